Background: an optimization exercise with open tools, aiming at small area and a short achievable clock period. Do not read the settings as production practice.
Where RTL was checked, it was by simulation tests only, not by an equivalence proof against the original.
Runs are listed by start time; runs that overlapped did not see each other's results, and the first one shown may already differ from the original design.
The series may have gaps, and a smaller design here may also do less where the tests do not look.
Function not checked in runs 3 to 6, 10 and 21 to 23: the RTL went through the layout flow alone.

==> flow/design.v <==
package wb_packer_pkg;
  localparam int BURST_LEN = 8;
  localparam int HW_W      = 16;
  localparam int DATA_W    = HW_W * BURST_LEN;
  localparam int IDX_W     = $clog2(BURST_LEN);
  localparam int DATA_LSB  = 0;
  localparam int STRB_LSB  = DATA_W;
  localparam int LAST_BIT  = DATA_W + BURST_LEN;
  localparam int ENTRY_W   = LAST_BIT + 1;
  typedef logic [ENTRY_W-1:0] entry_t;
  function automatic entry_t pack_entry(input logic last,
                                        input logic [BURST_LEN-1:0] strb,
                                        input logic [DATA_W-1:0] data);
    pack_entry = {last, strb, data};
  endfunction
endpackage
module wb_fifo #(
  parameter int DEPTH = 16,
  parameter int WIDTH = 8
) (
  input  logic             clk,
  input  logic             rst_n,
  input  logic             push,
  input  logic             pop,
  input  logic [WIDTH-1:0] din,
  output logic [WIDTH-1:0] dout,
  output logic             full,
  output logic             empty
);
  localparam int PTR_W = $clog2(DEPTH);
  logic [WIDTH-1:0] mem [DEPTH];
  logic [PTR_W:0]   wptr, rptr;
  logic             do_push, do_pop;
  assign empty   = (wptr == rptr);
  assign full    = (wptr[PTR_W] != rptr[PTR_W]) && (wptr[PTR_W-1:0] == rptr[PTR_W-1:0]);
  assign do_pop  = pop && !empty;
  assign do_push = push && (!full || do_pop);
  assign dout    = mem[rptr[PTR_W-1:0]];
  always_ff @(posedge clk or negedge rst_n) begin
    if (!rst_n) begin
      wptr <= '0;
      rptr <= '0;
    end else begin
      if (do_push) wptr <= wptr + 1'b1;
      if (do_pop)  rptr <= rptr + 1'b1;
    end
  end
  always_ff @(posedge clk) begin
    if (do_push) mem[wptr[PTR_W-1:0]] <= din;
  end
endmodule
module wb_packer #(
  parameter int DEPTH  = 16,
  parameter int ADDR_W = 16
) (
  input  logic              clk,
  input  logic              rst_n,
  input  logic              op_start,
  input  logic [ADDR_W-1:0] base_addr,
  input  logic              output_en,
  input  logic [wb_packer_pkg::HW_W-1:0] output_data,
  input  logic              gemm_finish,
  output logic              wr_valid,
  input  logic              wr_ready,
  output logic [wb_packer_pkg::DATA_W-1:0] wr_data,
  output logic [wb_packer_pkg::BURST_LEN-1:0] wr_strb,
  output logic [ADDR_W-1:0] wr_addr,
  output logic              wr_last,
  output logic              busy,
  output logic              overflow,
  output logic [15:0]       word_count
);
  logic [wb_packer_pkg::DATA_W-1:0]    stage_data;
  logic [wb_packer_pkg::BURST_LEN-1:0] stage_strb;
  logic [wb_packer_pkg::IDX_W-1:0]     idx;
  logic                 gf_q, flush_pending;
  logic                 fin_rise, stage_full, flush_go;
  logic                 push, pop, full, empty;
  logic [ADDR_W-1:0]    addr_q;
  wb_packer_pkg::entry_t               push_entry, head;
  assign fin_rise   = gemm_finish & ~gf_q;
  assign stage_full = &stage_strb;
  assign flush_go   = flush_pending & ~output_en & ~op_start;
  assign push       = ~op_start & ((output_en & stage_full) | (flush_go & (|stage_strb)));
  assign push_entry = wb_packer_pkg::pack_entry(flush_go, stage_strb, stage_data);
  assign pop        = ~empty & wr_ready;
  always_ff @(posedge clk or negedge rst_n) begin
    if (!rst_n) gf_q <= 1'b0;
    else        gf_q <= gemm_finish;
  end
  always_ff @(posedge clk or negedge rst_n) begin
    if (!rst_n) begin
      stage_data    <= '0;
      stage_strb    <= '0;
      idx           <= '0;
      flush_pending <= 1'b0;
    end else if (op_start) begin
      stage_data    <= '0;
      stage_strb    <= '0;
      idx           <= '0;
      flush_pending <= 1'b0;
    end else if (output_en) begin
      if (stage_full) begin
        stage_data <= wb_packer_pkg::DATA_W'(output_data);
        stage_strb <= wb_packer_pkg::BURST_LEN'(1);
        idx        <= wb_packer_pkg::IDX_W'(1);
      end else begin
        stage_data[idx*wb_packer_pkg::HW_W +: wb_packer_pkg::HW_W] <= output_data;
        stage_strb[idx]              <= 1'b1;
        idx                          <= idx + 1'b1;
      end
      if (fin_rise) flush_pending <= 1'b1;
    end else begin
      if (flush_pending) begin
        stage_data <= '0;
        stage_strb <= '0;
        idx        <= '0;
      end
      flush_pending <= fin_rise;
    end
  end
  always_ff @(posedge clk or negedge rst_n) begin
    if (!rst_n) begin
      addr_q     <= '0;
      word_count <= '0;
      overflow   <= 1'b0;
    end else if (op_start) begin
      addr_q     <= base_addr;
      word_count <= '0;
      overflow   <= 1'b0;
    end else begin
      if (pop) begin
        addr_q <= addr_q + 1'b1;
        if (word_count != 16'hFFFF) word_count <= word_count + 1'b1;
      end
      if (push && full && !pop) overflow <= 1'b1;
    end
  end
  wb_fifo #(.DEPTH(DEPTH), .WIDTH(wb_packer_pkg::ENTRY_W)) u_fifo (
    .clk   (clk),
    .rst_n (rst_n),
    .push  (push),
    .pop   (pop),
    .din   (push_entry),
    .dout  (head),
    .full  (full),
    .empty (empty)
  );
  assign wr_valid = ~empty;
  assign wr_data  = empty ? '0 : head[wb_packer_pkg::DATA_LSB +: wb_packer_pkg::DATA_W];
  assign wr_strb  = empty ? '0 : head[wb_packer_pkg::STRB_LSB +: wb_packer_pkg::BURST_LEN];
  assign wr_last  = ~empty & head[wb_packer_pkg::LAST_BIT];
  assign wr_addr  = addr_q;
  assign busy        = (|stage_strb) | ~empty | flush_pending;
endmodule
==> flow/run.sh <==
#!/bin/bash
# synth_recipe.tcl (not shown) runs the flow's synth.tcl, then flattens the netlist and writes it again
# the make line also repeats each setting of config.mk as NAME=value (left out here)
make -C /OpenROAD-flow-scripts/flow DESIGN_CONFIG=/design/flow/config.mk WORK_HOME=/design/flow/orfs CLKGATE_MAP_FILE= SYNTH_SCRIPT=/design/flow/synth_recipe.tcl finish
==> flow/config.mk <==
export PLATFORM = sky130hd
export DESIGN_NAME = wb_packer
export DESIGN_NICKNAME = wb_packer
export VERILOG_FILES = /design/flow/design.v
export SDC_FILE = /design/flow/constraint.sdc
export NUM_CORES = 4
export LEC_CHECK = 0
export CAP_MARGIN = 20
export CORE_MARGIN = 2
export CORE_UTILIZATION = 40
export SLEW_MARGIN = 20
==> flow/constraint.sdc <==
create_clock -name core_clock -period 5.0 [get_ports {clk}]
set_input_delay 1.0000 -clock core_clock [delete_from_list [all_inputs] [get_ports {clk}]]
set_output_delay 1.0000 -clock core_clock [all_outputs]
set_load 0.01 [all_outputs]
==> run summary, run 1 <==
final hold slack=roughly 0.14 ns; Post-CTS Hold Fix Bufs=0; gr usage total=0.1933; status=timing/DRC/antenna clean; fill count=around 18000; Die Y=480.4 µm; Total Routed Length=223200 µm; nature of the critical path startpoint=register; Hold WC Path Type=in2async; Clock Tree Buf Depth=3; clock-pin slew on the worst setup and hold paths=0.06 ns; CP endpoint kind=primary output; Max Cap Viol=0; register area share after synthesis=0.7759; Antenna Nets Post-Route=0; initial antenna violation count=20; biggest cell delay along the critical path=0.56 ns; setup slack, reg-to-reg=approximately 1.3 ns; relative slew slack=0.3044; reg2reg start=stage_strb[6]$_DFFE_PN0P_; via/cell ratio=~5.6; placed inst area=between 90000 and 100000 µm²; FFs w/ async S/R, synth=0.07744; synthesized area=about 90000 µm²; crit path max fanout=40; CP required=roughly 4.0 ns; layout cell share with drive strength beyond 1=0.2754; largest net degree at the start of global routing=88; CTS tree=done; f_max=about 200 MHz; EDFF count, synth=about 2200; Die Area=230800 µm²; Arrival @ worst endpoint=3.91 ns; cell row count=about 170; Total Nets Final=4284; fin area=105400 µm²; Core Box Area=about 230000 µm²; fin crit share=0.9813; final cell utilization of the core=0.4683; skew final=0.06916 ns; CTS Buf Count=roughly 230; Final min period=4.907 ns; H-tree Lvls=4; global-route wire length before repair=318900 µm; IO Port Bufs=roughly 210; clock tree sinks=around 2400; CP cell instances=buf_12 -> buf_4 -> buf_12 -> mux4_2 -> mux4_2 -> and2_1 -> clkdlybuf4s50_1; Clock Latency Late Sink=0.89 ns; Hold Vio Cnt, Final=0; Main synth FF type=edfxtp_1; Chip Width=slightly below 500 µm; critical path's slowest cell=mux4_2; cells after synthesis=approximately 3900; post-synthesis net count=between 3000 and 4000; RD Place Congestion=roughly 0.75; Multi-input gate area=approximately 19000 µm²; clock root buffer=clkbuf_16; Yosys reg bits=between 2000 and 2500; area grow syn2layout=16.14%; I/O Pins=210; GRT overflow=0; 1st-pass router iterations=6; Reg area=a little over 70000 µm²; CP Class=reg2out; DRC Markers=0; unrepaired setup endpoints after global routing=true; post-synth cell types=46; CP startpoint=u_fifo.rptr[0]$_DFFE_PN0P_; Pins Over Slew Limit=0; vias=~42000; Initial Util=0.4032; DR WL/cell=30.03 µm; endpoints failing setup=0; drt first-iter violations=4467; Worst Tran Pin Value=between 1 and 1.5 ns; syn avg cell area=approximately 24 µm²; vias in the first global route=43370; Synth Warn #=2; hpwl dp=around 120000 µm
synthesized netlist by cell type, types with 17 or more instances:
library cell / count / area share
edfxtp_1: 2192 / 0.73
mux4_2: 685 / 0.17
dfrtp_1: 184 / 0.051
and2_1: 139 / 0.0096
a22o_1: 125 / 0.012
clkbuf_1: 107 / 0.0044
nor2_1: 56 / 0.0023
nand2_1: 48 / 0.0020
buf_1: 37 / 0.0015
buf_4: 33 / 0.0027
xnor2_1: 31 / 0.0030
buf_2: 28 / 0.0015
nor3_1: 20 / 0.0011
o21ai_0: 17 / 0.00094
registers in the layout (all words and copies together) (netlist names):
signal / count
addr_q: 16
flush_pending: 1
gf_q: 1
idx: 3
overflow: 1
stage_data: 128
stage_strb: 8
u_fifo.mem: 2192
u_fifo.rptr: 5
u_fifo.wptr: 5
word_count: 16
through the flow:
stage,setup TNS (ns),instances,setup WS [ns]
final,0,7433,0.09338
after CTS,0,7427,0.01928
after floorplan,-2711.29,3859,-1.573
after detailed placement,0,6979,0.5981
after global routing,-0.03546,7431,-0.01739
after global placement,0,6979,0.6175
worst max-delay path: cells and delay by family, from the launching register on:
kind,cells,cell delay (ns)
buffers and inverters,4,1.16
DFF,1,0.44
muxes,2,1.10
and+or+nand+nor,1,0.31
final timing paths:
path                                                     to  cells after the start
worst max-delay path                            wr_data[13]                      7
worst min-delay path             stage_data[22]$_DFFE_PN0P_                      1
worst max register to register  u_fifo.mem[6][26]$_DFFE_PP_                      8
worst min register to register    flush_pending$_DFFE_PN0P_                      2
max in group asynchronous       stage_data[114]$_DFFE_PN0P_                      2
min in group core_clock           flush_pending$_DFFE_PN0P_                      2
routing by layer:
layer | wire length, µm | vias up | share of wire | global-route usage
met5 | 101 | - | 0.00045 | 0
met4 | 5211 | 16 | 0.023 | 0.05184
met3 | 18450 | 297 | 0.083 | 0.04540
met2 | 106400 | 1660 | 0.48 | 0.3035
met1 | 92980 | 22840 | 0.42 | 0.2725
li1 | - | 17160 | - | -
cell type report:
class,count,share of cell area
clock buffer,320,0.05969
clock inverter,116,0.01186
tap,2992,0.03551
inverter,9,0.0003679
timing repair buffer,359,0.03974
antenna,4,0.00009495
sequential,2376,0.6682
multi-input combinational,1257,0.1845
timing repair:
action	CTS	global route
pin swaps	0	1
setup endpoints to repair	134	21
gates resized for setup	5	12
setup buffers	12	2
placed cells by master, fill, tap and decap left out, types with 13 or more instances in the layout:
cell type / instances
clkbuf_16: 229
nor3_1: 13
nor2_1: 45
ha_1: 14
buf_4: 70
nand3_1: 14
dfrtp_1: 180
buf_12: 74
a22o_1: 125
clkbuf_8: 22
clkinv_2: 38
nand2_1: 48
clkdlybuf4s50_1: 185
xnor2_1: 31
bufinv_16: 17
edfxtp_1: 2192
clkbuf_1: 69
and2_1: 138
o21ai_1: 14
clkinv_1: 32
mux4_2: 685
buf_2: 13
o21ai_0: 17
cell families (layout without fill, tap and decap cells):
logic type | after synthesis | in the layout | share of synthesized area
and+or+nand+nor | 336 | 336 | 0.02039
xor gates and xnor gates | 41 | 41 | 0.003956
AOI/OAI and AO/OA | 178 | 178 | 0.01548
adders and majority gates | 14 | 14 | 0.001930
DFF | 2376 | 2376 | 0.7759
muxes | 688 | 688 | 0.1703
buffers and inverters | 226 | 804 | 0.01209
other | 0 | 4 | 0
Power of run 1 is not shown: the default activity estimate is doubtful for this run.
==> inputs of run 2 (changes only) <==
==> flow/design.v (replaced) <==
package wb_packer_pkg;
  localparam int BURST_LEN = 8;
  localparam int HW_W      = 16;
  localparam int DATA_W    = HW_W * BURST_LEN;
  localparam int IDX_W     = $clog2(BURST_LEN);
  localparam int SLOTS     = 16;    
endpackage
module wb_fifo #(
  parameter int SLOTS = 16,
  parameter int LANES = 8,
  parameter int HW_W  = 16
) (
  input  logic                    clk,
  input  logic [SLOTS*LANES-1:0]  we,      
  input  logic [HW_W-1:0]         din,
  input  logic [SLOTS-1:0]        rsel,    
  output logic [LANES*HW_W-1:0]   dout
);
  logic [SLOTS-1:0][LANES-1:0][HW_W-1:0] mem;
  for (genvar j = 0; j < SLOTS; j++) begin : g_slot
    for (genvar l = 0; l < LANES; l++) begin : g_lane
      always_ff @(posedge clk) begin
        if (we[j*LANES+l]) mem[j][l] <= din;
      end
    end
  end
  always_comb begin
    dout = '0;
    for (int j = 0; j < SLOTS; j++)
      dout = dout | ({(LANES*HW_W){rsel[j]}} & mem[j]);
  end
endmodule
module wb_packer #(
  parameter int DEPTH  = 16,
  parameter int ADDR_W = 16
) (
  input  logic              clk,
  input  logic              rst_n,
  input  logic              op_start,
  input  logic [ADDR_W-1:0] base_addr,
  input  logic              output_en,
  input  logic [wb_packer_pkg::HW_W-1:0] output_data,
  input  logic              gemm_finish,
  output logic              wr_valid,
  input  logic              wr_ready,
  output logic [wb_packer_pkg::DATA_W-1:0] wr_data,
  output logic [wb_packer_pkg::BURST_LEN-1:0] wr_strb,
  output logic [ADDR_W-1:0] wr_addr,
  output logic              wr_last,
  output logic              busy,
  output logic              overflow,
  output logic [15:0]       word_count
);
  localparam int NS    = wb_packer_pkg::SLOTS;
  localparam int LANES = wb_packer_pkg::BURST_LEN;
  localparam int HW_W  = wb_packer_pkg::HW_W;
  localparam int DW    = wb_packer_pkg::DATA_W;
  logic            gf_q, flush_pending;
  logic [3:0]      n;           
  logic [NS-1:0]   ws;          
  logic [NS-1:0]   rs;          
  logic [4:0]      cnt;         
  logic            full_q;      
  logic            ring_has;    
  logic [NS-1:0]   meta_last;   
  logic [NS-1:0][2:0] meta_m;   
  logic fin_rise, n8, nz, flush_go, push, acc, pop, load, avail, take, go;
  logic [2:0] push_m, head_m;
  logic       head_last;
  logic [LANES-1:0] head_strb;
  assign fin_rise = gemm_finish & ~gf_q;
  assign n8       = n[3];
  assign nz       = |n;
  assign go       = output_en & ~op_start;
  assign flush_go = flush_pending & ~output_en & ~op_start;
  assign push     = (go & n8) | (flush_go & nz);
  assign acc      = push & (~full_q | wr_ready);
  assign pop      = wr_valid & wr_ready;
  assign load     = ~wr_valid | wr_ready;
  assign avail    = ring_has | push;
  assign take     = load & avail;
  assign push_m   = 3'(n - 4'd1);
  always_comb begin
    head_m    = push_m;
    head_last = ~output_en;
    for (int j = 0; j < NS; j++) begin
      if (ring_has && rs[j]) begin
        head_m    = meta_m[j];
        head_last = meta_last[j];
      end
    end
    for (int l = 0; l < LANES; l++)
      head_strb[l] = avail & (3'(l) <= head_m);
  end
  logic [NS*LANES-1:0] we;
  logic [DW-1:0]       rd;
  logic [NS-1:0]       ws_next;    
  assign ws_next = {ws[NS-2:0], ws[NS-1]};
  always_comb begin
    for (int j = 0; j < NS; j++) begin
      we[j*LANES] = (ws[j] & (n == 4'd0)) |
                    (go & n8 & (acc ? ws_next[j] : ws[j]));
      for (int l = 1; l < LANES; l++)
        we[j*LANES+l] = ws[j] & (n == 4'(l));
    end
  end
  wb_fifo #(.SLOTS(NS), .LANES(LANES), .HW_W(HW_W)) u_fifo (
    .clk  (clk),
    .we   (we),
    .din  (output_data),
    .rsel (rs),
    .dout (rd)
  );
  always_ff @(posedge clk) begin
    for (int j = 0; j < NS; j++) begin
      if (ws[j]) begin
        meta_m[j]    <= push_m;
        meta_last[j] <= ~output_en;
      end
    end
  end
  logic [4:0] cnt_d;
  assign cnt_d = cnt + 5'(acc) - 5'(pop);
  always_ff @(posedge clk or negedge rst_n) begin
    if (!rst_n) begin
      gf_q          <= 1'b0;
      flush_pending <= 1'b0;
      n             <= '0;
      ws            <= NS'(1);
      rs            <= NS'(1);
      cnt           <= '0;
      full_q        <= 1'b0;
      ring_has      <= 1'b0;
    end else begin
      gf_q <= gemm_finish;
      if (op_start) begin
        n             <= '0;
        flush_pending <= 1'b0;
      end else if (output_en) begin
        n <= n8 ? 4'd1 : n + 4'd1;
        if (fin_rise) flush_pending <= 1'b1;
      end else begin
        if (flush_pending) n <= '0;
        flush_pending <= fin_rise;
      end
      if (acc)  ws <= ws_next;
      if (take) rs <= {rs[NS-2:0], rs[NS-1]};
      cnt      <= cnt_d;
      full_q   <= cnt_d[4];
      ring_has <= cnt_d > 5'd1;
    end
  end
  logic busy_d, nz_d, fp_d;
  assign nz_d   = ~op_start & (output_en | (nz & ~flush_pending));
  assign fp_d   = ~op_start & (output_en ? (flush_pending | fin_rise) : fin_rise);
  assign busy_d = nz_d | fp_d | (load ? avail : wr_valid);
  always_ff @(posedge clk or negedge rst_n) begin
    if (!rst_n) begin
      wr_valid <= 1'b0;
      wr_data  <= '0;
      wr_strb  <= '0;
      wr_last  <= 1'b0;
      busy     <= 1'b0;
    end else begin
      busy <= busy_d;
      if (load) begin
        wr_valid <= avail;
        wr_strb  <= head_strb;
        wr_last  <= avail & head_last;
        for (int l = 0; l < LANES; l++)
          wr_data[l*HW_W +: HW_W] <= head_strb[l] ? rd[l*HW_W +: HW_W] : '0;
      end
    end
  end
  always_ff @(posedge clk or negedge rst_n) begin
    if (!rst_n) begin
      wr_addr    <= '0;
      word_count <= '0;
      overflow   <= 1'b0;
    end else if (op_start) begin
      wr_addr    <= base_addr;
      word_count <= '0;
      overflow   <= 1'b0;
    end else begin
      if (pop) begin
        wr_addr <= wr_addr + 1'b1;
        if (word_count != 16'hFFFF) word_count <= word_count + 1'b1;
      end
      if (push && full_q && !wr_ready) overflow <= 1'b1;
    end
  end
endmodule
==> run 2 against run 1 <==
Net effect:
- still clean
- first-iteration DRC count increased by 47%
- die area decreased by 6.4%
- clock-buffer cell count decreased by 15
- synthesized cell count increased by 26%
- critical path depth increased by 4
- via count increased by 18%
- synthesized area decreased by 6.5%
- design area decreased by 7.1%
- maximum frequency increased by 11%
- worst hold slack improved by 0.037 ns
- largest cell class unchanged
==> run summary, run 2 <==
status=timing/DRC/antenna clean; Pins Over Slew Limit=0 (unchanged); H-tree Lvls=4 (unchanged); Total Nets Final=5182 (+21%); Main synth FF type=edfxtp_1; cells after synthesis=4844 (+26%); GRT overflow=0 (unchanged); RD Place Congestion=0.8243 (+9.8%); setup slack, reg-to-reg=0.57 ns (-0.73 ns); synth top area cells=edfxtp_1 75%, dfrtp_1 6.3%, a22oi_1 5.1%, a22o_1 2.5%, a221oi_1 2.4%; clock tree sinks=2328 (-2.0%); top cells by count, synth=2112 x edfxtp_1, 580 x a22oi_1, 242 x a22o_1; CP required=5.78 ns (+1.78 ns); layout cell share with drive strength beyond 1=0.1211 (-0.1544); number of flip-flops in the largest register=2048 (-6.6%); post-synthesis net count=4894 (+25%); I/O Pins=210 (unchanged); Clock Latency Late Sink=0.91 ns (+0.02 ns); Worst Tran Pin Value=1.234 ns (+0.1926 ns); drt first-iter violations=6557 (+47%); Clock Tree Buf Depth=3 (unchanged); gr usage total=0.2271 (+0.03385); clock-pin slew on the worst setup and hold paths=0.06 ns (about the same); CP Buf/Inv Count=3 (-1); largest net degree at the start of global routing=114 (+30%); Die Y=464.6 µm (-3.3%); Synth area leader=edfxtp_1; biggest cell delay along the critical path=0.69 ns (+0.13 ns); DR WL/cell=30.88 µm (+2.8%); Antenna Nets Post-Route=0 (unchanged); 1st-pass router iterations=8 (+2); CP endpoint kind=register; nature of the critical path startpoint=register; Synth Warn #=2 (unchanged); CTS tree=done; synthesized area=84880 µm² (-6.5%); Final min period=4.429 ns (-0.4778 ns); via/cell ratio=6.071 (+7.5%); DRC Markers=0 (unchanged); post-synth cell types=68 (+48%); delay-heaviest family, CP=simple AND/OR/NAND/NOR gates; PostCTS Resize Cnt=0 (-5); Chip Width=464.6 µm (-3.3%); fill count=18020 (-2.5%); Hold WC Path Type=in2async; FFs w/ async S/R, synth=0.09278 (+0.01534); total negative slack=0 ns (unchanged); area grow syn2layout=15.40%; Yosys reg bits=2328 (-2.0%); hpwl dp=131600 µm (+12%); Die Area=215900 µm² (-6.4%); unrepaired setup endpoints after global routing=false; commonest non-fill, non-tap cell in the layout=edfxtp_1; crit path max fanout=20 (-50%); EDFF count, synth=2112 (-3.6%); Post-CTS Hold Fix Bufs=0 (unchanged); Hold Vio Cnt, Final=0 (unchanged); vias in the first global route=48250 (+11%); CP Class=reg2reg; endpoints failing setup=0 (unchanged); Core Box Area=211500 µm² (-6.1%); share of the synthesized area in the top cell type=0.7472 (+0.02209); R2R cell count=11 (+3); CP cell instances=inv_1 -> ha_1 -> xor2_1 -> buf_4 -> a221o_1 -> a32o_1 -> a221oi_2 -> nor2_2 -> nand2_2 -> buf_4 -> o31ai_1; register area share after synthesis=0.8109 (+0.03508); skew final=0.05475 ns (-0.01441 ns); most frequent cell after synthesis=edfxtp_1; critical path's slowest cell=ha_1; initial antenna violation count=15 (-25%); cell row count=169 (-2.9%); Total Routed Length=251800 µm (+13%); most frequent cells in the layout=2112 x edfxtp_1, 580 x a22oi_1, 242 x a22o_1; f_max=225.8 MHz (+11%); IO Port Bufs=209 (unchanged); syn avg cell area=17.52 µm² (-26%); clock root buffer=clkbuf_16; Post-CTS Setup Bufs=0 (-12); Initial Util=0.4014 (-0.001848); Arrival @ worst endpoint=5.21 ns (+1.30 ns); Crit path top cell by count=buf_4; Crit. path cell count=11 (+4); fin crit share=0.8858 (-0.09557); global-route wire length before repair=355300 µm (+11%); vias=49510 (+18%); Max Cap Viol=0 (unchanged); relative slew slack=0.1777 (-0.1267); CTS Buf Count=224 (-2.2%)
[run 2: layer usage]
metal	global-route usage	wire length, µm
met5	0	8
met4	0.07118	7175
met3	0.03625	22820
met2	0.3668	120500
met1	0.3163	101400
[run 2: logic make-up (layout without fill, tap and decap cells)]
kind of cell	after synthesis	after routing	synth area share
compound gates	1307	1307	0.1188
fa+ha+maj	12	12	0.001857
mux	30	30	0.003921
xor+xnor	34	34	0.003508
buf+inv	358	842	0.01653
simple gates	775	775	0.04445
flops	2328	2328	0.8109
other cells	0	6	0
[run 2: final cells by class]
type	count	area [µm²]	share of cell area
clock buffer	305	6162	0.06291
clock inverter	117	1027	0.01049
tap	2821	3530	0.03604
sequential	2328	68890	0.7033
timing repair buffer	388	3471	0.03544
multi-input combinational	2158	14730	0.1504
inverter	32	120.1	0.001226
antenna	6	15.01	0.0001533
[run 2: path summary, 6_finish.rpt]
path / from / endpoint
worst max-delay path: n[0]$_DFFE_PN0P_ / wr_data[118]$_DFFE_PN0N_
worst min-delay path: rst_n / wr_data[10]$_DFFE_PN0N_
worst max register to register: n[0]$_DFFE_PN0P_ / wr_data[118]$_DFFE_PN0N_
worst min register to register: wr_data[62]$_DFFE_PN0N_ / wr_data[62]$_DFFE_PN0N_
max in group asynchronous: rst_n / wr_data[103]$_DFFE_PN0N_
min in group core_clock: output_data[6] / u_fifo.mem[1254]$_DFFE_PP_
[run 2: metrics by stage]
stage          hold WS [ns]  std cells  worst slack, ns    util  area [µm²]
6_report             0.1727       8155           0.5712  0.4632       97950
3_5_place_dp         0.4697       7727           0.6805  0.4290       90720
4_1_cts              0.2135       8149           0.6890  0.4630       97910
5_1_grt              0.2073       8150           0.2832  0.4632       97940
3_3_place_gp         0.4645       7727           0.7225  0.4289       90690
2_1_floorplan        0.4557       4844            1.149       -       84880
Power of run 2 is not shown: the default activity estimate is doubtful for this run.
==> inputs of run 3 (changes only) <==
--- a/flow/design.v
+++ b/flow/design.v
@@ -59,2 +59,3 @@
   logic [3:0]      n;           
+  logic [2:0]      pm;          
   logic [NS-1:0]   ws;          
@@ -81,3 +82,3 @@
   assign take     = load & avail;
-  assign push_m   = 3'(n - 4'd1);
+  assign push_m   = pm;
   always_comb begin
@@ -128,2 +129,3 @@
       n             <= '0;
+      pm            <= 3'd7;
       ws            <= NS'(1);
@@ -137,8 +139,13 @@
         n             <= '0;
+        pm            <= 3'd7;
         flush_pending <= 1'b0;
       end else if (output_en) begin
-        n <= n8 ? 4'd1 : n + 4'd1;
+        n  <= n8 ? 4'd1 : n + 4'd1;
+        pm <= pm + 3'd1;
         if (fin_rise) flush_pending <= 1'b1;
       end else begin
-        if (flush_pending) n <= '0;
+        if (flush_pending) begin
+          n  <= '0;
+          pm <= 3'd7;
+        end
         flush_pending <= fin_rise;
--- a/flow/config.mk
+++ b/flow/config.mk
@@ -9,3 +9,4 @@
 export CORE_MARGIN = 2
-export CORE_UTILIZATION = 40
+export CORE_UTILIZATION = 60
+export SETUP_SLACK_MARGIN = 2.6
 export SLEW_MARGIN = 20
==> run 3 against run 2 <==
Net effect:
- now fails the layout checks on antenna violations
- first-iteration DRC count increased by 22%
- setup slack improved by 1.7 ns
- wire length increased by 9.4%
- critical path depth increased by 3
- maximum frequency increased by 63%
- synthesized cell count increased by 0.78%
==> run summary, run 3 <==
1st-pass router iterations=6 (-2); I/O Pins=210 (unchanged); CP Class=reg2reg; unrepaired setup endpoints after global routing=true; Chip Width=381.8 µm (-18%); Hold WC Path Type=in2async; EDFF count, synth=2112 (unchanged); area grow syn2layout=19.69%; CTS tree=done; CP cell instances=nand2b_4 -> a21oi_4 -> nor4_4 -> inv_2 -> ha_4 -> inv_2 -> ha_4 -> inv_2 -> fa_2 -> inv_2 -> a21o_1 -> a21oi_2 -> xnor2_1 -> or4_1; top cells by count, synth=2112 x edfxtp_1, 426 x a22oi_1, 317 x a22o_1; R2R cell count=14 (+3); Hold Vio Cnt, Final=0 (unchanged); layout cell share with drive strength beyond 1=0.2355 (+0.1144); post-synthesis net count=4933 (+0.80%); register area share after synthesis=0.8045 (-0.006389); hpwl dp=125800 µm (-4.4%); fin crit share=0.5442 (-0.3415); total negative slack=0 ns (unchanged); H-tree Lvls=4 (unchanged); reg2reg start=n[2]$_DFFE_PN0P_; commonest non-fill, non-tap cell in the layout=edfxtp_1; Final min period=2.721 ns (-1.708 ns); skew final=0.03874 ns (-0.01601 ns); M3 GR Usage=0.07673 (+0.04048); syn avg cell area=17.54 µm² (+0.12%); Clock Latency Late Sink=0.85 ns (-0.06 ns); gr usage total=0.3678 (+0.1407); relative slew slack=0.2631 (+0.08540); most frequent cell after synthesis=edfxtp_1; f_max=367.5 MHz (+63%); Top Usage Layer GRT=met2; Failed Checks=antenna violations; Worst Tran Pin Value=1.105 ns (-0.1281 ns); Inst Count DP=6801 (-12%); Total Nets Final=5508 (+6.3%); setup slack, reg-to-reg=2.28 ns (+1.71 ns); critical path's slowest cell=dfrtp_2; Post-CTS Hold Fix Bufs=0 (unchanged); most frequent cells in the layout=2112 x edfxtp_1, 426 x a22oi_1, 347 x buf_4; Total Routed Length=275400 µm (+9.4%); vias in the first global route=50960 (+5.6%); largest net degree at the start of global routing=89 (-22%); GR Layer Usage met1=0.5202 (+0.2040); Arrival @ worst endpoint=3.43 ns (-1.78 ns); crit path max fanout=7 (-65%); clock tree sinks=2331 (+0.13%); Max Cap Viol=0 (unchanged); RD Place Congestion=0.7775 (-5.7%); cells after synthesis=4882 (+0.78%); synth top area cells=edfxtp_1 74%, dfrtp_1 6.3%, a22oi_1 3.7%, a22o_1 3.2%, a221oi_1 3.1%; synthesized area=85650 µm² (+0.91%); CP endpoint kind=register; global-route wire length before repair=378300 µm (+6.5%); biggest cell delay along the critical path=0.50 ns (-0.19 ns); vias=53820 (+8.7%); initial antenna violation count=11 (-4); Antenna Nets Post-Route=2 (+2); via/cell ratio=7.118 (+17%); GRT overflow=0 (unchanged); Core Box Area=141600 µm² (-33%); post-synth cell types=71 (+4.4%); Main synth FF type=edfxtp_1; Initial Util=0.6049 (+0.2035); DRC Markers=0 (unchanged); delay-heaviest family, CP=simple AND/OR/NAND/NOR gates; Crit path top cell by count=inv_2; Pins Over Slew Limit=0 (unchanged); Synth area leader=edfxtp_1; share of the synthesized area in the top cell type=0.7405 (-0.006735); Non-Filler Instances=7561 (-7.3%); Clock Tree Buf Depth=3 (unchanged); Die Area=145800 µm² (-32%); FFs w/ async S/R, synth=0.09395 (+0.001168); drt first-iter violations=8007 (+22%); Die Y=381.8 µm (-18%); clock root buffer=clkbuf_16; worst reg2reg path endpoint=ring_has$_DFF_PN0_; Synth Warn #=2 (unchanged); number of flip-flops in the largest register=2048 (unchanged); Crit. path cell count=14 (+3); IO Port Bufs=209 (unchanged); GR Util met2=0.5776 (+0.2108); Yosys reg bits=2331 (+0.13%); CP Buf/Inv Count=4 (+1); DR WL/cell=36.43 µm (+18%); CTS Buf Count=223 (-0.45%); clock-pin slew on the worst setup and hold paths=0.06 ns (about the same); endpoints failing setup=0 (unchanged); cell row count=138 (-18%); nature of the critical path startpoint=register; status=failed layout checks; CP required=5.71 ns (-0.07 ns)
[run 3: changes by cell type after synthesis, moves of 14 or more]
cell	before	now
o21ai_2	20	0
a221oi_1	231	304
nor2_1	146	80
a22oi_1	580	426
o221ai_1	2	16
buf_2	11	26
a31oi_1	3	19
a21boi_0	1	16
o21ai_0	136	94
a22o_1	242	317
o31ai_1	22	69
nand4_1	59	120
nand2_1	185	228
nand3_1	216	146
[run 3: cells by family (layout without fill, tap and decap cells)]
logic type	after synthesis	in the layout	share of synthesized area
flip-flops	2331	2331	0.8045
buffers and inverters	374	1135	0.01721
multiplexers	20	20	0.002586
adder cells (fa/ha/maj)	13	13	0.001987
AND/OR/NAND/NOR	758	762	0.04511
other	0	18	0
AO/OA/AOI/OAI	1351	1357	0.1250
XOR/XNOR	35	35	0.003579
[run 3: what timing repair did]
item	4_1_cts	5_1_grt
setup buffers	225	60
endpoints found under the setup margin	1803	646
cloned	22	14
gates resized for setup	1002	225
pin swaps	71	75
[run 3: layout make-up]
cell class                      count  area, µm²
Antenna cell                       18      45.04
Clock buffer                      321       6242
Tap cell                         1890       2365
Inverter                           24      95.09
Timing Repair inverter              1      5.005
Timing Repair Buffer              689       6824
Sequential cell                  2331      69000
Clock inverter                    100      814.5
Multi-Input combinational cell   2187      17120
Fill cell                        8723      39080
[run 3: worst max path at each step]
| stage | startpoint | endpoint |
|---|---|---|
| after floorplan | op_start | ring_has$_DFF_PN0_ |
| after global placement | output_en | ring_has$_DFF_PN0_ |
| after detailed placement | output_en | ring_has$_DFF_PN0_ |
| after CTS | n[2]$_DFFE_PN0P_ | ring_has$_DFF_PN0_ |
| after global routing | n[1]$_DFFE_PN0P_ | ring_has$_DFF_PN0_ |
| final | n[2]$_DFFE_PN0P_ | ring_has$_DFF_PN0_ |
[run 3: metrics by stage]
stage	hold WS [ns]	utilization	area, µm²	worst slack, ns
2_1_floorplan	0.5094	-	85760	1.619
3_3_place_gp	0.4581	0.6373	90230	0.5893
3_5_place_dp	0.4660	0.6376	90280	0.5470
4_1_cts	0.09356	0.7105	100600	2.198
5_1_grt	0.1074	0.7237	102500	2.190
6_report	0.07120	0.7240	102500	2.279
[run 3: per-layer routing]
layer | share of wire | wire [µm]
met5 | 0.00029 | 80
met1 | 0.37 | 102700
met3 | 0.12 | 33300
met4 | 0.038 | 10580
met2 | 0.47 | 128800
Power of run 3 is not shown: the default activity estimate is doubtful for this run.
==> inputs of run 4 (changes only) <==
--- a/flow/config.mk
+++ b/flow/config.mk
@@ -10,3 +10,2 @@
 export CORE_UTILIZATION = 60
-export SETUP_SLACK_MARGIN = 2.6
 export SLEW_MARGIN = 20
==> run 4 against run 3 <==
Net effect:
- the run now finishes clean
- global-route usage is 2.4 points lower
- setup slack worse by 1.4 ns
- synthesized area stayed put
- design area is 4.9% lower
- register-to-register slack worse by 1.4 ns
- critical path depth is 7 lower
- largest cell class unchanged
==> run summary, run 4 <==
status=timing/DRC/antenna clean; post-synth cell types=71 (unchanged); Crit path top cell by count=buf_4; vias in the first global route=49010 (-3.8%); commonest non-fill, non-tap cell in the layout=edfxtp_1; placed inst area=90420 µm² (+0.15%); Yosys reg bits=2331 (unchanged); Final Worst Setup Slack=0.9052 ns (-1.374 ns); PostCTS Resize Cnt=0 (-100%); Antenna Nets Post-Route=0 (-2); hpwl dp=126500 µm (+0.60%); Total Routed Length=251600 µm (-8.6%); nature of the critical path startpoint=register; Crit. path cell count=7 (-7); fin area=97530 µm² (-4.9%); initial antenna violation count=3 (-8); post-synthesis net count=4933 (unchanged); CTS Buf Count=222 (-0.45%); R2R cell count=7 (-7); CP startpoint=rs[0]$_DFFE_PN1P_; Chip Width=381.8 µm (unchanged); Non-Filler Instances=7252 (-4.1%); drt first-iter violations=6633 (-17%); CP Class=reg2reg; most frequent cell after synthesis=edfxtp_1; clock tree sinks=2331 (unchanged); relative slew slack=0.1920 (-0.07109); number of flip-flops in the largest register=2048 (unchanged); Reg area=68970 µm² (about the same); Worst Tran Pin Value=1.212 ns (+0.1066 ns); largest net degree at the start of global routing=119 (+34%); skew final=0.02040 ns (-0.01834 ns); DRC Markers=0 (unchanged); reg2reg start=rs[0]$_DFFE_PN1P_; RD Place Congestion=0.8040 (+3.4%); Inst Count DP=6821 (+0.29%); DR WL/cell=34.70 µm (-4.7%); Pins Over Slew Limit=0 (unchanged); register area share after synthesis=0.8045 (unchanged); via/cell ratio=6.980 (-1.9%); I/O Pins=210 (unchanged); cell row count=138 (unchanged); pre-CTS setup slack=0.7842 ns (+0.2372 ns); CP endpoint=wr_data[75]$_DFFE_PN0N_; total negative slack=0 ns (unchanged); Hold WC Path Type=in2async; Max Cap Viol=0 (unchanged); Die Y=381.8 µm (unchanged); Final min period=4.095 ns (+1.374 ns); CP required=5.70 ns (about the same); global-route wire length before repair=356000 µm (-5.9%); synthesized area=85650 µm² (unchanged); vias=50620 (-5.9%); unrepaired setup endpoints after global routing=false; area grow syn2layout=13.88%; IO Port Bufs=209 (unchanged); delay-heaviest family, CP=compound AO/OA/AOI/OAI gates; critical path's slowest cell=dfstp_4; GRT overflow=0 (unchanged); f_max=244.2 MHz (-34%); EDFF count, synth=2112 (unchanged); FFs w/ async S/R, synth=0.09395 (unchanged); fill count=9411 (+7.9%); fin crit share=0.8190 (+0.2747); CTS tree=done; endpoints failing setup=0 (unchanged); Clock Tree Buf Depth=3 (unchanged); Initial Util=0.6049 (unchanged); 1st-pass router iterations=6 (unchanged); Post-CTS Setup Bufs=0 (-100%); CP Buf/Inv Count=2 (-2); Arrival @ worst endpoint=4.79 ns (+1.36 ns); share of the synthesized area in the top cell type=0.7405 (unchanged); Hold Vio Cnt, Final=0 (unchanged); worst reg2reg path endpoint=wr_data[75]$_DFFE_PN0N_; cells after synthesis=4882 (unchanged); biggest cell delay along the critical path=1.05 ns (+0.55 ns); Synth area leader=edfxtp_1; crit path max fanout=48 (+41); clock-pin slew on the worst setup and hold paths=0.06 ns (about the same); Multi-input gate area=15390 µm² (-10%); Post-CTS Hold Fix Bufs=0 (unchanged); Total Nets Final=5208 (-5.4%); layout cell share with drive strength beyond 1=0.1151 (-0.1204); Main synth FF type=edfxtp_1; Clock Latency Late Sink=0.85 ns (about the same); Synth Warn #=2 (unchanged); Core Box Area=141600 µm² (unchanged); most frequent cells in the layout=2112 x edfxtp_1, 426 x a22oi_1, 317 x a22o_1; clock root buffer=clkbuf_16; top cells by count, synth=2112 x edfxtp_1, 426 x a22oi_1, 317 x a22o_1; gr usage total=0.3437 (-0.02417); Die Area=145800 µm² (unchanged); H-tree Lvls=4 (unchanged); CP endpoint kind=register; CP cell instances=buf_4 -> nor2b_1 -> a31oi_1 -> o21ai_0 -> a31oi_4 -> buf_4 -> o31ai_1; setup slack, reg-to-reg=0.91 ns (-1.37 ns); syn avg cell area=17.54 µm² (unchanged); synth top area cells=edfxtp_1 74%, dfrtp_1 6.3%, a22oi_1 3.7%, a22o_1 3.2%, a221oi_1 3.1%
run 4: worst min path at each step:
stage	from	to	cells past startpoint
final	rst_n	wr_data[18]$_DFFE_PN0N_	1
after global routing	rst_n	wr_data[25]$_DFFE_PN0N_	1
after CTS	rst_n	wr_data[25]$_DFFE_PN0N_	1
after detailed placement	wr_data[84]$_DFFE_PN0N_	wr_data[84]$_DFFE_PN0N_	2
after global placement	wr_data[96]$_DFFE_PN0N_	wr_data[96]$_DFFE_PN0N_	2
after floorplan	cnt[0]$_DFF_PN0_	cnt[0]$_DFF_PN0_	1
run 4: layer usage:
layer	track usage	part of all wire	wire (µm)	vias to the layer above
met3	0.05677	0.10	25490	410
met4	0.08807	0.024	6009	0
li1	-	-	-	20740
met2	0.5463	0.48	120300	3074
met5	0	0	0	-
met1	0.5030	0.40	99850	26400
run 4: logic make-up (layout without fill, tap and decap cells):
family                   after synthesis  after routing  synth area share
AND/OR/NAND/NOR                      758            758           0.04511
flip-flops                          2331           2331            0.8045
AO/OA/AOI/OAI                       1351           1351            0.1250
XOR/XNOR                              35             35          0.003579
multiplexers                          20             20          0.002586
buffers and inverters                374            845           0.01721
adder cells (fa/ha/maj)               13             13          0.001987
other                                  0              9                 0
run 4: area by class of cell:
cell class	instances	area share
clock buffer	342	0.06512
sequential	2331	0.7071
multi-input combinational	2177	0.1578
inverter	24	0.0009237
tap	1890	0.02425
clock inverter	78	0.006915
antenna	9	0.0002309
timing repair buffer	401	0.03766
run 4: metrics by stage:
stage,utilization,hold WS [ns]
global placement,0.6381,0.4618
detailed placement,0.6386,0.4661
global route,0.6887,0.1641
finish,0.6889,0.1121
CTS,0.6882,0.1496
floorplan,-,0.4557
Power of run 4 is not shown: the default activity estimate is doubtful for this run.
==> inputs of run 5 (changes only) <==
--- a/flow/design.v
+++ b/flow/design.v
@@ -14,3 +14,3 @@
   input  logic [SLOTS*LANES-1:0]  we,      
-  input  logic [HW_W-1:0]         din,
+  input  logic [LANES*HW_W-1:0]   din,     
   input  logic [SLOTS-1:0]        rsel,    
@@ -22,3 +22,3 @@
       always_ff @(posedge clk) begin
-        if (we[j*LANES+l]) mem[j][l] <= din;
+        if (we[j*LANES+l]) mem[j][l] <= din[l*HW_W +: HW_W];
       end
@@ -62,5 +62,3 @@
   logic [NS-1:0]   rs;          
-  logic [4:0]      cnt;         
-  logic            full_q;      
-  logic            ring_has;    
+  logic [DEPTH:2]  qt;          
   logic [NS-1:0]   meta_last;   
@@ -68,5 +66,8 @@
   logic fin_rise, n8, nz, flush_go, push, acc, pop, load, avail, take, go;
-  logic [2:0] push_m, head_m;
+  logic ring_has, full_q, up, down;
+  logic [2:0] head_m;
   logic       head_last;
   logic [LANES-1:0] head_strb;
+  assign ring_has = qt[2];
+  assign full_q   = qt[DEPTH];
   assign fin_rise = gemm_finish & ~gf_q;
@@ -82,5 +83,6 @@
   assign take     = load & avail;
-  assign push_m   = pm;
+  assign up       = acc & ~pop;
+  assign down     = pop & ~acc;
   always_comb begin
-    head_m    = push_m;
+    head_m    = pm;
     head_last = ~output_en;
@@ -96,12 +98,15 @@
   logic [NS*LANES-1:0] we;
-  logic [DW-1:0]       rd;
+  logic [DW-1:0]       din, rd;
   logic [NS-1:0]       ws_next;    
+  logic [LANES-1:0]    lane_in;    
   assign ws_next = {ws[NS-2:0], ws[NS-1]};
   always_comb begin
-    for (int j = 0; j < NS; j++) begin
-      we[j*LANES] = (ws[j] & (n == 4'd0)) |
-                    (go & n8 & (acc ? ws_next[j] : ws[j]));
-      for (int l = 1; l < LANES; l++)
-        we[j*LANES+l] = ws[j] & (n == 4'(l));
-    end
+    for (int l = 0; l < LANES; l++) begin
+      lane_in[l] = go & (n8 ? (l == 0) : (n == 4'(l)));
+      din[l*HW_W +: HW_W] = lane_in[l] ? output_data : '0;
+    end
+    for (int j = 0; j < NS; j++)
+      for (int l = 0; l < LANES; l++)
+        we[j*LANES+l] = (ws[j] & ~n8 & (n <= 4'(l))) |
+                        (go & n8 & (acc ? ws_next[j] : ws[j]));
   end
@@ -110,3 +115,3 @@
     .we   (we),
-    .din  (output_data),
+    .din  (din),
     .rsel (rs),
@@ -117,3 +122,3 @@
       if (ws[j]) begin
-        meta_m[j]    <= push_m;
+        meta_m[j]    <= pm;
         meta_last[j] <= ~output_en;
@@ -122,4 +127,2 @@
   end
-  logic [4:0] cnt_d;
-  assign cnt_d = cnt + 5'(acc) - 5'(pop);
   always_ff @(posedge clk or negedge rst_n) begin
@@ -132,5 +135,3 @@
       rs            <= NS'(1);
-      cnt           <= '0;
-      full_q        <= 1'b0;
-      ring_has      <= 1'b0;
+      qt            <= '0;
     end else begin
@@ -154,5 +155,6 @@
       if (take) rs <= {rs[NS-2:0], rs[NS-1]};
-      cnt      <= cnt_d;
-      full_q   <= cnt_d[4];
-      ring_has <= cnt_d > 5'd1;
+      for (int k = 2; k <= DEPTH; k++) begin
+        if (up)   qt[k] <= (k == 2) ? wr_valid : qt[k-1];
+        if (down) qt[k] <= (k == DEPTH) ? 1'b0 : qt[k+1];
+      end
     end
@@ -176,4 +178,3 @@
         wr_last  <= avail & head_last;
-        for (int l = 0; l < LANES; l++)
-          wr_data[l*HW_W +: HW_W] <= head_strb[l] ? rd[l*HW_W +: HW_W] : '0;
+        wr_data  <= avail ? rd : '0;
       end
--- a/flow/config.mk
+++ b/flow/config.mk
@@ -10,2 +10,3 @@
 export CORE_UTILIZATION = 60
+export SETUP_SLACK_MARGIN = 2.6
 export SLEW_MARGIN = 20
==> run 5 against run 4 <==
Net effect:
- critical path depth is 4 lower
- synthesized cell count shrank 1.7%
- first-iteration DRC count grew 27%
- critical path type unchanged
- via count rose by 9.9%
- wire length grew 17%
- die area is 0.34% higher
- clock skew rose by 0.0091 ns
- largest cell class unchanged
- sequential share of layout area decreased by 5.9 points
- global-route usage up 4.6 points
- worst hold slack lost 0.049 ns
==> run summary, run 5 <==
status=timing/DRC/antenna clean; GRT overflow=0 (unchanged); total negative slack=0 ns (unchanged); Synth area leader=edfxtp_1; Total Routed Length=293400 µm (+17%); Inst Count DP=6659 (-2.4%); Chip Width=382.5 µm (+0.17%); Total Nets Final=5546 (+6.5%); Final min period=2.899 ns (-1.196 ns); area grow syn2layout=24.19%; CTS Buf Count=222 (unchanged); number of flip-flops in the largest register=2048 (unchanged); Non-Filler Instances=7628 (+5.2%); Initial Util=0.6055 (about the same); post-synth cell types=59 (-17%); fin area=106700 µm² (+9.4%); layout cell share with drive strength beyond 1=0.2509 (+0.1358); crit path max fanout=10 (-79%); M3 GR Usage=0.1095 (+0.05271); CP Class=reg2reg; CP startpoint=ws[4]$_DFFE_PN0P_; Main synth FF type=edfxtp_1; fin crit share=0.5798 (-0.2391); CP required=5.56 ns (-0.14 ns); Pins Over Slew Limit=0 (unchanged); Hold WC Path Type=in2async; Yosys reg bits=2340 (+0.39%); share of the synthesized area in the top cell type=0.7380 (-0.002523); Clock Tree Buf Depth=3 (unchanged); vias=55610 (+9.9%); final cell utilization of the core=0.7520 (+0.06314); cells after synthesis=4798 (-1.7%); EDFF count, synth=2112 (unchanged); f_max=344.9 MHz (+41%); hpwl dp=133800 µm (+5.8%); RD Place Congestion=0.8529 (+6.1%); I/O Pins=210 (unchanged); Core Box Area=141900 µm² (+0.24%); CP cell instances=nand2_2 -> o21ai_4 -> clkbuf_16; DRC Markers=0 (unchanged); H-tree Lvls=4 (unchanged); most frequent cell after synthesis=edfxtp_1; Die Y=382.5 µm (+0.17%); clock-pin slew on the worst setup and hold paths=0.07 ns (about the same); 1st-pass router iterations=6 (unchanged); nature of the critical path startpoint=register; CTS tree=done; delay-heaviest family, CP=flip-flops; skew final=0.02950 ns (+0.009099 ns); Max Cap Viol=0 (unchanged); clock root buffer=clkbuf_16; top cells by count, synth=2112 x edfxtp_1, 641 x a22o_1, 515 x a221oi_1; reg2reg start=ws[4]$_DFFE_PN0P_; critical path's slowest cell=dfrtp_1; largest net degree at the start of global routing=90 (-24%); unrepaired setup endpoints after global routing=true; post-synthesis net count=4844 (-1.8%); most frequent cells in the layout=2112 x edfxtp_1, 641 x a22o_1, 505 x a221oi_1; register area share after synthesis=0.8044 (about the same); Clock Latency Late Sink=0.87 ns (+0.02 ns); CP endpoint kind=register; endpoints failing setup=0 (unchanged); GR Util met2=0.5772 (+0.03096); GR Layer Usage met1=0.5359 (+0.03295); Hold Vio Cnt, Final=0 (unchanged); vias in the first global route=51770 (+5.6%); commonest non-fill, non-tap cell in the layout=edfxtp_1; initial antenna violation count=15 (+12); DR WL/cell=38.46 µm (+11%); IO Port Bufs=209 (unchanged); synthesized area=85940 µm² (+0.34%); Synth Warn #=2 (unchanged); Top Usage Layer GRT=met2; FFs w/ async S/R, synth=0.09744 (+0.003485); via/cell ratio=7.291 (+4.4%); syn avg cell area=17.91 µm² (+2.1%); drt first-iter violations=8438 (+27%); Arrival @ worst endpoint=3.46 ns (-1.33 ns); CP Buf/Inv Count=1 (-1); Die Area=146300 µm² (+0.34%); biggest cell delay along the critical path=0.96 ns (-0.09 ns); Worst Tran Pin Value=1.086 ns (-0.1256 ns); global-route wire length before repair=397900 µm (+12%); clock tree sinks=2340 (+0.39%); Antenna Nets Post-Route=0 (unchanged); gr usage total=0.3899 (+0.04619); synth top area cells=edfxtp_1 74%, a22o_1 6.5%, dfrtp_1 6.5%, a221oi_1 5.2%, clkbuf_1 1.2%; cell row count=138 (unchanged); placed inst area=91480 µm² (+1.2%); relative slew slack=0.2757 (+0.08375)
-- run 5: cell count changes after synthesis, sizes merged, moves of 46 or more --
cell / previous run / this run
a221oi: 305 / 515
a22o: 317 / 641
a22oi: 427 / 0
and2: 4 / 98
and3: 112 / 44
buf: 113 / 54
clkbuf: 237 / 283
nand3: 147 / 18
nor2: 81 / 35
o31ai: 71 / 6
-- run 5: cell type report --
class                           count  area [µm²]
Antenna cell                       43       107.6
Clock buffer                      321        6206
Clock inverter                     98       830.8
Fill cell                        8255       35200
Inverter                           36       145.1
Multi-Input combinational cell   2156       19120
Sequential cell                  2340       69210
Tap cell                         1890        2365
Timing Repair Buffer              743        8736
Timing Repair inverter              1       7.507
-- run 5: kinds of logic after synthesis --
group / after synthesis / share of synthesized area
flip-flops: 2340 / 0.8044
AO/OA/AOI/OAI: 1354 / 0.1313
AND/OR/NAND/NOR: 663 / 0.03988
buffers and inverters: 373 / 0.01661
multiplexers: 32 / 0.003727
XOR/XNOR: 28 / 0.002854
adder cells (fa/ha/maj): 8 / 0.001165
-- run 5: final timing paths --
check | end | slack [ns] | cells past startpoint
max in group asynchronous | rs[2]$_DFFE_PN0P_ | 3.94 | 2
worst max register to register | u_fifo.mem[557]$_DFFE_PP_ | 2.10 | 3
min in group core_clock | wr_strb[5]$_DFFE_PN0N_ | 0.48 | 2
worst min-delay path | wr_data[111]$_DFFE_PN0N_ | 0.06 | 1
worst min register to register | wr_strb[5]$_DFFE_PN0N_ | 0.48 | 2
worst max-delay path | u_fifo.mem[557]$_DFFE_PP_ | 2.10 | 3
-- run 5: timing repair --
item,4_1_cts,5_1_grt
setup buffers,301,113
gates cloned,77,16
hold buffers,0,0
pin swaps,60,20
gates resized for setup,1010,151
hold endpoints to repair,0,0
endpoints found under the setup margin,4450,4293
-- run 5: per-stage QoR --
step,hold WS [ns],setup WS (ns)
5_1_grt,0.07206,2.166
2_1_floorplan,0.4609,2.164
3_3_place_gp,0.4674,0.5250
4_1_cts,0.03580,2.270
6_report,0.06260,2.101
3_5_place_dp,0.4716,0.5317
-- run 5: routing by layer --
metal / up-vias / part of all wire / wire, µm
li1: 21650 / - / -
met1: 28260 / 0.36 / 104300
met2: 4812 / 0.45 / 131500
met3: 892 / 0.14 / 41660
met4: 4 / 0.054 / 15920
met5: - / 0.00012 / 35
-- run 5: worst register-to-register path, stage by stage, from the launching register on --
cell and delay (ns):
dfrtp_1 0.96, nand2_2 0.79, o21ai_4 0.56, clkbuf_16 0.27
Power of run 5 is not shown: the default activity estimate is doubtful for this run.
==> inputs of run 6 (changes only) <==
--- a/flow/config.mk
+++ b/flow/config.mk
@@ -9,4 +9,5 @@
 export CORE_MARGIN = 2
-export CORE_UTILIZATION = 60
-export SETUP_SLACK_MARGIN = 2.6
+export CORE_UTILIZATION = 70
+export PLACE_DENSITY = 0.8
+export SETUP_SLACK_MARGIN = 2.7
 export SLEW_MARGIN = 20
==> run 6 against run 5 <==
Net effect:
- synthesized area stayed put
- the flow now stops in 5_1_grt
- synthesized cell count unchanged
==> run summary, run 6 <==
status=did not finish; Exit stage=5_1_grt; stop err=[ERROR GRT-0232] Routing congestion too high. Check the congestion heatmap in the GUI.; clock root buffer=clkbuf_16; gr usage total=0.8076; Chip Width=354.4 µm (-7.3%); GRT overflow=26; Initial Util=0.7051 (+0.09963); synth top area cells=edfxtp_1 74%, a22o_1 6.5%, dfrtp_1 6.5%, a221oi_1 5.2%, clkbuf_1 1.2%; Clock Tree Buf Depth=3 (unchanged); IO Port Bufs=209 (unchanged); post-synth cell types=59 (unchanged); Main synth FF type=edfxtp_1; synthesized area=85940 µm² (unchanged); cells after synthesis=4798 (unchanged); Synth Warn #=2 (unchanged); Worst EP Category=register data pin; Synth area leader=edfxtp_1; most frequent cell after synthesis=edfxtp_1; Yosys reg bits=2340 (unchanged); cell row count=128 (-7.2%); syn avg cell area=17.91 µm² (unchanged); largest net degree at the start of global routing=93; H-tree Lvls=4 (unchanged); top cells by count, synth=2112 x edfxtp_1, 641 x a22o_1, 515 x a221oi_1; pre-CTS setup slack=0.3296 ns (-0.2021 ns); share of the synthesized area in the top cell type=0.7380 (unchanged); I/O Pins=210 (unchanged); initial antenna violation count=between 60 and 70; RD Place Congestion=0.9046 (+6.1%); Die Y=354.4 µm (-7.3%); post-synthesis net count=4844 (unchanged); hpwl dp=134200 µm (+0.27%); clock tree sinks=2340 (unchanged); CTS Buf Count=213 (-4.1%); register area share after synthesis=0.8044 (unchanged); FFs w/ async S/R, synth=0.09744 (unchanged); EDFF count, synth=2112 (unchanged); worst_ep grt=u_fifo.mem[832]$_DFFE_PP_/DE
==> run 6: timing repair <==
action	in CTS
hold buffers	0
pin swaps	55
gates resized for setup	1086
setup buffers	385
setup endpoints to repair	4464
cloned	77
==> run 6: stage by stage <==
stage	instances	hold WS [ns]	util	cell area (µm²)
CTS	7246	0.1180	0.8600	104800
floorplan	4798	0.4609	-	87730
detailed placement	6381	0.4805	0.7469	91030
global placement	6381	0.4600	0.7468	91020
==> run 6: cell families after synthesis <==
family	Yosys count	synth area share
buf+inv	373	0.01661
flops	2340	0.8044
fa+ha+maj	8	0.001165
simple gates	663	0.03988
mux	32	0.003727
xor+xnor	28	0.002854
compound gates	1354	0.1313
==> run 6: per-layer routing <==
layer  GRT overflow  track usage
met5              0       0.5736
met4              9       0.7590
met3              0       0.7415
met2             16       0.9144
met1              1       0.7977
==> run 6: how the worst min path moves through the flow <==
stage                     slack (ns)  depth (start not counted)                        to
after CTS                       0.12                          1  wr_data[107]$_DFFE_PN0N_
after detailed placement        0.48                          2    wr_strb[6]$_DFFE_PN0N_
after global placement          0.46                          2    wr_strb[4]$_DFFE_PN0N_
after floorplan                 0.46                          2        qt[16]$_DFFE_PN0P_
==> inputs of run 7 (changes only) <==
--- a/flow/design.v
+++ b/flow/design.v
@@ -58,2 +58,3 @@
   logic            gf_q, flush_pending;
+  logic            fresh;       
   logic [3:0]      n;           
@@ -107,6 +108,8 @@
     end
-    for (int j = 0; j < NS; j++)
-      for (int l = 0; l < LANES; l++)
-        we[j*LANES+l] = (ws[j] & ~n8 & (n <= 4'(l))) |
-                        (go & n8 & (acc ? ws_next[j] : ws[j]));
+    for (int j = 0; j < NS; j++) begin
+      we[j*LANES] = (ws[j] & (n == 4'd0)) |
+                    (go & n8 & (acc ? ws_next[j] : ws[j]));
+      for (int l = 1; l < LANES; l++)
+        we[j*LANES+l] = ws[j] & ~n8 & (n <= 4'(l));
+    end
   end
@@ -130,2 +133,3 @@
       gf_q          <= 1'b0;
+      fresh         <= 1'b0;
       flush_pending <= 1'b0;
@@ -137,3 +141,4 @@
     end else begin
-      gf_q <= gemm_finish;
+      gf_q  <= gemm_finish;
+      fresh <= go & n8;
       if (op_start) begin
@@ -178,3 +183,4 @@
         wr_last  <= avail & head_last;
-        wr_data  <= avail ? rd : '0;
+        wr_data[HW_W-1:0]  <= avail ? rd[HW_W-1:0] : '0;
+        wr_data[DW-1:HW_W] <= (avail & ~(fresh & ~ring_has)) ? rd[DW-1:HW_W] : '0;
       end
--- a/flow/config.mk
+++ b/flow/config.mk
@@ -7,7 +7,7 @@
 export LEC_CHECK = 0
+export ABC_CLOCK_PERIOD_IN_PS = 2200
 export CAP_MARGIN = 20
 export CORE_MARGIN = 2
-export CORE_UTILIZATION = 70
-export PLACE_DENSITY = 0.8
-export SETUP_SLACK_MARGIN = 2.7
+export CORE_UTILIZATION = 55
+export SETUP_SLACK_MARGIN = 2.5
 export SLEW_MARGIN = 20
==> run 7 against run 6 <==
Net effect:
- now clean on timing, DRC and antenna
- synthesized cell count shrank 2.7%
- synthesized area shrank 0.58%
==> run summary, run 7 <==
status=timing/DRC/antenna clean; Final min period=about 2.7 ns; hpwl dp=132200 µm (-1.5%); Max Cap Viol=0; post-synth cell types=66 (+12%); DRC Markers=0; fin area=between 100000 and 150000 µm²; unrepaired setup endpoints after global routing=true; Main synth FF type=edfxtp_1; f_max=between 300 and 400 MHz; fin crit share=0.5342; CP startpoint=rs[3]$_DFFE_PN0P_; Hold Vio Cnt, Final=0; CP Class=reg2reg; Clock Tree Buf Depth=3 (unchanged); relative slew slack=0.2005; DR WL/cell=about 37 µm; cell row count=144 (+13%); Worst Tran Pin Value=around 1.2 ns; 1st-pass router iterations=7; share of the synthesized area in the top cell type=0.7422 (+0.004279); gr usage total=0.3443; largest net degree at the start of global routing=slightly below 90; Total Nets Final=between 5000 and 6000; synth top area cells=edfxtp_1 74%, a22o_1 6.8%, dfrtp_1 6.6%, a221oi_1 5.3%, clkbuf_1 1.2%; Die Area=approximately 160000 µm²; Yosys reg bits=2341 (+0.043%); cells after synthesis=4668 (-2.7%); layout cell share with drive strength beyond 1=0.2052; Die Y=398.2 µm (+12%); Final Worst Setup Slack=roughly 2.3 ns; post-synthesis net count=4713 (-2.7%); area grow syn2layout=17.43%; pre-CTS setup slack=1.009 ns (+0.6795 ns); clock root buffer=clkbuf_16; register area share after synthesis=0.8094 (+0.004958); Hold WC Path Type=in2async; number of flip-flops in the largest register=2048; most frequent cell after synthesis=edfxtp_1; initial antenna violation count=17; FFs w/ async S/R, synth=0.09782 (+0.0003855); CP endpoint kind=register; via/cell ratio=between 6 and 7; GRT overflow=0; Synth Warn #=2 (unchanged); vias in the first global route=slightly below 50000; placed inst area=90990 µm² (about the same); endpoints failing setup=0; setup slack, reg-to-reg=about 2.3 ns; Antenna Nets Post-Route=0; IO Port Bufs=209 (unchanged); vias=a little over 50000; syn avg cell area=18.30 µm² (+2.2%); Arrival @ worst endpoint=3.42 ns; drt first-iter violations=a little over 7000; nature of the critical path startpoint=register; most frequent cells in the layout=2112 x edfxtp_1, 644 x a22o_1, 516 x a221oi_1; reg2reg start=rs[3]$_DFFE_PN0P_; total negative slack=0 ns; Total Routed Length=around 280000 µm; top cells by count, synth=2112 x edfxtp_1, 660 x a22o_1, 516 x a221oi_1; I/O Pins=210 (unchanged); RD Place Congestion=0.8414 (-7.0%); commonest non-fill, non-tap cell in the layout=edfxtp_1; clock-pin slew on the worst setup and hold paths=~0.060 ns; Initial Util=0.5540 (-0.1511); skew final=0.03088 ns; EDFF count, synth=2112 (unchanged); Core Box Area=~150000 µm²; CP required=5.75 ns; Chip Width=398.2 µm (+12%); clock tree sinks=2341 (+0.043%); Synth area leader=edfxtp_1; H-tree Lvls=4 (unchanged); global-route wire length before repair=roughly 380000 µm; Pins Over Slew Limit=0; CTS Buf Count=228 (+7.0%); Inst Count DP=6775 (+6.2%); crit path max fanout=86; CTS tree=done; Clock Latency Late Sink=approximately 0.86 ns; synthesized area=85440 µm² (-0.58%); Non-Filler Instances=7431
[run 7: final cells by class]
type,count,area [µm²]
fillers,10780,53890
flip-flops and latches,2341,69250
clock buffers,321,6360
diodes,51,127.6
repair buffers,537,4715
well taps,2044,2557
multi-input cells,1984,16000
inverters,38,187.7
clock inverters,115,1141
[run 7: logic make-up after synthesis]
group                    count (synthesis)  synth area share
XOR/XNOR                                29          0.002973
AO/OA/AOI/OAI                         1318            0.1308
buffers and inverters                  359           0.01627
adder cells (fa/ha/maj)                  7          0.001025
flip-flops                            2341            0.8094
multiplexers                            31          0.003866
AND/OR/NAND/NOR                        583           0.03572
[run 7: metrics by stage]
stage | utilization | hold slack, ns
finish | 0.6506 | 0.1242
global route | 0.6499 | 0.1495
CTS | 0.6467 | 0.1033
detailed placement | 0.5900 | 0.4898
global placement | 0.5896 | 0.4752
floorplan | - | 0.4612
[run 7: worst paths after layout]
kind	endpoint	cells after the start
worst max register to register	wr_data[16]$_DFFE_PN0N_	5
max in group asynchronous	wr_data[65]$_DFFE_PN0N_	2
worst min register to register	wr_data[37]$_DFFE_PN0N_	1
min in group core_clock	wr_data[37]$_DFFE_PN0N_	1
worst max-delay path	wr_data[16]$_DFFE_PN0N_	5
worst min-delay path	wr_data[97]$_DFFE_PN0N_	1
[run 7: what timing repair did]
action	in CTS	in global routing
pin swaps	15	8
hold endpoints to repair	0	0
setup buffers	131	16
endpoints found under the setup margin	3964	553
cloned	14	8
hold buffers	0	0
gates resized for setup	781	45
[run 7: layer usage]
| metal | wire length, µm | vias up | part of all wire | GRT usage |
|---|---|---|---|---|
| met4 | 9900 | 6 | 0.036 | 0.1239 |
| met2 | 130500 | 3504 | 0.47 | 0.5413 |
| met5 | 38 | - | 0.00014 | 0 |
| met3 | 31330 | 545 | 0.11 | 0.06006 |
| met1 | 105900 | 27100 | 0.38 | 0.4895 |
| li1 | - | 20720 | - | - |
[run 7: critical path: stages, from the launching register on]
cell and delay [ns]:
dfrtp_4 0.66, buf_12 0.28, a22o_1 0.43, a221oi_1 0.22, nand4_1 0.29, a22o_1 0.29
Power of run 7 is not shown: the default activity estimate is doubtful for this run.
==> inputs of run 8 (changes only) <==
--- a/flow/config.mk
+++ b/flow/config.mk
@@ -7,6 +7,5 @@
 export LEC_CHECK = 0
-export ABC_CLOCK_PERIOD_IN_PS = 2200
 export CAP_MARGIN = 20
 export CORE_MARGIN = 2
-export CORE_UTILIZATION = 55
+export CORE_UTILIZATION = 60
 export SETUP_SLACK_MARGIN = 2.5
==> run 8 against run 7 <==
Net effect:
- still clean
- sequential share of layout area increased by 0.36 points
- die area decreased by 8.3%
- sequential cell count unchanged
- worst hold slack got worse by 0.060 ns
- maximum frequency increased by 1.3%
- utilization increased by 5.5 points
- highest routed layer unchanged
==> run summary, run 8 <==
Clock Tree Buf Depth=3 (unchanged); clock root buffer=clkbuf_16; Post-CTS Hold Fix Bufs=0 (unchanged); register area share after synthesis=0.8094 (unchanged); Synth area leader=edfxtp_1; reg2reg start=n[3]$_DFFE_PN0P_; status=timing/DRC/antenna clean; Pins Over Slew Limit=0 (unchanged); gr usage total=0.3679 (+0.02359); cells after synthesis=4668 (unchanged); CP cell instances=clkinv_4 -> nand2_1 -> buf_4 -> nor2_2 -> buf_6; global-route wire length before repair=373900 µm (-1.3%); synth top area cells=edfxtp_1 74%, a22o_1 6.8%, dfrtp_1 6.6%, a221oi_1 5.3%, clkbuf_1 1.2%; CP startpoint=n[3]$_DFFE_PN0P_; Clock Latency Late Sink=0.87 ns (about the same); H-tree Lvls=4 (unchanged); Total Nets Final=5163 (-0.23%); placed inst area=90850 µm² (-0.16%); crit path max fanout=19 (-78%); cell row count=138 (-4.2%); largest net degree at the start of global routing=97 (+11%); Core Box Area=141400 µm² (-8.3%); Multi-input gate area=15970 µm² (-0.22%); DRC Markers=0 (unchanged); biggest cell delay along the critical path=0.55 ns (-0.11 ns); post-synthesis compound-gate area fraction=0.1308 (unchanged); RD Place Congestion=0.8582 (+2.0%); delay-heaviest family, CP=buffers and inverters; endpoints failing setup=0 (unchanged); CP required=5.53 ns (-0.22 ns); fill count=8829 (-18%); Worst Tran Pin Value=1.197 ns (-0.0008402 ns); via/cell ratio=7.191 (+3.0%); Final min period=2.638 ns (-0.03338 ns); post-synthesis simple-gate area fraction=0.03572 (unchanged); DR WL/cell=37.39 µm (about the same); drt first-iter violations=7306 (+3.5%); M3 GR Usage=0.07266 (+0.01260); Max Cap Viol=0 (unchanged); Main synth FF type=edfxtp_1; relative slew slack=0.2011 (+0.0005610); Hold Vio Cnt, Final=0 (unchanged); Chip Width=381.4 µm (-4.2%); Initial Util=0.6042 (+0.05020); final cell utilization of the core=0.7058 (+0.05521); f_max=379.1 MHz (+1.3%); most frequent cells in the layout=2112 x edfxtp_1, 644 x a22o_1, 513 x a221oi_1; Reg area=69240 µm² (about the same); CP endpoint kind=register; CTS Buf Count=223 (-2.2%); R2R cell count=5 (unchanged); area grow syn2layout=16.81%; IO Port Bufs=209 (unchanged); synthesized area=85440 µm² (unchanged); Yosys reg bits=2341 (unchanged); I/O Pins=210 (unchanged); clock tree sinks=2341 (unchanged); Inst Count DP=6635 (-2.1%); unrepaired setup endpoints after global routing=true; combinational family with the most area after synthesis=compound AO/OA/AOI/OAI gates; XOR/XNOR Fraction of Synth Area=0.002973 (unchanged); Antenna Nets Post-Route=0 (unchanged); fin area=99810 µm² (-0.53%); nature of the critical path startpoint=register; Synth Warn #=2 (unchanged); Total Routed Length=270700 µm (-2.5%); GR Util met2=0.5707 (+0.02948); GRT overflow=0 (unchanged); clock-pin slew on the worst setup and hold paths=0.06 ns (about the same); fin crit share=0.5276 (-0.006676); number of flip-flops in the largest register=2048 (unchanged); Top Usage Layer GRT=met2; initial antenna violation count=17 (unchanged); critical path's slowest cell=dfrtp_1; Non-Filler Instances=7241 (-2.6%); Arrival @ worst endpoint=3.16 ns (-0.26 ns); commonest non-fill, non-tap cell in the layout=edfxtp_1; Crit. path cell count=5 (unchanged); post-synthesis mux area share=0.003866 (unchanged); Die Area=145400 µm² (-8.3%); CP Class=reg2reg; CTS tree=done; post-synthesis net count=4713 (unchanged); top cells by count, synth=2112 x edfxtp_1, 660 x a22o_1, 516 x a221oi_1; CP Buf/Inv Count=3 (+2); post-synth cell types=66 (unchanged); vias=52070 (+0.37%); 1st-pass router iterations=7 (unchanged); post-synthesis adder-cell area fraction=0.001025 (unchanged); syn avg cell area=18.30 µm² (unchanged); layout cell share with drive strength beyond 1=0.2011 (-0.004081); vias in the first global route=49680 (+1.5%); hpwl dp=132400 µm (+0.17%); total negative slack=0 ns (unchanged); GR Layer Usage met1=0.5164 (+0.02687); FFs w/ async S/R, synth=0.09782 (unchanged); Hold WC Path Type=in2async; EDFF count, synth=2112 (unchanged); most frequent cell after synthesis=edfxtp_1; share of the synthesized area in the top cell type=0.7422 (unchanged); Die Y=381.4 µm (-4.2%); skew final=0.02144 ns (-0.009433 ns)
## run 8: cell count changes in the layout (fill, tap and decap cells not counted), moves of 7 or more
cell	before	now
and2_1	79	63
and2_2	1	17
buf_2	141	126
buf_4	258	247
buf_8	3	11
clkbuf_16	235	227
clkdlybuf4s15_1	0	8
clkdlybuf4s15_2	29	36
clkdlybuf4s50_1	19	26
dfrtp_1	185	193
dfrtp_2	24	16
diode_2	51	36
inv_1	29	22
## run 8: final cells by class
type	instances	area share
flip-flops and latches	2341	0.6937
inverters	38	0.002169
clock inverters	104	0.009803
repair buffers	531	0.04691
clock buffers	318	0.06284
well taps	1890	0.02369
diodes	36	0.0009026
multi-input cells	1983	0.1600
## run 8: path summary, 6_finish.rpt
| kind | slack, ns | end |
|---|---|---|
| setup / recovery | 2.36 | u_fifo.mem[1597]$_DFFE_PP_ |
| hold / removal | 0.06 | wr_data[100]$_DFFE_PN0N_ |
| max in group asynchronous | 3.89 | wr_data[64]$_DFFE_PN0N_ |
| hold reg to reg | 0.49 | wr_last$_DFFE_PN0N_ |
| min in group core_clock | 0.49 | wr_last$_DFFE_PN0N_ |
| setup reg to reg | 2.36 | u_fifo.mem[1597]$_DFFE_PP_ |
## run 8: cells by family (layout without fill, tap and decap cells)
family          Yosys count  in the layout
fa+ha+maj                 7              7
mux                      31             31
other cells               0             36
flops                  2341           2341
buf+inv                 359            991
xor+xnor                 29             29
simple gates            583            585
compound gates         1318           1331
## run 8: metal layers
layer	share of wire	up-vias
met1	0.37	26850
li1	-	20640
met2	0.47	3948
met3	0.12	626
met5	0.000089	-
met4	0.046	4
## run 8: worst reg2reg max path, cell delays in order (launching register included)
cell	delay, ns
dfrtp_1	0.55
clkinv_4	0.27
nand2_1	0.31
buf_4	0.32
nor2_2	0.50
buf_6	0.35
## run 8: per-stage QoR
step,setup slack (ns),hold slack [ns]
after floorplan,2.297,0.4612
after global placement,0.9970,0.4866
after detailed placement,0.8773,0.4821
after CTS,2.442,0.06239
after global routing,2.405,0.1029
final,2.362,0.06467
## run 8: timing repair
item                                    4_1_cts  5_1_grt
gates cloned                                 19        1
endpoints found under the setup margin     3991     1363
setup buffers                               100       25
gates resized for setup                     765       43
endpoints found under the hold margin         0        0
pin swaps                                    14        3
Power of run 8 is not shown: the default activity estimate is doubtful for this run.
==> inputs of run 9 (changes only) <==
--- a/flow/design.v
+++ b/flow/design.v
@@ -59,3 +59,3 @@
   logic            fresh;       
-  logic [3:0]      n;           
+  logic [LANES-1:0] lt;         
   logic [2:0]      pm;          
@@ -74,4 +74,4 @@
   assign fin_rise = gemm_finish & ~gf_q;
-  assign n8       = n[3];
-  assign nz       = |n;
+  assign n8       = ~lt[LANES-1];
+  assign nz       = ~lt[0];
   assign go       = output_en & ~op_start;
@@ -105,3 +105,3 @@
     for (int l = 0; l < LANES; l++) begin
-      lane_in[l] = go & (n8 ? (l == 0) : (n == 4'(l)));
+      lane_in[l] = go & (n8 ? (l == 0) : (lt[l] & ((l == 0) | ~lt[(l+LANES-1)%LANES])));
       din[l*HW_W +: HW_W] = lane_in[l] ? output_data : '0;
@@ -109,6 +109,6 @@
     for (int j = 0; j < NS; j++) begin
-      we[j*LANES] = (ws[j] & (n == 4'd0)) |
+      we[j*LANES] = (ws[j] & lt[0]) |
                     (go & n8 & (acc ? ws_next[j] : ws[j]));
       for (int l = 1; l < LANES; l++)
-        we[j*LANES+l] = ws[j] & ~n8 & (n <= 4'(l));
+        we[j*LANES+l] = ws[j] & lt[l];
     end
@@ -135,3 +135,3 @@
       flush_pending <= 1'b0;
-      n             <= '0;
+      lt            <= '1;
       pm            <= 3'd7;
@@ -144,3 +144,3 @@
       if (op_start) begin
-        n             <= '0;
+        lt            <= '1;
         pm            <= 3'd7;
@@ -148,3 +148,3 @@
       end else if (output_en) begin
-        n  <= n8 ? 4'd1 : n + 4'd1;
+        lt <= n8 ? {{(LANES-1){1'b1}}, 1'b0} : {lt[LANES-2:0], 1'b0};
         pm <= pm + 3'd1;
@@ -153,3 +153,3 @@
         if (flush_pending) begin
-          n  <= '0;
+          lt <= '1;
           pm <= 3'd7;
==> run 9 against run 8 <==
Net effect:
- final cell count is 0.73% lower
- register-to-register slack better by 0.098 ns
- wire length is 0.74% lower
- worst hold slack better by 0.052 ns
- still clean
- synthesized cell count hardly changed
- sequential share of layout area is 0.40 points higher
- design area is 0.42% lower
- via count is 1.8% lower
- setup slack better by 0.026 ns
- die area is 0.54% higher
- critical path depth is 3 lower
- critical endpoint is now u_fifo.mem[1420]$_DFFE_PP_
- clock skew is 0.0055 ns higher
==> run summary, run 9 <==
clock tree sinks=2345 (+0.17%); vias in the first global route=48660 (-2.1%); Pins Over Slew Limit=0 (unchanged); cell row count=138 (unchanged); layout cell share with drive strength beyond 1=0.1679 (-0.03326); number of flip-flops in the largest register=2048 (unchanged); IO Port Bufs=209 (unchanged); GR Layer Usage met1=0.5094 (-0.006988); Crit. path cell count=2 (-3); largest net degree at the start of global routing=86 (-11%); f_max=382.9 MHz (+0.99%); CTS Buf Count=225 (+0.90%); drt first-iter violations=7353 (+0.64%); vias=51120 (-1.8%); EDFF count, synth=2112 (unchanged); initial antenna violation count=20 (+3); relative slew slack=0.1903 (-0.01074); Core Box Area=141800 µm² (+0.24%); RD Place Congestion=0.8428 (-1.8%); synth top area cells=edfxtp_1 74%, a22o_1 6.7%, dfrtp_1 6.4%, a221oi_1 5.2%, and2_1 1.8%; fin crit share=0.5224 (-0.005182); Synth Warn #=2 (unchanged); Final min period=2.612 ns (-0.02591 ns); syn avg cell area=18.40 µm² (+0.52%); CTS tree=done; hpwl dp=136700 µm (+3.2%); Arrival @ worst endpoint=3.10 ns (-0.06 ns); Max Cap Viol=0 (unchanged); synthesized area=85910 µm² (+0.54%); cells after synthesis=4669 (+0.021%); Clock Tree Buf Depth=3 (unchanged); endpoints failing setup=0 (unchanged); R2R cell count=1 (-4); unrepaired setup endpoints after global routing=true; Hold WC Path Type=in2async; post-synthesis net count=4711 (-0.042%); FFs w/ async S/R, synth=0.09936 (+0.001539); DRC Markers=0 (unchanged); total negative slack=0 ns (unchanged); skew final=0.02690 ns (+0.005462 ns); Main synth FF type=edfxtp_1; CP endpoint kind=register; global-route wire length before repair=370200 µm (-1.0%); Antenna Nets Post-Route=0 (unchanged); crit path max fanout=16 (-3); share of the synthesized area in the top cell type=0.7382 (-0.004021); gr usage total=0.3627 (-0.005232); most frequent cell after synthesis=edfxtp_1; critical path's slowest cell=clkdlybuf4s50_1; Initial Util=0.6060 (+0.001811); DR WL/cell=37.39 µm (about the same); GR Util met2=0.5624 (-0.008347); reg2reg start=ws[5]$_DFFE_PN0P_; CP cell instances=clkdlybuf4s50_1 -> and2_1; 1st-pass router iterations=8 (+1); most frequent cells in the layout=2112 x edfxtp_1, 640 x a22o_1, 505 x a221oi_1; M3 GR Usage=0.07928 (+0.006625); Hold Vio Cnt, Final=0 (unchanged); status=timing/DRC/antenna clean; CP required=5.49 ns (-0.04 ns); Total Nets Final=5109 (-1.0%); via/cell ratio=7.112 (-1.1%); I/O Pins=210 (unchanged); commonest non-fill, non-tap cell in the layout=edfxtp_1; Yosys reg bits=2345 (+0.17%); clock-pin slew on the worst setup and hold paths=0.06 ns (about the same); post-synth cell types=67 (+1.5%); top cells by count, synth=2112 x edfxtp_1, 656 x a22o_1, 514 x a221oi_1; CP Buf/Inv Count=1 (-2); CP Class=in2reg; Clock Latency Late Sink=0.84 ns (-0.03 ns); worst reg2reg path endpoint=u_fifo.mem[742]$_DFFE_PP_; Die Area=146200 µm² (+0.54%); Die Y=382.4 µm (+0.27%); nature of the critical path startpoint=input pin; final hold slack=0.1169 ns (+0.05218 ns); Synth area leader=edfxtp_1; Worst Tran Pin Value=1.214 ns (+0.01743 ns); H-tree Lvls=4 (unchanged); Top Usage Layer GRT=met2; biggest cell delay along the critical path=1.18 ns (+0.63 ns); GRT overflow=0 (unchanged); area grow syn2layout=15.70%; Post-CTS Hold Fix Bufs=0 (unchanged); register area share after synthesis=0.8063 (-0.003103); setup slack, reg-to-reg=2.46 ns (+0.10 ns); Chip Width=382.4 µm (+0.27%); clock root buffer=clkbuf_16; delay-heaviest family, CP=buffers and inverters; Total Routed Length=268700 µm (-0.74%)
[run 9: layout make-up]
cell class                      instances  area [µm²]
Fill cell                            9129       42360
Clock inverter                        118        1037
Tap cell                             1890        2365
Timing Repair Buffer                  488        4496
Multi-Input combinational cell       1997       15800
Inverter                               10       43.79
Clock buffer                          302        6216
Antenna cell                           38       95.09
Sequential cell                      2345       69350
[run 9: metrics by stage]
stage / setup WS [ns] / cell area, µm² / std cells / util
floorplan: 2.180 / 86110 / 4669 / -
global placement: 1.078 / 90820 / 6640 / 0.6407
detailed placement: 1.029 / 90870 / 6643 / 0.6410
CTS: 2.482 / 99040 / 7128 / 0.6986
global route: 2.463 / 99310 / 7153 / 0.7005
finish: 2.388 / 99390 / 7188 / 0.7012
[run 9: layer usage]
| layer | wire length, µm | up-vias |
|---|---|---|
| met5 | 129 | - |
| met4 | 11070 | 16 |
| met3 | 31670 | 563 |
| met2 | 125600 | 3534 |
| met1 | 100300 | 26560 |
| li1 | - | 20460 |
[run 9: how the worst max path moves through the flow]
stage | slack (ns) | startpoint | endpoint
2_1_floorplan | 2.18 | output_en | u_fifo.mem[0]$_DFFE_PP_
3_3_place_gp | 1.08 | output_en | u_fifo.mem[1280]$_DFFE_PP_
3_5_place_dp | 1.03 | output_en | u_fifo.mem[1676]$_DFFE_PP_
4_1_cts | 2.48 | wr_last$_DFFE_PN0N_ | wr_last
5_1_grt | 2.46 | lt[0]$_DFFE_PN1P_ | u_fifo.mem[1167]$_DFFE_PP_
6_report | 2.39 | output_data[12] | u_fifo.mem[1420]$_DFFE_PP_
[run 9: timing repair]
action / 4_1_cts / 5_1_grt
pin swaps: 2 / 4
gates cloned: 2 / 2
setup endpoints to repair: 2473 / 763
resized for setup: 583 / 34
setup buffers: 63 / 19
[run 9: cells by family (layout without fill, tap and decap cells)]
logic type,after synthesis,count (layout),share of synthesized area
compound gates,1298,1301,0.1286
fa+ha+maj,4,4,0.0005826
buf+inv,330,918,0.01531
other cells,0,38,0
xor+xnor,28,28,0.002855
mux,33,33,0.004471
simple gates,631,631,0.04187
flops,2345,2345,0.8063
Power of run 9 is not shown: the default activity estimate is doubtful for this run.
==> inputs of run 10 (changes only) <==
--- a/flow/design.v
+++ b/flow/design.v
@@ -15,2 +15,3 @@
   input  logic [LANES*HW_W-1:0]   din,     
+  input  logic [SLOTS-1:0]        rsel0,   
   input  logic [SLOTS-1:0]        rsel,    
@@ -29,3 +30,3 @@
     for (int j = 0; j < SLOTS; j++)
-      dout = dout | ({(LANES*HW_W){rsel[j]}} & mem[j]);
+      dout = dout | ({{((LANES-1)*HW_W){rsel[j]}}, {HW_W{rsel0[j]}}} & mem[j]);
   end
@@ -102,2 +103,5 @@
   logic [LANES-1:0]    lane_in;    
+  logic [NS-1:0]       rs_lo, rs_hi;
+  assign rs_lo = rs & {NS{take}};
+  assign rs_hi = rs & {NS{take & ~(fresh & ~ring_has)}};
   assign ws_next = {ws[NS-2:0], ws[NS-1]};
@@ -119,3 +123,4 @@
     .din  (din),
-    .rsel (rs),
+    .rsel0(rs_lo),
+    .rsel (rs_hi),
     .dout (rd)
@@ -178,3 +183,4 @@
     end else begin
-      busy <= busy_d;
+      busy    <= busy_d;
+      wr_data <= rd | ({DW{~load}} & wr_data);
       if (load) begin
@@ -183,4 +189,2 @@
         wr_last  <= avail & head_last;
-        wr_data[HW_W-1:0]  <= avail ? rd[HW_W-1:0] : '0;
-        wr_data[DW-1:HW_W] <= (avail & ~(fresh & ~ring_has)) ? rd[DW-1:HW_W] : '0;
       end
--- a/flow/config.mk
+++ b/flow/config.mk
@@ -10,3 +10,5 @@
 export CORE_UTILIZATION = 60
-export SETUP_SLACK_MARGIN = 2.5
+export CTS_CLUSTER_DIAMETER = 100
+export CTS_CLUSTER_SIZE = 24
+export SETUP_SLACK_MARGIN = 2.65
 export SLEW_MARGIN = 20
==> run 10 against run 9 <==
Net effect:
- critical path type is now reg2reg
- die area is 0.27% lower
- largest cell class unchanged
- design area is 1.5% higher
- utilization is 1.1 points higher
==> run summary, run 10 <==
Arrival @ worst endpoint=3.29 ns (+0.19 ns); relative slew slack=0.1020 (-0.08837); clock-pin slew on the worst setup and hold paths=0.10 ns (+0.04 ns); via/cell ratio=7.503 (+5.5%); most frequent cells in the layout=2112 x edfxtp_1, 504 x a22oi_1, 323 x buf_4; Die Y=381.9 µm (-0.14%); IO Port Bufs=209 (unchanged); initial antenna violation count=36 (+80%); H-tree Lvls=3 (-1); EDFF count, synth=2112 (unchanged); fill count=8924 (-2.2%); I/O Pins=210 (unchanged); endpoints failing setup=0 (unchanged); nature of the critical path startpoint=register; global-route wire length before repair=430000 µm (+16%); Reg area=69380 µm² (about the same); share of the synthesized area in the top cell type=0.7403 (+0.002059); layout cell share with drive strength beyond 1=0.2324 (+0.06455); CP cell instances=or3b_4 -> buf_4 -> buf_6 -> a21oi_4 -> nor2b_4 -> buf_12 -> mux2_4 -> a22o_4; syn avg cell area=17.77 µm² (-3.4%); 1st-pass router iterations=10 (+2); area grow syn2layout=17.76%; DRC Markers=0 (unchanged); Worst Tran Pin Value=1.347 ns (+0.1326 ns); Total Nets Final=5438 (+6.4%); vias in the first global route=51250 (+5.3%); CTS tree=done; Total Routed Length=322600 µm (+20%); Clock Latency Late Sink=0.79 ns (-0.05 ns); critical path's slowest cell=dfstp_4; Hold Vio Cnt, Final=0 (unchanged); gr usage total=0.4352 (+0.07251); Yosys reg bits=2345 (unchanged); Multi-input gate area=16690 µm² (+5.7%); commonest non-fill, non-tap cell in the layout=edfxtp_1; post-synth cell types=69 (+3.0%); post-synthesis net count=4863 (+3.2%); Antenna Nets Post-Route=0 (unchanged); clock root buffer=clkbuf_16; Pins Over Slew Limit=0 (unchanged); synthesized area=85670 µm² (-0.28%); CTS Buf Count=107 (-52%); GRT overflow=0 (unchanged); CP Class=reg2reg; Max Cap Viol=0 (unchanged); Main synth FF type=edfxtp_1; Final min period=2.784 ns (+0.1726 ns); drt first-iter violations=10660 (+45%); CP endpoint kind=register; register area share after synthesis=0.8085 (+0.002249); Die Area=145800 µm² (-0.27%); most frequent cell after synthesis=edfxtp_1; Synth Warn #=2 (unchanged); number of flip-flops in the largest register=2048 (unchanged); hpwl dp=145200 µm (+6.3%); total negative slack=0 ns (unchanged); RD Place Congestion=0.8150 (-3.3%); Inst Count DP=6794 (+2.3%); largest net degree at the start of global routing=74 (-14%); cell row count=138 (unchanged); Initial Util=0.6051 (-0.0009488); delay-heaviest family, CP=simple AND/OR/NAND/NOR gates; Non-Filler Instances=7417 (+3.2%); crit path max fanout=8 (-8); FFs w/ async S/R, synth=0.09936 (unchanged); Hold WC Path Type=in2async; Chip Width=381.9 µm (-0.14%); Post-CTS Hold Fix Bufs=0 (unchanged); Clock Tree Buf Depth=3 (unchanged); synth top area cells=edfxtp_1 74%, dfrtp_1 6.4%, a22oi_1 5.2%, a222oi_1 2.1%, and2_1 1.8%; unrepaired setup endpoints after global routing=true; Core Box Area=141600 µm² (-0.12%); cells after synthesis=4821 (+3.3%); DR WL/cell=43.50 µm (+16%); top cells by count, synth=2112 x edfxtp_1, 590 x a22oi_1, 241 x and2_1; CP Buf/Inv Count=3 (+2); status=timing/DRC/antenna clean; Synth area leader=edfxtp_1; vias=55650 (+8.9%); f_max=359.1 MHz (-6.2%); CP required=5.50 ns (about the same); clock tree sinks=2345 (unchanged); biggest cell delay along the critical path=0.48 ns (-0.70 ns); skew final=0.03322 ns (+0.006313 ns); final cell utilization of the core=0.7126 (+0.01141); fin crit share=0.5569 (+0.03451)
-- run 10: cell types whose count changed in the layout (fill, tap and decap cells not counted), sizes merged, moves of 85 or more --
cell,delta
clkdlybuf4s15,-120
nand3,+129
a22o,-523
buf,+402
a221oi,-378
a22oi,+589
clkinv,-85
clkbuf,-108
a222oi,+180
-- run 10: through the flow --
step	hold WS [ns]	area, µm²	setup slack (ns)
after global placement	0.4327	90970	0.8938
after global routing	0.2192	100800	2.196
after detailed placement	0.4385	91010	0.8572
after CTS	0.1916	99680	2.357
after floorplan	0.4273	86100	2.120
final	0.1699	100900	2.216
-- run 10: cell families after synthesis --
family                     Yosys count  synth area share
adders and majority gates            4         0.0005842
muxes                               32          0.003972
buffers and inverters              339           0.01612
xor gates and xnor gates            27          0.002760
AOI/OAI and AO/OA                 1268            0.1170
DFF                               2345            0.8085
and+or+nand+nor                    806           0.05107
-- run 10: worst paths after layout --
path                                                 start                         end  slack [ns]  depth (start not counted)
max in group asynchronous                            rst_n           rs[9]$_DFFE_PN0N_        3.72                          2
worst min register to register  u_fifo.mem[1710]$_DFFE_PP_       wr_data[46]$_DFF_PN0_        0.47                          2
min in group core_clock         u_fifo.mem[1710]$_DFFE_PP_       wr_data[46]$_DFF_PN0_        0.47                          2
worst max register to register           lt[0]$_DFFE_PN1P_  u_fifo.mem[1155]$_DFFE_PP_        2.22                          8
worst max-delay path                     lt[0]$_DFFE_PN1P_  u_fifo.mem[1155]$_DFFE_PP_        2.22                          8
worst min-delay path                                 rst_n      wr_addr[8]$_DFFE_PN0P_        0.17                          1
-- run 10: routing by layer --
| metal | routed length (µm) | track usage |
|---|---|---|
| met1 | 108200 | 0.5848 |
| met2 | 141400 | 0.6369 |
| met3 | 50260 | 0.1360 |
| met4 | 22430 | 0.2447 |
| met5 | 305 | 0 |
-- run 10: cell type report --
class | instances | area share
flip-flops and latches | 2345 | 0.6877
multi-input cells | 2153 | 0.1654
repair buffers | 766 | 0.09055
clock buffers | 197 | 0.03031
well taps | 1890 | 0.02344
inverters | 23 | 0.0009921
diodes | 37 | 0.0009177
clock inverters | 6 | 0.0006697
-- run 10: timing repair --
action,in CTS,in global routing
gates resized for setup,1124,130
setup buffers,247,37
setup endpoints to repair,2748,1580
cloned,90,8
pin swaps,102,66
Power of run 10 is not shown: the default activity estimate is doubtful for this run.
==> inputs of run 11 (changes only) <==
--- a/flow/design.v
+++ b/flow/design.v
@@ -15,3 +15,2 @@
   input  logic [LANES*HW_W-1:0]   din,     
-  input  logic [SLOTS-1:0]        rsel0,   
   input  logic [SLOTS-1:0]        rsel,    
@@ -30,3 +29,3 @@
     for (int j = 0; j < SLOTS; j++)
-      dout = dout | ({{((LANES-1)*HW_W){rsel[j]}}, {HW_W{rsel0[j]}}} & mem[j]);
+      dout = dout | ({(LANES*HW_W){rsel[j]}} & mem[j]);
   end
@@ -103,5 +102,2 @@
   logic [LANES-1:0]    lane_in;    
-  logic [NS-1:0]       rs_lo, rs_hi;
-  assign rs_lo = rs & {NS{take}};
-  assign rs_hi = rs & {NS{take & ~(fresh & ~ring_has)}};
   assign ws_next = {ws[NS-2:0], ws[NS-1]};
@@ -123,4 +119,3 @@
     .din  (din),
-    .rsel0(rs_lo),
-    .rsel (rs_hi),
+    .rsel (rs),
     .dout (rd)
@@ -183,4 +178,3 @@
     end else begin
-      busy    <= busy_d;
-      wr_data <= rd | ({DW{~load}} & wr_data);
+      busy <= busy_d;
       if (load) begin
@@ -189,2 +183,4 @@
         wr_last  <= avail & head_last;
+        wr_data[HW_W-1:0]  <= avail ? rd[HW_W-1:0] : '0;
+        wr_data[DW-1:HW_W] <= (avail & ~(fresh & ~ring_has)) ? rd[DW-1:HW_W] : '0;
       end
--- a/flow/config.mk
+++ b/flow/config.mk
@@ -11,4 +11,4 @@
 export CTS_CLUSTER_DIAMETER = 100
-export CTS_CLUSTER_SIZE = 24
-export SETUP_SLACK_MARGIN = 2.65
+export CTS_CLUSTER_SIZE = 30
+export SETUP_SLACK_MARGIN = 2.5
 export SLEW_MARGIN = 20
==> run 11 against run 10 <==
Net effect:
- sequential cell count is the same
- critical path depth is 7 lower
- synthesized area grew 0.28%
- final cell count fell by 6.4%
- design area decreased by 5.8%
- worst hold slack worse by 0.00091 ns
- setup slack improved by 0.20 ns
- register-to-register slack improved by 0.20 ns
- wire length is 17% lower
- maximum frequency is 7.5% higher
- clock skew grew 0.0058 ns
==> run summary, run 11 <==
skew final=0.03899 ns (+0.005771 ns); Clock Latency Late Sink=0.75 ns (-0.04 ns); layout cell share with drive strength beyond 1=0.1289 (-0.1036); vias in the first global route=47400 (-7.5%); cell row count=138 (unchanged); CTS tree=done; Post-CTS Hold Fix Bufs=0 (unchanged); most frequent cell after synthesis=edfxtp_1; Hold Vio Cnt, Final=0 (unchanged); delay-heaviest family, CP=flip-flops; setup slack, reg-to-reg=2.41 ns (+0.20 ns); DR WL/cell=38.55 µm (-11%); synth top area cells=edfxtp_1 74%, a22o_1 6.7%, dfrtp_1 6.4%, a221oi_1 5.2%, and2_1 1.8%; Non-Filler Instances=6942 (-6.4%); Top Usage Layer GRT=met2; number of flip-flops in the largest register=2048 (unchanged); biggest cell delay along the critical path=1.11 ns (+0.63 ns); Yosys reg bits=2345 (unchanged); Die Area=146200 µm² (+0.27%); CP cell instances=and2_1; final hold slack=0.1689 ns (-0.0009090 ns); area grow syn2layout=10.68%; global-route wire length before repair=367300 µm (-15%); share of the synthesized area in the top cell type=0.7382 (-0.002059); GR Layer Usage met1=0.5114 (-0.07338); Chip Width=382.4 µm (+0.14%); crit path max fanout=16 (+8); vias=50540 (-9.2%); post-synthesis net count=4711 (-3.1%); fin crit share=0.5179 (-0.03904); IO Port Bufs=209 (unchanged); H-tree Lvls=3 (unchanged); Arrival @ worst endpoint=2.94 ns (-0.35 ns); synthesized area=85910 µm² (+0.28%); Antenna Nets Post-Route=0 (unchanged); Total Routed Length=267600 µm (-17%); relative slew slack=0.1733 (+0.07133); CP Buf/Inv Count=0 (-3); critical path's slowest cell=dfrtp_1; largest net degree at the start of global routing=86 (+16%); final cell utilization of the core=0.6707 (-0.04182); clock tree sinks=2345 (unchanged); post-synth cell types=67 (-2.9%); Synth Warn #=2 (unchanged); GRT overflow=0 (unchanged); CTS Buf Count=88 (-18%); clock-pin slew on the worst setup and hold paths=0.12 ns (+0.02 ns); Final min period=2.589 ns (-0.1952 ns); Pins Over Slew Limit=0 (unchanged); I/O Pins=210 (unchanged); f_max=386.2 MHz (+7.5%); clock root buffer=clkbuf_16; GR Util met2=0.5576 (-0.07931); Core Box Area=141800 µm² (+0.12%); DRC Markers=0 (unchanged); Hold WC Path Type=in2async; nature of the critical path startpoint=register; initial antenna violation count=20 (-44%); status=timing/DRC/antenna clean; top cells by count, synth=2112 x edfxtp_1, 656 x a22o_1, 514 x a221oi_1; CP endpoint kind=register; cells after synthesis=4669 (-3.2%); Initial Util=0.6060 (+0.0009488); register area share after synthesis=0.8063 (-0.002249); M3 GR Usage=0.07284 (-0.06319); 1st-pass router iterations=6 (-4); Inst Count DP=6643 (-2.2%); EDFF count, synth=2112 (unchanged); via/cell ratio=7.280 (-3.0%); endpoints failing setup=0 (unchanged); most frequent cells in the layout=2112 x edfxtp_1, 640 x a22o_1, 506 x a221oi_1; gr usage total=0.3602 (-0.07504); Main synth FF type=edfxtp_1; Worst Tran Pin Value=1.240 ns (-0.1070 ns); Total Nets Final=5003 (-8.0%); Synth area leader=edfxtp_1; CP required=5.35 ns (-0.15 ns); unrepaired setup endpoints after global routing=true; Clock Tree Buf Depth=3 (unchanged); Max Cap Viol=0 (unchanged); commonest non-fill, non-tap cell in the layout=edfxtp_1; FFs w/ async S/R, synth=0.09936 (unchanged); RD Place Congestion=0.8428 (+3.4%); total negative slack=0 ns (unchanged); syn avg cell area=18.40 µm² (+3.5%); drt first-iter violations=7191 (-33%); CP Class=reg2reg; Die Y=382.4 µm (+0.14%); hpwl dp=136700 µm (-5.9%)
==> run 11: per-layer routing <==
metal  routed length, µm  up-vias  share of wire
li1                    -    20040              -
met1              101100    26530           0.38
met2              124100     3438           0.46
met3               30520      529           0.11
met4               11810        8          0.044
met5                  67        -        0.00025
==> run 11: repair_timing <==
action | in CTS | in global routing
gates cloned | 8 | 4
gates resized for setup | 380 | 61
endpoints found under the setup margin | 2637 | 1395
setup buffers | 67 | 39
pin swaps | 5 | 8
==> run 11: cell families after synthesis <==
group | count (synthesis) | synth area share
XOR/XNOR | 28 | 0.002855
adder cells (fa/ha/maj) | 4 | 0.0005826
AND/OR/NAND/NOR | 631 | 0.04187
buffers and inverters | 330 | 0.01531
multiplexers | 33 | 0.004471
AO/OA/AOI/OAI | 1298 | 0.1286
flip-flops | 2345 | 0.8063
==> run 11: worst paths after layout <==
path	startpoint	to	cells past startpoint
min in group core_clock	wr_strb[4]$_DFFE_PN0N_	wr_strb[4]$_DFFE_PN0N_	2
worst max register to register	ws[14]$_DFFE_PN0P_	u_fifo.mem[1874]$_DFFE_PP_	1
worst min register to register	wr_strb[4]$_DFFE_PN0N_	wr_strb[4]$_DFFE_PN0N_	2
worst max-delay path	ws[14]$_DFFE_PN0P_	u_fifo.mem[1874]$_DFFE_PP_	1
worst min-delay path	rst_n	wr_data[124]$_DFFE_PN0N_	1
max in group asynchronous	rst_n	wr_data[47]$_DFFE_PN0N_	2
==> run 11: cell type report <==
type / count / area, µm²
Antenna cell: 16 / 40.04
Clock buffer: 161 / 2540
Clock inverter: 4 / 56.30
Fill cell: 9650 / 46680
Inverter: 10 / 45.04
Multi-Input combinational cell: 2004 / 15920
Sequential cell: 2345 / 69350
Tap cell: 1890 / 2365
Timing Repair Buffer: 512 / 4767
==> run 11: through the flow <==
step / instance area (µm²) / setup slack (ns)
after floorplan: 86110 / 2.180
after detailed placement: 90870 / 1.029
after CTS: 94500 / 2.497
final: 95080 / 2.411
after global placement: 90820 / 1.078
after global routing: 95050 / 2.485
Power of run 11 is not shown: the default activity estimate is doubtful for this run.
==> inputs of run 12 (changes only) <==
--- a/flow/design.v
+++ b/flow/design.v
@@ -103,2 +103,5 @@
   assign ws_next = {ws[NS-2:0], ws[NS-1]};
+  logic roll_keep, roll_drop;
+  assign roll_keep = go & n8 & (~full_q | wr_ready);
+  assign roll_drop = go & n8 & full_q & ~wr_ready;
   always_comb begin
@@ -109,4 +112,3 @@
     for (int j = 0; j < NS; j++) begin
-      we[j*LANES] = (ws[j] & lt[0]) |
-                    (go & n8 & (acc ? ws_next[j] : ws[j]));
+      we[j*LANES] = (ws[j] & lt[0]) | (roll_keep & ws_next[j]) | (roll_drop & ws[j]);
       for (int l = 1; l < LANES; l++)
--- a/flow/config.mk
+++ b/flow/config.mk
@@ -9,5 +9,5 @@
 export CORE_MARGIN = 2
-export CORE_UTILIZATION = 60
+export CORE_UTILIZATION = 65
 export CTS_CLUSTER_DIAMETER = 100
-export CTS_CLUSTER_SIZE = 30
+export CTS_CLUSTER_SIZE = 24
 export SETUP_SLACK_MARGIN = 2.5
==> run 12 against run 11 <==
Net effect:
- sequential cell count unchanged
- clock-buffer cell count increased by 37
- setup slack improved by 0.027 ns
- global-route usage increased by 0.98 points
- sequential share of layout area increased by 0.42 points
- via count decreased by 0.84%
- synthesized area about the same
- critical path type unchanged
- highest routed layer unchanged
==> run summary, run 12 <==
Hold WC Path Type=in2async; Hold Vio Cnt, Final=0 (unchanged); most frequent cell after synthesis=edfxtp_1; skew final=0.03790 ns (-0.001089 ns); Clock Tree Buf Depth=3 (unchanged); Worst Tran Pin Value=1.330 ns (+0.09018 ns); initial antenna violation count=15 (-25%); global-route wire length before repair=351500 µm (-4.3%); FFs w/ async S/R, synth=0.09936 (unchanged); CP endpoint=u_fifo.mem[857]$_DFFE_PP_; Yosys reg bits=2345 (unchanged); Final Worst Setup Slack=2.438 ns (+0.02718 ns); hpwl dp=125100 µm (-8.5%); clock root buffer=clkbuf_16; endpoints failing setup=0 (unchanged); 1st-pass router iterations=8 (+2); pre-CTS setup slack=1.137 ns (+0.1085 ns); cell row count=133 (-3.6%); unrepaired setup endpoints after global routing=true; CP Buf/Inv Count=0 (unchanged); status=timing/DRC/antenna clean; CP Class=reg2reg; nature of the critical path startpoint=register; CP cell instances=and2_1; Pins Over Slew Limit=0 (unchanged); setup slack, reg-to-reg=2.44 ns (+0.03 ns); layout cell share with drive strength beyond 1=0.1181 (-0.01074); Synth area leader=edfxtp_1; vias=50120 (-0.84%); Top Usage Layer GRT=met2; Chip Width=367.6 µm (-3.9%); synthesized area=85930 µm² (about the same); relative slew slack=0.1132 (-0.06012); area grow syn2layout=10.02%; Initial Util=0.6545 (+0.04848); critical path's slowest cell=dfrtp_1; GRT overflow=0 (unchanged); Crit. path cell count=1 (unchanged); clock tree sinks=2345 (unchanged); RD Place Congestion=0.7961 (-5.5%); CP required=5.36 ns (about the same); reg2reg start=ws[6]$_DFFE_PN0P_; final cell utilization of the core=0.7201 (+0.04935); clock-pin slew on the worst setup and hold paths=0.09 ns (-0.03 ns); fin crit share=0.5124 (-0.005436); via/cell ratio=7.396 (+1.6%); most frequent cells in the layout=2112 x edfxtp_1, 643 x a22o_1, 513 x a221oi_1; Arrival @ worst endpoint=2.92 ns (-0.02 ns); cells after synthesis=4690 (+0.45%); Die Y=367.6 µm (-3.9%); Core Box Area=131300 µm² (-7.4%); crit path max fanout=16 (unchanged); Die Area=135100 µm² (-7.6%); CP endpoint kind=register; vias in the first global route=46850 (-1.2%); commonest non-fill, non-tap cell in the layout=edfxtp_1; M3 GR Usage=0.06651 (-0.006331); Antenna Nets Post-Route=0 (unchanged); IO Port Bufs=209 (unchanged); Clock Latency Late Sink=0.77 ns (+0.02 ns); largest net degree at the start of global routing=137 (+59%); DRC Markers=0 (unchanged); GR Layer Usage met1=0.5386 (+0.02724); post-synth cell types=62 (-7.5%); Max Cap Viol=0 (unchanged); top cells by count, synth=2112 x edfxtp_1, 659 x a22o_1, 514 x a221oi_1; f_max=390.3 MHz (+1.1%); synth top area cells=edfxtp_1 74%, a22o_1 6.7%, dfrtp_1 6.4%, a221oi_1 5.2%, and2_1 1.8%; drt first-iter violations=7784 (+8.2%); EDFF count, synth=2112 (unchanged); biggest cell delay along the critical path=1.12 ns (about the same); I/O Pins=210 (unchanged); Final min period=2.562 ns (-0.02718 ns); syn avg cell area=18.32 µm² (-0.42%); delay-heaviest family, CP=flip-flops; CP startpoint=ws[6]$_DFFE_PN0P_; CTS Buf Count=107 (+22%); number of flip-flops in the largest register=2048 (unchanged); Total Nets Final=4937 (-1.3%); total negative slack=0 ns (unchanged); DR WL/cell=37.46 µm (-2.8%); Synth Warn #=2 (unchanged); share of the synthesized area in the top cell type=0.7380 (about the same); gr usage total=0.3699 (+0.009773); Main synth FF type=edfxtp_1; worst reg2reg path endpoint=u_fifo.mem[857]$_DFFE_PP_; R2R cell count=1 (unchanged); Post-CTS Hold Fix Bufs=0 (unchanged); GR Util met2=0.5804 (+0.02276); post-synthesis net count=4732 (+0.45%); register area share after synthesis=0.8060 (about the same); H-tree Lvls=3 (unchanged); Total Routed Length=253800 µm (-5.2%); CTS tree=done
run 12: cell types whose count changed in the layout (fill, tap and decap cells not counted), sizes merged, moves of 6 or more:
cell / delta
clkbuf: +35
diode: +19
buf: -89
nand2b: -7
a22o: -6
nor2: +8
xor2: -6
dlygate4sd2: +10
inv: +7
nor4: +6
run 12: how the worst min path moves through the flow:
stage,start,to
2_1_floorplan,qt[16]$_DFFE_PN0P_,qt[16]$_DFFE_PN0P_
3_3_place_gp,wr_strb[4]$_DFFE_PN0N_,wr_strb[4]$_DFFE_PN0N_
3_5_place_dp,wr_strb[4]$_DFFE_PN0N_,wr_strb[4]$_DFFE_PN0N_
4_1_cts,rst_n,wr_data[5]$_DFFE_PN0N_
5_1_grt,rst_n,wr_data[7]$_DFFE_PN0N_
6_report,rst_n,wr_data[5]$_DFFE_PN0N_
run 12: cell families (layout without fill, tap and decap cells):
group,Yosys count,after routing,synth area share
flops,2345,2345,0.8060
compound gates,1300,1300,0.1287
simple gates,630,631,0.04152
buf+inv,351,646,0.01635
mux,33,33,0.004091
xor+xnor,27,27,0.002752
fa+ha+maj,4,4,0.0005824
other cells,0,35,0
run 12: repair_timing:
item / CTS / global route
setup buffers: 44 / 19
pin swaps: 1 / 3
gates resized for setup: 321 / 40
cloned: 1 / 1
endpoints found under the setup margin: 2425 / 1226
run 12: layout make-up:
class,count,area [µm²]
timing repair buffer,429,4051
antenna,35,87.58
sequential,2345,69350
tap,1755,2196
clock inverter,2,17.52
fill,8058,36750
inverter,17,71.32
clock buffer,198,3104
multi-input combinational,1995,15670
run 12: per-stage QoR:
step                hold slack, ns  cells  instance area [µm²]
detailed placement          0.4656   6476                90390
global placement            0.4612   6475                90360
CTS                         0.2075   6721                94120
global route                0.2479   6758                94500
finish                      0.2224   6776                94550
floorplan                   0.4672   4690                86120
run 12: layer usage:
layer	vias to the layer above	share of wire
met5	-	0.00012
met4	4	0.033
met3	446	0.13
met2	3673	0.47
met1	26040	0.37
li1	19960	-
Power of run 12 is not shown: the default activity estimate is doubtful for this run.
==> inputs of run 13 (changes only) <==
--- a/flow/config.mk
+++ b/flow/config.mk
@@ -9,3 +9,3 @@
 export CORE_MARGIN = 2
-export CORE_UTILIZATION = 65
+export CORE_UTILIZATION = 60
 export CTS_CLUSTER_DIAMETER = 100
==> run 13 against run 12 <==
Net effect:
- still clean on timing, DRC and antenna
- non-clock buffer count is 57 higher
- worst hold slack worse by 0.018 ns
- synthesized area stayed put
- maximum frequency is 1.0% higher
- design area is 0.79% higher
- highest routed layer unchanged
==> run summary, run 13 <==
status=timing/DRC/antenna clean; post-synth cell types=62 (unchanged); post-synthesis compound-gate area fraction=0.1287 (unchanged); DRC Markers=0 (unchanged); via/cell ratio=7.218 (-2.4%); Total Nets Final=4994 (+1.2%); CP Buf/Inv Count=5 (+5); hpwl dp=134700 µm (+7.7%); syn avg cell area=18.32 µm² (unchanged); Die Area=146300 µm² (+8.2%); most frequent cell after synthesis=edfxtp_1; unrepaired setup endpoints after global routing=true; commonest non-fill, non-tap cell in the layout=edfxtp_1; initial antenna violation count=25 (+10); Pins Over Slew Limit=0 (unchanged); nature of the critical path startpoint=input pin; Max Cap Viol=0 (unchanged); total negative slack=0 ns (unchanged); vias in the first global route=47150 (+0.64%); Worst Tran Pin Value=1.226 ns (-0.1040 ns); clock root buffer=clkbuf_16; IO Port Bufs=209 (unchanged); CTS tree=done; CTS Buf Count=107 (unchanged); Clock Latency Late Sink=0.78 ns (about the same); Yosys reg bits=2345 (unchanged); area grow syn2layout=10.89%; biggest cell delay along the critical path=0.33 ns (-0.79 ns); CP required=5.65 ns (+0.29 ns); Final min period=2.536 ns (-0.02630 ns); CP Class=in2reg; fill count=9662 (+20%); Core Box Area=141900 µm² (+8.1%); cells after synthesis=4690 (unchanged); CP startpoint=op_start; Total Routed Length=265700 µm (+4.7%); DR WL/cell=38.09 µm (+1.7%); vias=50350 (+0.46%); Die Y=382.5 µm (+4.0%); Chip Width=382.5 µm (+4.0%); Initial Util=0.6055 (-0.04904); FFs w/ async S/R, synth=0.09936 (unchanged); number of flip-flops in the largest register=2048 (unchanged); drt first-iter violations=7140 (-8.3%); post-synthesis mux area share=0.004091 (unchanged); CP endpoint kind=register; Multi-input gate area=15740 µm² (+0.48%); critical path's slowest cell=o21ai_4; global-route wire length before repair=365700 µm (+4.0%); gr usage total=0.3585 (-0.01138); Reg area=69350 µm² (about the same); endpoints failing setup=0 (unchanged); Hold WC Path Type=in2async; synthesized area=85930 µm² (unchanged); delay-heaviest family, CP=buffers and inverters; top cells by count, synth=2112 x edfxtp_1, 659 x a22o_1, 514 x a221oi_1; Clock Tree Buf Depth=3 (unchanged); clock-pin slew on the worst setup and hold paths=0.10 ns (about the same); Post-CTS Hold Fix Bufs=0 (unchanged); GRT overflow=0 (unchanged); relative slew slack=0.1825 (+0.06932); 1st-pass router iterations=6 (-2); Antenna Nets Post-Route=0 (unchanged); cell row count=138 (+3.8%); Hold Vio Cnt, Final=0 (unchanged); largest net degree at the start of global routing=95 (-31%); H-tree Lvls=3 (unchanged); clock tree sinks=2345 (unchanged); share of the synthesized area in the top cell type=0.7380 (unchanged); Synth area leader=edfxtp_1; crit path max fanout=58 (+42); I/O Pins=210 (unchanged); CP cell instances=buf_2 -> buf_8 -> buf_4 -> a21oi_4 -> o21ai_4 -> a21oi_4 -> buf_12 -> buf_16 -> a22o_1; post-synthesis simple-gate area fraction=0.04152 (unchanged); register area share after synthesis=0.8060 (unchanged); Main synth FF type=edfxtp_1; XOR/XNOR Fraction of Synth Area=0.002752 (unchanged); post-synthesis net count=4732 (unchanged); Synth Warn #=2 (unchanged); synth top area cells=edfxtp_1 74%, a22o_1 6.7%, dfrtp_1 6.4%, a221oi_1 5.2%, and2_1 1.8%; RD Place Congestion=0.8254 (+3.7%); f_max=394.4 MHz (+1.0%); final hold slack=0.2039 ns (-0.01848 ns); reg2reg start=ws[14]$_DFFE_PN0P_; Crit path top cell by count=a21oi_4; combinational family with the most area after synthesis=compound AO/OA/AOI/OAI gates; post-synthesis adder-cell area fraction=0.0005824 (unchanged); layout cell share with drive strength beyond 1=0.1334 (+0.01524); skew final=0.03235 ns (-0.005553 ns); Arrival @ worst endpoint=3.18 ns (+0.26 ns); most frequent cells in the layout=2112 x edfxtp_1, 643 x a22o_1, 509 x a221oi_1; fin crit share=0.5072 (-0.005260); EDFF count, synth=2112 (unchanged)
## run 13: kinds of logic after synthesis
| logic type | Yosys count |
|---|---|
| AO/OA/AOI/OAI | 1300 |
| flip-flops | 2345 |
| buffers and inverters | 351 |
| AND/OR/NAND/NOR | 630 |
| XOR/XNOR | 27 |
| adder cells (fa/ha/maj) | 4 |
| multiplexers | 33 |
## run 13: final cells by class
cell class                 instances  share of cell area
sequential                      2345              0.7278
multi-input combinational       1995              0.1652
timing repair buffer             486             0.04792
clock buffer                     196             0.03183
tap                             1890             0.02482
antenna                           39            0.001024
clock inverter                     7           0.0007221
inverter                          17           0.0007221
## run 13: layer usage
| metal | vias up | routed length [µm] | GRT usage |
|---|---|---|---|
| li1 | 20080 | - | - |
| met1 | 26440 | 101000 | 0.5258 |
| met2 | 3378 | 125500 | 0.5647 |
| met3 | 437 | 30920 | 0.05858 |
| met4 | 8 | 8297 | 0.1016 |
| met5 | - | 40 | 0 |
## run 13: timing repair
action	CTS	global route
pin swaps	3	0
setup buffers	66	22
gates cloned	2	0
resized for setup	384	55
endpoints found under the setup margin	2706	792
## run 13: path summary, 6_finish.rpt
check                                             endpoint  slack [ns]  depth (start not counted)
worst max-delay path               wr_data[80]$_DFFE_PN0N_        2.46                          9
worst min-delay path                wr_strb[7]$_DFFE_PN0N_        0.20                          1
worst max register to register  u_fifo.mem[1912]$_DFFE_PP_        2.47                          3
worst min register to register    wr_data[103]$_DFFE_PN0N_        0.50                          1
max in group asynchronous                lt[5]$_DFFE_PN1P_        3.88                          2
min in group core_clock           wr_data[103]$_DFFE_PN0N_        0.50                          1
## run 13: per-stage QoR
step                  util  std cells  setup slack, ns  cell area, µm²
detailed placement  0.6399       6642           0.9978           90820
floorplan                -       4690            2.204           86120
finish              0.6714       6975            2.464           95300
CTS                 0.6687       6913            2.477           94910
global placement    0.6396       6640            1.048           90780
global route        0.6709       6944            2.441           95220
## run 13: worst reg2reg max path, stage by stage, from the launching register on
cell	delay, ns
dfrtp_1	0.97
buf_4	0.34
and2_1	0.56
buf_4	0.36
Power of run 13 is not shown: the default activity estimate is doubtful for this run.
==> inputs of run 14 (changes only) <==
--- a/flow/config.mk
+++ b/flow/config.mk
@@ -12,3 +12,3 @@
 export CTS_CLUSTER_SIZE = 24
-export SETUP_SLACK_MARGIN = 2.5
+export SETUP_SLACK_MARGIN = 2.65
 export SLEW_MARGIN = 20
==> run 14 against run 13 <==
Net effect:
- clock-buffer cell count up 2
- wire length grew 2.4%
- final cell count rose by 0.97%
- utilization increased by 0.73 points
==> run summary, run 14 <==
top cells by count, synth=2112 x edfxtp_1, 659 x a22o_1, 514 x a221oi_1; f_max=408.1 MHz (+3.5%); Worst Tran Pin Value=1.204 ns (-0.02198 ns); share of the synthesized area in the top cell type=0.7380 (unchanged); Clock Tree Buf Depth=3 (unchanged); biggest cell delay along the critical path=0.52 ns (+0.19 ns); Initial Util=0.6055 (unchanged); final hold slack=0.1924 ns (-0.01150 ns); initial antenna violation count=17 (-32%); area grow syn2layout=12.09%; clock tree sinks=2345 (unchanged); Hold Vio Cnt, Final=0 (unchanged); skew final=0.02860 ns (-0.003742 ns); Total Nets Final=5090 (+1.9%); Top Usage Layer GRT=met2; Die Y=382.5 µm (unchanged); Max Cap Viol=0 (unchanged); fin area=96330 µm² (+1.1%); commonest non-fill, non-tap cell in the layout=edfxtp_1; via/cell ratio=7.238 (+0.27%); RD Place Congestion=0.7794 (-5.6%); placed inst area=90760 µm² (about the same); clock-pin slew on the worst setup and hold paths=0.10 ns (about the same); crit path max fanout=2 (-97%); cells after synthesis=4690 (unchanged); critical path's slowest cell=dfrtp_2; vias=50980 (+1.2%); Pins Over Slew Limit=0 (unchanged); GR Layer Usage met1=0.5115 (-0.01424); delay-heaviest family, CP=flip-flops; Synth Warn #=2 (unchanged); CP Class=reg2out; status=timing/DRC/antenna clean; syn avg cell area=18.32 µm² (unchanged); Antenna Nets Post-Route=0 (unchanged); CTS tree=done; Post-CTS Hold Fix Bufs=0 (unchanged); Chip Width=382.5 µm (unchanged); synth top area cells=edfxtp_1 74%, a22o_1 6.7%, dfrtp_1 6.4%, a221oi_1 5.2%, and2_1 1.8%; clock root buffer=clkbuf_16; DR WL/cell=38.62 µm (+1.4%); relative slew slack=0.1972 (+0.01465); cell row count=138 (unchanged); total negative slack=0 ns (unchanged); post-synthesis net count=4732 (unchanged); global-route wire length before repair=369400 µm (+1.0%); Hold WC Path Type=in2async; CP required=4.00 ns (-1.65 ns); vias in the first global route=48010 (+1.8%); Yosys reg bits=2345 (unchanged); endpoints failing setup=0 (unchanged); hpwl dp=124800 µm (-7.4%); CTS Buf Count=107 (unchanged); number of flip-flops in the largest register=2048 (unchanged); drt first-iter violations=7309 (+2.4%); CP Buf/Inv Count=1 (-4); GRT overflow=0 (unchanged); most frequent cell after synthesis=edfxtp_1; Clock Latency Late Sink=0.77 ns (about the same); 1st-pass router iterations=6 (unchanged); IO Port Bufs=209 (unchanged); Die Area=146300 µm² (unchanged); EDFF count, synth=2112 (unchanged); CP cell instances=buf_6; Main synth FF type=edfxtp_1; unrepaired setup endpoints after global routing=true; gr usage total=0.3631 (+0.004555); Final Worst Setup Slack=2.550 ns (+0.08553 ns); I/O Pins=210 (unchanged); pre-CTS setup slack=0.6980 ns (-0.2999 ns); register area share after synthesis=0.8060 (unchanged); fin crit share=0.4901 (-0.01711); DRC Markers=0 (unchanged); synthesized area=85930 µm² (unchanged); Synth area leader=edfxtp_1; nature of the critical path startpoint=register; post-synth cell types=62 (unchanged); Core Box Area=141900 µm² (unchanged); Arrival @ worst endpoint=1.45 ns (-1.73 ns); CP endpoint kind=primary output; most frequent cells in the layout=2112 x edfxtp_1, 643 x a22o_1, 514 x a221oi_1; GR Util met2=0.5669 (+0.002248); FFs w/ async S/R, synth=0.09936 (unchanged); Total Routed Length=272000 µm (+2.4%); largest net degree at the start of global routing=96 (+1.1%); H-tree Lvls=3 (unchanged); Final min period=2.450 ns (-0.08553 ns); M3 GR Usage=0.08123 (+0.02265); layout cell share with drive strength beyond 1=0.1800 (+0.04662)
run 14: cell counts after synthesis:
Identical to the previous run, type by type.
run 14: worst paths after layout:
path | slack [ns] | to | cells past startpoint | startpoint
min reg2reg | 0.50 | wr_data[115]$_DFFE_PN0N_ | 1 | wr_data[115]$_DFFE_PN0N_
min | 0.19 | wr_data[6]$_DFFE_PN0N_ | 1 | rst_n
max | 2.55 | wr_last | 1 | wr_last$_DFFE_PN0N_
min in group core_clock | 0.50 | wr_data[115]$_DFFE_PN0N_ | 1 | wr_data[115]$_DFFE_PN0N_
max reg2reg | 2.55 | busy$_DFF_PN0_ | 5 | lt[7]$_DFFE_PN1P_
max in group asynchronous | 3.93 | lt[6]$_DFFE_PN1P_ | 2 | rst_n
run 14: logic make-up (layout without fill, tap and decap cells):
logic type,count (synthesis),in the layout,synth area share
muxes,33,33,0.004091
buffers and inverters,351,785,0.01635
AOI/OAI and AO/OA,1300,1301,0.1287
and+or+nand+nor,630,644,0.04152
adders and majority gates,4,4,0.0005824
DFF,2345,2345,0.8060
other,0,14,0
xor gates and xnor gates,27,27,0.002752
run 14: through the flow:
step             util  instances
6_report       0.6787       7043
3_3_place_gp   0.6392       6619
2_1_floorplan       -       4690
4_1_cts        0.6720       6977
3_5_place_dp   0.6394       6621
5_1_grt        0.6785       7031
run 14: what timing repair did:
item / in CTS / in global routing
setup buffers: 129 / 45
pin swaps: 9 / 14
gates cloned: 27 / 5
endpoints found under the setup margin: 2620 / 611
resized for setup: 883 / 48
run 14: cell type report:
type,count,area [µm²]
timing repair buffer,567,5411
antenna,14,35.03
multi-input combinational,2009,15950
clock inverter,2,17.52
fill,9512,45600
sequential,2345,69360
inverter,17,75.07
timing repair inverter,1,5.005
tap,1890,2365
clock buffer,198,3104
run 14: per-layer routing:
layer | share of wire | vias to the layer above
li1 | - | 20250
met1 | 0.38 | 26670
met2 | 0.47 | 3552
met3 | 0.12 | 495
met4 | 0.035 | 12
met5 | 0.00024 | -
run 14: worst register-to-register path: stages (launching register included):
cell and delay (ns):
dfstp_4 0.81, nand2b_1 0.17, a21oi_2 0.07, buf_4 0.15, nor2_1 0.54, o2111ai_1 0.45
Power of run 14 is not shown: the default activity estimate is doubtful for this run.
==> inputs of run 15 (changes only) <==
--- a/flow/config.mk
+++ b/flow/config.mk
@@ -9,6 +9,7 @@
 export CORE_MARGIN = 2
-export CORE_UTILIZATION = 60
+export CORE_UTILIZATION = 65
 export CTS_CLUSTER_DIAMETER = 100
 export CTS_CLUSTER_SIZE = 24
-export SETUP_SLACK_MARGIN = 2.65
+export SETUP_SLACK_MARGIN = 2.6
 export SLEW_MARGIN = 20
+export TNS_END_PERCENT = 100
==> run 15 against run 14 <==
Net effect:
- final cell count down 2.9%
- critical endpoint is now wr_data[54]
- sequential share of layout area up 1.3 points
- critical path type unchanged
- utilization grew 4.2 points
- clock-buffer cell count fell by 1
- maximum frequency increased by 1.3%
- clock skew grew 0.014 ns
- synthesized area stayed put
- register-to-register slack better by 0.04 ns
- worst hold slack improved by 0.055 ns
==> run summary, run 15 <==
critical path's slowest cell=dfrtp_2; delay-heaviest family, CP=flip-flops; Chip Width=367.6 µm (-3.9%); Hold WC Path Type=in2async; Met2 Routed Length=119400 µm (-5.7%); Antenna Nets Post-Route=0 (unchanged); relative slew slack=0.1769 (-0.02026); synthesized area=85930 µm² (unchanged); Synth Warn #=2 (unchanged); H-tree Lvls=3 (unchanged); DRC Markers=0 (unchanged); layout cell share with drive strength beyond 1=0.1615 (-0.01852); post-synthesis net count=4732 (unchanged); area grow syn2layout=10.05%; DR WL/cell=37.23 µm (-3.6%); nature of the critical path startpoint=register; Total Routed Length=254600 µm (-6.4%); Metal-1 WL=92670 µm (-9.3%); most frequent cells in the layout=2112 x edfxtp_1, 643 x a22o_1, 514 x a221oi_1; CTS tree=done; CP required=4.00 ns (about the same); Die Area=135100 µm² (-7.6%); cells after synthesis=4690 (unchanged); total negative slack=0 ns (unchanged); Reg area=69350 µm² (about the same); Max Cap Viol=0 (unchanged); CP endpoint kind=primary output; GRT overflow=0 (unchanged); gr usage total=0.3707 (+0.007571); Yosys reg bits=2345 (unchanged); clock tree sinks=2345 (unchanged); vias in the first global route=47620 (-0.80%); syn avg cell area=18.32 µm² (unchanged); CP Class=reg2out; Final min period=2.419 ns (-0.03113 ns); Core Box Area=131300 µm² (-7.5%); number of flip-flops in the largest register=2048 (unchanged); Initial Util=0.6545 (+0.04904); skew final=0.04257 ns (+0.01397 ns); endpoints failing setup=0 (unchanged); largest net degree at the start of global routing=92 (-4.2%); fin crit share=0.4838 (-0.006226); clock root buffer=clkbuf_16; most frequent cell after synthesis=edfxtp_1; Worst Tran Pin Value=1.235 ns (+0.03039 ns); FFs w/ async S/R, synth=0.09936 (unchanged); CP Buf/Inv Count=1 (unchanged); register area share after synthesis=0.8060 (unchanged); Main synth FF type=edfxtp_1; status=timing/DRC/antenna clean; global-route wire length before repair=352500 µm (-4.6%); synth top area cells=edfxtp_1 74%, a22o_1 6.7%, dfrtp_1 6.4%, a221oi_1 5.2%, and2_1 1.8%; Max Used Layer=met5; Clock Latency Late Sink=0.78 ns (about the same); Clock Tree Buf Depth=3 (unchanged); Post-CTS Hold Fix Bufs=0 (unchanged); final cell utilization of the core=0.7203 (+0.04159); Final Worst Setup Slack=2.581 ns (+0.03113 ns); 1st-pass router iterations=8 (+2); top cells by count, synth=2112 x edfxtp_1, 659 x a22o_1, 514 x a221oi_1; Die Y=367.6 µm (-3.9%); metal3 WL=32690 µm (-2.2%); crit path max fanout=2 (unchanged); f_max=413.4 MHz (+1.3%); pre-CTS setup slack=0.7469 ns (+0.04896 ns); via/cell ratio=7.327 (+1.2%); cell row count=133 (-3.6%); share of the synthesized area in the top cell type=0.7380 (unchanged); biggest cell delay along the critical path=0.49 ns (-0.03 ns); post-synth cell types=62 (unchanged); drt first-iter violations=7911 (+8.2%); CTS Buf Count=107 (unchanged); unrepaired setup endpoints after global routing=true; I/O Pins=210 (unchanged); initial antenna violation count=15 (-2); IO Port Bufs=209 (unchanged); hpwl dp=122800 µm (-1.6%); vias=50100 (-1.7%); Synth area leader=edfxtp_1; Multi-input gate area=15710 µm² (-1.5%); fill count=8065 (-15%); Hold Vio Cnt, Final=0 (unchanged); Total Nets Final=4992 (-1.9%); Pins Over Slew Limit=0 (unchanged); Arrival @ worst endpoint=1.42 ns (-0.03 ns); CP cell instances=buf_6; RD Place Congestion=0.7891 (+1.2%); commonest non-fill, non-tap cell in the layout=edfxtp_1; clock-pin slew on the worst setup and hold paths=0.10 ns (about the same); EDFF count, synth=2112 (unchanged)
==> run 15: path summary, 6_finish.rpt <==
check,start,end,slack (ns),cells past startpoint
worst max-delay path,wr_data[54]$_DFFE_PN0N_,wr_data[54],2.58,1
min in group core_clock,wr_strb[7]$_DFFE_PN0N_,wr_strb[7]$_DFFE_PN0N_,0.49,2
worst max register to register,rs[9]$_DFFE_PN0P_,wr_data[18]$_DFFE_PN0N_,2.59,5
max in group asynchronous,rst_n,wr_addr[12]$_DFFE_PN0P_,3.61,2
worst min register to register,wr_strb[7]$_DFFE_PN0N_,wr_strb[7]$_DFFE_PN0N_,0.49,2
worst min-delay path,rst_n,wr_data[9]$_DFFE_PN0N_,0.25,1
==> run 15: kinds of logic after synthesis <==
logic type      after synthesis  synth area share
xor+xnor                     27          0.002752
buf+inv                     351           0.01635
mux                          33          0.004091
simple gates                630           0.04152
compound gates             1300            0.1287
flops                      2345            0.8060
fa+ha+maj                     4         0.0005824
==> run 15: metal layers <==
layer	global-route usage	vias up
met5	0	-
met4	0.1368	6
met3	0.07210	511
met2	0.5777	3665
met1	0.5299	25840
li1	-	20080
==> run 15: area by class of cell <==
class / instances / share of cell area
well taps: 1755 / 0.02322
multi-input cells: 1995 / 0.1662
repair buffers: 483 / 0.04268
flip-flops and latches: 2345 / 0.7333
clock buffers: 197 / 0.03233
diodes: 42 / 0.001111
clock inverters: 3 / 0.0002778
repair inverters: 1 / 0.00005292
inverters: 17 / 0.0008335
==> run 15: stage by stage <==
stage / area, µm² / hold slack (ns) / std cells
detailed placement: 90350 / 0.4720 / 6471
floorplan: 86150 / 0.4672 / 4690
global placement: 90280 / 0.4693 / 6467
finish: 94570 / 0.2474 / 6838
CTS: 94190 / 0.2423 / 6783
global route: 94510 / 0.2982 / 6812
==> run 15: what timing repair did <==
| action | in CTS | in global routing |
|---|---|---|
| setup endpoints to repair | 2512 | 1368 |
| resized for setup | 787 | 42 |
| cloned | 5 | 1 |
| pin swaps | 4 | 3 |
| setup buffers | 107 | 10 |
Power of run 15 is not shown: the default activity estimate is doubtful for this run.
==> inputs of run 16 (changes only) <==
--- a/flow/config.mk
+++ b/flow/config.mk
@@ -12,4 +12,3 @@
 export CTS_CLUSTER_SIZE = 24
-export SETUP_SLACK_MARGIN = 2.6
+export SETUP_SLACK_MARGIN = 2.75
 export SLEW_MARGIN = 20
-export TNS_END_PERCENT = 100
==> run 16 against run 15 <==
Net effect:
- still clean
- setup slack lost 0.032 ns
- sequential share of layout area shrank 1.7 points
- utilization grew 1.7 points
- clock-buffer cell count grew 3
- highest routed layer unchanged
==> run summary, run 16 <==
f_max=408.0 MHz (-1.3%); post-synthesis net count=4732 (unchanged); clock tree sinks=2345 (unchanged); Initial Util=0.6545 (unchanged); pre-CTS setup slack=0.9647 ns (+0.2178 ns); area grow syn2layout=12.71%; skew final=0.04793 ns (+0.005352 ns); syn avg cell area=18.32 µm² (unchanged); Antenna Nets Post-Route=0 (unchanged); Max Cap Viol=0 (unchanged); total negative slack=0 ns (unchanged); Total Nets Final=5165 (+3.5%); IO Port Bufs=209 (unchanged); most frequent cell after synthesis=edfxtp_1; Yosys reg bits=2345 (unchanged); clock root buffer=clkbuf_16; critical path's slowest cell=dfrtp_2; fin crit share=0.4902 (+0.006422); CTS tree=done; cells after synthesis=4690 (unchanged); drt first-iter violations=7936 (+0.32%); delay-heaviest family, CP=flip-flops; CP required=4.00 ns (about the same); Hold Vio Cnt, Final=0 (unchanged); Clock Latency Late Sink=0.78 ns (about the same); CP startpoint=wr_last$_DFFE_PN0N_; register area share after synthesis=0.8060 (unchanged); Final min period=2.451 ns (+0.03211 ns); RD Place Congestion=0.7958 (+0.85%); Main synth FF type=edfxtp_1; synth top area cells=edfxtp_1 74%, a22o_1 6.7%, dfrtp_1 6.4%, a221oi_1 5.2%, and2_1 1.8%; Arrival @ worst endpoint=1.45 ns (+0.03 ns); post-synthesis adder-cell area fraction=0.0005824 (unchanged); XOR/XNOR Fraction of Synth Area=0.002752 (unchanged); biggest cell delay along the critical path=0.51 ns (+0.02 ns); number of flip-flops in the largest register=2048 (unchanged); CP endpoint kind=primary output; post-synthesis compound-gate area fraction=0.1287 (unchanged); vias=51600 (+3.0%); Clock Tree Buf Depth=3 (unchanged); clock-pin slew on the worst setup and hold paths=0.10 ns (about the same); EDFF count, synth=2112 (unchanged); unrepaired setup endpoints after global routing=true; CP Class=reg2out; most frequent cells in the layout=2112 x edfxtp_1, 643 x a22o_1, 511 x a221oi_1; 1st-pass router iterations=9 (+1); endpoints failing setup=0 (unchanged); initial antenna violation count=17 (+2); Die Y=367.6 µm (unchanged); global-route wire length before repair=363100 µm (+3.0%); nature of the critical path startpoint=register; status=timing/DRC/antenna clean; post-synthesis simple-gate area fraction=0.04152 (unchanged); post-synth cell types=62 (unchanged); synthesized area=85930 µm² (unchanged); Final Worst Setup Slack=2.549 ns (-0.03211 ns); relative slew slack=0.1764 (-0.0004450); H-tree Lvls=3 (unchanged); cell row count=133 (unchanged); via/cell ratio=7.373 (+0.62%); Synth area leader=edfxtp_1; post-synthesis mux area share=0.004091 (unchanged); CP Buf/Inv Count=1 (unchanged); I/O Pins=210 (unchanged); Total Routed Length=263500 µm (+3.5%); Chip Width=367.6 µm (unchanged); gr usage total=0.3840 (+0.01337); DR WL/cell=37.66 µm (+1.1%); CTS Buf Count=107 (unchanged); largest net degree at the start of global routing=137 (+49%); Hold WC Path Type=in2async; combinational family with the most area after synthesis=compound AO/OA/AOI/OAI gates; Die Area=135100 µm² (unchanged); Core Box Area=131300 µm² (unchanged); Worst Tran Pin Value=1.235 ns (+0.0006689 ns); crit path max fanout=2 (unchanged); commonest non-fill, non-tap cell in the layout=edfxtp_1; layout cell share with drive strength beyond 1=0.1948 (+0.03331); vias in the first global route=48240 (+1.3%); FFs w/ async S/R, synth=0.09936 (unchanged); GRT overflow=0 (unchanged); reg2reg start=rs[1]$_DFFE_PN0P_; CP cell instances=buf_6; share of the synthesized area in the top cell type=0.7380 (unchanged); hpwl dp=125300 µm (+2.0%); Synth Warn #=2 (unchanged); Pins Over Slew Limit=0 (unchanged); top cells by count, synth=2112 x edfxtp_1, 659 x a22o_1, 514 x a221oi_1; DRC Markers=0 (unchanged)
## run 16: path summary, 6_finish.rpt
path	to	slack (ns)	depth (start not counted)
worst max-delay path	wr_last	2.55	1
worst min-delay path	wr_data[4]$_DFFE_PN0N_	0.20	1
worst max register to register	wr_data[27]$_DFFE_PN0N_	2.66	5
worst min register to register	wr_data[73]$_DFFE_PN0N_	0.51	1
max in group asynchronous	wr_data[74]$_DFFE_PN0N_	3.71	2
min in group core_clock	wr_data[73]$_DFFE_PN0N_	0.51	1
## run 16: layout make-up
class / count / area [µm²]
Clock inverter: 2 / 17.52
Fill cell: 7737 / 34440
Clock buffer: 200 / 3112
Antenna cell: 27 / 67.56
Tap cell: 1755 / 2196
Timing Repair Buffer: 656 / 6112
Multi-Input combinational cell: 1995 / 15910
Inverter: 17 / 72.57
Timing Repair inverter: 1 / 5.005
Sequential cell: 2345 / 69370
## run 16: stage by stage
step / std cells / hold WS (ns) / area, µm² / util
final: 6998 / 0.2046 / 96850 / 0.7377
after global routing: 6978 / 0.2467 / 96800 / 0.7373
after CTS: 6868 / 0.1950 / 95650 / 0.7285
after detailed placement: 6488 / 0.4905 / 90750 / 0.6912
after global placement: 6485 / 0.4865 / 90680 / 0.6907
after floorplan: 4690 / 0.4672 / 86410 / -
## run 16: cells by family (layout without fill, tap and decap cells)
| kind of cell | after synthesis | in the layout |
|---|---|---|
| AOI/OAI and AO/OA | 1300 | 1300 |
| xor gates and xnor gates | 27 | 27 |
| adders and majority gates | 4 | 4 |
| buffers and inverters | 351 | 876 |
| DFF | 2345 | 2345 |
| muxes | 33 | 33 |
| other | 0 | 27 |
| and+or+nand+nor | 630 | 631 |
## run 16: routing by layer
metal	global-route usage	part of all wire
met5	0	0.00019
met4	0.1439	0.041
met3	0.07883	0.13
met2	0.5860	0.46
met1	0.5570	0.37
## run 16: repair_timing
| item | 4_1_cts | 5_1_grt |
|---|---|---|
| hold endpoints to repair | 0 | 0 |
| setup buffers | 167 | 97 |
| cloned | 11 | 4 |
| resized for setup | 856 | 60 |
| pin swaps | 10 | 23 |
| hold buffers | 0 | 0 |
| setup endpoints to repair | 2631 | 492 |
Power of run 16 is not shown: the default activity estimate is doubtful for this run.
==> inputs of run 17 (changes only) <==
--- a/flow/config.mk
+++ b/flow/config.mk
@@ -9,6 +9,6 @@
 export CORE_MARGIN = 2
-export CORE_UTILIZATION = 65
+export CORE_UTILIZATION = 70
 export CTS_CLUSTER_DIAMETER = 100
 export CTS_CLUSTER_SIZE = 24
-export SETUP_SLACK_MARGIN = 2.75
+export SETUP_SLACK_MARGIN = 2.6
 export SLEW_MARGIN = 20
==> run 17 against run 16 <==
Net effect:
- still clean
- worst hold slack got worse by 0.020 ns
- final cell count decreased by 4.0%
- global-route usage up 2.2 points
- setup slack got worse by 0.062 ns
- first-iteration DRC count up 12%
- critical path depth is 1 higher
- clock-buffer cell count unchanged
- design area decreased by 1.2%
- die area decreased by 7.1%
- synthesized area unchanged
- register-to-register slack got worse by 0.17 ns
- critical endpoint is now u_fifo.mem[1368]$_DFFE_PP_
==> run summary, run 17 <==
status=timing/DRC/antenna clean; Synth Warn #=2 (unchanged); syn avg cell area=18.32 µm² (unchanged); Initial Util=0.7051 (+0.05059); Synth area leader=edfxtp_1; number of flip-flops in the largest register=2048 (unchanged); vias=51740 (+0.28%); post-synthesis compound-gate area fraction=0.1287 (unchanged); Clock Tree Buf Depth=3 (unchanged); RD Place Congestion=0.8142 (+2.3%); Arrival @ worst endpoint=2.87 ns (+1.42 ns); initial antenna violation count=20 (+3); Reg area=69360 µm² (about the same); delay-heaviest family, CP=simple AND/OR/NAND/NOR gates; share of the synthesized area in the top cell type=0.7380 (unchanged); R2R cell count=2 (-3); biggest cell delay along the critical path=1.02 ns (+0.51 ns); synth top area cells=edfxtp_1 74%, a22o_1 6.7%, dfrtp_1 6.4%, a221oi_1 5.2%, and2_1 1.8%; clock root buffer=clkbuf_16; DR WL/cell=39.00 µm (+3.6%); GRT overflow=0 (unchanged); CTS Buf Count=107 (unchanged); I/O Pins=210 (unchanged); CP Buf/Inv Count=1 (unchanged); FFs w/ async S/R, synth=0.09936 (unchanged); fin crit share=0.5027 (+0.01248); layout cell share with drive strength beyond 1=0.1555 (-0.03928); Total Routed Length=262000 µm (-0.58%); area grow syn2layout=11.37%; most frequent cells in the layout=2112 x edfxtp_1, 643 x a22o_1, 514 x a221oi_1; EDFF count, synth=2112 (unchanged); post-synthesis adder-cell area fraction=0.0005824 (unchanged); top cells by count, synth=2112 x edfxtp_1, 659 x a22o_1, 514 x a221oi_1; nature of the critical path startpoint=register; drt first-iter violations=8888 (+12%); post-synth cell types=62 (unchanged); critical path's slowest cell=and2_1; Final min period=2.514 ns (+0.06241 ns); CP Class=reg2reg; Multi-input gate area=15880 µm² (-0.17%); Chip Width=354.4 µm (-3.6%); Die Y=354.4 µm (-3.6%); Die Area=125600 µm² (-7.1%); endpoints failing setup=0 (unchanged); crit path max fanout=16 (+14); register area share after synthesis=0.8060 (unchanged); vias in the first global route=48370 (+0.27%); cell row count=128 (-3.8%); total negative slack=0 ns (unchanged); post-synthesis simple-gate area fraction=0.04152 (unchanged); IO Port Bufs=209 (unchanged); f_max=397.8 MHz (-2.5%); XOR/XNOR Fraction of Synth Area=0.002752 (unchanged); Antenna Nets Post-Route=0 (unchanged); Clock Latency Late Sink=0.76 ns (-0.02 ns); Main synth FF type=edfxtp_1; CP required=5.35 ns (+1.35 ns); CTS tree=done; via/cell ratio=7.703 (+4.5%); Total Nets Final=5011 (-3.0%); post-synthesis net count=4732 (unchanged); largest net degree at the start of global routing=137 (unchanged); global-route wire length before repair=356000 µm (-1.9%); CP endpoint kind=register; Hold WC Path Type=in2async; fill count=6491 (-16%); clock-pin slew on the worst setup and hold paths=0.10 ns (about the same); 1st-pass router iterations=6 (-3); synthesized area=85930 µm² (unchanged); commonest non-fill, non-tap cell in the layout=edfxtp_1; Pins Over Slew Limit=0 (unchanged); gr usage total=0.4060 (+0.02197); CP cell instances=buf_4 -> and2_1; clock tree sinks=2345 (unchanged); DRC Markers=0 (unchanged); relative slew slack=0.1341 (-0.04233); Core Box Area=121900 µm² (-7.2%); Yosys reg bits=2345 (unchanged); H-tree Lvls=3 (unchanged); post-synthesis mux area share=0.004091 (unchanged); most frequent cell after synthesis=edfxtp_1; Worst Tran Pin Value=1.299 ns (+0.06349 ns); Crit. path cell count=2 (+1); hpwl dp=116600 µm (-6.9%); unrepaired setup endpoints after global routing=true; combinational family with the most area after synthesis=compound AO/OA/AOI/OAI gates; Max Cap Viol=0 (unchanged); cells after synthesis=4690 (unchanged); skew final=0.03631 ns (-0.01162 ns); Hold Vio Cnt, Final=0 (unchanged)
run 17: cell counts after synthesis:
Identical to the previous run, type by type.
run 17: area by class of cell:
type,instances,area share
flip-flops and latches,2345,0.7247
multi-input cells,1995,0.1659
repair buffers,502,0.05340
clock buffers,200,0.03296
well taps,1625,0.02124
inverters,17,0.0008236
diodes,31,0.0008105
clock inverters,1,0.00009151
repair inverters,1,0.00005229
run 17: cell families (layout without fill, tap and decap cells):
logic type | Yosys count | in the layout
muxes | 33 | 33
xor gates and xnor gates | 27 | 27
AOI/OAI and AO/OA | 1300 | 1301
adders and majority gates | 4 | 4
other | 0 | 31
DFF | 2345 | 2345
and+or+nand+nor | 630 | 630
buffers and inverters | 351 | 721
run 17: worst paths after layout:
path,slack [ns],from,endpoint
setup / recovery,2.49,ws[10]$_DFFE_PN0P_,u_fifo.mem[1368]$_DFFE_PP_
hold / removal,0.18,rst_n,wr_data[5]$_DFFE_PN0N_
setup reg to reg,2.49,ws[10]$_DFFE_PN0P_,u_fifo.mem[1368]$_DFFE_PP_
hold reg to reg,0.51,wr_data[83]$_DFFE_PN0N_,wr_data[83]$_DFFE_PN0N_
max in group asynchronous,3.72,rst_n,wr_addr[2]$_DFFE_PN0P_
min in group core_clock,0.51,wr_data[83]$_DFFE_PN0N_,wr_data[83]$_DFFE_PN0N_
run 17: worst register-to-register path, delay by kind of cell, from the launching register on:
| kind | cells | cell delay, ns |
|---|---|---|
| simple gates | 1 | 1.03 |
| flops | 1 | 0.70 |
| buf+inv | 1 | 0.37 |
run 17: repair_timing:
| action | 4_1_cts | 5_1_grt |
|---|---|---|
| setup endpoints to repair | 2523 | 573 |
| hold buffers | 0 | 0 |
| gates cloned | 18 | 4 |
| pin swaps | 6 | 10 |
| setup buffers | 106 | 31 |
| resized for setup | 723 | 73 |
run 17: routing by layer:
layer / global-route usage / wire length, µm / up-vias
met4: 0.1674 / 11600 / 16
met2: 0.6249 / 120500 / 4809
met5: 0 / 103 / -
li1: - / - / 20110
met3: 0.09172 / 40560 / 729
met1: 0.5753 / 89200 / 26070
run 17: stage by stage:
step / hold WS (ns) / instance area (µm²) / instances / setup WS, ns / utilization
2_1_floorplan: 0.4672 / 86150 / 4690 / 2.209 / -
3_3_place_gp: 0.4717 / 90070 / 6320 / 1.070 / 0.7390
3_5_place_dp: 0.4846 / 90100 / 6321 / 0.9393 / 0.7393
4_1_cts: 0.2491 / 95120 / 6646 / 2.578 / 0.7804
5_1_grt: 0.2701 / 95630 / 6686 / 2.493 / 0.7846
6_report: 0.1844 / 95710 / 6717 / 2.486 / 0.7853
Power of run 17 is not shown: the default activity estimate is doubtful for this run.
==> inputs of run 18 (changes only) <==
--- a/flow/config.mk
+++ b/flow/config.mk
@@ -7,5 +7,5 @@
 export LEC_CHECK = 0
-export CAP_MARGIN = 20
+export CAP_MARGIN = 10
 export CORE_MARGIN = 2
-export CORE_UTILIZATION = 70
+export CORE_UTILIZATION = 65
 export CTS_CLUSTER_DIAMETER = 100
@@ -13,2 +13,2 @@
 export SETUP_SLACK_MARGIN = 2.6
-export SLEW_MARGIN = 20
+export SLEW_MARGIN = 10
==> run 18 against run 17 <==
Net effect:
- worst hold slack improved by 0.065 ns
- utilization is 6.6 points lower
- first-iteration DRC count fell by 15%
- still clean on timing, DRC and antenna
- clock-buffer cell count fell by 1
- setup slack better by 0.065 ns
- maximum frequency is 2.7% higher
- synthesized cell count unchanged
- register-to-register slack better by 0.07 ns
- critical path depth is 3 higher
- die area rose by 7.6%
- non-clock buffer count shrank 30
- global-route usage shrank 3.4 points
- critical path type unchanged
==> run summary, run 18 <==
FFs w/ async S/R, synth=0.09936 (unchanged); Pins Over Slew Limit=0 (unchanged); final cell utilization of the core=0.7188 (-0.06646); placed inst area=90280 µm² (+0.19%); Multi-input gate area=15710 µm² (-1.1%); Non-Filler Instances=6829 (+1.7%); relative slew slack=0.07937 (-0.05475); CP startpoint=rs[9]$_DFFE_PN0P_; Yosys reg bits=2345 (unchanged); global-route wire length before repair=353700 µm (-0.66%); Total Nets Final=4981 (-0.60%); Hold Vio Cnt, Final=0 (unchanged); Arrival @ worst endpoint=3.10 ns (+0.23 ns); R2R cell count=5 (+3); EDFF count, synth=2112 (unchanged); Worst Tran Pin Value=1.381 ns (+0.08213 ns); gr usage total=0.3725 (-0.03352); Main synth FF type=edfxtp_1; Total Routed Length=254200 µm (-3.0%); top cells by count, synth=2112 x edfxtp_1, 659 x a22o_1, 514 x a221oi_1; total negative slack=0 ns (unchanged); cells after synthesis=4690 (unchanged); syn avg cell area=18.32 µm² (unchanged); number of flip-flops in the largest register=2048 (unchanged); most frequent cells in the layout=2112 x edfxtp_1, 643 x a22o_1, 514 x a221oi_1; Die Area=135100 µm² (+7.6%); Max Cap Viol=0 (unchanged); GRT overflow=0 (unchanged); Clock Tree Buf Depth=3 (unchanged); endpoints failing setup=0 (unchanged); drt first-iter violations=7566 (-15%); clock root buffer=clkbuf_16; vias=50210 (-3.0%); status=timing/DRC/antenna clean; CTS Buf Count=107 (unchanged); synth top area cells=edfxtp_1 74%, a22o_1 6.7%, dfrtp_1 6.4%, a221oi_1 5.2%, and2_1 1.8%; Clock Latency Late Sink=0.77 ns (about the same); Reg area=69350 µm² (about the same); H-tree Lvls=3 (unchanged); Initial Util=0.6545 (-0.05059); most frequent cell after synthesis=edfxtp_1; Final min period=2.448 ns (-0.06543 ns); Post-CTS Hold Fix Bufs=0 (unchanged); crit path max fanout=50 (+34); f_max=408.5 MHz (+2.7%); area grow syn2layout=9.825%; largest net degree at the start of global routing=89 (-35%); post-synthesis net count=4732 (unchanged); RD Place Congestion=0.7891 (-3.1%); fin crit share=0.4896 (-0.01309); CP Class=reg2reg; fill count=8076 (+24%); skew final=0.03339 ns (-0.002912 ns); share of the synthesized area in the top cell type=0.7380 (unchanged); post-synth cell types=62 (unchanged); CP required=5.65 ns (+0.30 ns); DR WL/cell=37.22 µm (-4.6%); hpwl dp=122400 µm (+4.9%); reg2reg start=rs[9]$_DFFE_PN0P_; Synth Warn #=2 (unchanged); Core Box Area=131300 µm² (+7.7%); 1st-pass router iterations=5 (-1); nature of the critical path startpoint=register; Chip Width=367.6 µm (+3.7%); via/cell ratio=7.353 (-4.5%); Hold WC Path Type=in2async; IO Port Bufs=209 (unchanged); I/O Pins=210 (unchanged); Die Y=367.6 µm (+3.7%); layout cell share with drive strength beyond 1=0.1574 (+0.001921); CTS tree=done; clock tree sinks=2345 (unchanged); DRC Markers=0 (unchanged); Inst Count DP=6467 (+2.3%); Synth area leader=edfxtp_1; vias in the first global route=47670 (-1.5%); commonest non-fill, non-tap cell in the layout=edfxtp_1; Antenna Nets Post-Route=0 (unchanged); unrepaired setup endpoints after global routing=true; cell row count=133 (+3.9%); initial antenna violation count=17 (-15%); clock-pin slew on the worst setup and hold paths=0.10 ns (about the same); register area share after synthesis=0.8060 (unchanged); CP endpoint kind=register; fin area=94380 µm² (-1.4%); synthesized area=85930 µm² (unchanged)
-- run 18: final timing paths --
check	slack, ns	end
min	0.25	wr_data[9]$_DFFE_PN0N_
min in group core_clock	0.49	wr_strb[7]$_DFFE_PN0N_
max reg2reg	2.55	wr_data[18]$_DFFE_PN0N_
min reg2reg	0.49	wr_strb[7]$_DFFE_PN0N_
max in group asynchronous	3.60	wr_data[65]$_DFFE_PN0N_
max	2.55	wr_data[18]$_DFFE_PN0N_
-- run 18: per-layer routing --
metal | wire, µm | share of wire | global-route usage
met1 | 92710 | 0.36 | 0.5326
met2 | 118800 | 0.47 | 0.5785
met3 | 33080 | 0.13 | 0.07258
met4 | 9539 | 0.038 | 0.1416
met5 | 13 | 0.000051 | 0
-- run 18: critical path, cell delays in order, from the launching register on --
cell and delay [ns]:
dfrtp_4 0.72, buf_6 0.42, a22o_1 0.29, a221oi_1 0.24, nand4_1 0.31, a22o_1 0.29
-- run 18: kinds of logic after synthesis --
family	synth area share
multiplexers	0.004091
buffers and inverters	0.01635
AO/OA/AOI/OAI	0.1287
XOR/XNOR	0.002752
flip-flops	0.8060
AND/OR/NAND/NOR	0.04152
adder cells (fa/ha/maj)	0.0005824
-- run 18: cell type report --
class,instances,area share
well taps,1755,0.02327
clock buffers,199,0.03293
multi-input cells,1995,0.1665
inverters,17,0.0008352
repair buffers,472,0.04029
clock inverters,2,0.0001856
repair inverters,1,0.00005303
diodes,43,0.001140
flip-flops and latches,2345,0.7348
-- run 18: what timing repair did --
item	4_1_cts	5_1_grt
endpoints found under the setup margin	2530	1720
setup buffers	104	8
gates resized for setup	792	53
gates cloned	6	0
pin swaps	3	3
-- run 18: metrics by stage --
step / hold slack [ns] / setup slack [ns]
after floorplan: 0.4672 / 2.209
after global placement: 0.4693 / 0.9035
after detailed placement: 0.4723 / 0.7043
after CTS: 0.2459 / 2.560
after global routing: 0.2981 / 2.574
final: 0.2492 / 2.552
Power of run 18 is not shown: the default activity estimate is doubtful for this run.
==> inputs of run 19 (changes only) <==
--- a/flow/config.mk
+++ b/flow/config.mk
@@ -7,8 +7,8 @@
 export LEC_CHECK = 0
-export CAP_MARGIN = 10
+export CAP_MARGIN = 20
 export CORE_MARGIN = 2
 export CORE_UTILIZATION = 65
-export CTS_CLUSTER_DIAMETER = 100
-export CTS_CLUSTER_SIZE = 24
+export CTS_CLUSTER_DIAMETER = 60
+export CTS_CLUSTER_SIZE = 20
 export SETUP_SLACK_MARGIN = 2.6
-export SLEW_MARGIN = 10
+export SLEW_MARGIN = 20
==> run 19 against run 18 <==
Net effect:
- utilization rose by 1.5 points
- clock-buffer cell count rose by 26
- global-route usage rose by 0.27 points
- register-to-register slack improved by 0.05 ns
- first-iteration DRC count rose by 3.6%
- via count rose by 1.4%
- synthesized cell count did not move
- wire length rose by 0.49%
- non-clock buffer count rose by 11
==> run summary, run 19 <==
most frequent cells in the layout=2112 x edfxtp_1, 643 x a22o_1, 514 x a221oi_1; clock tree sinks=2345 (unchanged); unrepaired setup endpoints after global routing=true; Die Y=367.6 µm (unchanged); Hold WC Path Type=in2async; relative slew slack=0.1522 (+0.07281); Antenna Nets Post-Route=0 (unchanged); crit path max fanout=2 (-96%); critical path's slowest cell=dfrtp_2; GRT overflow=0 (unchanged); area grow syn2layout=12.04%; fill count=7839 (-2.9%); total negative slack=0 ns (unchanged); post-synth cell types=62 (unchanged); Initial Util=0.6545 (unchanged); fin crit share=0.4914 (+0.001710); 1st-pass router iterations=6 (+1); CTS Buf Count=147 (+37%); largest net degree at the start of global routing=89 (unchanged); RD Place Congestion=0.7891 (unchanged); share of the synthesized area in the top cell type=0.7380 (unchanged); CP endpoint kind=primary output; Arrival @ worst endpoint=1.46 ns (-1.64 ns); IO Port Bufs=209 (unchanged); synthesized area=85930 µm² (unchanged); drt first-iter violations=7838 (+3.6%); CP required=4.00 ns (-1.65 ns); status=timing/DRC/antenna clean; nature of the critical path startpoint=register; CP cell instances=buf_6; skew final=0.02363 ns (-0.009760 ns); Chip Width=367.6 µm (unchanged); Core Box Area=131300 µm² (unchanged); Yosys reg bits=2345 (unchanged); Pins Over Slew Limit=0 (unchanged); I/O Pins=210 (unchanged); delay-heaviest family, CP=flip-flops; register area share after synthesis=0.8060 (unchanged); post-synthesis net count=4732 (unchanged); FFs w/ async S/R, synth=0.09936 (unchanged); number of flip-flops in the largest register=2048 (unchanged); Post-CTS Hold Fix Bufs=0 (unchanged); commonest non-fill, non-tap cell in the layout=edfxtp_1; EDFF count, synth=2112 (unchanged); cell row count=133 (unchanged); vias in the first global route=48060 (+0.82%); clock-pin slew on the worst setup and hold paths=0.08 ns (-0.02 ns); vias=50890 (+1.4%); Total Nets Final=5032 (+1.0%); H-tree Lvls=4 (+1); clock root buffer=clkbuf_16; CP Class=reg2out; f_max=407.0 MHz (-0.35%); CP Buf/Inv Count=1 (unchanged); Total Routed Length=255400 µm (+0.49%); Clock Latency Late Sink=0.82 ns (+0.05 ns); CTS tree=done; Main synth FF type=edfxtp_1; Max Cap Viol=0 (unchanged); Die Area=135100 µm² (unchanged); gr usage total=0.3752 (+0.002690); DRC Markers=0 (unchanged); via/cell ratio=7.367 (+0.20%); layout cell share with drive strength beyond 1=0.1782 (+0.02082); Final min period=2.457 ns (+0.008550 ns); global-route wire length before repair=355100 µm (+0.41%); synth top area cells=edfxtp_1 74%, a22o_1 6.7%, dfrtp_1 6.4%, a221oi_1 5.2%, and2_1 1.8%; DR WL/cell=36.98 µm (-0.66%); Synth Warn #=2 (unchanged); Hold Vio Cnt, Final=0 (unchanged); cells after synthesis=4690 (unchanged); hpwl dp=122800 µm (+0.38%); most frequent cell after synthesis=edfxtp_1; top cells by count, synth=2112 x edfxtp_1, 659 x a22o_1, 514 x a221oi_1; endpoints failing setup=0 (unchanged); biggest cell delay along the critical path=0.49 ns (-0.23 ns); syn avg cell area=18.32 µm² (unchanged); Worst Tran Pin Value=1.272 ns (-0.1092 ns); initial antenna violation count=17 (unchanged); Synth area leader=edfxtp_1; Clock Tree Buf Depth=3 (unchanged)
## run 19: cell counts after synthesis
Identical to the previous run, type by type.
## run 19: worst paths after layout
kind | slack [ns] | endpoint | startpoint | cells past startpoint
min | 0.20 | wr_data[9]$_DFFE_PN0N_ | rst_n | 1
min reg2reg | 0.50 | wr_data[118]$_DFFE_PN0N_ | wr_data[118]$_DFFE_PN0N_ | 1
max | 2.54 | wr_valid | wr_valid$_DFF_PN0_ | 1
min in group core_clock | 0.50 | wr_data[118]$_DFFE_PN0N_ | wr_data[118]$_DFFE_PN0N_ | 1
max in group asynchronous | 3.67 | wr_data[76]$_DFFE_PN0N_ | rst_n | 2
max reg2reg | 2.60 | wr_data[85]$_DFFE_PN0N_ | rs[12]$_DFFE_PN0P_ | 5
## run 19: cell families (layout without fill, tap and decap cells)
logic type               Yosys count  after routing  share of synthesized area
adder cells (fa/ha/maj)            4              4                  0.0005824
flip-flops                      2345           2345                     0.8060
AO/OA/AOI/OAI                   1300           1300                     0.1287
XOR/XNOR                          27             27                   0.002752
buffers and inverters            351            771                    0.01635
other                              0             42                          0
AND/OR/NAND/NOR                  630            631                    0.04152
multiplexers                      33             33                   0.004091
## run 19: metrics by stage
| stage | setup slack, ns | cell area, µm² | hold WS [ns] | instances | utilization |
|---|---|---|---|---|---|
| CTS | 2.510 | 95800 | 0.1898 | 6849 | 0.7297 |
| detailed placement | 0.7469 | 90350 | 0.4720 | 6471 | 0.6881 |
| floorplan | 2.209 | 86150 | 0.4672 | 4690 | - |
| global placement | 0.9035 | 90280 | 0.4693 | 6467 | 0.6876 |
| global route | 2.503 | 96210 | 0.2336 | 6879 | 0.7328 |
| finish | 2.543 | 96280 | 0.2007 | 6908 | 0.7333 |
## run 19: cell type report
class / instances / area, µm² / area share
Antenna cell: 42 / 105.1 / 0.001092
Sequential cell: 2345 / 69350 / 0.7203
Inverter: 17 / 76.32 / 0.0007927
Tap cell: 1755 / 2196 / 0.02281
Clock inverter: 45 / 538.0 / 0.005588
Timing Repair inverter: 1 / 5.005 / 0.00005198
Timing Repair Buffer: 483 / 4015 / 0.04170
Multi-Input combinational cell: 1995 / 15730 / 0.1634
Clock buffer: 225 / 4267 / 0.04431
## run 19: repair_timing
| action | 4_1_cts | 5_1_grt |
|---|---|---|
| setup endpoints to repair | 2471 | 823 |
| endpoints found under the hold margin | 0 | 0 |
| resized for setup | 812 | 74 |
| pin swaps | 3 | 5 |
| cloned | 6 | 0 |
| setup buffers | 102 | 15 |
## run 19: layer usage
metal / up-vias / part of all wire / global-route usage
li1: 20220 / - / -
met1: 26150 / 0.36 / 0.5308
met2: 3929 / 0.47 / 0.5790
met3: 588 / 0.13 / 0.08151
met4: 8 / 0.038 / 0.1495
met5: - / 0.00020 / 0
Power of run 19 is not shown: the default activity estimate is doubtful for this run.
==> inputs of run 20 (changes only) <==
--- a/flow/config.mk
+++ b/flow/config.mk
@@ -10,4 +10,4 @@
 export CORE_UTILIZATION = 65
-export CTS_CLUSTER_DIAMETER = 60
-export CTS_CLUSTER_SIZE = 20
+export CTS_CLUSTER_DIAMETER = 150
+export CTS_CLUSTER_SIZE = 26
 export SETUP_SLACK_MARGIN = 2.6
==> run 20 against run 19 <==
Net effect:
- still clean
- clock-buffer cell count fell by 43
- utilization fell by 1.5 points
- global-route usage fell by 0.42 points
- final cell count fell by 1.3%
- setup slack improved by 0.013 ns
- wire length fell by 0.62%
- critical path type is now reg2reg
- critical endpoint is now wr_data[18]$_DFFE_PN0N_
==> run summary, run 20 <==
status=timing/DRC/antenna clean; vias in the first global route=47460 (-1.3%); Crit path top cell by count=a22o_1; skew final=0.03318 ns (+0.009545 ns); Multi-input gate area=15760 µm² (+0.19%); Main synth FF type=edfxtp_1; DRC Markers=0 (unchanged); register area share after synthesis=0.8060 (unchanged); biggest cell delay along the critical path=0.73 ns (+0.24 ns); vias=50180 (-1.4%); Clock Tree Buf Depth=3 (unchanged); IO Port Bufs=209 (unchanged); largest net degree at the start of global routing=89 (unchanged); layout cell share with drive strength beyond 1=0.1630 (-0.01522); H-tree Lvls=3 (-1); fill count=8092 (+3.2%); Yosys reg bits=2345 (unchanged); via/cell ratio=7.362 (about the same); crit path max fanout=50 (+48); clock tree sinks=2345 (unchanged); Hold Vio Cnt, Final=0 (unchanged); post-synth cell types=62 (unchanged); EDFF count, synth=2112 (unchanged); Reg area=69350 µm² (about the same); CTS tree=done; Die Area=135100 µm² (unchanged); Hold WC Path Type=in2async; I/O Pins=210 (unchanged); CP endpoint kind=register; drt first-iter violations=7935 (+1.2%); endpoints failing setup=0 (unchanged); Total Nets Final=4991 (-0.81%); Final min period=2.444 ns (-0.01317 ns); placed inst area=90350 µm² (unchanged); commonest non-fill, non-tap cell in the layout=edfxtp_1; total negative slack=0 ns (unchanged); Synth Warn #=2 (unchanged); nature of the critical path startpoint=register; Worst Tran Pin Value=1.251 ns (-0.02117 ns); gr usage total=0.3710 (-0.004156); Clock Latency Late Sink=0.77 ns (-0.05 ns); CP Class=reg2reg; GRT overflow=0 (unchanged); Core Box Area=131300 µm² (unchanged); clock root buffer=clkbuf_16; initial antenna violation count=17 (unchanged); Die Y=367.6 µm (unchanged); area grow syn2layout=9.768%; cells after synthesis=4690 (unchanged); Antenna Nets Post-Route=0 (unchanged); share of the synthesized area in the top cell type=0.7380 (unchanged); post-synthesis net count=4732 (unchanged); global-route wire length before repair=352500 µm (-0.76%); CP cell instances=buf_6 -> a22o_1 -> a221oi_1 -> nand4_1 -> a22o_1; most frequent cells in the layout=2112 x edfxtp_1, 643 x a22o_1, 514 x a221oi_1; fin crit share=0.4887 (-0.002634); CP required=5.66 ns (+1.66 ns); 1st-pass router iterations=5 (-1); Chip Width=367.6 µm (unchanged); synth top area cells=edfxtp_1 74%, a22o_1 6.7%, dfrtp_1 6.4%, a221oi_1 5.2%, and2_1 1.8%; Max Cap Viol=0 (unchanged); relative slew slack=0.1663 (+0.01412); Pins Over Slew Limit=0 (unchanged); DR WL/cell=37.24 µm (+0.72%); cell row count=133 (unchanged); number of flip-flops in the largest register=2048 (unchanged); FFs w/ async S/R, synth=0.09936 (unchanged); most frequent cell after synthesis=edfxtp_1; top cells by count, synth=2112 x edfxtp_1, 659 x a22o_1, 514 x a221oi_1; Initial Util=0.6545 (unchanged); synthesized area=85930 µm² (unchanged); hpwl dp=122800 µm (unchanged); syn avg cell area=18.32 µm² (unchanged); CTS Buf Count=100 (-32%); f_max=409.2 MHz (+0.54%); critical path's slowest cell=dfrtp_4; unrepaired setup endpoints after global routing=true; Synth area leader=edfxtp_1; fin area=94330 µm² (-2.0%); clock-pin slew on the worst setup and hold paths=0.10 ns (+0.02 ns); Total Routed Length=253800 µm (-0.62%); Arrival @ worst endpoint=3.10 ns (+1.64 ns); RD Place Congestion=0.7891 (unchanged)
==> run 20: area by class of cell <==
class,count,share of cell area
Sequential cell,2345,0.7352
Multi-Input combinational cell,1995,0.1671
Timing Repair Buffer,489,0.04198
Clock buffer,182,0.03002
Tap cell,1755,0.02328
Clock inverter,7,0.0008754
Inverter,17,0.0008091
Antenna cell,25,0.0006632
Timing Repair inverter,1,0.00005306
==> run 20: per-stage QoR <==
step | hold WS [ns] | setup WS (ns) | std cells | util
floorplan | 0.4672 | 2.209 | 4690 | -
global placement | 0.4693 | 0.9035 | 6467 | 0.6876
detailed placement | 0.4720 | 0.7469 | 6471 | 0.6881
CTS | 0.2491 | 2.563 | 6772 | 0.7157
global route | 0.2768 | 2.543 | 6792 | 0.7180
finish | 0.2554 | 2.556 | 6816 | 0.7184
==> run 20: repair_timing <==
action	4_1_cts	5_1_grt
hold buffers	0	0
pin swaps	3	4
setup endpoints to repair	2522	991
setup buffers	106	17
gates cloned	6	0
gates resized for setup	787	95
==> run 20: final timing paths <==
kind / startpoint / slack, ns / endpoint / cells past startpoint
worst max-delay path: rs[9]$_DFFE_PN0P_ / 2.56 / wr_data[18]$_DFFE_PN0N_ / 5
max in group asynchronous: rst_n / 3.60 / wr_data[94]$_DFFE_PN0N_ / 2
worst min register to register: wr_strb[7]$_DFFE_PN0N_ / 0.49 / wr_strb[7]$_DFFE_PN0N_ / 2
worst max register to register: rs[9]$_DFFE_PN0P_ / 2.56 / wr_data[18]$_DFFE_PN0N_ / 5
worst min-delay path: rst_n / 0.26 / wr_data[9]$_DFFE_PN0N_ / 1
min in group core_clock: wr_strb[7]$_DFFE_PN0N_ / 0.49 / wr_strb[7]$_DFFE_PN0N_ / 2
==> run 20: cells by family (layout without fill, tap and decap cells) <==
logic type / after synthesis / after routing / share of synthesized area
other: 0 / 25 / 0
AO/OA/AOI/OAI: 1300 / 1300 / 0.1287
flip-flops: 2345 / 2345 / 0.8060
XOR/XNOR: 27 / 27 / 0.002752
adder cells (fa/ha/maj): 4 / 4 / 0.0005824
buffers and inverters: 351 / 696 / 0.01635
AND/OR/NAND/NOR: 630 / 631 / 0.04152
multiplexers: 33 / 33 / 0.004091
==> run 20: worst max-delay path, delay by kind of cell, from the launching register on <==
| kind | cells | cell delay (ns) |
|---|---|---|
| AO/OA/AOI/OAI | 3 | 0.84 |
| flip-flops | 1 | 0.73 |
| buffers and inverters | 1 | 0.42 |
| AND/OR/NAND/NOR | 1 | 0.30 |
==> run 20: layer usage <==
metal  part of all wire  global-route usage
met5            0.00020                   0
met4              0.037              0.1289
met3               0.12             0.06966
met2               0.47              0.5833
met1               0.37              0.5310
Power of run 20 is not shown: the default activity estimate is doubtful for this run.
==> inputs of run 21 (changes only) <==
--- a/flow/design.v
+++ b/flow/design.v
@@ -14,3 +14,3 @@
   input  logic [SLOTS*LANES-1:0]  we,      
-  input  logic [LANES*HW_W-1:0]   din,     
+  input  logic [HW_W-1:0]         din,
   input  logic [SLOTS-1:0]        rsel,    
@@ -22,3 +22,3 @@
       always_ff @(posedge clk) begin
-        if (we[j*LANES+l]) mem[j][l] <= din[l*HW_W +: HW_W];
+        if (we[j*LANES+l]) mem[j][l] <= din;
       end
@@ -57,16 +57,16 @@
   localparam int DW    = wb_packer_pkg::DATA_W;
-  logic            gf_q, flush_pending;
-  logic            fresh;       
-  logic [LANES-1:0] lt;         
-  logic [2:0]      pm;          
-  logic [NS-1:0]   ws;          
-  logic [NS-1:0]   rs;          
-  logic [DEPTH:2]  qt;          
-  logic [NS-1:0]   meta_last;   
-  logic [NS-1:0][2:0] meta_m;   
+  logic             gf_q, flush_pending;
+  logic [LANES-1:0] lt;          
+  logic [2:0]       pm;          
+  logic [NS-1:0]    ws;          
+  logic [NS-1:0]    rs;          
+  logic [DEPTH:2]   qt;          
+  logic [NS-1:0]    meta_last;   
+  logic [NS-1:0][2:0] meta_m;    
+  logic [LANES-1:0] nx_strb;     
+  logic             nx_last;     
   logic fin_rise, n8, nz, flush_go, push, acc, pop, load, avail, take, go;
   logic ring_has, full_q, up, down;
-  logic [2:0] head_m;
-  logic       head_last;
-  logic [LANES-1:0] head_strb;
+  logic [LANES-1:0] push_strb, head_strb;
+  logic             head_last;
   assign ring_has = qt[2];
@@ -86,20 +86,11 @@
   assign down     = pop & ~acc;
-  always_comb begin
-    head_m    = pm;
-    head_last = ~output_en;
-    for (int j = 0; j < NS; j++) begin
-      if (ring_has && rs[j]) begin
-        head_m    = meta_m[j];
-        head_last = meta_last[j];
-      end
-    end
-    for (int l = 0; l < LANES; l++)
-      head_strb[l] = avail & (3'(l) <= head_m);
-  end
+  assign push_strb = ~lt;
+  assign head_strb = {LANES{avail}} & (ring_has ? nx_strb : push_strb);
+  assign head_last = avail & (ring_has ? nx_last : ~output_en);
   logic [NS*LANES-1:0] we;
-  logic [DW-1:0]       din, rd;
-  logic [NS-1:0]       ws_next;    
-  logic [LANES-1:0]    lane_in;    
-  assign ws_next = {ws[NS-2:0], ws[NS-1]};
-  logic roll_keep, roll_drop;
+  logic [DW-1:0]       rd;
+  logic [NS-1:0]       ws_next, rs_next;
+  logic                roll_keep, roll_drop;
+  assign ws_next   = {ws[NS-2:0], ws[NS-1]};
+  assign rs_next   = {rs[NS-2:0], rs[NS-1]};
   assign roll_keep = go & n8 & (~full_q | wr_ready);
@@ -107,6 +98,2 @@
   always_comb begin
-    for (int l = 0; l < LANES; l++) begin
-      lane_in[l] = go & (n8 ? (l == 0) : (lt[l] & ((l == 0) | ~lt[(l+LANES-1)%LANES])));
-      din[l*HW_W +: HW_W] = lane_in[l] ? output_data : '0;
-    end
     for (int j = 0; j < NS; j++) begin
@@ -120,3 +107,3 @@
     .we   (we),
-    .din  (din),
+    .din  (output_data),
     .rsel (rs),
@@ -132,2 +119,19 @@
   end
+  logic [2:0]       nx_m_d;
+  logic             nx_last_d;
+  logic [NS-1:0]    rs_d;
+  logic [LANES-1:0] nx_strb_d;
+  assign rs_d = take ? rs_next : rs;
+  always_comb begin
+    nx_m_d    = pm;
+    nx_last_d = ~output_en;
+    for (int j = 0; j < NS; j++) begin
+      if (rs_d[j] && !ws[j]) begin
+        nx_m_d    = meta_m[j];
+        nx_last_d = meta_last[j];
+      end
+    end
+    for (int l = 0; l < LANES; l++)
+      nx_strb_d[l] = (3'(l) <= nx_m_d);
+  end
   always_ff @(posedge clk or negedge rst_n) begin
@@ -135,3 +139,2 @@
       gf_q          <= 1'b0;
-      fresh         <= 1'b0;
       flush_pending <= 1'b0;
@@ -142,5 +145,8 @@
       qt            <= '0;
+      nx_strb       <= '0;
+      nx_last       <= 1'b0;
     end else begin
-      gf_q  <= gemm_finish;
-      fresh <= go & n8;
+      gf_q    <= gemm_finish;
+      nx_strb <= nx_strb_d;
+      nx_last <= nx_last_d;
       if (op_start) begin
@@ -161,3 +167,3 @@
       if (acc)  ws <= ws_next;
-      if (take) rs <= {rs[NS-2:0], rs[NS-1]};
+      if (take) rs <= rs_next;
       for (int k = 2; k <= DEPTH; k++) begin
@@ -184,5 +190,5 @@
         wr_strb  <= head_strb;
-        wr_last  <= avail & head_last;
-        wr_data[HW_W-1:0]  <= avail ? rd[HW_W-1:0] : '0;
-        wr_data[DW-1:HW_W] <= (avail & ~(fresh & ~ring_has)) ? rd[DW-1:HW_W] : '0;
+        wr_last  <= head_last;
+        for (int l = 0; l < LANES; l++)
+          wr_data[l*HW_W +: HW_W] <= head_strb[l] ? rd[l*HW_W +: HW_W] : '0;
       end
--- a/flow/config.mk
+++ b/flow/config.mk
@@ -10,5 +10,6 @@
 export CORE_UTILIZATION = 65
-export CTS_CLUSTER_DIAMETER = 150
-export CTS_CLUSTER_SIZE = 26
+export CTS_CLUSTER_DIAMETER = 100
+export CTS_CLUSTER_SIZE = 24
 export SETUP_SLACK_MARGIN = 2.6
 export SLEW_MARGIN = 20
+export TNS_END_PERCENT = 100
==> run 21 against run 20 <==
Net effect:
- utilization is 0.27 points higher
- sequential cell count is 8 higher
- worst hold slack worse by 0.038 ns
- critical path depth is 6 higher
- final cell count is 2.1% higher
- die area is 0.28% lower
- register-to-register slack worse by 0.37 ns
- synthesized area is 0.29% lower
- global-route usage is 0.73 points lower
- via count is 0.32% higher
- first-iteration DRC count is 5.2% lower
==> run summary, run 21 <==
CTS Buf Count=108 (+8.0%); Post-CTS Hold Fix Bufs=0 (unchanged); unrepaired setup endpoints after global routing=true; nature of the critical path startpoint=input pin; CTS tree=done; CP endpoint kind=register; skew final=0.03675 ns (+0.003570 ns); I/O Pins=210 (unchanged); critical path's slowest cell=a2111oi_2; hpwl dp=124600 µm (+1.5%); Hold Vio Cnt, Final=0 (unchanged); via/cell ratio=7.236 (-1.7%); DR WL/cell=35.85 µm (-3.7%); synth top area cells=edfxtp_1 74%, dfrtp_1 6.7%, a22oi_1 4.3%, a22o_1 2.9%, a221oi_1 2.8%; Total Nets Final=5143 (+3.0%); number of flip-flops in the largest register=2048 (unchanged); Yosys reg bits=2353 (+0.34%); CP Class=in2reg; gr usage total=0.3637 (-0.007291); FFs w/ async S/R, synth=0.1024 (+0.003062); EDFF count, synth=2112 (unchanged); final hold slack=0.2176 ns (-0.03782 ns); Antenna Nets Post-Route=0 (unchanged); most frequent cell after synthesis=edfxtp_1; Chip Width=367.1 µm (-0.14%); layout cell share with drive strength beyond 1=0.1455 (-0.01750); register area share after synthesis=0.8107 (+0.004643); most frequent cells in the layout=2112 x edfxtp_1, 494 x a22oi_1, 271 x a221oi_1; clock-pin slew on the worst setup and hold paths=0.10 ns (about the same); Arrival @ worst endpoint=3.46 ns (+0.36 ns); GRT overflow=0 (unchanged); top cells by count, synth=2112 x edfxtp_1, 495 x a22oi_1, 283 x a22o_1; biggest cell delay along the critical path=0.35 ns (-0.38 ns); Max Cap Viol=0 (unchanged); cell row count=133 (unchanged); f_max=354.9 MHz (-13%); CP Buf/Inv Count=3 (+2); CP cell instances=dlygate4sd2_1 -> nor3b_4 -> o311a_4 -> buf_12 -> buf_4 -> mux2i_4 -> and3b_1 -> a2111oi_2 -> o2111ai_2 -> o2bb2ai_4 -> nand3_1; CP required=5.65 ns (about the same); share of the synthesized area in the top cell type=0.7401 (+0.002112); clock root buffer=clkbuf_16; commonest non-fill, non-tap cell in the layout=edfxtp_1; H-tree Lvls=3 (unchanged); post-synth cell types=73 (+18%); Core Box Area=131100 µm² (-0.13%); placed inst area=90300 µm² (about the same); total negative slack=0 ns (unchanged); Initial Util=0.6535 (-0.001040); vias in the first global route=47400 (-0.13%); drt first-iter violations=7521 (-5.2%); relative slew slack=0.1676 (+0.001348); Total Routed Length=249400 µm (-1.7%); endpoints failing setup=0 (unchanged); Worst Tran Pin Value=1.249 ns (-0.002022 ns); Synth area leader=edfxtp_1; status=timing/DRC/antenna clean; delay-heaviest family, CP=compound AO/OA/AOI/OAI gates; area grow syn2layout=10.35%; Die Y=367.1 µm (-0.14%); Pins Over Slew Limit=0 (unchanged); IO Port Bufs=209 (unchanged); cells after synthesis=4828 (+2.9%); syn avg cell area=17.75 µm² (-3.1%); fin crit share=0.5635 (+0.07478); Die Area=134800 µm² (-0.28%); vias=50340 (+0.32%); initial antenna violation count=11 (-6); clock tree sinks=2353 (+0.34%); RD Place Congestion=0.8963 (+14%); DRC Markers=0 (unchanged); Final min period=2.818 ns (+0.3739 ns); Synth Warn #=2 (unchanged); Main synth FF type=edfxtp_1; largest net degree at the start of global routing=129 (+45%); post-synthesis net count=4870 (+2.9%); Hold WC Path Type=in2async; Clock Latency Late Sink=0.79 ns (+0.02 ns); fin area=94560 µm² (+0.25%); global-route wire length before repair=347100 µm (-1.5%); 1st-pass router iterations=6 (+1); crit path max fanout=12 (-76%); synthesized area=85690 µm² (-0.29%); Clock Tree Buf Depth=3 (unchanged)
## run 21: worst paths after layout
check | from | to | slack [ns] | cells after the start
worst max-delay path | output_en | nx_strb[1]$_DFF_PN0_ | 2.18 | 11
worst min register to register | wr_data[109]$_DFFE_PN0P_ | wr_data[109]$_DFFE_PN0P_ | 0.48 | 2
max in group asynchronous | rst_n | rs[13]$_DFF_PN0_ | 3.60 | 2
min in group core_clock | wr_data[109]$_DFFE_PN0P_ | wr_data[109]$_DFFE_PN0P_ | 0.48 | 2
worst max register to register | lt[7]$_DFFE_PN1P_ | nx_strb[1]$_DFF_PN0_ | 2.19 | 10
worst min-delay path | rst_n | wr_addr[3]$_DFFE_PN0P_ | 0.22 | 1
## run 21: per-stage QoR
step	std cells	util	setup WS [ns]
6_report	6957	0.7211	2.182
5_1_grt	6952	0.7210	2.104
4_1_cts	6920	0.7167	2.154
3_5_place_dp	6616	0.6886	0.7216
3_3_place_gp	6611	0.6877	0.7564
2_1_floorplan	4828	-	1.881
## run 21: cells by family after synthesis
| logic type | after synthesis | synth area share |
|---|---|---|
| flops | 2353 | 0.8107 |
| compound gates | 1292 | 0.1188 |
| buf+inv | 328 | 0.01456 |
| fa+ha+maj | 4 | 0.0005841 |
| other cells | 1 | 0.00004376 |
| mux | 58 | 0.007593 |
| simple gates | 761 | 0.04453 |
| xor+xnor | 31 | 0.003169 |
## run 21: area by class of cell
type | count | area (µm²)
clock inverter | 7 | 137.6
antenna | 7 | 17.52
clock buffer | 197 | 3058
multi-input combinational | 2148 | 15470
inverter | 17 | 67.56
timing repair buffer | 473 | 4046
fill | 8142 | 36570
tap | 1755 | 2196
sequential | 2353 | 69570
## run 21: what timing repair did
item / CTS / global route
resized for setup: 796 / 44
setup endpoints to repair: 565 / 221
pin swaps: 5 / 7
setup buffers: 98 / 26
cloned: 2 / 2
## run 21: metal layers
metal / global-route usage / part of all wire
met5: 0 / 0
met4: 0.1163 / 0.035
met3: 0.04902 / 0.11
met2: 0.5874 / 0.48
met1: 0.5251 / 0.37
Power of run 21 is not shown: the default activity estimate is doubtful for this run.
==> inputs of run 22 (changes only) <==
--- a/flow/config.mk
+++ b/flow/config.mk
@@ -9,3 +9,3 @@
 export CORE_MARGIN = 2
-export CORE_UTILIZATION = 65
+export CORE_UTILIZATION = 62
 export CTS_CLUSTER_DIAMETER = 100
@@ -14,2 +14 @@
 export SLEW_MARGIN = 20
-export TNS_END_PERCENT = 100
==> run 22 against run 21 <==
Net effect:
- via count is 0.16% higher
- wire length increased by 2.6%
- non-clock buffer count is 47 higher
- synthesized cell count is the same
==> run summary, run 22 <==
status=timing/DRC/antenna clean; Initial Util=0.6240 (-0.02946); Chip Width=375.8 µm (+2.4%); Post-CTS Hold Fix Bufs=0 (unchanged); FFs w/ async S/R, synth=0.1024 (unchanged); area grow syn2layout=11.10%; drt first-iter violations=7561 (+0.53%); Clock Latency Late Sink=0.77 ns (-0.02 ns); unrepaired setup endpoints after global routing=true; Die Area=141200 µm² (+4.8%); fill count=8942 (+9.8%); Synth area leader=edfxtp_1; initial antenna violation count=7 (-4); largest net degree at the start of global routing=99 (-23%); commonest non-fill, non-tap cell in the layout=edfxtp_1; clock-pin slew on the worst setup and hold paths=0.11 ns (about the same); Final Worst Setup Slack=2.102 ns (-0.08079 ns); clock root buffer=clkbuf_16; most frequent cell after synthesis=edfxtp_1; cells after synthesis=4828 (unchanged); GRT overflow=0 (unchanged); IO Port Bufs=209 (unchanged); hpwl dp=127300 µm (+2.1%); skew final=0.03691 ns (+0.0001634 ns); CP endpoint kind=register; most frequent cells in the layout=2112 x edfxtp_1, 494 x a22oi_1, 271 x a221oi_1, 271 x a22o_1, 251 x buf_4; share of the synthesized area in the top cell type=0.7401 (unchanged); vias=50420 (+0.16%); via/cell ratio=7.160 (-1.0%); fin crit share=0.5797 (+0.01616); Total Nets Final=5190 (+0.91%); Hold Vio Cnt, Final=0 (unchanged); Max Cap Viol=0 (unchanged); pre-CTS setup slack=0.7551 ns (+0.03348 ns); post-synthesis net count=4870 (unchanged); Core Box Area=137300 µm² (+4.7%); setup slack, reg-to-reg=2.10 ns (-0.09 ns); crit path max fanout=5 (-7); I/O Pins=210 (unchanged); Yosys reg bits=2353 (unchanged); cell row count=136 (+2.3%); RD Place Congestion=0.8787 (-2.0%); synthesized area=85690 µm² (unchanged); Synth Warn #=2 (unchanged); post-synth cell types=73 (unchanged); worst reg2reg path endpoint=nx_strb[1]$_DFF_PN0_; EDFF count, synth=2112 (unchanged); endpoints failing setup=0 (unchanged); CTS tree=done; CTS Buf Count=108 (unchanged); CP required=5.65 ns (about the same); Reg area=69560 µm² (about the same); Arrival @ worst endpoint=3.55 ns (+0.09 ns); Final min period=2.898 ns (+0.08079 ns); Worst Tran Pin Value=1.233 ns (-0.01536 ns); clock tree sinks=2353 (unchanged); number of flip-flops in the largest register=2048 (unchanged); synth top area cells=edfxtp_1 74%, dfrtp_1 6.7%, a22oi_1 4.3%, a22o_1 2.9%, a221oi_1 2.8%; reg2reg start=lt[7]$_DFFE_PN1P_; Total Routed Length=256000 µm (+2.6%); Antenna Nets Post-Route=0 (unchanged); H-tree Lvls=3 (unchanged); gr usage total=0.3577 (-0.006006); Non-Filler Instances=7042 (+1.2%); Hold WC Path Type=in2async; Pins Over Slew Limit=0 (unchanged); relative slew slack=0.1779 (+0.01024); CP Class=reg2reg; DR WL/cell=36.35 µm (+1.4%); global-route wire length before repair=355400 µm (+2.4%); syn avg cell area=17.75 µm² (unchanged); vias in the first global route=47490 (+0.18%); Die Y=375.8 µm (+2.4%); layout cell share with drive strength beyond 1=0.1541 (+0.008586); Main synth FF type=edfxtp_1; nature of the critical path startpoint=register; R2R cell count=10 (unchanged); total negative slack=0 ns (unchanged); register area share after synthesis=0.8107 (unchanged); Clock Tree Buf Depth=3 (unchanged); 1st-pass router iterations=6 (unchanged); Multi-input gate area=15550 µm² (+0.52%); top cells by count, synth=2112 x edfxtp_1, 495 x a22oi_1, 283 x a22o_1; DRC Markers=0 (unchanged); Inst Count DP=6672 (+0.85%); f_max=345.0 MHz (-2.8%)
run 22: repair_timing:
item	in CTS	in global routing
cloned	7	1
pin swaps	17	13
resized for setup	814	28
setup endpoints to repair	762	109
setup buffers	121	30
run 22: logic make-up after synthesis:
kind of cell / after synthesis / synth area share
xor+xnor: 31 / 0.003169
mux: 58 / 0.007593
flops: 2353 / 0.8107
buf+inv: 328 / 0.01456
fa+ha+maj: 4 / 0.0005841
compound gates: 1292 / 0.1188
other cells: 1 / 0.00004376
simple gates: 761 / 0.04453
run 22: area by class of cell:
| type | count | area share |
|---|---|---|
| flip-flops and latches | 2353 | 0.7307 |
| inverters | 17 | 0.0006703 |
| well taps | 1794 | 0.02358 |
| multi-input cells | 2148 | 0.1634 |
| diodes | 5 | 0.0001314 |
| repair buffers | 520 | 0.04822 |
| clock buffers | 200 | 0.03246 |
| clock inverters | 5 | 0.0008806 |
run 22: how the worst max path moves through the flow:
stage	startpoint	to	slack (ns)
2_1_floorplan	output_en	nx_strb[7]$_DFF_PN0_	1.88
3_3_place_gp	wr_ready	nx_strb[7]$_DFF_PN0_	0.79
3_5_place_dp	wr_ready	nx_strb[7]$_DFF_PN0_	0.76
4_1_cts	lt[7]$_DFFE_PN1P_	nx_strb[1]$_DFF_PN0_	2.18
5_1_grt	lt[7]$_DFFE_PN1P_	nx_strb[1]$_DFF_PN0_	2.04
6_report	lt[7]$_DFFE_PN1P_	nx_strb[1]$_DFF_PN0_	2.10
run 22: per-layer routing:
layer  global-route usage  wire, µm  vias up
li1                     -         -    20370
met1               0.5139     98370    26360
met2               0.5798    122900     3217
met3              0.04762     25050      470
met4               0.1119      9636        8
met5                    0        49        -
run 22: metrics by stage:
step | hold slack [ns] | util | area (µm²)
6_report | 0.2224 | 0.6933 | 95200
3_5_place_dp | 0.4647 | 0.6587 | 90460
4_1_cts | 0.2636 | 0.6901 | 94760
2_1_floorplan | 0.4672 | - | 86100
5_1_grt | 0.2785 | 0.6932 | 95190
3_3_place_gp | 0.4602 | 0.6584 | 90420
run 22: critical path, cell delays in order (launching register included):
cell	delay, ns
dfstp_4	0.64
nor2b_4	0.05
o311a_4	0.34
buf_12	0.16
buf_8	0.13
mux2_4	0.33
or4_4	0.42
a22oi_2	0.24
nor4_4	0.08
a21oi_2	0.26
nand3_1	0.13
Power of run 22 is not shown: the default activity estimate is doubtful for this run.
==> inputs of run 23 (changes only) <==
--- a/flow/design.v
+++ b/flow/design.v
@@ -119,19 +119,27 @@
   end
-  logic [2:0]       nx_m_d;
-  logic             nx_last_d;
-  logic [NS-1:0]    rs_d;
-  logic [LANES-1:0] nx_strb_d;
-  assign rs_d = take ? rs_next : rs;
+  logic [LANES-1:0] nx_strb_d, keep_strb, adv_strb;
+  logic             nx_last_d, keep_last, adv_last, keep_hit, adv_hit;
+  logic [2:0]       keep_m, adv_m;
   always_comb begin
-    nx_m_d    = pm;
-    nx_last_d = ~output_en;
+    keep_m = '0; keep_last = 1'b0; keep_hit = 1'b0;
+    adv_m  = '0; adv_last  = 1'b0; adv_hit  = 1'b0;
     for (int j = 0; j < NS; j++) begin
-      if (rs_d[j] && !ws[j]) begin
-        nx_m_d    = meta_m[j];
-        nx_last_d = meta_last[j];
-      end
-    end
-    for (int l = 0; l < LANES; l++)
-      nx_strb_d[l] = (3'(l) <= nx_m_d);
-  end
+      if (rs[j] && !ws[j]) begin
+        keep_m    = keep_m | meta_m[j];
+        keep_last = keep_last | meta_last[j];
+        keep_hit  = 1'b1;
+      end
+      if (rs_next[j] && !ws[j]) begin
+        adv_m    = adv_m | meta_m[j];
+        adv_last = adv_last | meta_last[j];
+        adv_hit  = 1'b1;
+      end
+    end
+    for (int l = 0; l < LANES; l++) begin
+      keep_strb[l] = keep_hit ? (3'(l) <= keep_m) : ~lt[l];
+      adv_strb[l]  = adv_hit  ? (3'(l) <= adv_m)  : ~lt[l];
+    end
+  end
+  assign nx_strb_d = take ? adv_strb : keep_strb;
+  assign nx_last_d = take ? (adv_hit ? adv_last : ~output_en) : (keep_hit ? keep_last : ~output_en);
   always_ff @(posedge clk or negedge rst_n) begin
--- a/flow/config.mk
+++ b/flow/config.mk
@@ -9,3 +9,3 @@
 export CORE_MARGIN = 2
-export CORE_UTILIZATION = 62
+export CORE_UTILIZATION = 65
 export CTS_CLUSTER_DIAMETER = 100
@@ -14 +14,2 @@
 export SLEW_MARGIN = 20
+export TNS_END_PERCENT = 100
==> run 23 against run 22 <==
Net effect:
- wire length increased by 1.4%
- sequential share of layout area increased by 0.29 points
- utilization increased by 2.8 points
- first-iteration DRC count increased by 11%
- via count increased by 1.6%
- clock-buffer cell count decreased by 2
- non-clock buffer count decreased by 30
- sequential cell count unchanged
- clock skew decreased by 0.0049 ns
- setup slack improved by 0.42 ns
- synthesized area increased by 0.43%
- critical path depth decreased by 9
==> run summary, run 23 <==
Post-CTS Hold Fix Bufs=0 (unchanged); CP Class=reg2out; area grow syn2layout=10.26%; vias=51250 (+1.6%); top cells by count, synth=2112 x edfxtp_1, 516 x a22oi_1, 281 x a22o_1; drt first-iter violations=8390 (+11%); relative slew slack=0.1219 (-0.05594); CP Buf/Inv Count=1 (-1); Die Y=367.9 µm (-2.1%); setup slack, reg-to-reg=2.54 ns (+0.44 ns); cells after synthesis=4873 (+0.93%); Die Area=135300 µm² (-4.2%); most frequent cells in the layout=2112 x edfxtp_1, 516 x a22oi_1, 265 x a22o_1, 265 x a221oi_1, 221 x buf_4; layout cell share with drive strength beyond 1=0.1453 (-0.008857); biggest cell delay along the critical path=0.56 ns (-0.08 ns); post-synthesis net count=4915 (+0.92%); I/O Pins=210 (unchanged); gr usage total=0.3806 (+0.02283); CP cell instances=buf_6; DR WL/cell=37.04 µm (+1.9%); H-tree Lvls=3 (unchanged); register area share after synthesis=0.8072 (-0.003454); delay-heaviest family, CP=flip-flops; Clock Tree Buf Depth=3 (unchanged); CTS tree=done; f_max=403.7 MHz (+17%); CTS Buf Count=108 (unchanged); initial antenna violation count=6 (-1); Antenna Nets Post-Route=0 (unchanged); total negative slack=0 ns (unchanged); GRT overflow=0 (unchanged); number of flip-flops in the largest register=2048 (unchanged); crit path max fanout=2 (-3); Total Routed Length=259600 µm (+1.4%); share of the synthesized area in the top cell type=0.7370 (-0.003153); cell row count=133 (-2.2%); FFs w/ async S/R, synth=0.1024 (unchanged); clock root buffer=clkbuf_16; global-route wire length before repair=362100 µm (+1.9%); status=timing/DRC/antenna clean; Hold WC Path Type=in2async; IO Port Bufs=209 (unchanged); clock tree sinks=2353 (unchanged); Max Cap Viol=0 (unchanged); hpwl dp=131800 µm (+3.6%); largest net degree at the start of global routing=100 (+1.0%); endpoints failing setup=0 (unchanged); Clock Latency Late Sink=0.77 ns (about the same); Yosys reg bits=2353 (unchanged); skew final=0.03200 ns (-0.004912 ns); unrepaired setup endpoints after global routing=true; fin crit share=0.4954 (-0.08430); 1st-pass router iterations=7 (+1); Total Nets Final=5194 (+0.077%); EDFF count, synth=2112 (unchanged); Initial Util=0.6546 (+0.03059); CP endpoint kind=primary output; Chip Width=367.9 µm (-2.1%); Synth area leader=edfxtp_1; clock-pin slew on the worst setup and hold paths=0.10 ns (about the same); synth top area cells=edfxtp_1 74%, dfrtp_1 6.6%, a22oi_1 4.5%, a22o_1 2.9%, a221oi_1 2.7%; nature of the critical path startpoint=register; DRC Markers=0 (unchanged); Hold Vio Cnt, Final=0 (unchanged); Worst Tran Pin Value=1.317 ns (+0.08391 ns); via/cell ratio=7.312 (+2.1%); synthesized area=86060 µm² (+0.43%); Synth Warn #=2 (unchanged); CP required=4.00 ns (-1.65 ns); RD Place Congestion=0.9251 (+5.3%); Final min period=2.477 ns (-0.4215 ns); Core Box Area=131500 µm² (-4.3%); syn avg cell area=17.66 µm² (-0.50%); Arrival @ worst endpoint=1.48 ns (-2.07 ns); Main synth FF type=edfxtp_1; most frequent cell after synthesis=edfxtp_1; commonest non-fill, non-tap cell in the layout=edfxtp_1; vias in the first global route=48440 (+2.0%); Pins Over Slew Limit=0 (unchanged); post-synth cell types=55 (-25%); critical path's slowest cell=dfrtp_2
run 23: kinds of logic (layout without fill, tap and decap cells):
group / count (synthesis) / in the layout / share of synthesized area
AND/OR/NAND/NOR: 832 / 832 / 0.05153
adder cells (fa/ha/maj): 4 / 4 / 0.0005816
multiplexers: 30 / 30 / 0.003693
XOR/XNOR: 28 / 28 / 0.002850
buffers and inverters: 328 / 700 / 0.01509
AO/OA/AOI/OAI: 1298 / 1299 / 0.1190
other: 0 / 8 / 0
flip-flops: 2353 / 2353 / 0.8072
run 23: layer usage:
layer  global-route usage  routed length (µm)  up-vias
met5                    0                  69        -
met4               0.1224                9569       10
met3              0.07745               31120      495
met2               0.5945              121900     3676
met1               0.5488               96990    26550
li1                     -                   -    20520
run 23: repair_timing:
action,4_1_cts,5_1_grt
pin swaps,2,5
gates resized for setup,813,50
endpoints found under the setup margin,848,344
setup buffers,98,31
cloned,1,1
run 23: per-stage QoR:
stage          hold slack [ns]  instance area [µm²]  utilization  std cells  setup slack [ns]
2_1_floorplan           0.4488                86210            -       4873             2.213
3_3_place_gp            0.4590                90440       0.6880       6663             1.141
3_5_place_dp            0.4626                90480       0.6882       6664             1.073
4_1_cts                 0.2718                94430       0.7183       6967             2.455
5_1_grt                 0.2619                94870       0.7216       7003             2.485
6_report                0.2164                94880       0.7218       7009             2.523
run 23: final timing paths:
path / startpoint / end / cells past startpoint
worst max-delay path: wr_data[89]$_DFFE_PN0N_ / wr_data[89] / 1
worst min-delay path: rst_n / wr_data[23]$_DFFE_PN0N_ / 1
worst max register to register: rs[5]$_DFFE_PN0P_ / nx_strb[3]$_DFF_PN0_ / 7
max in group asynchronous: rst_n / ws[3]$_DFFE_PN0P_ / 2
min in group core_clock: wr_strb[7]$_DFFE_PN0N_ / wr_strb[7]$_DFFE_PN0N_ / 2
worst min register to register: wr_strb[7]$_DFFE_PN0N_ / wr_strb[7]$_DFFE_PN0N_ / 2
run 23: layout make-up:
| class | count | area (µm²) |
|---|---|---|
| fill | 8171 | 36580 |
| sequential | 2353 | 69600 |
| clock buffer | 198 | 3104 |
| inverter | 6 | 25.02 |
| antenna | 8 | 20.02 |
| tap | 1755 | 2196 |
| clock inverter | 6 | 77.57 |
| timing repair buffer | 490 | 4260 |
| multi-input combinational | 2193 | 15600 |
Power of run 23 is not shown: the default activity estimate is doubtful for this run.
==> inputs of run 24 (changes only) <==
==> flow/design.v: back to that of run 12 <==
--- a/flow/config.mk
+++ b/flow/config.mk
@@ -12,4 +12,4 @@
 export CTS_CLUSTER_SIZE = 24
+export GPL_TIMING_DRIVEN = 0
 export SETUP_SLACK_MARGIN = 2.6
 export SLEW_MARGIN = 20
-export TNS_END_PERCENT = 100
==> run 24 against run 23 <==
Net effect:
- worst hold slack lost 0.18 ns
- maximum frequency shrank 2.7%
- sequential cell count shrank 8
- final cell count grew 1.7%
- clock-buffer cell count shrank 2
- register-to-register slack lost 0.09 ns
- die area shrank 0.14%
- largest cell class unchanged
- critical path type is now reg2reg
- still clean on timing, DRC and antenna
==> run summary, run 24 <==
status=timing/DRC/antenna clean; critical path's slowest cell=dfrtp_1; Top Usage Layer GRT=met2; Reg area=69280 µm² (-0.47%); Yosys reg bits=2345 (-0.34%); Hold WC Path Type=in2async; f_max=392.7 MHz (-2.7%); cells after synthesis=4690 (-3.8%); FFs w/ async S/R, synth=0.09936 (-0.003062); biggest cell delay along the critical path=0.45 ns (-0.11 ns); cell row count=133 (unchanged); Synth area leader=edfxtp_1; final hold slack=0.03155 ns (-0.1848 ns); largest net degree at the start of global routing=87 (-13%); Initial Util=0.6545 (about the same); Arrival @ worst endpoint=3.21 ns (+1.73 ns); synth top area cells=edfxtp_1 74%, a22o_1 6.7%, dfrtp_1 6.4%, a221oi_1 5.2%, and2_1 1.8%; Synth Warn #=2 (unchanged); post-synth cell types=62 (+13%); EDFF count, synth=2112 (unchanged); Hold Vio Cnt, Final=0 (unchanged); CP endpoint=wr_data[125]$_DFFE_PN0N_; number of flip-flops in the largest register=2048 (unchanged); commonest non-fill, non-tap cell in the layout=edfxtp_1; CP endpoint kind=register; relative slew slack=0.06505 (-0.05689); most frequent cell after synthesis=edfxtp_1; Post-CTS Hold Fix Bufs=0 (unchanged); CP required=5.66 ns (+1.66 ns); I/O Pins=210 (unchanged); CP Class=reg2reg; Clock Tree Buf Depth=3 (unchanged); vias=55030 (+7.4%); via/cell ratio=7.717 (+5.5%); post-synthesis net count=4732 (-3.7%); RD Place Congestion=0.9711 (+5.0%); DRC Markers=0 (unchanged); vias in the first global route=49480 (+2.1%); drt first-iter violations=11470 (+37%); Max Cap Viol=0 (unchanged); hpwl dp=196500 µm (+49%); CTS tree=done; reg2reg start=rs[10]$_DFFE_PN0P_; H-tree Lvls=3 (unchanged); initial antenna violation count=43 (+37); Chip Width=367.6 µm (about the same); Crit. path cell count=6 (+5); GR Layer Usage met1=0.6295 (+0.08068); Non-Filler Instances=7131 (+1.7%); skew final=0.05746 ns (+0.02546 ns); Total Nets Final=5276 (+1.6%); 1st-pass router iterations=8 (+1); Clock Latency Late Sink=0.82 ns (+0.05 ns); syn avg cell area=18.32 µm² (+3.8%); Pins Over Slew Limit=0 (unchanged); DR WL/cell=44.97 µm (+21%); Die Area=135100 µm² (-0.14%); IO Port Bufs=209 (unchanged); CTS Buf Count=107 (-0.93%); GR Util met2=0.6570 (+0.06254); endpoints failing setup=0 (unchanged); share of the synthesized area in the top cell type=0.7380 (+0.001041); CP cell instances=clkbuf_2 -> clkbuf_8 -> buf_2 -> a221oi_1 -> nand4_1 -> a22o_1; fill count=7770 (-4.9%); CP startpoint=rs[10]$_DFFE_PN0P_; layout cell share with drive strength beyond 1=0.2158 (+0.07059); fin crit share=0.5093 (+0.01393); area grow syn2layout=13.53%; Inst Count DP=6718 (+0.81%); register area share after synthesis=0.8060 (-0.001190); CP Buf/Inv Count=3 (+2); Final min period=2.546 ns (+0.06967 ns); synthesized area=85930 µm² (-0.14%); Total Routed Length=320700 µm (+24%); unrepaired setup endpoints after global routing=true; most frequent cells in the layout=2112 x edfxtp_1, 643 x a22o_1, 494 x a221oi_1; setup slack, reg-to-reg=2.45 ns (-0.09 ns); crit path max fanout=10 (+8); Die Y=367.6 µm (about the same); global-route wire length before repair=424100 µm (+17%); Antenna Nets Post-Route=0 (unchanged); worst reg2reg path endpoint=wr_data[125]$_DFFE_PN0N_; M3 GR Usage=0.1927 (+0.1152); Multi-input gate area=16100 µm² (+3.2%); top cells by count, synth=2112 x edfxtp_1, 659 x a22o_1, 514 x a221oi_1; nature of the critical path startpoint=register; Core Box Area=131300 µm² (-0.13%); GRT overflow=0 (unchanged); clock-pin slew on the worst setup and hold paths=0.10 ns (about the same); Worst Tran Pin Value=1.398 ns (+0.08095 ns); delay-heaviest family, CP=buffers and inverters; Main synth FF type=edfxtp_1; clock tree sinks=2345 (-0.34%); clock root buffer=clkbuf_16; gr usage total=0.4732 (+0.09265); R2R cell count=6 (-1)
## run 24: changes by cell type after synthesis, sizes merged, moves of 45 or more
| cell | previous run | this run |
|---|---|---|
| nand2 | 219 | 122 |
| and2 | 115 | 241 |
| a22o | 281 | 659 |
| nand3 | 95 | 13 |
| a221oi | 268 | 514 |
| nor2 | 118 | 38 |
| o21ai | 134 | 61 |
| a32o | 45 | 0 |
| and3b | 60 | 2 |
| a22oi | 516 | 5 |
## run 24: kinds of logic (layout without fill, tap and decap cells)
kind of cell             Yosys count  in the layout  share of synthesized area
AND/OR/NAND/NOR                  630            630                    0.04152
buffers and inverters            351            989                    0.01635
flip-flops                      2345           2345                     0.8060
other                              0             48                          0
adder cells (fa/ha/maj)            4              4                  0.0005824
multiplexers                      33             33                   0.004091
XOR/XNOR                          27             27                   0.002752
AO/OA/AOI/OAI                   1300           1300                     0.1287
## run 24: worst min path at each step
stage | from | endpoint | cells past startpoint
floorplan | qt[16]$_DFFE_PN0P_ | qt[16]$_DFFE_PN0P_ | 2
global placement | wr_strb[4]$_DFFE_PN0N_ | wr_strb[4]$_DFFE_PN0N_ | 2
detailed placement | wr_strb[4]$_DFFE_PN0N_ | wr_strb[4]$_DFFE_PN0N_ | 2
CTS | rst_n | wr_data[13]$_DFFE_PN0N_ | 1
global route | rst_n | wr_data[12]$_DFFE_PN0N_ | 1
finish | rst_n | wr_data[12]$_DFFE_PN0N_ | 1
## run 24: worst reg2reg max path: stages (launching register included)
cell and delay [ns]:
dfrtp_1 0.45, clkbuf_2 0.27, clkbuf_8 0.28, buf_2 0.36, a221oi_1 0.45, nand4_1 0.31, a22o_1 0.28
## run 24: area by class of cell
class	count	area share
tap	1755	0.02251
clock inverter	7	0.0007054
clock buffer	196	0.03109
inverter	17	0.0007695
antenna	48	0.001231
sequential	2345	0.7101
buffer	334	0.02553
timing repair inverter	1	0.00005130
multi-input combinational	1994	0.1651
timing repair buffer	434	0.04295
## run 24: metrics by stage
stage               area, µm²  TNS (ns)  utilization  worst slack [ns]
floorplan               86150         0            -             2.209
global placement        90430  -1799.11       0.6888            -7.964
global route            97460         0       0.7423             2.456
CTS                     97260         0       0.7408             2.545
finish                  97560         0       0.7430             2.454
detailed placement      92100         0       0.7014            0.2355
## run 24: layer usage
metal / vias up / part of all wire
met3: 1166 / 0.17
met2: 5490 / 0.42
li1: 20680 / -
met1: 27660 / 0.33
met4: 36 / 0.077
met5: - / 0.00097
## run 24: what timing repair did
item / 4_1_cts / 5_1_grt
setup buffers: 142 / 18
pin swaps: 27 / 26
gates cloned: 2 / 0
setup endpoints to repair: 4263 / 1971
gates resized for setup: 1180 / 148
Power of run 24 is not shown: the default activity estimate is doubtful for this run.
==> inputs of run 25 (changes only) <==
--- a/flow/config.mk
+++ b/flow/config.mk
@@ -12,3 +12,3 @@
 export CTS_CLUSTER_SIZE = 24
-export GPL_TIMING_DRIVEN = 0
+export PLACE_DENSITY = 0.74
 export SETUP_SLACK_MARGIN = 2.6
==> run 25 against run 24 <==
Net effect:
- non-clock buffer count fell by 243
- synthesized cell count did not move
- clock-buffer cell count rose by 2
- maximum frequency fell by 5.4%
- register-to-register slack got worse by 0.14 ns
- clock skew fell by 0.013 ns
- sequential cell count did not move
- final cell count fell by 3.5%
- utilization fell by 1.9 points
- die area did not move
- via count fell by 7.2%
- critical path depth rose by 1
==> run summary, run 25 <==
clock tree sinks=2345 (unchanged); Die Y=367.6 µm (unchanged); status=timing/DRC/antenna clean; top cells by count, synth=2112 x edfxtp_1, 659 x a22o_1, 514 x a221oi_1; Top Usage Layer GRT=met2; CP cell instances=buf_4 -> nor3b_1 -> o41ai_1 -> o2111ai_1 -> o221ai_1 -> inv_1 -> o311ai_1; most frequent cells in the layout=2112 x edfxtp_1, 643 x a22o_1, 514 x a221oi_1; Yosys reg bits=2345 (unchanged); CTS tree=done; skew final=0.04495 ns (-0.01251 ns); relative slew slack=0.1147 (+0.04966); layout cell share with drive strength beyond 1=0.1716 (-0.04419); area grow syn2layout=10.69%; vias=51070 (-7.2%); Chip Width=367.6 µm (unchanged); CP Class=reg2reg; drt first-iter violations=8445 (-26%); register area share after synthesis=0.8060 (unchanged); Post-CTS Hold Fix Bufs=0 (unchanged); Inst Count DP=6464 (-3.8%); RD Place Congestion=0.8141 (-16%); Total Nets Final=5033 (-4.6%); initial antenna violation count=16 (-63%); number of flip-flops in the largest register=2048 (unchanged); synth top area cells=edfxtp_1 74%, a22o_1 6.7%, dfrtp_1 6.4%, a221oi_1 5.2%, and2_1 1.8%; Clock Latency Late Sink=0.79 ns (-0.03 ns); CTS Buf Count=107 (unchanged); gr usage total=0.3661 (-0.1071); Final Worst Setup Slack=2.309 ns (-0.1441 ns); biggest cell delay along the critical path=0.56 ns (+0.11 ns); cell row count=133 (unchanged); H-tree Lvls=3 (unchanged); global-route wire length before repair=349600 µm (-18%); EDFF count, synth=2112 (unchanged); critical path's slowest cell=dfrtp_4; Synth Warn #=2 (unchanged); crit path max fanout=8 (-2); share of the synthesized area in the top cell type=0.7380 (unchanged); Worst Tran Pin Value=1.328 ns (-0.07011 ns); Final min period=2.691 ns (+0.1441 ns); GR Layer Usage met1=0.5041 (-0.1254); unrepaired setup endpoints after global routing=true; nature of the critical path startpoint=register; CP Buf/Inv Count=2 (-1); CP endpoint kind=register; Synth area leader=edfxtp_1; synthesized area=85930 µm² (unchanged); Non-Filler Instances=6882 (-3.5%); Hold Vio Cnt, Final=0 (unchanged); post-synthesis net count=4732 (unchanged); f_max=371.7 MHz (-5.4%); Arrival @ worst endpoint=3.35 ns (+0.14 ns); DRC Markers=0 (unchanged); clock-pin slew on the worst setup and hold paths=0.10 ns (about the same); largest net degree at the start of global routing=99 (+14%); 1st-pass router iterations=8 (unchanged); Die Area=135100 µm² (unchanged); I/O Pins=210 (unchanged); cells after synthesis=4690 (unchanged); syn avg cell area=18.32 µm² (unchanged); via/cell ratio=7.420 (-3.8%); total negative slack=0 ns (unchanged); final cell utilization of the core=0.7245 (-0.01859); endpoints failing setup=0 (unchanged); GRT overflow=0 (unchanged); delay-heaviest family, CP=compound AO/OA/AOI/OAI gates; Pins Over Slew Limit=0 (unchanged); Antenna Nets Post-Route=0 (unchanged); Hold WC Path Type=in2async; hpwl dp=120700 µm (-39%); fin crit share=0.5381 (+0.02881); vias in the first global route=48190 (-2.6%); Main synth FF type=edfxtp_1; CP required=5.66 ns (about the same); Clock Tree Buf Depth=3 (unchanged); commonest non-fill, non-tap cell in the layout=edfxtp_1; Core Box Area=131300 µm² (unchanged); IO Port Bufs=209 (unchanged); GR Util met2=0.5728 (-0.08424); most frequent cell after synthesis=edfxtp_1; clock root buffer=clkbuf_16; M3 GR Usage=0.08686 (-0.1058); FFs w/ async S/R, synth=0.09936 (unchanged); Initial Util=0.6545 (unchanged); Max Cap Viol=0 (unchanged); DR WL/cell=36.78 µm (-18%); pre-CTS setup slack=0.8367 ns (+0.6012 ns); Total Routed Length=253200 µm (-21%); post-synth cell types=62 (unchanged)
[run 25: cell counts after synthesis]
No cell type changed its count.
[run 25: cells by family after synthesis]
| family | after synthesis | share of synthesized area |
|---|---|---|
| mux | 33 | 0.004091 |
| fa+ha+maj | 4 | 0.0005824 |
| simple gates | 630 | 0.04152 |
| buf+inv | 351 | 0.01635 |
| compound gates | 1300 | 0.1287 |
| xor+xnor | 27 | 0.002752 |
| flops | 2345 | 0.8060 |
[run 25: worst paths after layout]
path,start,end,slack [ns],cells after the start
worst min-delay path,rst_n,wr_data[42]$_DFFE_PN0N_,0.09,1
max in group asynchronous,rst_n,wr_data[100]$_DFFE_PN0N_,3.90,2
worst max register to register,rs[6]$_DFFE_PN0P_,wr_strb[3]$_DFFE_PN0N_,2.31,7
min in group core_clock,wr_data[68]$_DFFE_PN0N_,wr_data[68]$_DFFE_PN0N_,0.50,1
worst min register to register,wr_data[68]$_DFFE_PN0N_,wr_data[68]$_DFFE_PN0N_,0.50,1
worst max-delay path,rs[6]$_DFFE_PN0P_,wr_strb[3]$_DFFE_PN0N_,2.31,7
[run 25: stage by stage]
stage          cell area (µm²)  hold slack (ns)
6_report                 95120          0.09071
4_1_cts                  94550          0.07681
5_1_grt                  95040          0.08406
3_5_place_dp             90370           0.4901
2_1_floorplan            86150           0.4672
3_3_place_gp             90240           0.4872
[run 25: repair_timing]
action,CTS,global route
endpoints found under the setup margin,2549,1452
hold endpoints to repair,0,0
pin swaps,4,3
cloned,3,5
setup buffers,132,30
gates resized for setup,795,74
[run 25: layer usage]
metal,vias up,part of all wire
met5,-,0.00011
met3,627,0.15
li1,20170,-
met4,4,0.041
met1,25860,0.34
met2,4411,0.47
[run 25: cell type report]
cell class,instances,area (µm²)
diodes,41,102.6
clock buffers,198,3062
clock inverters,6,67.56
fillers,7733,36180
inverters,17,73.82
multi-input cells,1994,15740
flip-flops and latches,2345,69360
well taps,1755,2196
repair buffers,525,4518
repair inverters,1,5.005
Power of run 25 is not shown: the default activity estimate is doubtful for this run.
==> inputs of run 26 (changes only) <==
--- a/flow/config.mk
+++ b/flow/config.mk
@@ -12,4 +12,3 @@
 export CTS_CLUSTER_SIZE = 24
-export PLACE_DENSITY = 0.74
-export SETUP_SLACK_MARGIN = 2.6
+export SETUP_SLACK_MARGIN = 2.66
 export SLEW_MARGIN = 20
==> run 26 against run 25 <==
Net effect:
- first-iteration DRC count is 6.8% lower
- critical endpoint is now u_fifo.mem[88]$_DFFE_PP_
- clock skew is 0.012 ns lower
- critical path depth is 6 lower
==> run summary, run 26 <==
crit path max fanout=16 (+8); Hold WC Path Type=in2async; fill count=8022 (+3.7%); unrepaired setup endpoints after global routing=true; Non-Filler Instances=6895 (+0.19%); skew final=0.03332 ns (-0.01162 ns); clock tree sinks=2345 (unchanged); Antenna Nets Post-Route=0 (unchanged); hpwl dp=124900 µm (+3.4%); post-synth cell types=62 (unchanged); Final Worst Setup Slack=2.600 ns (+0.2907 ns); IO Port Bufs=209 (unchanged); number of flip-flops in the largest register=2048 (unchanged); Chip Width=367.6 µm (unchanged); register area share after synthesis=0.8060 (unchanged); biggest cell delay along the critical path=1.00 ns (+0.44 ns); FFs w/ async S/R, synth=0.09936 (unchanged); Core Box Area=131300 µm² (unchanged); clock root buffer=clkbuf_16; Total Nets Final=5069 (+0.72%); DRC Markers=0 (unchanged); cells after synthesis=4690 (unchanged); vias=50870 (-0.38%); gr usage total=0.3801 (+0.01403); status=timing/DRC/antenna clean; Final min period=2.400 ns (-0.2907 ns); via/cell ratio=7.378 (-0.57%); EDFF count, synth=2112 (unchanged); pre-CTS setup slack=0.6241 ns (-0.2126 ns); layout cell share with drive strength beyond 1=0.1751 (+0.003489); Multi-input gate area=15870 µm² (+0.88%); CP endpoint kind=register; DR WL/cell=37.91 µm (+3.1%); Reg area=69350 µm² (about the same); post-synthesis net count=4732 (unchanged); Worst Tran Pin Value=1.268 ns (-0.06022 ns); Pins Over Slew Limit=0 (unchanged); relative slew slack=0.1549 (+0.04014); total negative slack=0 ns (unchanged); clock-pin slew on the worst setup and hold paths=0.10 ns (about the same); top cells by count, synth=2112 x edfxtp_1, 659 x a22o_1, 514 x a221oi_1; Main synth FF type=edfxtp_1; Inst Count DP=6484 (+0.31%); CTS Buf Count=107 (unchanged); Synth Warn #=2 (unchanged); Max Cap Viol=0 (unchanged); GRT overflow=0 (unchanged); critical path's slowest cell=and2_1; syn avg cell area=18.32 µm² (unchanged); cell row count=133 (unchanged); Clock Latency Late Sink=0.77 ns (-0.02 ns); most frequent cell after synthesis=edfxtp_1; I/O Pins=210 (unchanged); Arrival @ worst endpoint=2.77 ns (-0.58 ns); fin crit share=0.4800 (-0.05815); Total Routed Length=261400 µm (+3.3%); CP required=5.37 ns (-0.29 ns); Yosys reg bits=2345 (unchanged); synthesized area=85930 µm² (unchanged); Die Y=367.6 µm (unchanged); Die Area=135100 µm² (unchanged); Synth area leader=edfxtp_1; CP Class=reg2reg; CP cell instances=and2_1; area grow syn2layout=11.28%; Hold Vio Cnt, Final=0 (unchanged); share of the synthesized area in the top cell type=0.7380 (unchanged); synth top area cells=edfxtp_1 74%, a22o_1 6.7%, dfrtp_1 6.4%, a221oi_1 5.2%, and2_1 1.8%; CTS tree=done; largest net degree at the start of global routing=137 (+38%); global-route wire length before repair=359600 µm (+2.9%); final hold slack=0.1786 ns (+0.08786 ns); Initial Util=0.6545 (unchanged); CP Buf/Inv Count=0 (-2); nature of the critical path startpoint=register; vias in the first global route=48120 (-0.14%); delay-heaviest family, CP=simple AND/OR/NAND/NOR gates; endpoints failing setup=0 (unchanged); 1st-pass router iterations=5 (-3); f_max=416.7 MHz (+12%); H-tree Lvls=3 (unchanged); commonest non-fill, non-tap cell in the layout=edfxtp_1; Clock Tree Buf Depth=3 (unchanged); RD Place Congestion=0.8006 (-1.7%); initial antenna violation count=18 (+2); most frequent cells in the layout=2112 x edfxtp_1, 643 x a22o_1, 512 x a221oi_1; drt first-iter violations=7873 (-6.8%)
run 26: path summary, 6_finish.rpt:
kind | startpoint | endpoint | slack, ns | cells past startpoint
max | ws[0]$_DFFE_PN1P_ | u_fifo.mem[88]$_DFFE_PP_ | 2.60 | 1
min | rst_n | wr_data[10]$_DFFE_PN0N_ | 0.18 | 1
max reg2reg | ws[0]$_DFFE_PN1P_ | u_fifo.mem[88]$_DFFE_PP_ | 2.60 | 1
min reg2reg | wr_data[112]$_DFFE_PN0N_ | wr_data[112]$_DFFE_PN0N_ | 0.50 | 1
max in group asynchronous | rst_n | wr_data[51]$_DFFE_PN0N_ | 3.73 | 2
min in group core_clock | wr_data[112]$_DFFE_PN0N_ | wr_data[112]$_DFFE_PN0N_ | 0.50 | 1
run 26: final cells by class:
class                           count  share of cell area
Inverter                           17           0.0007589
Sequential cell                  2345              0.7252
Tap cell                         1755             0.02296
Timing Repair inverter              1          0.00005233
Timing Repair Buffer              560             0.05222
Clock inverter                      3           0.0002748
Multi-Input combinational cell   1995              0.1660
Clock buffer                      195             0.03190
Antenna cell                       24           0.0006280
run 26: through the flow:
step           utilization  cell area [µm²]
6_report            0.7284            95630
5_1_grt             0.7280            95590
4_1_cts             0.7234            94980
3_5_place_dp        0.6899            90580
3_3_place_gp        0.6894            90520
2_1_floorplan            -            86240
run 26: metal layers:
metal	GRT usage	wire (µm)	up-vias
li1	-	-	20220
met4	0.1476	11530	10
met5	0	85	-
met2	0.5860	120600	3832
met1	0.5342	94230	26230
met3	0.09044	34960	584
run 26: cells by family after synthesis:
| kind of cell | Yosys count | share of synthesized area |
|---|---|---|
| compound gates | 1300 | 0.1287 |
| xor+xnor | 27 | 0.002752 |
| fa+ha+maj | 4 | 0.0005824 |
| buf+inv | 351 | 0.01635 |
| flops | 2345 | 0.8060 |
| mux | 33 | 0.004091 |
| simple gates | 630 | 0.04152 |
run 26: what timing repair did:
item                       in CTS  in global routing
setup endpoints to repair    2763                497
resized for setup             887                 34
cloned                         12                  2
hold endpoints to repair        0                  0
setup buffers                 129                 46
hold buffers                    0                  0
pin swaps                       8                  4
Power of run 26 is not shown: the default activity estimate is doubtful for this run.

what the ideal ports hide:
In the flow no input, the clock included, has a driving cell. The finished layouts below were timed again as built, in two steps.
Step 1 sets driving cells, clkbuf_16 on the clock port and buf_2 on the other inputs (assumed; they add their load-dependent delay and slew).
Step 2 also shifts input and output timing later by t, the mid clock arrival at the registers, as if the neighbouring blocks saw the same clock.
Three values: ideal, step 1, step 2; two values: the first two.
run | t, ns | setup slack, ns | worst register clock-pin slew, ns | worst slew at a driven data input, ns | cell pins on the clock port's net
run 1 | 0.934 | 0.093 / 0.012 / 0.597 | 0.07 / 0.07 | 0.10 | 1
run 2 | 0.956 | 0.571 / 0.571 / 0.571 | 0.07 / 0.07 | 0.15 | 1
run 3 | 0.923 | 2.279 / 2.279 / 1.412 | 0.07 / 0.07 | 0.13 | 1
run 4 | 0.915 | 0.905 / 0.905 / 0.712 | 0.07 / 0.07 | 0.07 | 1
run 5 | 0.943 | 2.101 / 2.101 / 1.484 | 0.07 / 0.07 | 0.05 | 1
run 7 | 0.939 | 2.329 / 2.329 / 1.650 | 0.07 / 0.07 | 0.09 | 1
run 8 | 0.936 | 2.362 / 2.362 / 1.685 | 0.07 / 0.07 | 0.06 | 1
run 9 | 0.907 | 2.388 / 2.416 / 1.524 | 0.07 / 0.07 | 0.19 | 1
run 10 | 0.860 | 2.216 / 2.216 / 1.494 | 0.11 / 0.11 | 0.06 | 1
run 11 | 0.814 | 2.411 / 2.406 / 1.592 | 0.12 / 0.12 | 0.20 | 1
run 12 | 0.839 | 2.438 / 2.430 / 1.768 | 0.10 / 0.10 | 0.16 | 1
run 13 | 0.841 | 2.464 / 2.453 / 1.681 | 0.10 / 0.10 | 0.16 | 1
run 14 | 0.849 | 2.550 / 2.461 / 1.854 | 0.10 / 0.10 | 0.05 | 1
run 15 | 0.835 | 2.581 / 2.501 / 1.819 | 0.10 / 0.10 | 0.15 | 1
run 16 | 0.837 | 2.549 / 2.470 / 1.952 | 0.10 / 0.10 | 0.05 | 1
run 17 | 0.825 | 2.486 / 2.482 / 1.804 | 0.11 / 0.11 | 0.16 | 1
run 18 | 0.832 | 2.552 / 2.506 / 1.796 | 0.10 / 0.10 | 0.16 | 1
run 19 | 0.893 | 2.543 / 2.458 / 1.694 | 0.09 / 0.09 | 0.15 | 1
run 20 | 0.837 | 2.556 / 2.494 / 1.720 | 0.11 / 0.11 | 0.15 | 1
run 21 | 0.859 | 2.182 / 2.194 / 1.378 | 0.10 / 0.10 | 0.10 | 1
run 22 | 0.840 | 2.102 / 2.102 / 1.369 | 0.11 / 0.11 | 0.07 | 1
run 23 | 0.847 | 2.523 / 2.433 / 1.826 | 0.11 / 0.11 | 0.15 | 1
run 24 | 0.871 | 2.454 / 2.454 / 1.646 | 0.11 / 0.11 | 0.05 | 1
run 25 | 0.845 | 2.309 / 2.309 / 1.738 | 0.10 / 0.10 | 0.05 | 1
run 26 | 0.836 | 2.600 / 2.520 / 1.861 | 0.10 / 0.10 | 0.06 | 1
For run 3, which loses most, drivers alone change the setup slack by 0.000 ns; drivers and shift together by -0.867 ns.
